This design comes from an exercise in tuning for small area on the open sky130 flow, not from production work. Where RTL was checked, it was by simulation tests only, not by an equivalence proof against the original. The runs stand in the order in which they began. Some may have run side by side, so a run need not build on the results above it, and the first need not be the original design. Some runs may be left out. An edit can pass the tests and still lose a function that they never use. Function not checked in runs 3 and 5: the RTL went through the layout flow alone. Power figures rest on the tool's default switching activity, not on a simulated workload.

File: config.mk
export PLATFORM = sky130hd
export DESIGN_NAME = prbs_link_top
export DESIGN_NICKNAME = prbs_link_top
export VERILOG_FILES = /design/flow/design.v
export SDC_FILE = /design/flow/constraint.sdc
export NUM_CORES = 4
export LEC_CHECK = 0
export CAP_MARGIN = 20
export CORE_MARGIN = 2
export CORE_UTILIZATION = 40
export SLEW_MARGIN = 20
File: constraint.sdc
create_clock -name core_clock -period 12.0 [get_ports {clk_i}]
set_input_delay 2.4000 -clock core_clock [delete_from_list [all_inputs] [get_ports {clk_i}]]
set_output_delay 2.4000 -clock core_clock [all_outputs]
set_load 0.01 [all_outputs]
File: design.v
package prbs_link_pkg;
   localparam int PRBS_ORDER = 7;
   localparam int PRBS_TAP = 6;
   localparam logic [PRBS_ORDER-1:0] PRBS_SEED = '1;
   localparam int DEF_WORD_W = 64;
   localparam int DEF_NUM_LANES = 8;
   localparam int DEF_LOCK_WORDS = 4;
   localparam int WERR_W = 7;
   localparam int TOT_W = 24;
   localparam int INIT_W = 8;
   typedef struct packed {
      logic              aligned;
      logic [WERR_W-1:0] word_errors;
      logic [TOT_W-1:0]  total_errors;
   } lane_status_t;
   function automatic int sel_w(input int lanes);
      sel_w = (lanes > 1) ? $clog2(lanes) : 1;
   endfunction
endpackage
`timescale 1ns/1ps
import prbs_link_pkg::*;
module prbs7_gen #(
   parameter int WORD_W = prbs_link_pkg::DEF_WORD_W
) (
   input  logic              clk_i,
   input  logic              rst_i,
   output logic [WORD_W-1:0] word_o
);
   logic [PRBS_ORDER-1:0] state_q;
   logic [PRBS_ORDER-1:0] state_d;
   logic [WORD_W-1:0]     word_d;
   always_comb
   begin
      state_d = state_q;
      word_d  = '0;
      for (int i = 0; i < WORD_W; i++)
      begin
         word_d[i] = state_d[0];
         state_d = {state_d[0] ^ state_d[PRBS_ORDER-PRBS_TAP],
                    state_d[PRBS_ORDER-1:1]};
      end
   end
   always_ff @(posedge clk_i)
   begin
      if (rst_i)
      begin
         state_q <= PRBS_SEED;
         word_o  <= '0;
      end
      else
      begin
         state_q <= state_d;
         word_o  <= word_d;
      end
   end
endmodule
`timescale 1ns/1ps
import prbs_link_pkg::*;
module lane_checker #(
   parameter int WORD_W     = prbs_link_pkg::DEF_WORD_W,
   parameter int LOCK_WORDS = prbs_link_pkg::DEF_LOCK_WORDS
) (
   input  logic                        clk_i,
   input  logic                        rst_i,
   input  logic [WORD_W-1:0]           rx_word_i,
   output logic                        aligned_o,
   output logic [prbs_link_pkg::WERR_W-1:0] word_errors_o,
   output logic [prbs_link_pkg::TOT_W-1:0]  total_errors_o
);
   localparam int RUN_W = $clog2(LOCK_WORDS + 1);
   logic [WORD_W-1:0]   prev_q;
   logic                prev_vld_q;
   logic [2*WORD_W-1:0] hist;
   logic [WORD_W-1:0]   exp_bits;
   logic [WORD_W-1:0]   err_bits;
   logic [WERR_W-1:0]   werr_d;
   logic [RUN_W-1:0]    run_q;
   logic [RUN_W-1:0]    run_d;
   logic                aligned_d;
   logic [WERR_W-1:0]   werr_add;
   logic [TOT_W:0]      tot_sum;
   logic [TOT_W-1:0]    tot_d;
   logic                aligned_q;
   logic [WERR_W-1:0]   word_errors_q;
   logic [TOT_W-1:0]    total_errors_q;
   assign hist = {rx_word_i, prev_q};
   always_comb
   begin
      for (int n = 0; n < WORD_W; n++)
      begin
         exp_bits[n] = hist[WORD_W+n-PRBS_ORDER] ^ hist[WORD_W+n-PRBS_TAP];
      end
   end
   assign err_bits = rx_word_i ^ exp_bits;
   always_comb
   begin
      werr_d = '0;
      for (int n = 0; n < WORD_W; n++)
      begin
         werr_d = werr_d + WERR_W'(err_bits[n]);
      end
      if (!prev_vld_q)
      begin
         werr_d = '0;
      end
   end
   always_comb
   begin
      run_d     = run_q;
      aligned_d = aligned_q;
      if (werr_d != '0)
      begin
         run_d     = '0;
         aligned_d = 1'b0;
      end
      else if (prev_vld_q)
      begin
         if (run_q < RUN_W'(LOCK_WORDS))
         begin
            run_d = run_q + 1'b1;
         end
         if (run_d == RUN_W'(LOCK_WORDS))
         begin
            aligned_d = 1'b1;
         end
      end
   end
   assign werr_add = aligned_q ? werr_d : '0;
   assign tot_sum  = {1'b0, total_errors_q} + (TOT_W+1)'(werr_add);
   assign tot_d    = tot_sum[TOT_W] ? '1 : tot_sum[TOT_W-1:0];
   always_ff @(posedge clk_i)
   begin
      prev_q <= rx_word_i;
   end
   always_ff @(posedge clk_i)
   begin
      if (rst_i)
      begin
         prev_vld_q <= 1'b0;
         run_q      <= '0;
         aligned_q      <= 1'b0;
         word_errors_q  <= '0;
         total_errors_q <= '0;
      end
      else
      begin
         prev_vld_q            <= 1'b1;
         run_q                 <= run_d;
         aligned_q      <= aligned_d;
         word_errors_q  <= werr_d;
         total_errors_q <= tot_d;
      end
   end
   assign aligned_o      = aligned_q;
   assign word_errors_o  = word_errors_q;
   assign total_errors_o = total_errors_q;
endmodule
`timescale 1ns/1ps
import prbs_link_pkg::*;
module error_readout #(
   parameter int NUM_LANES = prbs_link_pkg::DEF_NUM_LANES
) (
   input  logic                                       clk_i,
   input  logic                                       rst_i,
   input  logic [NUM_LANES-1:0]                       lane_aligned_i,
   input  logic [NUM_LANES-1:0][prbs_link_pkg::WERR_W-1:0] lane_werr_i,
   input  logic [NUM_LANES-1:0][prbs_link_pkg::TOT_W-1:0]  lane_total_i,
   input  logic [prbs_link_pkg::sel_w(NUM_LANES)-1:0] chan_sel_i,
   input  logic [prbs_link_pkg::INIT_W-1:0]           err_init_i,
   output logic [prbs_link_pkg::TOT_W-1:0]            status_o,
   output logic                                       err_flag_o,
   output logic [NUM_LANES-1:0]                       aligned_o
);
   logic [TOT_W-1:0]     sel_total;
   logic [TOT_W:0]       sum;
   logic [TOT_W-1:0]     status_d;
   logic                 err_any;
   logic [NUM_LANES-1:0] aligned_d;
   always_comb
   begin
      sel_total = '0;
      err_any   = 1'b0;
      for (int k = 0; k < NUM_LANES; k++)
      begin
         if (int'(chan_sel_i) == k)
         begin
            sel_total = lane_total_i[k];
         end
         err_any      = err_any | (lane_werr_i[k] != '0);
         aligned_d[k] = lane_aligned_i[k];
      end
   end
   assign sum      = {1'b0, sel_total} + (TOT_W+1)'(err_init_i);
   assign status_d = sum[TOT_W] ? '1 : sum[TOT_W-1:0];
   always_ff @(posedge clk_i)
   begin
      if (rst_i)
      begin
         status_o   <= '0;
         err_flag_o <= 1'b0;
         aligned_o  <= '0;
      end
      else
      begin
         status_o   <= status_d;
         err_flag_o <= err_any;
         aligned_o  <= aligned_d;
      end
   end
endmodule
`timescale 1ns/1ps
import prbs_link_pkg::*;
module prbs_link_top #(
   parameter int WORD_W     = prbs_link_pkg::DEF_WORD_W,
   parameter int NUM_LANES  = prbs_link_pkg::DEF_NUM_LANES,
   parameter int LOCK_WORDS = prbs_link_pkg::DEF_LOCK_WORDS
) (
   input  logic                                       clk_i,
   input  logic                                       rst_i,
   input  logic [NUM_LANES-1:0][WORD_W-1:0]           rx_words_i,
   input  logic [prbs_link_pkg::sel_w(NUM_LANES)-1:0] chan_sel_i,
   input  logic [prbs_link_pkg::INIT_W-1:0]           err_init_i,
   output logic [WORD_W-1:0]                          tx_word_o,
   output logic [prbs_link_pkg::TOT_W-1:0]            status_o,
   output logic                                       err_flag_o,
   output logic [NUM_LANES-1:0]                       aligned_o
);
   logic [NUM_LANES-1:0]              lane_aligned;
   logic [NUM_LANES-1:0][WERR_W-1:0]  lane_werr;
   logic [NUM_LANES-1:0][TOT_W-1:0]   lane_total;
   prbs7_gen #(
      .WORD_W (WORD_W)
   ) u_gen (
      .clk_i  (clk_i),
      .rst_i  (rst_i),
      .word_o (tx_word_o)
   );
   for (genvar k = 0; k < NUM_LANES; k++)
   begin : g_lane
      lane_checker #(
         .WORD_W     (WORD_W),
         .LOCK_WORDS (LOCK_WORDS)
      ) u_chk (
         .clk_i     (clk_i),
         .rst_i     (rst_i),
         .rx_word_i (rx_words_i[k]),
         .aligned_o      (lane_aligned[k]),
         .word_errors_o  (lane_werr[k]),
         .total_errors_o (lane_total[k])
      );
   end
   error_readout #(
      .NUM_LANES (NUM_LANES)
   ) u_readout (
      .clk_i      (clk_i),
      .rst_i      (rst_i),
      .lane_aligned_i (lane_aligned),
      .lane_werr_i    (lane_werr),
      .lane_total_i   (lane_total),
      .chan_sel_i (chan_sel_i),
      .err_init_i (err_init_i),
      .status_o   (status_o),
      .err_flag_o (err_flag_o),
      .aligned_o  (aligned_o)
   );
endmodule
File: run.sh
#!/bin/bash
# synth_recipe.tcl (not shown) runs the flow's synth.tcl, then flattens the netlist and writes it again
# the make line also repeats each setting of config.mk as NAME=value (left out here)
make -C /OpenROAD-flow-scripts/flow DESIGN_CONFIG=/design/flow/config.mk WORK_HOME=/design/flow/orfs CLKGATE_MAP_FILE= SYNTH_SCRIPT=/design/flow/synth_recipe.tcl finish
==> flow_summary.json, run 1 <==
{
  "design.core.area_um2": 102000,
  "highest_layer": "met4",
  "worstSetupPathDepth": 29,
  "layout_commonest_cell": "xnor2_1",
  "cp-startpoint": "rx_words_i[192]",
  "crit_end": "g_lane[3].u_chk.total_errors_q[9]$_SDFF_PP0_",
  "setup-violations-final": 0,
  "seq_area_frac_synth_pct": 21.4,
  "cts_setup_buffers": 0,
  "track_usage_pct": 20.9,
  "met1_length_um": 48200,
  "end_kind": "register",
  "crit_path_max_fanout": 13,
  "die_w_um": 325,
  "rr_startpoint": "g_lane[3].u_chk.prev_q[59]$_DFF_P_",
  "cts_buffers": 52,
  "critPathLaunchType": "input pin",
  "drc": 0,
  "h-tree-depth": 2,
  "synth_seq_cells": 441,
  "nNetsFinal": 5952,
  "tightest_slew_ns": 0.983,
  "path_buf_inv": 4,
  "hold_buffers": 0,
  "fp-row-count": 117,
  "antenna_found_initial": 2,
  "worstReg2RegEnd": "g_lane[3].u_chk.total_errors_q[9]$_SDFF_PP0_",
  "nFillCells": 9645,
  "required_ns": 12.51,
  "clkSlewWorstSetupHoldPaths_ns": 0.06,
  "cp.arrival_ns": 11.57,
  "clkSinkCount": 441,
  "drt_iter0_drc": 1636,
  "dr_total_vias": 29900,
  "cts-root-buf": "clkbuf_16",
  "skew_ns": 0.0449,
  "wl_per_cell_um": 18.0,
  "vias_per_cell": 4.83,
  "async_flop_share_pct": 0,
  "fmax_mhz": 90.4,
  "hold_viol": 0,
  "crit_slowest_cell": "clkdlybuf4s50_1",
  "met3WireLength_um": 4810,
  "detailed_place_hpwl_um": 94500,
  "synth_ff_type": "dfxtp_1",
  "critPathMaxStageDelay_ns": 0.59,
  "crit_family": "adder cells",
  "synth_cells": 4177,
  "die-area_um2": 106000,
  "r2r_cells": 28,
  "grt_first_pass_wirelength_um": 176000,
  "drv_slew": 0,
  "cts_buffer_depth": 3,
  "grt_max_degree": 78,
  "hp-class": "reg2reg",
  "insertion_delay_ns": 0.62,
  "synth_edf_count": 0,
  "cap_violations": 0,
  "cts_tree": "done",
  "post-route-period-util_pct": 92.2,
  "relSlewSlack_pct": 33.8,
  "crit_top_cell": "fa_1",
  "drtPass1Iterations": 5,
  "yosysWarnings": 3,
  "start_util_pct": 40.4,
  "gp_congestion": 0.870,
  "netlist_area_um2": 41300,
  "fin_setup_tns_ns": 0,
  "yosysUniqueCellTypes": 78,
  "worstSetupPathType": "in2reg",
  "final_cell_mix": "xnor2_1 (892), clkdlybuf4s50_1 (618), fa_1 (441), dfxtp_1 (440), inv_1 (419)",
  "rsz0062_at_grt": "no",
  "routed-wl-met2_um": 56200,
  "r2r_setup_slack_ns": 3.00,
  "ioPinCount": 622,
  "status": "finished clean",
  "ant_nets": 0,
  "min_period_ns": 11.06,
  "grt_overflow": 0,
  "area_growth_pct": 22.7,
  "drive_above_1_share_pct": 3.46,
  "die_h_um": 325,
  "io_buffer_count": 621,
  "postSynthAreaPerCell_um2": 9.88,
  "drt-total-wl_um": 111000,
  "grt_pass1_vias": 31700,
  "cts_resized": 0
}
[metal layers]
metal	up-vias	track usage, %
met5	-	0
met4	0	4.29
met3	123	2.90
met2	584	37.3
met1	14500	26.9
li1	14700	-
[synthesized netlist by cell type, drive strengths merged, types with 50 or more instances]
cell,instances,share of area [%]
nand2,127,1.2
a21oi,238,3.0
clkbuf,66,0.60
o21ai,59,0.72
nor2b,50,0.76
dfxtp,441,21
inv,419,3.8
nand3,69,0.87
xor2,356,7.6
xnor2,892,19
nor2,262,2.4
nor3,73,0.89
fa,441,21
ha,200,6.1
[how the worst min path moves through the flow]
stage / start / end / depth (start not counted)
after floorplan: g_lane[6].u_chk.total_errors_q[15]$_SDFF_PP0_ / g_lane[6].u_chk.total_errors_q[15]$_SDFF_PP0_ / 1
after global placement: g_lane[7].u_chk.total_errors_q[23]$_SDFF_PP0_ / g_lane[7].u_chk.total_errors_q[23]$_SDFF_PP0_ / 1
after detailed placement: g_lane[7].u_chk.total_errors_q[23]$_SDFF_PP0_ / g_lane[7].u_chk.total_errors_q[23]$_SDFF_PP0_ / 1
after CTS: g_lane[7].u_chk.total_errors_q[23]$_SDFF_PP0_ / g_lane[7].u_chk.total_errors_q[23]$_SDFF_PP0_ / 1
after global routing: g_lane[6].u_chk.total_errors_q[22]$_SDFF_PP0_ / g_lane[6].u_chk.total_errors_q[22]$_SDFF_PP0_ / 1
final: g_lane[5].u_chk.total_errors_q[13]$_SDFF_PP0_ / g_lane[5].u_chk.total_errors_q[13]$_SDFF_PP0_ / 2
[layout make-up]
class / count / area (um2) / share of cell area, %
Antenna cell: 1 / 2.50 / 0.00494
Tap cell: 1368 / 1710 / 3.38
Inverter: 419 / 1570 / 3.11
Clock buffer: 75 / 1470 / 2.90
Clock inverter: 17 / 219 / 0.432
Sequential cell: 441 / 8830 / 17.4
Timing Repair Buffer: 650 / 6440 / 12.7
Multi-Input combinational cell: 3222 / 30400 / 60.0
[flip-flops by register name (all words and copies together) (netlist names)]
signal,flops
g_lane.u_chk.total_errors_q,192
u_readout.aligned_o,8
u_gen.state_q,7
u_readout.err_flag_o,1
g_lane.u_chk.word_errors_q,56
g_lane.u_chk.prev_vld_q,1
u_readout.status_o,24
u_gen.word_o,64
g_lane.u_chk.aligned_q,8
g_lane.u_chk.prev_q,56
g_lane.u_chk.run_q,24
[worst min-delay path: cells and delay by family (launching register included)]
kind | cells | cell delay (ns)
and+or+nand+nor | 2 | 0.15
DFF | 1 | 0.32
[cell families after synthesis]
logic type | after synthesis | share of synthesized area [%]
xor+xnor | 1248 | 26.5
simple gates | 805 | 9.87
fa+ha+maj | 641 | 27.5
buf+inv | 514 | 4.94
compound gates | 442 | 6.58
flops | 441 | 21.4
mux | 86 | 3.25
[metrics by stage]
| step | setup slack [ns] | instance area [um2] | hold WS [ns] | cells | utilization, % |
|---|---|---|---|---|---|
| finish | 0.936 | 50600 | 0.519 | 6193 | 49.6 |
| global route | 0.423 | 50600 | 0.539 | 6193 | 49.6 |
| CTS | 0.960 | 50600 | 0.517 | 6191 | 49.6 |
| detailed placement | 0.379 | 48900 | 0.503 | 6099 | 48.0 |
| global placement | 0.449 | 48900 | 0.506 | 6099 | 48.0 |
| floorplan | 1.57 | 41300 | 0.448 | 4177 | - |
Power of run 1 is left out: the tool's default activity adds up to more than one toggle a clock period on the data nets, which glitch-free logic cannot reach.
==> run 2: changes to the inputs <==
==> design.v (replaced) <==
package prbs_link_pkg;
   localparam int PRBS_ORDER = 7;
   localparam int PRBS_TAP = 6;
   localparam logic [PRBS_ORDER-1:0] PRBS_SEED = '1;
   localparam int DEF_WORD_W = 64;
   localparam int DEF_NUM_LANES = 8;
   localparam int DEF_LOCK_WORDS = 4;
   localparam int WERR_W = 7;
   localparam int TOT_W = 24;
   localparam int INIT_W = 8;
   typedef struct packed {
      logic              aligned;
      logic [WERR_W-1:0] word_errors;
      logic [TOT_W-1:0]  total_errors;
   } lane_status_t;
   function automatic int sel_w(input int lanes);
      sel_w = (lanes > 1) ? $clog2(lanes) : 1;
   endfunction
endpackage
`timescale 1ns/1ps
import prbs_link_pkg::*;
module prbs7_gen #(
   parameter int WORD_W = prbs_link_pkg::DEF_WORD_W
) (
   input  logic              clk_i,
   input  logic              rst_i,
   input  logic              vld_i,
   output logic [WORD_W-1:0] word_o
);
   localparam logic [PRBS_ORDER-1:0] PRE_SEED = 7'b0101010;
   logic [PRBS_ORDER-1:0]        hist_q;
   logic [PRBS_ORDER-1:0]        hist_d;
   logic [WORD_W+PRBS_ORDER-1:0] strm;
   assign strm[PRBS_ORDER-1:0] = hist_q;
   for (genvar n = PRBS_ORDER; n < WORD_W + PRBS_ORDER; n++)
   begin : g_strm
      assign strm[n] = strm[n-PRBS_ORDER] ^ strm[n-PRBS_TAP];
   end
   assign word_o = strm[WORD_W+PRBS_ORDER-1:PRBS_ORDER];
   assign hist_d = rst_i ? '0 : (vld_i ? strm[WORD_W+PRBS_ORDER-1 -: PRBS_ORDER] : PRE_SEED);
   always_ff @(posedge clk_i)
   begin
      hist_q <= hist_d;
   end
endmodule
`timescale 1ns/1ps
import prbs_link_pkg::*;
module prbs_fa (
   input  logic a,
   input  logic b,
   input  logic c,
   output logic s,
   output logic co
);
   assign s  = a ^ b ^ c;
   assign co = (a & b) | (a & c) | (b & c);
endmodule
module prbs_popcnt63 (
   input  logic [62:0] x_i,
   output logic [5:0]  cnt_o
);
   logic s0, c0;
   prbs_fa u_fa0 (.a(x_i[0]), .b(x_i[1]), .c(x_i[2]), .s(s0), .co(c0));
   logic s1, c1;
   prbs_fa u_fa1 (.a(x_i[3]), .b(x_i[4]), .c(x_i[5]), .s(s1), .co(c1));
   logic s2, c2;
   prbs_fa u_fa2 (.a(x_i[6]), .b(x_i[7]), .c(x_i[8]), .s(s2), .co(c2));
   logic s3, c3;
   prbs_fa u_fa3 (.a(x_i[9]), .b(x_i[10]), .c(x_i[11]), .s(s3), .co(c3));
   logic s4, c4;
   prbs_fa u_fa4 (.a(x_i[12]), .b(x_i[13]), .c(x_i[14]), .s(s4), .co(c4));
   logic s5, c5;
   prbs_fa u_fa5 (.a(x_i[15]), .b(x_i[16]), .c(x_i[17]), .s(s5), .co(c5));
   logic s6, c6;
   prbs_fa u_fa6 (.a(x_i[18]), .b(x_i[19]), .c(x_i[20]), .s(s6), .co(c6));
   logic s7, c7;
   prbs_fa u_fa7 (.a(x_i[21]), .b(x_i[22]), .c(x_i[23]), .s(s7), .co(c7));
   logic s8, c8;
   prbs_fa u_fa8 (.a(x_i[24]), .b(x_i[25]), .c(x_i[26]), .s(s8), .co(c8));
   logic s9, c9;
   prbs_fa u_fa9 (.a(x_i[27]), .b(x_i[28]), .c(x_i[29]), .s(s9), .co(c9));
   logic s10, c10;
   prbs_fa u_fa10 (.a(x_i[30]), .b(x_i[31]), .c(x_i[32]), .s(s10), .co(c10));
   logic s11, c11;
   prbs_fa u_fa11 (.a(x_i[33]), .b(x_i[34]), .c(x_i[35]), .s(s11), .co(c11));
   logic s12, c12;
   prbs_fa u_fa12 (.a(x_i[36]), .b(x_i[37]), .c(x_i[38]), .s(s12), .co(c12));
   logic s13, c13;
   prbs_fa u_fa13 (.a(x_i[39]), .b(x_i[40]), .c(x_i[41]), .s(s13), .co(c13));
   logic s14, c14;
   prbs_fa u_fa14 (.a(x_i[42]), .b(x_i[43]), .c(x_i[44]), .s(s14), .co(c14));
   logic s15, c15;
   prbs_fa u_fa15 (.a(x_i[45]), .b(x_i[46]), .c(x_i[47]), .s(s15), .co(c15));
   logic s16, c16;
   prbs_fa u_fa16 (.a(x_i[48]), .b(x_i[49]), .c(x_i[50]), .s(s16), .co(c16));
   logic s17, c17;
   prbs_fa u_fa17 (.a(x_i[51]), .b(x_i[52]), .c(x_i[53]), .s(s17), .co(c17));
   logic s18, c18;
   prbs_fa u_fa18 (.a(x_i[54]), .b(x_i[55]), .c(x_i[56]), .s(s18), .co(c18));
   logic s19, c19;
   prbs_fa u_fa19 (.a(x_i[57]), .b(x_i[58]), .c(x_i[59]), .s(s19), .co(c19));
   logic s20, c20;
   prbs_fa u_fa20 (.a(x_i[60]), .b(x_i[61]), .c(x_i[62]), .s(s20), .co(c20));
   logic s21, c21;
   prbs_fa u_fa21 (.a(s0), .b(s1), .c(s2), .s(s21), .co(c21));
   logic s22, c22;
   prbs_fa u_fa22 (.a(s3), .b(s4), .c(s5), .s(s22), .co(c22));
   logic s23, c23;
   prbs_fa u_fa23 (.a(s6), .b(s7), .c(s8), .s(s23), .co(c23));
   logic s24, c24;
   prbs_fa u_fa24 (.a(s9), .b(s10), .c(s11), .s(s24), .co(c24));
   logic s25, c25;
   prbs_fa u_fa25 (.a(s12), .b(s13), .c(s14), .s(s25), .co(c25));
   logic s26, c26;
   prbs_fa u_fa26 (.a(s15), .b(s16), .c(s17), .s(s26), .co(c26));
   logic s27, c27;
   prbs_fa u_fa27 (.a(s18), .b(s19), .c(s20), .s(s27), .co(c27));
   logic s28, c28;
   prbs_fa u_fa28 (.a(s21), .b(s22), .c(s23), .s(s28), .co(c28));
   logic s29, c29;
   prbs_fa u_fa29 (.a(s24), .b(s25), .c(s26), .s(s29), .co(c29));
   logic s30, c30;
   prbs_fa u_fa30 (.a(s27), .b(s28), .c(s29), .s(s30), .co(c30));
   logic s31, c31;
   prbs_fa u_fa31 (.a(c0), .b(c1), .c(c2), .s(s31), .co(c31));
   logic s32, c32;
   prbs_fa u_fa32 (.a(c3), .b(c4), .c(c5), .s(s32), .co(c32));
   logic s33, c33;
   prbs_fa u_fa33 (.a(c6), .b(c7), .c(c8), .s(s33), .co(c33));
   logic s34, c34;
   prbs_fa u_fa34 (.a(c9), .b(c10), .c(c11), .s(s34), .co(c34));
   logic s35, c35;
   prbs_fa u_fa35 (.a(c12), .b(c13), .c(c14), .s(s35), .co(c35));
   logic s36, c36;
   prbs_fa u_fa36 (.a(c15), .b(c16), .c(c17), .s(s36), .co(c36));
   logic s37, c37;
   prbs_fa u_fa37 (.a(c18), .b(c19), .c(c20), .s(s37), .co(c37));
   logic s38, c38;
   prbs_fa u_fa38 (.a(c21), .b(c22), .c(c23), .s(s38), .co(c38));
   logic s39, c39;
   prbs_fa u_fa39 (.a(c24), .b(c25), .c(c26), .s(s39), .co(c39));
   logic s40, c40;
   prbs_fa u_fa40 (.a(c27), .b(s31), .c(s32), .s(s40), .co(c40));
   logic s41, c41;
   prbs_fa u_fa41 (.a(s33), .b(s34), .c(s35), .s(s41), .co(c41));
   logic s42, c42;
   prbs_fa u_fa42 (.a(s36), .b(s37), .c(c28), .s(s42), .co(c42));
   logic s43, c43;
   prbs_fa u_fa43 (.a(c29), .b(s38), .c(s39), .s(s43), .co(c43));
   logic s44, c44;
   prbs_fa u_fa44 (.a(s40), .b(s41), .c(c30), .s(s44), .co(c44));
   logic s45, c45;
   prbs_fa u_fa45 (.a(s42), .b(s43), .c(s44), .s(s45), .co(c45));
   logic s46, c46;
   prbs_fa u_fa46 (.a(c31), .b(c32), .c(c33), .s(s46), .co(c46));
   logic s47, c47;
   prbs_fa u_fa47 (.a(c34), .b(c35), .c(c36), .s(s47), .co(c47));
   logic s48, c48;
   prbs_fa u_fa48 (.a(c37), .b(c38), .c(c39), .s(s48), .co(c48));
   logic s49, c49;
   prbs_fa u_fa49 (.a(c40), .b(c41), .c(s46), .s(s49), .co(c49));
   logic s50, c50;
   prbs_fa u_fa50 (.a(s47), .b(c42), .c(c43), .s(s50), .co(c50));
   logic s51, c51;
   prbs_fa u_fa51 (.a(s48), .b(s49), .c(c44), .s(s51), .co(c51));
   logic s52, c52;
   prbs_fa u_fa52 (.a(s50), .b(c45), .c(s51), .s(s52), .co(c52));
   logic s53, c53;
   prbs_fa u_fa53 (.a(c46), .b(c47), .c(c48), .s(s53), .co(c53));
   logic s54, c54;
   prbs_fa u_fa54 (.a(c49), .b(c50), .c(s53), .s(s54), .co(c54));
   logic s55, c55;
   prbs_fa u_fa55 (.a(c51), .b(s54), .c(c52), .s(s55), .co(c55));
   logic s56, c56;
   prbs_fa u_fa56 (.a(c53), .b(c54), .c(c55), .s(s56), .co(c56));
   assign cnt_o[0] = s30;
   assign cnt_o[1] = s45;
   assign cnt_o[2] = s52;
   assign cnt_o[3] = s55;
   assign cnt_o[4] = s56;
   assign cnt_o[5] = c56;
endmodule
module lane_checker #(
   parameter int WORD_W = prbs_link_pkg::DEF_WORD_W
) (
   input  logic                           clk_i,
   input  logic                           rst_i,
   input  logic                           vld_i,
   input  logic [WORD_W-1:0]              rx_word_i,
   output logic                           aligned_o,
   output logic                           word_err_o,
   output logic [prbs_link_pkg::TOT_W-1:0] total_errors_o
);
   logic [PRBS_ORDER-1:0] prev_q;
   logic [WORD_W+PRBS_ORDER-1:0] hist;
   logic [WORD_W-1:0]     err_bits;
   logic [5:0]            cnt;
   logic                  raw_nz;
   logic                  clean;
   logic [2:0]            run_q;
   logic [2:0]            run_d;
   logic                  lock;
   logic [TOT_W-1:0]      tot_q;
   logic [TOT_W-1:0]      tot_d;
   logic [5:0]            add_lo;
   logic                  add_ci;
   logic [TOT_W:0]        carry;
   logic [TOT_W-1:0]      sum;
   assign hist = {rx_word_i, prev_q};
   for (genvar n = 0; n < WORD_W; n++)
   begin : g_err
      assign err_bits[n] = hist[PRBS_ORDER+n] ^ hist[n] ^ hist[n+1];
   end
   prbs_popcnt63 u_cnt (
      .x_i   (err_bits[WORD_W-2:0]),
      .cnt_o (cnt)
   );
   assign raw_nz = (cnt != '0) | err_bits[WORD_W-1];
   assign clean  = vld_i & ~raw_nz;
   assign lock = run_q[2];
   always_comb
   begin
      run_d = '0;
      if (!rst_i && clean)
      begin
         run_d = lock ? 3'd4 : run_q + 3'd1;
      end
   end
   assign add_lo = lock ? cnt : '0;
   assign add_ci = lock & err_bits[WORD_W-1];
   assign carry[0] = add_ci;
   for (genvar i = 0; i < TOT_W; i++)
   begin : g_add
      if (i < 6)
      begin : g_fa
         assign sum[i]     = tot_q[i] ^ add_lo[i] ^ carry[i];
         assign carry[i+1] = (tot_q[i] & add_lo[i]) | (tot_q[i] & carry[i]) |
                             (add_lo[i] & carry[i]);
      end
      else
      begin : g_ha
         assign sum[i]     = tot_q[i] ^ carry[i];
         assign carry[i+1] = tot_q[i] & carry[i];
      end
   end
   assign tot_d = ~{TOT_W{rst_i}} & (sum | {TOT_W{carry[TOT_W]}});
   always_ff @(posedge clk_i)
   begin
      prev_q <= rx_word_i[WORD_W-1 -: PRBS_ORDER];
      run_q  <= run_d;
      tot_q  <= tot_d;
   end
   assign aligned_o      = lock;
   assign word_err_o     = vld_i & raw_nz;
   assign total_errors_o = tot_q;
endmodule
`timescale 1ns/1ps
import prbs_link_pkg::*;
module error_readout #(
   parameter int NUM_LANES = prbs_link_pkg::DEF_NUM_LANES
) (
   input  logic                                       clk_i,
   input  logic                                       rst_i,
   input  logic [NUM_LANES-1:0]                       lane_aligned_i,
   input  logic [NUM_LANES-1:0]                       lane_err_i,
   input  logic [NUM_LANES-1:0][prbs_link_pkg::TOT_W-1:0] lane_total_i,
   input  logic [prbs_link_pkg::sel_w(NUM_LANES)-1:0] chan_sel_i,
   input  logic [prbs_link_pkg::INIT_W-1:0]           err_init_i,
   output logic [prbs_link_pkg::TOT_W-1:0]            status_o,
   output logic                                       err_flag_o,
   output logic [NUM_LANES-1:0]                       aligned_o
);
   logic [TOT_W-1:0] sel_total;
   logic [TOT_W:0]   carry;
   logic [TOT_W-1:0] sum;
   logic [TOT_W-1:0] status_d;
   logic             err_any_q;
   always_comb
   begin
      sel_total = '0;
      for (int k = 0; k < NUM_LANES; k++)
      begin
         if (int'(chan_sel_i) == k)
         begin
            sel_total = lane_total_i[k];
         end
      end
   end
   assign carry[0] = 1'b0;
   for (genvar i = 0; i < TOT_W; i++)
   begin : g_add
      if (i < INIT_W)
      begin : g_fa
         assign sum[i]     = sel_total[i] ^ err_init_i[i] ^ carry[i];
         assign carry[i+1] = (sel_total[i] & err_init_i[i]) | (sel_total[i] & carry[i]) |
                             (err_init_i[i] & carry[i]);
      end
      else
      begin : g_ha
         assign sum[i]     = sel_total[i] ^ carry[i];
         assign carry[i+1] = sel_total[i] & carry[i];
      end
   end
   assign status_d = sum | {TOT_W{carry[TOT_W]}};
   always_ff @(posedge clk_i)
   begin
      if (rst_i)
      begin
         status_o   <= '0;
         err_flag_o <= 1'b0;
         aligned_o  <= '0;
         err_any_q  <= 1'b0;
      end
      else
      begin
         status_o   <= status_d;
         err_flag_o <= err_any_q;
         aligned_o  <= lane_aligned_i;
         err_any_q  <= |lane_err_i;
      end
   end
endmodule
`timescale 1ns/1ps
import prbs_link_pkg::*;
module prbs_link_top #(
   parameter int WORD_W     = prbs_link_pkg::DEF_WORD_W,
   parameter int NUM_LANES  = prbs_link_pkg::DEF_NUM_LANES,
   parameter int LOCK_WORDS = prbs_link_pkg::DEF_LOCK_WORDS
) (
   input  logic                                       clk_i,
   input  logic                                       rst_i,
   input  logic [NUM_LANES-1:0][WORD_W-1:0]           rx_words_i,
   input  logic [prbs_link_pkg::sel_w(NUM_LANES)-1:0] chan_sel_i,
   input  logic [prbs_link_pkg::INIT_W-1:0]           err_init_i,
   output logic [WORD_W-1:0]                          tx_word_o,
   output logic [prbs_link_pkg::TOT_W-1:0]            status_o,
   output logic                                       err_flag_o,
   output logic [NUM_LANES-1:0]                       aligned_o
);
   logic                              vld_q;
   logic [NUM_LANES-1:0]              lane_aligned;
   logic [NUM_LANES-1:0]              lane_err;
   logic [NUM_LANES-1:0][TOT_W-1:0]   lane_total;
   always_ff @(posedge clk_i)
   begin
      vld_q <= ~rst_i;
   end
   prbs7_gen #(
      .WORD_W (WORD_W)
   ) u_gen (
      .clk_i  (clk_i),
      .rst_i  (rst_i),
      .vld_i  (vld_q),
      .word_o (tx_word_o)
   );
   for (genvar k = 0; k < NUM_LANES; k++)
   begin : g_lane
      lane_checker #(
         .WORD_W (WORD_W)
      ) u_chk (
         .clk_i          (clk_i),
         .rst_i          (rst_i),
         .vld_i          (vld_q),
         .rx_word_i      (rx_words_i[k]),
         .aligned_o      (lane_aligned[k]),
         .word_err_o     (lane_err[k]),
         .total_errors_o (lane_total[k])
      );
   end
   error_readout #(
      .NUM_LANES (NUM_LANES)
   ) u_readout (
      .clk_i          (clk_i),
      .rst_i          (rst_i),
      .lane_aligned_i (lane_aligned),
      .lane_err_i     (lane_err),
      .lane_total_i   (lane_total),
      .chan_sel_i     (chan_sel_i),
      .err_init_i     (err_init_i),
      .status_o       (status_o),
      .err_flag_o     (err_flag_o),
      .aligned_o      (aligned_o)
   );
endmodule
--- a/config.mk
+++ b/config.mk
@@ -9,3 +9,4 @@
 export CORE_MARGIN = 2
 export CORE_UTILIZATION = 40
 export SLEW_MARGIN = 20
+export SYNTH_HIERARCHICAL = 1
==> run 2 against run 1 <==
Net effect: setup slack worse by 0.58 ns; maximum frequency shrank 5.0%; core utilization increased by 5.5 points; non-clock buffer count up 313; register-to-register slack got worse by 0.64 ns; sequential share of layout area decreased by 3.8 points; hold slack lost 0.071 ns; still clean on timing, DRC and antenna; die area down 18%; critical endpoint is now g_lane[1].u_chk.tot_q[1]$_DFF_P_.
==> flow_summary.json, run 2 <==
{
  "status": "finished clean",
  "crit_path_max_fanout": 23,
  "crit_top_cell": "ha_1",
  "p_sw_w": 0.00596,
  "grt_max_degree": 132,
  "worstReg2RegEnd": "g_lane[1].u_chk.tot_q[1]$_DFF_P_",
  "synth_top_area_cell": "fa_1",
  "area_growth_pct": 36.5,
  "yosysUniqueCellTypes": 45,
  "drc": 0,
  "drtPass1Iterations": 5,
  "drive_above_1_share_pct": 16.1,
  "cts_setup_buffers": 0,
  "io_buffer_count": 621,
  "netlist_area_um2": 33700,
  "cap_violations": 0,
  "largest_reg_flops": 192,
  "fin_total_pwr_w": 0.0130,
  "use_met2_pct": 37.8,
  "async_flop_share_pct": 0,
  "antenna_found_initial": 9,
  "fmax_mhz": 85.9,
  "synth_seq_cells": 314,
  "crit_end": "g_lane[1].u_chk.tot_q[1]$_DFF_P_",
  "start_util_pct": 40.4,
  "skew_ns": 0.0126,
  "clkSlewWorstSetupHoldPaths_ns": 0.06,
  "post-route-period-util_pct": 97.1,
  "tightest_slew_ns": 1.03,
  "yosysWarnings": 10,
  "layout_commonest_cell": "xnor2_1",
  "hp-class": "reg2reg",
  "synth_area_leaders": "fa_1 (30%), xnor2_1 (27%), dfxtp_1 (19%), ha_1 (5.9%), nor2_1 (5.0%)",
  "finalNonFillerCells": 5009,
  "synth_common_cells": "xnor2_1 (1039), fa_1 (511), nor2_1 (449)",
  "drt_iter0_drc": 711,
  "ant_nets": 0,
  "rr_startpoint": "g_lane[1].u_chk.prev_q[5]$_DFF_P_",
  "hold_viol": 0,
  "ioPinCount": 622,
  "cts_resized": 0,
  "critPathMaxStageDelay_ns": 0.57,
  "met3_usage_pct": 3.05,
  "fp-row-count": 106,
  "drt-total-wl_um": 89500,
  "design.core.area_um2": 83600,
  "cts-root-buf": "clkbuf_16",
  "final_core_util_pct": 55.1,
  "die_h_um": 294,
  "worstSetupPathType": "in2reg",
  "grt.busiest_layer": "met2",
  "dr_total_vias": 23000,
  "drv_slew": 0,
  "track_usage_pct": 20.8,
  "hold_buffers": 0,
  "leakage_nw": 20.2,
  "detailed_place_hpwl_um": 77600,
  "nFillCells": 7351,
  "place_inst": 4934,
  "grt_pass1_vias": 25000,
  "synth_ff_type": "dfxtp_1",
  "r2r_cells": 35,
  "yosysMostFrequentCell": "xnor2_1",
  "end_kind": "register",
  "seq_area_frac_synth_pct": 18.6,
  "insertion_delay_ns": 0.57,
  "gp_congestion": 0.835,
  "crit_slowest_cell": "clkdlybuf4s50_1",
  "top_register": "g_lane.u_chk.tot_q",
  "use_met1_pct": 26.1,
  "crit_family": "adder cells",
  "worstSetupPathDepth": 36,
  "nNetsFinal": 5091,
  "grt_first_pass_wirelength_um": 139000,
  "cts_tree": "done",
  "required_ns": 12.42,
  "grt_overflow": 0,
  "switching_share_pct": 45.7,
  "synth_top_area_share_pct": 30.3,
  "cts_buffer_depth": 3,
  "intPower_w": 0.00709,
  "wl_per_cell_um": 17.9,
  "final_cell_mix": "xnor2_1 (922), fa_1 (499), nor2_1 (449), clkdlybuf4s50_1 (365), buf_4 (335)",
  "ir_worst_vdd_mv": 0.435,
  "synth_edf_count": 0,
  "postSynthAreaPerCell_um2": 11.2,
  "power_density_nw_per_um2": 283,
  "r2r_setup_slack_ns": 2.36,
  "die-area_um2": 86700,
  "top_regs": "g_lane.u_chk.tot_q (192), g_lane.u_chk.prev_q (56)",
  "hp-start": "u_readout.err_any_q$_SDFF_PP0_",
  "cp-startpoint": "rx_words_i[116]",
  "synth_cells": 3026,
  "sequentialPowerShare_pct": 8.5,
  "vias_per_cell": 4.59,
  "relSlewSlack_pct": 31.4,
  "h-tree-depth": 2,
  "setup-violations-final": 0,
  "critPathLaunchType": "input pin",
  "min_period_ns": 11.65,
  "pwr-share-clk_pct": 9.7,
  "p_comb_share_pct": 81.8,
  "cp.arrival_ns": 12.07,
  "hold_ws_ns": 0.448,
  "clkSinkCount": 314,
  "path_buf_inv": 2,
  "cts_buffers": 39,
  "die_w_um": 294
}
run 2: changes by cell type after synthesis, moves of 70 or more:
cell and change:
xor2_1 -332, a21oi_1 -204, xnor2_1 +147, dfxtp_1 -127
fa_1 +70, nor2_1 +188, nand2_1 -113, inv_1 -373
run 2: cells by family (layout without fill, tap and decap cells):
group	count (synthesis)	count (layout)	share of synthesized area [%]
other cells	0	4	0
buf+inv	181	1080	3.03
mux	58	58	2.77
fa+ha+maj	671	671	36.3
xor+xnor	1089	1089	29.1
simple gates	610	610	7.82
compound gates	103	103	2.41
flops	314	314	18.6
run 2: layout make-up:
class	count	area, um2	share of cell area (%)
clock buffer	51	1120	2.43
multi-input combinational	2531	27300	59.4
antenna	4	10.0	0.0217
timing repair buffer	963	9510	20.7
sequential	314	6290	13.7
clock inverter	20	255	0.554
inverter	46	173	0.375
tap	1080	1350	2.93
run 2: modules after synthesis (local to each module, per instance), a selection:
module         copies in the design  cell area, um2  flip-flops and latches  cells inside
prbs_fa                         456            20.0                       0             1
prbs_popcnt63                     8            45.0                       0             6
prbs_link_top                     1            23.8                       1             2
run 2: power groups by stage:
| stage | combinational, W | clock, W | sequential (W) |
|---|---|---|---|
| finish | 0.0107 | 0.00127 | 0.00110 |
| global route | 0.0122 | 0.00135 | 0.00111 |
| CTS | 0.0109 | 0.00131 | 0.00110 |
| detailed placement | 0.0109 | 0 | 0.00113 |
| global placement | 0.0108 | 0 | 0.00113 |
| floorplan | 0.0107 | 0 | 0.00111 |
run 2: worst min path at each step:
stage,to,cells past startpoint,slack (ns)
final,u_readout.err_flag_o$_SDFF_PP0_,1,0.45
after global routing,u_readout.err_flag_o$_SDFF_PP0_,1,0.48
after CTS,u_readout.err_flag_o$_SDFF_PP0_,1,0.46
after detailed placement,u_readout.err_flag_o$_SDFF_PP0_,1,0.45
after global placement,u_readout.err_flag_o$_SDFF_PP0_,1,0.45
after floorplan,u_readout.err_flag_o$_SDFF_PP0_,1,0.41
run 2: metal layers:
layer	up-vias	part of all wire, %
met1	11100	41
met5	-	0.056
met2	487	52
met3	80	4.6
met4	8	1.7
li1	11300	-
run 2: through the flow:
step	worst slack, ns	TNS [ns]	cell area, um2
after global placement	-0.427	-57.85	43100
after detailed placement	-0.445	-64.58	43100
after global routing	-0.0326	-0.0528	46100
after floorplan	0.563	0	33700
after CTS	0.154	0	44500
final	0.352	0	46100
run 2: worst register-to-register path, delay by kind of cell, from the launching register on:
kind | cells | cell delay, ns
flops | 1 | 0.34
fa+ha+maj | 28 | 8.13
buf+inv | 1 | 0.16
xor+xnor | 2 | 0.37
simple gates | 4 | 0.53
==> run 3: changes to the inputs <==
--- a/design.v
+++ b/design.v
@@ -275,15 +275,17 @@
    logic [TOT_W-1:0] sum;
    logic [TOT_W-1:0] status_d;
    logic             err_any_q;
+   logic [NUM_LANES-1:0] sel_oh;
+   for (genvar k = 0; k < NUM_LANES; k++)
+   begin : g_oh
+      assign sel_oh[k] = (chan_sel_i == k);
+   end
    always_comb
    begin
       sel_total = '0;
       for (int k = 0; k < NUM_LANES; k++)
       begin
-         if (int'(chan_sel_i) == k)
-         begin
-            sel_total = lane_total_i[k];
-         end
+         sel_total = sel_total | (lane_total_i[k] & {TOT_W{sel_oh[k]}});
       end
    end
    assign carry[0] = 1'b0;
==> flow/run.sh (new file) <==
#!/bin/bash
set -o pipefail
cp standard.sh standard.sh.txt
export BUFFER_PORTS_ARGS="-buffer_cell sky130_fd_sc_hd__buf_1"
bash standard.sh > standard.log 2>&1
==> standard.sh (new file) <==
#!/bin/bash
# synth_recipe.tcl (not shown) runs the flow's synth.tcl, then flattens the netlist and writes it again
# the make line also repeats each setting of config.mk as NAME=value (left out here)
make -C /OpenROAD-flow-scripts/flow DESIGN_CONFIG=/design/flow/config.mk WORK_HOME=/design/flow/orfs CLKGATE_MAP_FILE= SYNTH_SCRIPT=/design/flow/synth_recipe.tcl "${@:-finish}"
--- a/config.mk
+++ b/config.mk
@@ -7,6 +7,7 @@
 export LEC_CHECK = 0
 export CAP_MARGIN = 20
 export CORE_MARGIN = 2
-export CORE_UTILIZATION = 40
+export CORE_UTILIZATION = 60
+export CTS_BUF_LIST = sky130_fd_sc_hd__clkbuf_4 sky130_fd_sc_hd__clkbuf_8
 export SLEW_MARGIN = 20
 export SYNTH_HIERARCHICAL = 1
removed: run.sh
==> run 3 against run 2 <==
Net effect: still clean; critical path depth stayed put; hold slack worse by 0.013 ns; sequential cell count stayed put; maximum frequency is 1.7% higher; clock-buffer cell count is 35 higher; final area is 18% lower; global-route usage is 7.4 points higher; setup slack better by 0.19 ns; critical endpoint is now g_lane[6].u_chk.tot_q[4]$_DFF_P_; largest cell class unchanged.
==> flow_summary.json, run 3 <==
{
  "die-area_um2": 57500,
  "holdPathStages": 1,
  "top_register": "g_lane.u_chk.tot_q",
  "relSlewSlack_pct": 31.2,
  "crit_slowest_cell": "fa_1",
  "placed_area_um2": 36600,
  "cts_buffer_depth": 3,
  "drv_slew": 0,
  "h-tree-depth": 2,
  "num_antenna_cells": 0,
  "hold_ws_ns": 0.435,
  "cts_tree": "done",
  "cts_setup_buffers": 0,
  "rsz0062_at_grt": "no",
  "synth_area_leaders": "fa_1 (31%), xnor2_1 (27%), dfxtp_1 (19%), ha_1 (6.0%), nor2_1 (4.6%)",
  "io_buffer_count": 621,
  "track_usage_pct": 28.1,
  "status": "finished clean",
  "final_cell_mix": "xnor2_1 (1039), buf_1 (618), fa_1 (511), nor2_1 (407), dfxtp_1 (313)",
  "netlist_area_um2": 33400,
  "synth_cells": 2996,
  "clkSlewWorstSetupHoldPaths_ns": 0.06,
  "postSynthAreaPerCell_um2": 11.1,
  "post-route-period-util_pct": 95.4,
  "insertion_delay_ns": 0.62,
  "synth_top_area_share_pct": 30.7,
  "drive_above_1_share_pct": 7.34,
  "synth_seq_cells": 314,
  "drtPass1Iterations": 5,
  "largest_reg_flops": 192,
  "top_regs": "g_lane.u_chk.tot_q (192), g_lane.u_chk.prev_q (56)",
  "worstSetupPathType": "in2reg",
  "yosysWarnings": 10,
  "critPathMaxStageDelay_ns": 0.61,
  "required_ns": 12.46,
  "end_kind": "register",
  "cts_buffers": 56,
  "drt_iter0_drc": 1062,
  "grt_max_degree": 181,
  "cp.arrival_ns": 11.91,
  "start_util_pct": 60.7,
  "ioPinCount": 622,
  "drc": 0,
  "fp-row-count": 86,
  "synth_top_area_cell": "fa_1",
  "drt-total-wl_um": 78800,
  "seq_area_frac_synth_pct": 18.8,
  "tightest_slew_ns": 1.02,
  "area_growth_pct": 13.6,
  "synth_edf_count": 0,
  "hold_viol": 0,
  "cts_resized": 0,
  "min_period_ns": 11.45,
  "synth_common_cells": "xnor2_1 (1039), fa_1 (511), nor2_1 (407)",
  "detailed_place_hpwl_um": 69200,
  "die_w_um": 240,
  "cts-root-buf": "clkbuf_8",
  "dr_total_vias": 22500,
  "fin_setup_tns_ns": 0,
  "hold_buffers": 0,
  "cap_violations": 0,
  "hp-class": "reg2reg",
  "yosysMostFrequentCell": "xnor2_1",
  "async_flop_share_pct": 0,
  "nNetsFinal": 4831,
  "clkSinkCount": 314,
  "crit_path_max_fanout": 23,
  "wl_per_cell_um": 17.8,
  "skew_ns": 0.0274,
  "gp_congestion": 0.916,
  "grt_overflow": 0,
  "design.core.area_um2": 55000,
  "antenna_found_initial": 0,
  "synth_ff_type": "dfxtp_1",
  "die_h_um": 240,
  "crit_top_cell": "ha_1",
  "r2r_cells": 35,
  "vias_per_cell": 5.09,
  "final_cell_area_um2": 37900,
  "fmax_mhz": 87.3,
  "grt_pass1_vias": 24200,
  "ant_nets": 0,
  "yosysUniqueCellTypes": 57,
  "critPathLaunchType": "input pin",
  "layout_commonest_cell": "xnor2_1",
  "setup-violations-final": 0,
  "grt_first_pass_wirelength_um": 126000
}
==> run 3: cell types whose count changed after synthesis, sizes merged, moves of 14 or more <==
cell / previous run / this run
a211oi: 25 / 0
a221oi: 0 / 25
a22oi: 6 / 20
nor2: 449 / 409
o21ai: 14 / 28
mux4: 27 / 6
==> run 3: worst paths after layout <==
kind,slack [ns],start,end
setup / recovery,0.55,rx_words_i[388],g_lane[6].u_chk.tot_q[4]$_DFF_P_
hold reg to reg,0.44,u_readout.err_any_q$_SDFF_PP0_,u_readout.err_flag_o$_SDFF_PP0_
setup reg to reg,2.22,g_lane[6].u_chk.prev_q[2]$_DFF_P_,g_lane[6].u_chk.tot_q[4]$_DFF_P_
hold / removal,0.44,u_readout.err_any_q$_SDFF_PP0_,u_readout.err_flag_o$_SDFF_PP0_
==> run 3: per-module statistics from Yosys, one instance, submodules excluded, a selection <==
module,area (um2),cells inside,copies in the design,flops+latches
prbs_popcnt63,45.0,6,8,0
prbs_link_top,23.8,2,1,1
prbs_fa,20.0,1,456,0
==> run 3: layer usage <==
metal	GRT usage, %	share of wire, %	vias to the layer above
li1	-	-	10700
met1	36.6	42	11100
met2	49.5	50	630
met3	3.95	5.7	112
met4	6.78	2.2	0
met5	0	0	-
==> run 3: critical path: cells and delay by family <==
kind / cells / cell delay, ns
buf+inv: 2 / 0.38
fa+ha+maj: 28 / 8.24
xor+xnor: 2 / 0.36
simple gates: 4 / 0.53
==> run 3: logic make-up after synthesis <==
group                      share of synthesized area, %
xor gates and xnor gates                           29.4
adders and majority gates                          36.7
and+or+nand+nor                                    7.37
DFF                                                18.8
buffers and inverters                              3.03
AOI/OAI and AO/OA                                  3.10
muxes                                              1.58
==> run 3: final cells by class <==
type / count / area [um2]
multi-input combinational: 2502 / 26100
sequential: 314 / 6290
timing repair buffer: 715 / 3160
clock inverter: 16 / 194
clock buffer: 86 / 1100
fill: 4334 / 17100
inverter: 46 / 173
tap: 748 / 936
==> run 3: per-stage QoR <==
| step | utilization (%) | worst slack [ns] | std cells |
|---|---|---|---|
| detailed placement | 66.6 | -0.0945 | 4325 |
| global placement | 66.6 | 0.0536 | 4325 |
| global route | 68.9 | 0.206 | 4427 |
| CTS | 68.9 | 0.563 | 4427 |
| floorplan | - | 0.563 | 2996 |
| finish | 68.9 | 0.546 | 4427 |
Power of run 3 is not shown: the default activity estimate is doubtful for this run.
==> run 4: changes to the inputs <==
--- a/design.v
+++ b/design.v
@@ -275,17 +275,15 @@
    logic [TOT_W-1:0] sum;
    logic [TOT_W-1:0] status_d;
    logic             err_any_q;
-   logic [NUM_LANES-1:0] sel_oh;
-   for (genvar k = 0; k < NUM_LANES; k++)
-   begin : g_oh
-      assign sel_oh[k] = (chan_sel_i == k);
-   end
    always_comb
    begin
       sel_total = '0;
       for (int k = 0; k < NUM_LANES; k++)
       begin
-         sel_total = sel_total | (lane_total_i[k] & {TOT_W{sel_oh[k]}});
+         if (int'(chan_sel_i) == k)
+         begin
+            sel_total = lane_total_i[k];
+         end
       end
    end
    assign carry[0] = 1'b0;
--- a/config.mk
+++ b/config.mk
@@ -7,7 +7,6 @@
 export LEC_CHECK = 0
 export CAP_MARGIN = 20
 export CORE_MARGIN = 2
-export CORE_UTILIZATION = 60
-export CTS_BUF_LIST = sky130_fd_sc_hd__clkbuf_4 sky130_fd_sc_hd__clkbuf_8
+export CORE_UTILIZATION = 40
 export SLEW_MARGIN = 20
 export SYNTH_HIERARCHICAL = 1
==> run 4 against run 3 <==
Net effect: still clean; global-route usage down 8.6 points; non-clock buffer count grew 41; sequential share of layout area shrank 0.50 points; hold slack improved by 0.012 ns; via count is 0.27% lower; core utilization fell by 22 points; clock-buffer cell count fell by 28; critical path type unchanged; largest cell class unchanged.
==> flow_summary.json, run 4 <==
{
  "cp-startpoint": "rx_words_i[264]",
  "rr_startpoint": "g_lane[4].u_chk.prev_q[3]$_DFF_P_",
  "cts-root-buf": "clkbuf_16",
  "hold_buffers": 0,
  "largest_reg_flops": 192,
  "synth_cells": 3026,
  "drt-total-wl_um": 83500,
  "grt_first_pass_wirelength_um": 132000,
  "end_kind": "register",
  "critPathLaunchType": "input pin",
  "wl_per_cell_um": 17.4,
  "worstSetupPathType": "in2reg",
  "top_register": "g_lane.u_chk.tot_q",
  "synth_edf_count": 0,
  "synth_ff_type": "dfxtp_1",
  "hold_viol": 0,
  "critPathMaxStageDelay_ns": 0.54,
  "start_util_pct": 40.4,
  "netlist_area_um2": 33700,
  "gp_congestion": 0.855,
  "layout_commonest_cell": "xnor2_1",
  "yosysMostFrequentCell": "xnor2_1",
  "clkSinkCount": 314,
  "nFillCells": 7866,
  "nNetsFinal": 4885,
  "die-area_um2": 86700,
  "cts_buffers": 40,
  "skew_ns": 0.0322,
  "detailed_place_hpwl_um": 72900,
  "final_core_util_pct": 46.8,
  "tightest_slew_ns": 1.16,
  "ant_nets": 0,
  "crit_top_cell": "ha_1",
  "min_period_ns": 11.48,
  "drc": 0,
  "cts_setup_buffers": 0,
  "hp-start": "u_readout.err_any_q$_SDFF_PP0_",
  "synth_top_area_share_pct": 30.3,
  "async_flop_share_pct": 0,
  "postSynthAreaPerCell_um2": 11.2,
  "required_ns": 12.42,
  "drtPass1Iterations": 5,
  "cts_buffer_depth": 3,
  "synth_top_area_cell": "fa_1",
  "insertion_delay_ns": 0.58,
  "cap_violations": 0,
  "dr_total_vias": 22500,
  "yosysUniqueCellTypes": 45,
  "drv_slew": 0,
  "cts_tree": "done",
  "status": "finished clean",
  "setup-violations-final": 0,
  "cp.arrival_ns": 11.90,
  "h-tree-depth": 2,
  "top_regs": "g_lane.u_chk.tot_q (192), g_lane.u_chk.prev_q (56)",
  "post-route-period-util_pct": 95.7,
  "multiInputGateArea_um2": 26400,
  "antenna_found_initial": 9,
  "ff_latch_area_um2": 6290,
  "fp-row-count": 106,
  "seq_area_frac_synth_pct": 18.6,
  "placed_area_um2": 37700,
  "vias_per_cell": 4.67,
  "area_growth_pct": 15.8,
  "synth_area_leaders": "fa_1 (30%), xnor2_1 (27%), dfxtp_1 (19%), ha_1 (5.9%), nor2_1 (5.0%)",
  "cts_resized": 0,
  "hold_ws_ns": 0.447,
  "track_usage_pct": 19.5,
  "grt_pass1_vias": 23900,
  "ioPinCount": 622,
  "fmax_mhz": 87.1,
  "drive_above_1_share_pct": 7.82,
  "rsz0062_at_grt": "no",
  "final_cell_area_um2": 39100,
  "final_cell_mix": "xnor2_1 (1039), buf_1 (617), fa_1 (511), nor2_1 (449), dfxtp_1 (313)",
  "die_h_um": 294,
  "drt_iter0_drc": 850,
  "clkSlewWorstSetupHoldPaths_ns": 0.06,
  "die_w_um": 294,
  "hp-class": "reg2reg",
  "io_buffer_count": 621,
  "synth_seq_cells": 314,
  "yosysWarnings": 10,
  "crit_slowest_cell": "fa_1",
  "synth_common_cells": "xnor2_1 (1039), fa_1 (511), nor2_1 (449)",
  "design.core.area_um2": 83600,
  "crit_path_max_fanout": 23,
  "grt_max_degree": 182,
  "relSlewSlack_pct": 22.0,
  "grt_overflow": 0
}
run 4: Yosys stat by module, one instance, submodules excluded, excerpt:
module         times used  flip-flops and latches  cells inside
prbs_link_top           1                       1             2
prbs_fa               456                       0             1
prbs_popcnt63           8                       0             6
run 4: cell families after synthesis:
family                     after synthesis  synth area share, %
DFF                                    314                 18.6
buffers and inverters                  181                 3.03
xor gates and xnor gates              1089                 29.1
and+or+nand+nor                        610                 7.82
AOI/OAI and AO/OA                      103                 2.41
adders and majority gates              671                 36.3
muxes                                   58                 2.77
run 4: layout make-up:
| class | count | share of cell area [%] |
|---|---|---|
| timing repair buffer | 756 | 8.87 |
| multi-input combinational | 2531 | 67.6 |
| sequential | 314 | 16.1 |
| clock inverter | 15 | 0.477 |
| antenna | 8 | 0.0512 |
| tap | 1080 | 3.46 |
| inverter | 46 | 0.442 |
| clock buffer | 58 | 2.97 |
run 4: critical path: cells and delay by family:
| kind | cells | cell delay, ns |
|---|---|---|
| buffers and inverters | 2 | 0.33 |
| XOR/XNOR | 2 | 0.50 |
| AND/OR/NAND/NOR | 4 | 0.53 |
| adder cells (fa/ha/maj) | 28 | 8.13 |
run 4: path summary, 6_finish.rpt:
check / endpoint / slack (ns) / cells past startpoint
max: g_lane[4].u_chk.tot_q[0]$_DFF_P_ / 0.52 / 36
min: u_readout.err_flag_o$_SDFF_PP0_ / 0.45 / 1
max reg2reg: g_lane[4].u_chk.tot_q[0]$_DFF_P_ / 2.20 / 35
min reg2reg: u_readout.err_flag_o$_SDFF_PP0_ / 0.45 / 1
run 4: metal layers:
layer,up-vias,wire [um],GRT usage (%)
li1,10900,-,-
met1,11000,34200,24.0
met2,523,43400,35.4
met3,104,3910,2.94
met4,2,2010,5.08
met5,-,13,0
run 4: through the flow:
step                std cells  TNS (ns)  setup WS (ns)
floorplan                3026         0          0.563
global placement         4727    -0.692        -0.0402
detailed placement       4727     -4.69         -0.102
CTS                      4800         0          0.500
global route             4808         0          0.143
finish                   4808         0          0.516
Power of run 4 is not shown: the default activity estimate is doubtful for this run.
==> run 5: changes to the inputs <==
--- a/design.v
+++ b/design.v
@@ -34,7 +34,11 @@
    assign strm[PRBS_ORDER-1:0] = hist_q;
    for (genvar n = PRBS_ORDER; n < WORD_W + PRBS_ORDER; n++)
    begin : g_strm
-      assign strm[n] = strm[n-PRBS_ORDER] ^ strm[n-PRBS_TAP];
+      prbs_xor2 u_x (
+         .a (strm[n-PRBS_ORDER]),
+         .b (strm[n-PRBS_TAP]),
+         .y (strm[n])
+      );
    end
    assign word_o = strm[WORD_W+PRBS_ORDER-1:PRBS_ORDER];
    assign hist_d = rst_i ? '0 : (vld_i ? strm[WORD_W+PRBS_ORDER-1 -: PRBS_ORDER] : PRE_SEED);
@@ -55,52 +59,109 @@
    assign s  = a ^ b ^ c;
    assign co = (a & b) | (a & c) | (b & c);
 endmodule
-module prbs_popcnt63 (
-   input  logic [62:0] x_i,
-   output logic [5:0]  cnt_o
+module prbs_ha (
+   input  logic a,
+   input  logic b,
+   output logic s,
+   output logic co
+);
+   assign s  = a ^ b;
+   assign co = a & b;
+endmodule
+module prbs_xor2 (
+   input  logic a,
+   input  logic b,
+   output logic y
+);
+   assign y = a ^ b;
+endmodule
+module prbs_nor2 (
+   input  logic a,
+   input  logic b,
+   output logic y
+);
+   assign y = ~(a | b);
+endmodule
+module prbs_sel8 (
+   input  logic [7:0] d_i,
+   input  logic [7:0] oh_i,
+   output logic       y_o
+);
+   assign y_o = |(d_i & oh_i);
+endmodule
+module lane_checker #(
+   parameter int WORD_W = prbs_link_pkg::DEF_WORD_W
+) (
+   input  logic                           clk_i,
+   input  logic                           rst_i,
+   input  logic                           vld_i,
+   input  logic [WORD_W-1:0]              rx_word_i,
+   output logic                           aligned_o,
+   output logic                           word_err_o,
+   output logic [prbs_link_pkg::TOT_W-1:0] total_errors_o
 );
+   logic [PRBS_ORDER-1:0] prev_q;
+   logic [WORD_W+PRBS_ORDER-1:0] hist;
+   logic [WORD_W-1:0]     err_bits;
+   logic [5:0]            cnt;
+   logic                  raw_nz;
+   logic                  clean;
+   logic [2:0]            run_q;
+   logic [2:0]            run_d;
+   logic                  lock;
+   logic [TOT_W-1:0]      tot_q;
+   logic [TOT_W-1:0]      tot_d;
+   logic [5:0]            add_lo;
+   logic                  add_ci;
+   logic [TOT_W:0]        carry;
+   logic [TOT_W-1:0]      sum;
+   assign hist = {rx_word_i, prev_q};
+   for (genvar n = 0; n < WORD_W; n++)
+   begin : g_err
+      assign err_bits[n] = hist[PRBS_ORDER+n] ^ hist[n] ^ hist[n+1];
+   end
    logic s0, c0;
-   prbs_fa u_fa0 (.a(x_i[0]), .b(x_i[1]), .c(x_i[2]), .s(s0), .co(c0));
+   prbs_fa u_fa0 (.a(err_bits[0]), .b(err_bits[1]), .c(err_bits[2]), .s(s0), .co(c0));
    logic s1, c1;
-   prbs_fa u_fa1 (.a(x_i[3]), .b(x_i[4]), .c(x_i[5]), .s(s1), .co(c1));
+   prbs_fa u_fa1 (.a(err_bits[3]), .b(err_bits[4]), .c(err_bits[5]), .s(s1), .co(c1));
    logic s2, c2;
-   prbs_fa u_fa2 (.a(x_i[6]), .b(x_i[7]), .c(x_i[8]), .s(s2), .co(c2));
+   prbs_fa u_fa2 (.a(err_bits[6]), .b(err_bits[7]), .c(err_bits[8]), .s(s2), .co(c2));
    logic s3, c3;
-   prbs_fa u_fa3 (.a(x_i[9]), .b(x_i[10]), .c(x_i[11]), .s(s3), .co(c3));
+   prbs_fa u_fa3 (.a(err_bits[9]), .b(err_bits[10]), .c(err_bits[11]), .s(s3), .co(c3));
    logic s4, c4;
-   prbs_fa u_fa4 (.a(x_i[12]), .b(x_i[13]), .c(x_i[14]), .s(s4), .co(c4));
+   prbs_fa u_fa4 (.a(err_bits[12]), .b(err_bits[13]), .c(err_bits[14]), .s(s4), .co(c4));
    logic s5, c5;
-   prbs_fa u_fa5 (.a(x_i[15]), .b(x_i[16]), .c(x_i[17]), .s(s5), .co(c5));
+   prbs_fa u_fa5 (.a(err_bits[15]), .b(err_bits[16]), .c(err_bits[17]), .s(s5), .co(c5));
    logic s6, c6;
-   prbs_fa u_fa6 (.a(x_i[18]), .b(x_i[19]), .c(x_i[20]), .s(s6), .co(c6));
+   prbs_fa u_fa6 (.a(err_bits[18]), .b(err_bits[19]), .c(err_bits[20]), .s(s6), .co(c6));
    logic s7, c7;
-   prbs_fa u_fa7 (.a(x_i[21]), .b(x_i[22]), .c(x_i[23]), .s(s7), .co(c7));
+   prbs_fa u_fa7 (.a(err_bits[21]), .b(err_bits[22]), .c(err_bits[23]), .s(s7), .co(c7));
    logic s8, c8;
-   prbs_fa u_fa8 (.a(x_i[24]), .b(x_i[25]), .c(x_i[26]), .s(s8), .co(c8));
+   prbs_fa u_fa8 (.a(err_bits[24]), .b(err_bits[25]), .c(err_bits[26]), .s(s8), .co(c8));
    logic s9, c9;
-   prbs_fa u_fa9 (.a(x_i[27]), .b(x_i[28]), .c(x_i[29]), .s(s9), .co(c9));
+   prbs_fa u_fa9 (.a(err_bits[27]), .b(err_bits[28]), .c(err_bits[29]), .s(s9), .co(c9));
    logic s10, c10;
-   prbs_fa u_fa10 (.a(x_i[30]), .b(x_i[31]), .c(x_i[32]), .s(s10), .co(c10));
+   prbs_fa u_fa10 (.a(err_bits[30]), .b(err_bits[31]), .c(err_bits[32]), .s(s10), .co(c10));
    logic s11, c11;
-   prbs_fa u_fa11 (.a(x_i[33]), .b(x_i[34]), .c(x_i[35]), .s(s11), .co(c11));
+   prbs_fa u_fa11 (.a(err_bits[33]), .b(err_bits[34]), .c(err_bits[35]), .s(s11), .co(c11));
    logic s12, c12;
-   prbs_fa u_fa12 (.a(x_i[36]), .b(x_i[37]), .c(x_i[38]), .s(s12), .co(c12));
+   prbs_fa u_fa12 (.a(err_bits[36]), .b(err_bits[37]), .c(err_bits[38]), .s(s12), .co(c12));
    logic s13, c13;
-   prbs_fa u_fa13 (.a(x_i[39]), .b(x_i[40]), .c(x_i[41]), .s(s13), .co(c13));
+   prbs_fa u_fa13 (.a(err_bits[39]), .b(err_bits[40]), .c(err_bits[41]), .s(s13), .co(c13));
    logic s14, c14;
-   prbs_fa u_fa14 (.a(x_i[42]), .b(x_i[43]), .c(x_i[44]), .s(s14), .co(c14));
+   prbs_fa u_fa14 (.a(err_bits[42]), .b(err_bits[43]), .c(err_bits[44]), .s(s14), .co(c14));
    logic s15, c15;
-   prbs_fa u_fa15 (.a(x_i[45]), .b(x_i[46]), .c(x_i[47]), .s(s15), .co(c15));
+   prbs_fa u_fa15 (.a(err_bits[45]), .b(err_bits[46]), .c(err_bits[47]), .s(s15), .co(c15));
    logic s16, c16;
-   prbs_fa u_fa16 (.a(x_i[48]), .b(x_i[49]), .c(x_i[50]), .s(s16), .co(c16));
+   prbs_fa u_fa16 (.a(err_bits[48]), .b(err_bits[49]), .c(err_bits[50]), .s(s16), .co(c16));
    logic s17, c17;
-   prbs_fa u_fa17 (.a(x_i[51]), .b(x_i[52]), .c(x_i[53]), .s(s17), .co(c17));
+   prbs_fa u_fa17 (.a(err_bits[51]), .b(err_bits[52]), .c(err_bits[53]), .s(s17), .co(c17));
    logic s18, c18;
-   prbs_fa u_fa18 (.a(x_i[54]), .b(x_i[55]), .c(x_i[56]), .s(s18), .co(c18));
+   prbs_fa u_fa18 (.a(err_bits[54]), .b(err_bits[55]), .c(err_bits[56]), .s(s18), .co(c18));
    logic s19, c19;
-   prbs_fa u_fa19 (.a(x_i[57]), .b(x_i[58]), .c(x_i[59]), .s(s19), .co(c19));
+   prbs_fa u_fa19 (.a(err_bits[57]), .b(err_bits[58]), .c(err_bits[59]), .s(s19), .co(c19));
    logic s20, c20;
-   prbs_fa u_fa20 (.a(x_i[60]), .b(x_i[61]), .c(x_i[62]), .s(s20), .co(c20));
+   prbs_fa u_fa20 (.a(err_bits[60]), .b(err_bits[61]), .c(err_bits[62]), .s(s20), .co(c20));
    logic s21, c21;
    prbs_fa u_fa21 (.a(s0), .b(s1), .c(s2), .s(s21), .co(c21));
    logic s22, c22;
@@ -173,48 +234,12 @@
    prbs_fa u_fa55 (.a(c51), .b(s54), .c(c52), .s(s55), .co(c55));
    logic s56, c56;
    prbs_fa u_fa56 (.a(c53), .b(c54), .c(c55), .s(s56), .co(c56));
-   assign cnt_o[0] = s30;
-   assign cnt_o[1] = s45;
-   assign cnt_o[2] = s52;
-   assign cnt_o[3] = s55;
-   assign cnt_o[4] = s56;
-   assign cnt_o[5] = c56;
-endmodule
-module lane_checker #(
-   parameter int WORD_W = prbs_link_pkg::DEF_WORD_W
-) (
-   input  logic                           clk_i,
-   input  logic                           rst_i,
-   input  logic                           vld_i,
-   input  logic [WORD_W-1:0]              rx_word_i,
-   output logic                           aligned_o,
-   output logic                           word_err_o,
-   output logic [prbs_link_pkg::TOT_W-1:0] total_errors_o
-);
-   logic [PRBS_ORDER-1:0] prev_q;
-   logic [WORD_W+PRBS_ORDER-1:0] hist;
-   logic [WORD_W-1:0]     err_bits;
-   logic [5:0]            cnt;
-   logic                  raw_nz;
-   logic                  clean;
-   logic [2:0]            run_q;
-   logic [2:0]            run_d;
-   logic                  lock;
-   logic [TOT_W-1:0]      tot_q;
-   logic [TOT_W-1:0]      tot_d;
-   logic [5:0]            add_lo;
-   logic                  add_ci;
-   logic [TOT_W:0]        carry;
-   logic [TOT_W-1:0]      sum;
-   assign hist = {rx_word_i, prev_q};
-   for (genvar n = 0; n < WORD_W; n++)
-   begin : g_err
-      assign err_bits[n] = hist[PRBS_ORDER+n] ^ hist[n] ^ hist[n+1];
-   end
-   prbs_popcnt63 u_cnt (
-      .x_i   (err_bits[WORD_W-2:0]),
-      .cnt_o (cnt)
-   );
+   assign cnt[0] = s30;
+   assign cnt[1] = s45;
+   assign cnt[2] = s52;
+   assign cnt[3] = s55;
+   assign cnt[4] = s56;
+   assign cnt[5] = c56;
    assign raw_nz = (cnt != '0) | err_bits[WORD_W-1];
    assign clean  = vld_i & ~raw_nz;
    assign lock = run_q[2];
@@ -270,50 +295,62 @@
    output logic                                       err_flag_o,
    output logic [NUM_LANES-1:0]                       aligned_o
 );
+   logic [7:0]       sel_oh;
    logic [TOT_W-1:0] sel_total;
    logic [TOT_W:0]   carry;
    logic [TOT_W-1:0] sum;
+   logic [TOT_W-1:0] sum_n;
    logic [TOT_W-1:0] status_d;
    logic             err_any_q;
-   always_comb
-   begin
-      sel_total = '0;
-      for (int k = 0; k < NUM_LANES; k++)
-      begin
-         if (int'(chan_sel_i) == k)
-         begin
-            sel_total = lane_total_i[k];
-         end
+   for (genvar k = 0; k < 8; k++)
+   begin : g_oh
+      assign sel_oh[k] = (k < NUM_LANES) && (int'(chan_sel_i) == k);
+   end
+   for (genvar i = 0; i < TOT_W; i++)
+   begin : g_sel
+      logic [7:0] col;
+      for (genvar k = 0; k < 8; k++)
+      begin : g_col
+         assign col[k] = (k < NUM_LANES) ? lane_total_i[k % NUM_LANES][i] : 1'b0;
       end
+      prbs_sel8 u_sel (
+         .d_i  (col),
+         .oh_i (sel_oh),
+         .y_o  (sel_total[i])
+      );
    end
    assign carry[0] = 1'b0;
    for (genvar i = 0; i < TOT_W; i++)
    begin : g_add
-      if (i < INIT_W)
+      if (i == 0)
+      begin : g_h0
+         prbs_ha u_ha (.a(sel_total[i]), .b(err_init_i[i]), .s(sum[i]), .co(carry[i+1]));
+      end
+      else if (i < INIT_W)
       begin : g_fa
-         assign sum[i]     = sel_total[i] ^ err_init_i[i] ^ carry[i];
-         assign carry[i+1] = (sel_total[i] & err_init_i[i]) | (sel_total[i] & carry[i]) |
-                             (err_init_i[i] & carry[i]);
+         prbs_fa u_fa (.a(sel_total[i]), .b(err_init_i[i]), .c(carry[i]), .s(sum[i]), .co(carry[i+1]));
       end
       else
       begin : g_ha
-         assign sum[i]     = sel_total[i] ^ carry[i];
-         assign carry[i+1] = sel_total[i] & carry[i];
+         prbs_ha u_ha (.a(sel_total[i]), .b(carry[i]), .s(sum[i]), .co(carry[i+1]));
       end
+      prbs_nor2 u_sat (.a(sum[i]), .b(carry[TOT_W]), .y(sum_n[i]));
+      prbs_nor2 u_clr (.a(sum_n[i]), .b(rst_i), .y(status_d[i]));
+   end
+   always_ff @(posedge clk_i)
+   begin
+      status_o <= status_d;
    end
-   assign status_d = sum | {TOT_W{carry[TOT_W]}};
    always_ff @(posedge clk_i)
    begin
       if (rst_i)
       begin
-         status_o   <= '0;
          err_flag_o <= 1'b0;
          aligned_o  <= '0;
          err_any_q  <= 1'b0;
       end
       else
       begin
-         status_o   <= status_d;
          err_flag_o <= err_any_q;
          aligned_o  <= lane_aligned_i;
          err_any_q  <= |lane_err_i;
==> flow/run.sh (replaced) <==
#!/bin/bash
set -o pipefail
export BUFFER_PORTS_ARGS="-buffer_cell sky130_fd_sc_hd__buf_1"
export CTS_ARGS="-sink_clustering_enable -repair_clock_nets -dont_use_dummy_load -buf_list sky130_fd_sc_hd__clkbuf_8 -sink_clustering_size 16 -sink_clustering_max_diameter 50"
bash standard.sh > standard.log 2>&1
--- a/config.mk
+++ b/config.mk
@@ -5,8 +5,8 @@
 export SDC_FILE = /design/flow/constraint.sdc
 export NUM_CORES = 4
 export LEC_CHECK = 0
-export CAP_MARGIN = 20
+export CAP_MARGIN = 10
 export CORE_MARGIN = 2
-export CORE_UTILIZATION = 40
-export SLEW_MARGIN = 20
+export CORE_UTILIZATION = 60
+export SLEW_MARGIN = 10
 export SYNTH_HIERARCHICAL = 1
==> run 5 against run 4 <==
Net effect: via count shrank 1.6%; synthesized cell count is 5.8% lower; sequential cell count did not move; core utilization up 22 points; hold slack got worse by 0.015 ns; setup slack better by 0.036 ns; sequential share of layout area up 1.2 points; die area down 36%; final area down 7.1%; critical path depth unchanged; non-clock buffer count decreased by 50.
==> flow_summary.json, run 5 <==
{
  "cap_violations": 0,
  "synth_cells": 2851,
  "nFillCells": 4221,
  "cts_setup_buffers": 0,
  "relSlewSlack_pct": 38.4,
  "cts-root-buf": "clkbuf_8",
  "synth_common_cells": "xnor2_1 (1008), fa_1 (511), nor2_1 (457)",
  "r2r_cells": 35,
  "status": "finished clean",
  "min_period_ns": 11.45,
  "cts_buffer_depth": 3,
  "yosysWarnings": 10,
  "clkSinkCount": 314,
  "vias_per_cell": 5.23,
  "fmax_mhz": 87.3,
  "setup-violations-final": 0,
  "hold_path_end": "g_lane[5].u_chk.run_q[0]$_SDFF_PP0_",
  "ant_nets": 0,
  "start_util_pct": 60.8,
  "drive_above_1_share_pct": 4.64,
  "drc": 0,
  "synth_seq_cells": 314,
  "cts_buffers": 36,
  "crit_top_cell": "ha_1",
  "synth_top_area_share_pct": 31.9,
  "io_buffer_count": 621,
  "grt_overflow": 0,
  "hp-start": "g_lane[5].u_chk.run_q[0]$_SDFF_PP0_",
  "dr_total_vias": 22100,
  "cp.arrival_ns": 11.89,
  "die_w_um": 235,
  "synth_ff_type": "dfxtp_1",
  "r2r_setup_slack_ns": 2.26,
  "top_regs": "g_lane.u_chk.tot_q (192), g_lane.u_chk.prev_q (56)",
  "grt_first_pass_wirelength_um": 128000,
  "final_cell_area_um2": 36300,
  "clkSlewWorstSetupHoldPaths_ns": 0.09,
  "antenna_found_initial": 7,
  "die-area_um2": 55300,
  "yosysMostFrequentCell": "xnor2_1",
  "netlist_area_um2": 32100,
  "track_usage_pct": 29.4,
  "skew_ns": 0.0667,
  "drt_iter0_drc": 1009,
  "hold_buffers": 0,
  "hp-class": "reg2reg",
  "critPathLaunchType": "input pin",
  "crit_path_max_fanout": 23,
  "synth_edf_count": 0,
  "cts_tree": "done",
  "area_growth_pct": 13.2,
  "hold_viol": 0,
  "critPathMaxStageDelay_ns": 0.62,
  "crit_slowest_cell": "fa_1",
  "ioPinCount": 622,
  "required_ns": 12.44,
  "synth_area_leaders": "fa_1 (32%), xnor2_1 (28%), dfxtp_1 (20%), ha_1 (6.3%), nor2_1 (5.3%)",
  "detailed_place_hpwl_um": 71400,
  "fin_setup_tns_ns": 0,
  "grt_max_degree": 73,
  "design.core.area_um2": 52800,
  "seq_area_frac_synth_pct": 19.6,
  "rr_startpoint": "g_lane[4].u_chk.prev_q[1]$_DFF_P_",
  "async_flop_share_pct": 0,
  "drv_slew": 0,
  "h-tree-depth": 2,
  "holdPathStages": 1,
  "cts_resized": 0,
  "final_cell_mix": "xnor2_1 (1008), buf_1 (620), fa_1 (511), nor2_1 (457), dfxtp_1 (314)",
  "drtPass1Iterations": 5,
  "rsz0062_at_grt": "no",
  "synth_top_area_cell": "fa_1",
  "postSynthAreaPerCell_um2": 11.3,
  "nNetsFinal": 4736,
  "grt_pass1_vias": 23900,
  "insertion_delay_ns": 0.60,
  "tightest_slew_ns": 0.923,
  "fp-row-count": 84,
  "die_h_um": 235,
  "layout_commonest_cell": "xnor2_1",
  "largest_reg_flops": 192,
  "drt-total-wl_um": 79800,
  "wl_per_cell_um": 18.9,
  "top_register": "g_lane.u_chk.tot_q",
  "post-route-period-util_pct": 95.4,
  "placed_area_um2": 35800,
  "worstSetupPathType": "in2reg",
  "gp_congestion": 0.937,
  "yosysUniqueCellTypes": 28,
  "end_kind": "register",
  "worstReg2RegEnd": "g_lane[4].u_chk.tot_q[4]$_DFF_P_"
}
==> run 5: how the worst max path moves through the flow <==
stage / startpoint / endpoint
finish: rx_words_i[270] / g_lane[4].u_chk.tot_q[4]$_DFF_P_
CTS: rx_words_i[258] / g_lane[4].u_chk.tot_q[4]$_DFF_P_
global placement: rx_words_i[258] / g_lane[4].u_chk.tot_q[3]$_DFF_P_
detailed placement: rx_words_i[256] / g_lane[4].u_chk.tot_q[0]$_DFF_P_
floorplan: rx_words_i[65] / g_lane[1].u_chk.tot_q[10]$_DFF_P_
global route: rx_words_i[277] / g_lane[4].u_chk.tot_q[4]$_DFF_P_
==> run 5: metrics by stage <==
step           cells  setup slack [ns]  hold WS (ns)  utilization [%]
5_1_grt         4228             0.112         0.451             68.8
4_1_cts         4225             0.527         0.435             68.8
3_5_place_dp    4189           -0.0696         0.423             67.9
6_report        4229             0.551         0.431             68.8
2_1_floorplan   2851             0.646         0.404                -
3_3_place_gp    4189            0.0460         0.412             67.9
==> run 5: per-module statistics from Yosys, one instance, submodules excluded, a selection <==
module	cell area (um2)	flops+latches	copies in the design	cells inside
prbs_fa	20.0	0	463	1
prbs_ha	12.5	0	17	1
prbs_link_top	23.8	1	1	2
prbs_nor2	3.75	0	48	1
prbs_sel8	36.3	0	24	5
prbs_xor2	8.76	0	64	1
==> run 5: final cells by class <==
type                    instances  area, um2  share of cell area [%]
multi-input cells            2469      25500                    70.3
flip-flops and latches        314       6290                    17.3
repair buffers                706       3070                    8.46
well taps                     688        861                    2.37
clock buffers                  36        495                    1.36
inverters                      12       45.0                   0.124
diodes                          4       10.0                  0.0276
==> run 5: logic make-up after synthesis <==
logic type	after synthesis	share of synthesized area, %
adders and majority gates	672	38.2
DFF	314	19.6
AOI/OAI and AO/OA	108	2.46
and+or+nand+nor	609	9.06
xor gates and xnor gates	1080	29.9
buffers and inverters	68	0.858
==> run 5: worst max-delay path, delay by kind of cell <==
family | cells | cell delay [ns]
adders and majority gates | 28 | 8.23
and+or+nand+nor | 4 | 0.51
buffers and inverters | 2 | 0.37
xor gates and xnor gates | 2 | 0.34
==> run 5: layer usage <==
layer | vias up | global-route usage (%) | wire (um)
met2 | 620 | 50.9 | 39600
met1 | 11000 | 37.7 | 32800
li1 | 10400 | - | -
met4 | 8 | 8.99 | 2400
met5 | - | 0 | 47
met3 | 115 | 5.22 | 4880
Power of run 5 is not shown: default switching activity piles up to over one toggle a cycle in this logic, so the estimate is an artifact.
==> run 6: changes to the inputs <==
--- a/design.v
+++ b/design.v
@@ -75,6 +75,12 @@
 );
    assign y = a ^ b;
 endmodule
+module prbs_or7 (
+   input  logic [6:0] a_i,
+   output logic       y_o
+);
+   assign y_o = |a_i;
+endmodule
 module prbs_nor2 (
    input  logic a,
    input  logic b,
@@ -95,6 +101,7 @@
    input  logic                           clk_i,
    input  logic                           rst_i,
    input  logic                           vld_i,
+   input  logic                           go_i,
    input  logic [WORD_W-1:0]              rx_word_i,
    output logic                           aligned_o,
    output logic                           word_err_o,
@@ -105,10 +112,19 @@
    logic [WORD_W-1:0]     err_bits;
    logic [5:0]            cnt;
    logic                  raw_nz;
-   logic                  clean;
-   logic [2:0]            run_q;
-   logic [2:0]            run_d;
+   typedef enum logic [2:0] {
+      ST_R0 = 3'b000,
+      ST_R1 = 3'b001,
+      ST_R2 = 3'b011,
+      ST_R3 = 3'b010,
+      ST_R4 = 3'b110,
+      ST_L4 = 3'b111,
+      ST_L0 = 3'b101
+   } lock_st_t;
+   lock_st_t              st_q;
+   lock_st_t              st_d;
    logic                  lock;
+   logic                  lock_prev;
    logic [TOT_W-1:0]      tot_q;
    logic [TOT_W-1:0]      tot_d;
    logic [5:0]            add_lo;
@@ -116,10 +132,21 @@
    logic [TOT_W:0]        carry;
    logic [TOT_W-1:0]      sum;
    assign hist = {rx_word_i, prev_q};
-   for (genvar n = 0; n < WORD_W; n++)
+   for (genvar n = 0; n < WORD_W - 1; n++)
    begin : g_err
       assign err_bits[n] = hist[PRBS_ORDER+n] ^ hist[n] ^ hist[n+1];
    end
+   logic exp_last;
+   prbs_xor2 u_exp_last (
+      .a (hist[WORD_W-1]),
+      .b (hist[WORD_W]),
+      .y (exp_last)
+   );
+   prbs_xor2 u_err_last (
+      .a (hist[PRBS_ORDER+WORD_W-1]),
+      .b (exp_last),
+      .y (err_bits[WORD_W-1])
+   );
    logic s0, c0;
    prbs_fa u_fa0 (.a(err_bits[0]), .b(err_bits[1]), .c(err_bits[2]), .s(s0), .co(c0));
    logic s1, c1;
@@ -240,15 +267,34 @@
    assign cnt[3] = s55;
    assign cnt[4] = s56;
    assign cnt[5] = c56;
-   assign raw_nz = (cnt != '0) | err_bits[WORD_W-1];
-   assign clean  = vld_i & ~raw_nz;
-   assign lock = run_q[2];
+   prbs_or7 u_nz (
+      .a_i ({err_bits[WORD_W-1], cnt}),
+      .y_o (raw_nz)
+   );
+   assign lock      = st_q[2] & st_q[1];
+   assign lock_prev = st_q[2] & st_q[0];
    always_comb
    begin
-      run_d = '0;
-      if (!rst_i && clean)
+      st_d = ST_R0;
+      if (go_i)
       begin
-         run_d = lock ? 3'd4 : run_q + 3'd1;
+         if (raw_nz)
+         begin
+            st_d = lock ? ST_L0 : ST_R0;
+         end
+         else
+         begin
+            case (st_q)
+               ST_R0:   st_d = ST_R1;
+               ST_R1:   st_d = ST_R2;
+               ST_R2:   st_d = ST_R3;
+               ST_R3:   st_d = ST_R4;
+               ST_R4:   st_d = ST_L4;
+               ST_L4:   st_d = ST_L4;
+               ST_L0:   st_d = ST_R1;
+               default: st_d = ST_R0;
+            endcase
+         end
       end
    end
    assign add_lo = lock ? cnt : '0;
@@ -256,27 +302,26 @@
    assign carry[0] = add_ci;
    for (genvar i = 0; i < TOT_W; i++)
    begin : g_add
+      logic sum_n;
       if (i < 6)
       begin : g_fa
-         assign sum[i]     = tot_q[i] ^ add_lo[i] ^ carry[i];
-         assign carry[i+1] = (tot_q[i] & add_lo[i]) | (tot_q[i] & carry[i]) |
-                             (add_lo[i] & carry[i]);
+         prbs_fa u_fa (.a(tot_q[i]), .b(add_lo[i]), .c(carry[i]), .s(sum[i]), .co(carry[i+1]));
       end
       else
       begin : g_ha
-         assign sum[i]     = tot_q[i] ^ carry[i];
-         assign carry[i+1] = tot_q[i] & carry[i];
+         prbs_ha u_ha (.a(tot_q[i]), .b(carry[i]), .s(sum[i]), .co(carry[i+1]));
       end
+      prbs_nor2 u_sat (.a(sum[i]), .b(carry[TOT_W]), .y(sum_n));
+      prbs_nor2 u_clr (.a(sum_n), .b(rst_i), .y(tot_d[i]));
    end
-   assign tot_d = ~{TOT_W{rst_i}} & (sum | {TOT_W{carry[TOT_W]}});
    always_ff @(posedge clk_i)
    begin
       prev_q <= rx_word_i[WORD_W-1 -: PRBS_ORDER];
-      run_q  <= run_d;
+      st_q   <= st_d;
       tot_q  <= tot_d;
    end
-   assign aligned_o      = lock;
-   assign word_err_o     = vld_i & raw_nz;
+   assign aligned_o      = lock_prev;
+   assign word_err_o     = raw_nz;
    assign total_errors_o = tot_q;
 endmodule
 `timescale 1ns/1ps
@@ -286,6 +331,7 @@
 ) (
    input  logic                                       clk_i,
    input  logic                                       rst_i,
+   input  logic                                       vld_i,
    input  logic [NUM_LANES-1:0]                       lane_aligned_i,
    input  logic [NUM_LANES-1:0]                       lane_err_i,
    input  logic [NUM_LANES-1:0][prbs_link_pkg::TOT_W-1:0] lane_total_i,
@@ -301,6 +347,7 @@
    logic [TOT_W-1:0] sum;
    logic [TOT_W-1:0] sum_n;
    logic [TOT_W-1:0] status_d;
+   assign aligned_o = lane_aligned_i;
    logic             err_any_q;
    for (genvar k = 0; k < 8; k++)
    begin : g_oh
@@ -346,14 +393,12 @@
       if (rst_i)
       begin
          err_flag_o <= 1'b0;
-         aligned_o  <= '0;
          err_any_q  <= 1'b0;
       end
       else
       begin
          err_flag_o <= err_any_q;
-         aligned_o  <= lane_aligned_i;
-         err_any_q  <= |lane_err_i;
+         err_any_q  <= vld_i & (|lane_err_i);
       end
    end
 endmodule
@@ -375,6 +420,7 @@
    output logic [NUM_LANES-1:0]                       aligned_o
 );
    logic                              vld_q;
+   logic                              go;
    logic [NUM_LANES-1:0]              lane_aligned;
    logic [NUM_LANES-1:0]              lane_err;
    logic [NUM_LANES-1:0][TOT_W-1:0]   lane_total;
@@ -382,6 +428,7 @@
    begin
       vld_q <= ~rst_i;
    end
+   assign go = vld_q & ~rst_i;
    prbs7_gen #(
       .WORD_W (WORD_W)
    ) u_gen (
@@ -398,6 +445,7 @@
          .clk_i          (clk_i),
          .rst_i          (rst_i),
          .vld_i          (vld_q),
+         .go_i           (go),
          .rx_word_i      (rx_words_i[k]),
          .aligned_o      (lane_aligned[k]),
          .word_err_o     (lane_err[k]),
@@ -409,6 +457,7 @@
    ) u_readout (
       .clk_i          (clk_i),
       .rst_i          (rst_i),
+      .vld_i          (vld_q),
       .lane_aligned_i (lane_aligned),
       .lane_err_i     (lane_err),
       .lane_total_i   (lane_total),
==> run 6 against run 5 <==
Net effect: critical path depth is the same; register-to-register slack gained 0.02 ns; cell count shrank 0.80%; largest cell class unchanged; highest routed layer unchanged; maximum frequency is 0.56% higher; hold slack improved by 0.028 ns; die area is 1.2% lower.
==> flow_summary.json, run 6 <==
{
  "rsz0062_at_grt": "no",
  "grt_overflow": 0,
  "detailed_place_hpwl_um": 68300,
  "fp-row-count": 84,
  "largest_reg_flops": 192,
  "drt_iter0_drc": 962,
  "yosysMostFrequentCell": "xnor2_1",
  "hold_viol": 0,
  "postSynthAreaPerCell_um2": 11.2,
  "drive_above_1_share_pct": 2.63,
  "gp_congestion": 0.888,
  "die_h_um": 234,
  "synth_cells": 2829,
  "yosysUniqueCellTypes": 27,
  "io_buffer_count": 621,
  "crit_slowest_cell": "fa_1",
  "ant_nets": 0,
  "cp.arrival_ns": 11.80,
  "required_ns": 12.42,
  "tightest_slew_ns": 1.16,
  "die_w_um": 234,
  "nNetsFinal": 4699,
  "area_growth_pct": 12.3,
  "end_kind": "register",
  "h-tree-depth": 1,
  "top_register": "g_lane.u_chk.tot_q",
  "path_buf_inv": 2,
  "placed_area_um2": 35200,
  "synth_top_area_cell": "fa_1",
  "drtPass1Iterations": 5,
  "final_cell_mix": "xnor2_1 (1008), buf_1 (620), fa_1 (511), nor2_1 (441), dfxtp_1 (306)",
  "synth_seq_cells": 306,
  "seq_area_frac_synth_pct": 19.3,
  "track_usage_pct": 28.1,
  "min_period_ns": 11.38,
  "synth_area_leaders": "fa_1 (32%), xnor2_1 (28%), dfxtp_1 (19%), ha_1 (6.4%), nor2_1 (5.2%)",
  "async_flop_share_pct": 0,
  "critPathLaunchType": "input pin",
  "critPathMaxStageDelay_ns": 0.55,
  "relSlewSlack_pct": 22.5,
  "cts_buffer_depth": 3,
  "drc": 0,
  "start_util_pct": 60.4,
  "cts_buffers": 30,
  "grt_pass1_vias": 23100,
  "cts_tree": "done",
  "design.core.area_um2": 52400,
  "antenna_found_initial": 6,
  "final_cell_area_um2": 35600,
  "synth_common_cells": "xnor2_1 (1008), fa_1 (511), nor2_1 (441)",
  "grt_first_pass_wirelength_um": 120000,
  "yosysWarnings": 10,
  "synth_ff_type": "dfxtp_1",
  "dr_total_vias": 21800,
  "die-area_um2": 54700,
  "netlist_area_um2": 31700,
  "clkSinkCount": 306,
  "crit_top_cell": "ha_1",
  "vias_per_cell": 5.20,
  "hold_buffers": 0,
  "drv_slew": 0,
  "fmax_mhz": 87.8,
  "insertion_delay_ns": 0.66,
  "synth_edf_count": 0,
  "post-route-period-util_pct": 94.9,
  "crit_family": "adder cells",
  "ioPinCount": 622,
  "top_regs": "g_lane.u_chk.tot_q (192), g_lane.u_chk.prev_q (56)",
  "cts_setup_buffers": 0,
  "final_core_util_pct": 67.9,
  "drt-total-wl_um": 75900,
  "status": "finished clean",
  "wl_per_cell_um": 18.1,
  "dp_slack_ns": -0.000700,
  "cts_resized": 0,
  "cap_violations": 0,
  "grt_max_degree": 115,
  "worstSetupPathType": "in2reg",
  "hp-class": "reg2reg",
  "clkSlewWorstSetupHoldPaths_ns": 0.10,
  "crit_path_max_fanout": 24,
  "cts-root-buf": "clkbuf_8",
  "setup-violations-final": 0,
  "synth_top_area_share_pct": 32.3,
  "skew_ns": 0.107,
  "layout_commonest_cell": "xnor2_1",
  "setup_ws_ns": 0.615
}
[run 6: changes by cell type in the layout (fill, tap and decap cells not counted), sizes merged, moves of 9 or more]
cell   delta
and3     +56
buf      -41
and2     -40
nand2    +16
nor2     -16
xor2     +16
and2b     -9
[run 6: per-layer routing]
metal | vias up | global-route usage [%] | part of all wire (%)
li1 | 10400 | - | -
met2 | 539 | 49.3 | 50
met5 | - | 0 | 0.021
met4 | 2 | 5.02 | 1.6
met1 | 10800 | 37.8 | 44
met3 | 82 | 3.60 | 4.5
[run 6: kinds of logic after synthesis]
kind of cell	synth area share, %
xor gates and xnor gates	30.1
DFF	19.3
adders and majority gates	38.6
AOI/OAI and AO/OA	2.90
buffers and inverters	0.742
and+or+nand+nor	8.34
[run 6: worst paths after layout]
check / start / slack, ns / cells past startpoint / endpoint
setup / recovery: rx_words_i[194] / 0.62 / 36 / g_lane[3].u_chk.tot_q[6]$_DFF_P_
setup reg to reg: g_lane[3].u_chk.prev_q[3]$_DFF_P_ / 2.28 / 35 / g_lane[3].u_chk.tot_q[6]$_DFF_P_
hold reg to reg: u_readout.err_any_q$_SDFF_PP0_ / 0.46 / 1 / u_readout.err_flag_o$_SDFF_PP0_
hold / removal: u_readout.err_any_q$_SDFF_PP0_ / 0.46 / 1 / u_readout.err_flag_o$_SDFF_PP0_
[run 6: layout make-up]
| cell class | instances | area [um2] |
|---|---|---|
| clock buffer | 30 | 413 |
| antenna | 7 | 17.5 |
| sequential | 306 | 6130 |
| fill | 4275 | 16900 |
| multi-input combinational | 2487 | 25400 |
| inverter | 12 | 45.0 |
| timing repair buffer | 665 | 2770 |
| tap | 688 | 861 |
[run 6: per-module statistics from Yosys (local to each module, per instance), excerpt]
module | copies in the design | area (um2) | cells | flops+latches
prbs_nor2 | 432 | 3.75 | 1 | 0
prbs_fa | 511 | 20.0 | 1 | 0
prbs_ha | 161 | 12.5 | 1 | 0
prbs_or7 | 8 | 15.0 | 3 | 0
prbs_xor2 | 80 | 8.76 | 1 | 0
prbs_link_top | 1 | 30.0 | 3 | 1
prbs_sel8 | 24 | 36.3 | 5 | 0
[run 6: stage by stage]
| step | cells | hold WS, ns | setup TNS [ns] |
|---|---|---|---|
| finish | 4195 | 0.459 | 0 |
| global route | 4192 | 0.482 | 0 |
| CTS | 4188 | 0.463 | 0 |
| detailed placement | 4158 | 0.446 | -0.000858 |
| global placement | 4158 | 0.444 | 0 |
| floorplan | 2829 | 0.414 | 0 |
Power of run 6 is left out for the same reason.
==> run 7: changes to the inputs <==
--- a/config.mk
+++ b/config.mk
@@ -8,5 +8,6 @@
 export CAP_MARGIN = 10
 export CORE_MARGIN = 2
 export CORE_UTILIZATION = 60
+export GPL_TIMING_DRIVEN = 0
 export SLEW_MARGIN = 10
 export SYNTH_HIERARCHICAL = 1
==> run 7 against run 6 <==
Net effect: via count shrank 0.32%; final area fell by 0.19%; sequential cell count did not move; routed wire length is 0.79% lower; register-to-register slack worse by 0.18 ns; global-route usage shrank 0.28 points; synthesized area is the same; synthesized cell count is the same; setup slack worse by 0.20 ns; cell count barely moved; first-iteration DRC count shrank 13%; die area unchanged; critical endpoint is now g_lane[1].u_chk.tot_q[0]$_DFF_P_.
==> flow_summary.json, run 7 <==
{
  "status": "finished clean",
  "drtPass1Iterations": 5,
  "synth_ff_type": "dfxtp_1",
  "netlist_area_um2": 31700,
  "gp_congestion": 0.885,
  "detailed_place_hpwl_um": 67700,
  "insertion_delay_ns": 0.65,
  "die_h_um": 234,
  "r2r_cells": 34,
  "die-area_um2": 54700,
  "rsz0062_at_grt": "no",
  "cts_buffers": 30,
  "min_period_ns": 11.58,
  "grt_overflow": 0,
  "drt_iter0_drc": 839,
  "cp.arrival_ns": 12.08,
  "async_flop_share_pct": 0,
  "yosysWarnings": 10,
  "drive_above_1_share_pct": 2.41,
  "required_ns": 12.49,
  "crit_top_cell": "ha_1",
  "use_met1_pct": 36.2,
  "ant_nets": 0,
  "cts_setup_buffers": 0,
  "hold_viol": 0,
  "grt_pass1_vias": 23300,
  "synth_common_cells": "xnor2_1 (1008), fa_1 (511), nor2_1 (441)",
  "postSynthAreaPerCell_um2": 11.2,
  "critPathMaxStageDelay_ns": 0.60,
  "synth_edf_count": 0,
  "use_met2_pct": 49.1,
  "die_w_um": 234,
  "start_util_pct": 60.4,
  "hold_buffers": 0,
  "synth_top_area_share_pct": 32.3,
  "yosysUniqueCellTypes": 27,
  "cts_resized": 0,
  "track_usage_pct": 27.8,
  "crit_slowest_cell": "fa_1",
  "critPathLaunchType": "input pin",
  "antenna_found_initial": 15,
  "clkSlewWorstSetupHoldPaths_ns": 0.10,
  "tightest_slew_ns": 0.961,
  "hp-class": "reg2reg",
  "synth_area_leaders": "fa_1 (32%), xnor2_1 (28%), dfxtp_1 (19%), ha_1 (6.4%), nor2_1 (5.2%)",
  "dr_total_vias": 21700,
  "worstSetupPathType": "in2reg",
  "crit_path_max_fanout": 24,
  "io_buffer_count": 621,
  "nNetsFinal": 4690,
  "yosysMostFrequentCell": "xnor2_1",
  "largest_reg_flops": 192,
  "clkSinkCount": 306,
  "drc": 0,
  "cap_violations": 0,
  "final_core_util_pct": 67.7,
  "design.core.area_um2": 52400,
  "top_regs": "g_lane.u_chk.tot_q (192), g_lane.u_chk.prev_q (56)",
  "vias_per_cell": 5.18,
  "wl_per_cell_um": 18.0,
  "h-tree-depth": 1,
  "drv_slew": 0,
  "end_kind": "register",
  "top_register": "g_lane.u_chk.tot_q",
  "grt_max_degree": 51,
  "cts_buffer_depth": 3,
  "fp-row-count": 84,
  "area_growth_pct": 12.1,
  "setup-violations-final": 0,
  "holdPathStages": 1,
  "cts-root-buf": "clkbuf_8",
  "seq_area_frac_synth_pct": 19.3,
  "drt-total-wl_um": 75300,
  "post-route-period-util_pct": 96.5,
  "grt.busiest_layer": "met2",
  "met3_usage_pct": 4.00,
  "cts_tree": "done",
  "skew_ns": 0.0960,
  "synth_seq_cells": 306,
  "grt_first_pass_wirelength_um": 119000,
  "relSlewSlack_pct": 35.9,
  "ioPinCount": 622,
  "place_inst": 4149,
  "synth_top_area_cell": "fa_1",
  "layout_commonest_cell": "xnor2_1",
  "finalNonFillerCells": 4191,
  "final_cell_mix": "xnor2_1 (1008), buf_1 (620), fa_1 (511), nor2_1 (440), dfxtp_1 (306)",
  "fmax_mhz": 86.3,
  "synth_cells": 2829
}
## run 7: changes by cell type in the layout (fill, tap and decap cells not counted), sizes merged
cell / before / now
clkbuf: 31 / 30
buf: 664 / 656
diode: 7 / 12
## run 7: worst paths after layout
| kind | start | endpoint | slack, ns |
|---|---|---|---|
| setup / recovery | rx_words_i[104] | g_lane[1].u_chk.tot_q[0]$_DFF_P_ | 0.42 |
| hold / removal | u_readout.err_any_q$_SDFF_PP0_ | u_readout.err_flag_o$_SDFF_PP0_ | 0.46 |
| setup reg to reg | g_lane[5].u_chk.prev_q[6]$_DFF_P_ | g_lane[5].u_chk.tot_q[2]$_DFF_P_ | 2.10 |
| hold reg to reg | u_readout.err_any_q$_SDFF_PP0_ | u_readout.err_flag_o$_SDFF_PP0_ | 0.46 |
## run 7: routing by layer
metal | vias to the layer above | share of wire [%]
met5 | - | 0.058
met4 | 8 | 2.4
met3 | 116 | 4.5
met2 | 481 | 51
met1 | 10700 | 42
li1 | 10400 | -
## run 7: metrics by stage
stage               instance area (um2)  worst slack (ns)  TNS [ns]  hold slack (ns)
CTS                               35500             0.418         0            0.458
global route                      35500          0.000528         0            0.473
detailed placement                35100            -0.241    -29.22            0.434
floorplan                         31700             0.732         0            0.414
global placement                  34900             -1.35    -93.32            0.429
finish                            35500             0.415         0            0.459
## run 7: cells by family (layout without fill, tap and decap cells)
group / Yosys count / count (layout) / synth area share, %
and+or+nand+nor: 603 / 603 / 8.34
adders and majority gates: 672 / 672 / 38.6
xor gates and xnor gates: 1088 / 1088 / 30.1
buffers and inverters: 36 / 698 / 0.742
other: 0 / 12 / 0
AOI/OAI and AO/OA: 124 / 124 / 2.90
DFF: 306 / 306 / 19.3
## run 7: critical path, delay by kind of cell
family	cells	cell delay [ns]
xor gates and xnor gates	2	0.35
and+or+nand+nor	3	0.49
adders and majority gates	29	8.53
buffers and inverters	1	0.30
## run 7: cell type report
class,count,area [um2]
well taps,688,861
plain buffers,24,190
inverters,12,45.0
diodes,12,30.0
multi-input cells,2487,25400
fillers,4147,16900
clock buffers,30,413
flip-flops and latches,306,6130
repair buffers,632,2490
## run 7: modules after synthesis, one instance, submodules excluded, excerpt
module         cells inside  area (um2)
prbs_xor2                 1        8.76
prbs_sel8                 5        36.3
prbs_fa                   1        20.0
prbs_link_top             3        30.0
prbs_ha                   1        12.5
prbs_or7                  3        15.0
prbs_nor2                 1        3.75
Power of run 7 is left out for the same reason.
==> run 8: changes to the inputs <==
--- a/config.mk
+++ b/config.mk
@@ -7,7 +7,7 @@
 export LEC_CHECK = 0
 export CAP_MARGIN = 10
 export CORE_MARGIN = 2
-export CORE_UTILIZATION = 60
+export CORE_UTILIZATION = 75
 export GPL_TIMING_DRIVEN = 0
 export SLEW_MARGIN = 10
 export SYNTH_HIERARCHICAL = 1
==> run 8 against run 7 <==
Net effect: register-to-register slack improved by 0.03 ns; global-route usage increased by 7.4 points; hold slack improved by 0.0061 ns; non-clock buffer count unchanged; first-iteration DRC count increased by 84%; synthesized cell count unchanged; clock-buffer cell count decreased by 2; clock skew decreased by 0.0083 ns; core utilization increased by 17 points; critical path depth unchanged.
==> flow_summary.json, run 8 <==
{
  "status": "finished clean",
  "async_flop_share_pct": 0,
  "r2r_cells": 34,
  "vias_per_cell": 5.61,
  "yosysMostFrequentCell": "xnor2_1",
  "fin_setup_tns_ns": 0,
  "start_util_pct": 75.7,
  "hold_viol": 0,
  "use_met2_pct": 64.0,
  "clkSlewWorstSetupHoldPaths_ns": 0.10,
  "critPathMaxStageDelay_ns": 0.53,
  "cp.arrival_ns": 12.08,
  "rr_startpoint": "g_lane[2].u_chk.prev_q[5]$_DFF_P_",
  "tightest_slew_ns": 1.00,
  "grt_max_degree": 48,
  "fp-row-count": 75,
  "track_usage_pct": 35.2,
  "cap_violations": 0,
  "grt_overflow": 0,
  "crit_slowest_cell": "fa_1",
  "netlist_area_um2": 31700,
  "worstSetupPathType": "in2reg",
  "multiInputGateArea_um2": 25400,
  "seq_area_frac_synth_pct": 19.3,
  "synth_cells": 2829,
  "synth_common_cells": "xnor2_1 (1008), fa_1 (511), nor2_1 (441)",
  "detailed_place_hpwl_um": 67300,
  "hp-class": "reg2reg",
  "dr_total_vias": 22700,
  "cts-root-buf": "clkbuf_8",
  "cts_buffer_depth": 3,
  "cts_setup_buffers": 0,
  "drv_slew": 0,
  "final_core_util_pct": 84.4,
  "synth_ff_type": "dfxtp_1",
  "relSlewSlack_pct": 33.3,
  "drc": 0,
  "synth_top_area_cell": "fa_1",
  "hold_ws_ns": 0.465,
  "end_kind": "register",
  "drive_above_1_share_pct": 2.49,
  "drt-total-wl_um": 76000,
  "use_met1_pct": 41.9,
  "synth_edf_count": 0,
  "ant_nets": 0,
  "layout_commonest_cell": "xnor2_1",
  "hold_path_end": "u_readout.err_flag_o$_SDFF_PP0_",
  "synth_top_area_share_pct": 32.3,
  "nFillCells": 2467,
  "synth_seq_cells": 306,
  "io_buffer_count": 621,
  "clkSinkCount": 306,
  "largest_reg_flops": 192,
  "wl_per_cell_um": 18.8,
  "fmax_mhz": 86.1,
  "crit_top_cell": "ha_1",
  "antenna_found_initial": 12,
  "final_cell_mix": "xnor2_1 (1008), buf_1 (620), fa_1 (511), nor2_1 (440), dfxtp_1 (306)",
  "grt_first_pass_wirelength_um": 122000,
  "grt_pass1_vias": 25000,
  "synth_area_leaders": "fa_1 (32%), xnor2_1 (28%), dfxtp_1 (19%), ha_1 (6.4%), nor2_1 (5.2%)",
  "cts_buffers": 28,
  "h-tree-depth": 1,
  "setup-violations-final": 0,
  "met3_usage_pct": 4.52,
  "nNetsFinal": 4688,
  "min_period_ns": 11.61,
  "die_w_um": 210,
  "die_h_um": 210,
  "worstReg2RegEnd": "g_lane[2].u_chk.tot_q[12]$_DFF_P_",
  "hp-start": "u_readout.err_any_q$_SDFF_PP0_",
  "design.core.area_um2": 41900,
  "post-route-period-util_pct": 96.8,
  "gp_congestion": 0.972,
  "skew_ns": 0.0876,
  "postSynthAreaPerCell_um2": 11.2,
  "drtPass1Iterations": 5,
  "area_growth_pct": 11.4,
  "ioPinCount": 622,
  "yosysUniqueCellTypes": 27,
  "drt_iter0_drc": 1547,
  "top_register": "g_lane.u_chk.tot_q",
  "insertion_delay_ns": 0.63,
  "yosysWarnings": 10,
  "required_ns": 12.47,
  "r2r_setup_slack_ns": 2.13,
  "grt.busiest_layer": "met2",
  "holdPathStages": 1,
  "die-area_um2": 43900,
  "rsz0062_at_grt": "no",
  "critPathLaunchType": "input pin",
  "crit_path_max_fanout": 24,
  "cts_tree": "done",
  "ff_latch_area_um2": 6130,
  "top_regs": "g_lane.u_chk.tot_q (192), g_lane.u_chk.prev_q (56)"
}
==> run 8: cell types whose count changed in the layout (fill, tap and decap cells not counted) <==
cell      before  now
buf_12         5    4
ha_2           0    5
ha_1         161  156
clkbuf_8      30   28
buf_16         0    1
==> run 8: layout make-up <==
type / count / area share, %
Tap cell: 539 / 1.91
Timing Repair Buffer: 632 / 7.08
Antenna cell: 12 / 0.0850
Sequential cell: 306 / 17.3
Clock buffer: 28 / 1.09
Multi-Input combinational cell: 2487 / 71.8
Inverter: 12 / 0.128
Buffer: 24 / 0.538
==> run 8: cells by family after synthesis <==
logic type,after synthesis,share of synthesized area (%)
AO/OA/AOI/OAI,124,2.90
XOR/XNOR,1088,30.1
adder cells (fa/ha/maj),672,38.6
buffers and inverters,36,0.742
flip-flops,306,19.3
AND/OR/NAND/NOR,603,8.34
==> run 8: critical path: cells and delay by family <==
family / cells / cell delay (ns)
adder cells (fa/ha/maj): 29 / 8.50
AND/OR/NAND/NOR: 3 / 0.51
XOR/XNOR: 2 / 0.35
buffers and inverters: 1 / 0.29
==> run 8: metal layers <==
layer / vias to the layer above / share of wire (%) / wire length (um)
met4: 6 / 4.9 / 3740
li1: 10400 / - / -
met5: - / 0.049 / 37
met2: 735 / 53 / 40100
met1: 11300 / 38 / 28600
met3: 240 / 4.7 / 3530
==> run 8: worst max-delay path by stage <==
| stage | startpoint | to | cells past startpoint |
|---|---|---|---|
| 6_report | rx_words_i[66] | g_lane[1].u_chk.tot_q[3]$_DFF_P_ | 35 |
| 5_1_grt | rx_words_i[321] | g_lane[5].u_chk.tot_q[2]$_DFF_P_ | 35 |
| 4_1_cts | rx_words_i[1] | g_lane[0].u_chk.tot_q[23]$_DFF_P_ | 35 |
| 3_5_place_dp | rx_words_i[1] | g_lane[0].u_chk.tot_q[23]$_DFF_P_ | 35 |
| 3_3_place_gp | rst_i | g_lane[7].u_chk.st_q[1]$_SDFF_PP0_ | 3 |
| 2_1_floorplan | rx_words_i[65] | g_lane[1].u_chk.tot_q[0]$_DFF_P_ | 34 |
==> run 8: timing repair <==
item                                   CTS  global route
hold buffers                             0             0
gates resized for setup                  0             5
setup endpoints to repair                0            21
endpoints found under the hold margin    0             0
==> run 8: metrics by stage <==
stage / area [um2] / instances / setup WS [ns]
after floorplan: 31700 / 2829 / 0.732
after global placement: 34700 / 3989 / -0.824
after detailed placement: 34900 / 4000 / -0.365
after CTS: 35300 / 4028 / 0.267
after global routing: 35300 / 4036 / 0.0394
final: 35300 / 4040 / 0.386
==> run 8: Yosys stat by module (local to each module, per instance), excerpt <==
module / flops+latches / cell area [um2] / cells
prbs_sel8: 0 / 36.3 / 5
prbs_nor2: 0 / 3.75 / 1
prbs_or7: 0 / 15.0 / 3
prbs_ha: 0 / 12.5 / 1
prbs_link_top: 1 / 30.0 / 3
prbs_xor2: 0 / 8.76 / 1
prbs_fa: 0 / 20.0 / 1
Power of run 8 is left out for the same reason.
==> run 9: changes to the inputs <==
==> flow/run.sh (replaced) <==
#!/bin/bash
set -o pipefail
export BUFFER_PORTS_ARGS="-buffer_cell sky130_fd_sc_hd__buf_1"
export CTS_ARGS="-sink_clustering_enable -repair_clock_nets -dont_use_dummy_load -buf_list sky130_fd_sc_hd__clkbuf_4 -sink_clustering_size 10 -sink_clustering_max_diameter 40"
export REMOVE_ABC_BUFFERS=1
bash standard.sh REMOVE_ABC_BUFFERS=1 finish > standard.log 2>&1
--- a/config.mk
+++ b/config.mk
@@ -7,7 +7,7 @@
 export LEC_CHECK = 0
 export CAP_MARGIN = 10
 export CORE_MARGIN = 2
-export CORE_UTILIZATION = 75
+export CORE_UTILIZATION = 60
 export GPL_TIMING_DRIVEN = 0
 export SLEW_MARGIN = 10
 export SYNTH_HIERARCHICAL = 1
==> run 9 against run 8 <==
Net effect: still clean; final area about the same; clock skew up 0.042 ns; maximum frequency grew 1.7%; critical path depth unchanged; sequential cell count did not move; via count decreased by 4.0%; first-iteration DRC count is 35% lower; routed wire length down 0.75%; cell count rose by 3.7%; synthesized cell count unchanged; global-route usage shrank 7.2 points; hold slack worse by 0.0073 ns.
==> flow_summary.json, run 9 <==
{
  "status": "finished clean",
  "post-route-period-util_pct": 95.1,
  "cp.arrival_ns": 12.05,
  "wl_per_cell_um": 18.0,
  "layout_commonest_cell": "xnor2_1",
  "ant_nets": 0,
  "hp-class": "reg2reg",
  "fmax_mhz": 87.6,
  "cts_tree": "done",
  "insertion_delay_ns": 0.81,
  "top_register": "g_lane.u_chk.tot_q",
  "min_period_ns": 11.42,
  "relSlewSlack_pct": 34.0,
  "hold_viol": 0,
  "critPathLaunchType": "input pin",
  "start_util_pct": 60.4,
  "worstReg2RegEnd": "g_lane[3].u_chk.tot_q[3]$_DFF_P_",
  "critPathMaxStageDelay_ns": 0.59,
  "ff_latch_area_um2": 6130,
  "io_buffer_count": 621,
  "grt_first_pass_wirelength_um": 120000,
  "drt_iter0_drc": 1002,
  "path_buf_inv": 1,
  "h-tree-depth": 2,
  "synth_ff_type": "dfxtp_1",
  "end_kind": "register",
  "drt-total-wl_um": 75400,
  "crit_family": "adder cells",
  "cap_violations": 0,
  "netlist_area_um2": 31700,
  "synth_cells": 2829,
  "yosysUniqueCellTypes": 27,
  "die-area_um2": 54700,
  "setup_ws_ns": 0.585,
  "drc": 0,
  "track_usage_pct": 28.1,
  "grt_max_degree": 50,
  "crit_path_max_fanout": 24,
  "ioPinCount": 622,
  "top_regs": "g_lane.u_chk.tot_q (192), g_lane.u_chk.prev_q (56)",
  "nNetsFinal": 4686,
  "grt_overflow": 0,
  "clkSinkCount": 306,
  "synth_edf_count": 0,
  "clkSlewWorstSetupHoldPaths_ns": 0.09,
  "vias_per_cell": 5.19,
  "synth_seq_cells": 306,
  "grt_pass1_vias": 23400,
  "synth_top_area_cell": "fa_1",
  "drive_above_1_share_pct": 2.29,
  "cts_setup_buffers": 0,
  "synth_top_area_share_pct": 32.3,
  "die_w_um": 234,
  "required_ns": 12.63,
  "postSynthAreaPerCell_um2": 11.2,
  "tightest_slew_ns": 0.990,
  "crit_slowest_cell": "fa_1",
  "cp-startpoint": "rx_words_i[76]",
  "multiInputGateArea_um2": 25400,
  "synth_common_cells": "xnor2_1 (1008), fa_1 (511), nor2_1 (441)",
  "synth_area_leaders": "fa_1 (32%), xnor2_1 (28%), dfxtp_1 (19%), ha_1 (6.4%), nor2_1 (5.2%)",
  "crit_top_cell": "ha_1",
  "area_growth_pct": 11.4,
  "cts-root-buf": "clkbuf_4",
  "cts_resized": 0,
  "place_inst": 4125,
  "hold_buffers": 0,
  "fp-row-count": 84,
  "setup-violations-final": 0,
  "r2r_setup_slack_ns": 2.12,
  "worstSetupPathType": "in2reg",
  "gp_congestion": 0.913,
  "yosysWarnings": 10,
  "rr_startpoint": "g_lane[3].u_chk.prev_q[3]$_DFF_P_",
  "finalNonFillerCells": 4188,
  "seq_area_frac_synth_pct": 19.3,
  "cts_buffer_depth": 3,
  "detailed_place_hpwl_um": 67700,
  "design.core.area_um2": 52400,
  "die_h_um": 234,
  "drtPass1Iterations": 5,
  "r2r_cells": 34,
  "nFillCells": 4309,
  "dp_slack_ns": -0.175,
  "cts_buffers": 50,
  "crit_end": "g_lane[1].u_chk.tot_q[4]$_DFF_P_",
  "final_cell_mix": "xnor2_1 (1008), buf_1 (620), fa_1 (511), nor2_1 (440), dfxtp_1 (306)",
  "yosysMostFrequentCell": "xnor2_1",
  "async_flop_share_pct": 0,
  "largest_reg_flops": 192,
  "skew_ns": 0.130,
  "antenna_found_initial": 13,
  "worstSetupPathDepth": 35,
  "dr_total_vias": 21700,
  "drv_slew": 0,
  "rsz0062_at_grt": "no"
}
## run 9: worst reg2reg max path, delay by kind of cell, from the launching register on
family | cells | cell delay (ns)
simple gates | 3 | 0.51
flops | 1 | 0.38
xor+xnor | 2 | 0.32
fa+ha+maj | 29 | 8.50
## run 9: metrics by stage
stage	utilization [%]	area, um2	setup TNS, ns	hold slack [ns]
after CTS	67.3	35300	0	0.458
after detailed placement	66.6	34900	-22.84	0.439
after floorplan	-	31500	0	0.414
final	67.4	35300	0	0.458
after global placement	66.2	34700	-80.51	0.432
after global routing	67.3	35300	0	0.485
## run 9: kinds of logic after synthesis
group,after synthesis,synth area share (%)
xor+xnor,1088,30.1
compound gates,124,2.90
fa+ha+maj,672,38.6
simple gates,603,8.34
buf+inv,36,0.742
flops,306,19.3
## run 9: layout make-up
type / instances / area share [%]
flip-flops and latches: 306 / 17.3
multi-input cells: 2487 / 71.8
repair buffers: 632 / 7.13
inverters: 12 / 0.128
diodes: 13 / 0.0921
well taps: 688 / 2.44
clock buffers: 50 / 1.06
## run 9: how the worst min path moves through the flow
stage                                                 end                            from  slack, ns  depth (start not counted)
after global routing      u_readout.err_flag_o$_SDFF_PP0_  u_readout.err_any_q$_SDFF_PP0_       0.49                          1
after detailed placement  u_readout.err_flag_o$_SDFF_PP0_  u_readout.err_any_q$_SDFF_PP0_       0.44                          1
after floorplan           u_readout.err_flag_o$_SDFF_PP0_  u_readout.err_any_q$_SDFF_PP0_       0.41                          1
after CTS                 u_readout.err_flag_o$_SDFF_PP0_  u_readout.err_any_q$_SDFF_PP0_       0.46                          1
after global placement    u_readout.err_flag_o$_SDFF_PP0_  u_readout.err_any_q$_SDFF_PP0_       0.43                          1
final                     u_readout.err_flag_o$_SDFF_PP0_  u_readout.err_any_q$_SDFF_PP0_       0.46                          1
## run 9: per-module statistics from Yosys (local to each module, per instance), excerpt
module	cell area [um2]	cells inside	times used	flip-flops and latches
prbs_fa	20.0	1	511	0
prbs_ha	12.5	1	161	0
prbs_or7	15.0	3	8	0
prbs_xor2	8.76	1	80	0
prbs_sel8	36.3	5	24	0
prbs_link_top	30.0	3	1	1
prbs_nor2	3.75	1	432	0
## run 9: layer usage
metal / wire, um / share of wire (%) / track usage (%) / vias up
li1: - / - / - / 10400
met1: 31900 / 42 / 36.9 / 10700
met2: 37700 / 50 / 48.1 / 549
met3: 3770 / 5.0 / 4.62 / 128
met4: 1990 / 2.6 / 7.63 / 2
met5: 13 / 0.017 / 0 / -
Power of run 9 is left out for the same reason.
==> run 10: changes to the inputs <==
--- a/design.v
+++ b/design.v
@@ -75,11 +75,18 @@
 );
    assign y = a ^ b;
 endmodule
-module prbs_or7 (
+module prbs_nand7 (
    input  logic [6:0] a_i,
    output logic       y_o
 );
-   assign y_o = |a_i;
+   assign y_o = ~&a_i;
+endmodule
+module prbs_xnor2 (
+   input  logic a,
+   input  logic b,
+   output logic y
+);
+   assign y = ~(a ^ b);
 endmodule
 module prbs_nor2 (
    input  logic a,
@@ -109,8 +116,9 @@
 );
    logic [PRBS_ORDER-1:0] prev_q;
    logic [WORD_W+PRBS_ORDER-1:0] hist;
-   logic [WORD_W-1:0]     err_bits;
-   logic [5:0]            cnt;
+   logic [WORD_W-1:0]     err_n;
+   logic [5:0]            cnt_n;
+   logic                  lock_n;
    logic                  raw_nz;
    typedef enum logic [2:0] {
       ST_R0 = 3'b000,
@@ -134,7 +142,7 @@
    assign hist = {rx_word_i, prev_q};
    for (genvar n = 0; n < WORD_W - 1; n++)
    begin : g_err
-      assign err_bits[n] = hist[PRBS_ORDER+n] ^ hist[n] ^ hist[n+1];
+      assign err_n[n] = ~(hist[PRBS_ORDER+n] ^ hist[n] ^ hist[n+1]);
    end
    logic exp_last;
    prbs_xor2 u_exp_last (
@@ -142,53 +150,53 @@
       .b (hist[WORD_W]),
       .y (exp_last)
    );
-   prbs_xor2 u_err_last (
+   prbs_xnor2 u_err_last (
       .a (hist[PRBS_ORDER+WORD_W-1]),
       .b (exp_last),
-      .y (err_bits[WORD_W-1])
+      .y (err_n[WORD_W-1])
    );
    logic s0, c0;
-   prbs_fa u_fa0 (.a(err_bits[0]), .b(err_bits[1]), .c(err_bits[2]), .s(s0), .co(c0));
+   prbs_fa u_fa0 (.a(err_n[0]), .b(err_n[1]), .c(err_n[2]), .s(s0), .co(c0));
    logic s1, c1;
-   prbs_fa u_fa1 (.a(err_bits[3]), .b(err_bits[4]), .c(err_bits[5]), .s(s1), .co(c1));
+   prbs_fa u_fa1 (.a(err_n[3]), .b(err_n[4]), .c(err_n[5]), .s(s1), .co(c1));
    logic s2, c2;
-   prbs_fa u_fa2 (.a(err_bits[6]), .b(err_bits[7]), .c(err_bits[8]), .s(s2), .co(c2));
+   prbs_fa u_fa2 (.a(err_n[6]), .b(err_n[7]), .c(err_n[8]), .s(s2), .co(c2));
    logic s3, c3;
-   prbs_fa u_fa3 (.a(err_bits[9]), .b(err_bits[10]), .c(err_bits[11]), .s(s3), .co(c3));
+   prbs_fa u_fa3 (.a(err_n[9]), .b(err_n[10]), .c(err_n[11]), .s(s3), .co(c3));
    logic s4, c4;
-   prbs_fa u_fa4 (.a(err_bits[12]), .b(err_bits[13]), .c(err_bits[14]), .s(s4), .co(c4));
+   prbs_fa u_fa4 (.a(err_n[12]), .b(err_n[13]), .c(err_n[14]), .s(s4), .co(c4));
    logic s5, c5;
-   prbs_fa u_fa5 (.a(err_bits[15]), .b(err_bits[16]), .c(err_bits[17]), .s(s5), .co(c5));
+   prbs_fa u_fa5 (.a(err_n[15]), .b(err_n[16]), .c(err_n[17]), .s(s5), .co(c5));
    logic s6, c6;
-   prbs_fa u_fa6 (.a(err_bits[18]), .b(err_bits[19]), .c(err_bits[20]), .s(s6), .co(c6));
+   prbs_fa u_fa6 (.a(err_n[18]), .b(err_n[19]), .c(err_n[20]), .s(s6), .co(c6));
    logic s7, c7;
-   prbs_fa u_fa7 (.a(err_bits[21]), .b(err_bits[22]), .c(err_bits[23]), .s(s7), .co(c7));
+   prbs_fa u_fa7 (.a(err_n[21]), .b(err_n[22]), .c(err_n[23]), .s(s7), .co(c7));
    logic s8, c8;
-   prbs_fa u_fa8 (.a(err_bits[24]), .b(err_bits[25]), .c(err_bits[26]), .s(s8), .co(c8));
+   prbs_fa u_fa8 (.a(err_n[24]), .b(err_n[25]), .c(err_n[26]), .s(s8), .co(c8));
    logic s9, c9;
-   prbs_fa u_fa9 (.a(err_bits[27]), .b(err_bits[28]), .c(err_bits[29]), .s(s9), .co(c9));
+   prbs_fa u_fa9 (.a(err_n[27]), .b(err_n[28]), .c(err_n[29]), .s(s9), .co(c9));
    logic s10, c10;
-   prbs_fa u_fa10 (.a(err_bits[30]), .b(err_bits[31]), .c(err_bits[32]), .s(s10), .co(c10));
+   prbs_fa u_fa10 (.a(err_n[30]), .b(err_n[31]), .c(err_n[32]), .s(s10), .co(c10));
    logic s11, c11;
-   prbs_fa u_fa11 (.a(err_bits[33]), .b(err_bits[34]), .c(err_bits[35]), .s(s11), .co(c11));
+   prbs_fa u_fa11 (.a(err_n[33]), .b(err_n[34]), .c(err_n[35]), .s(s11), .co(c11));
    logic s12, c12;
-   prbs_fa u_fa12 (.a(err_bits[36]), .b(err_bits[37]), .c(err_bits[38]), .s(s12), .co(c12));
+   prbs_fa u_fa12 (.a(err_n[36]), .b(err_n[37]), .c(err_n[38]), .s(s12), .co(c12));
    logic s13, c13;
-   prbs_fa u_fa13 (.a(err_bits[39]), .b(err_bits[40]), .c(err_bits[41]), .s(s13), .co(c13));
+   prbs_fa u_fa13 (.a(err_n[39]), .b(err_n[40]), .c(err_n[41]), .s(s13), .co(c13));
    logic s14, c14;
-   prbs_fa u_fa14 (.a(err_bits[42]), .b(err_bits[43]), .c(err_bits[44]), .s(s14), .co(c14));
+   prbs_fa u_fa14 (.a(err_n[42]), .b(err_n[43]), .c(err_n[44]), .s(s14), .co(c14));
    logic s15, c15;
-   prbs_fa u_fa15 (.a(err_bits[45]), .b(err_bits[46]), .c(err_bits[47]), .s(s15), .co(c15));
+   prbs_fa u_fa15 (.a(err_n[45]), .b(err_n[46]), .c(err_n[47]), .s(s15), .co(c15));
    logic s16, c16;
-   prbs_fa u_fa16 (.a(err_bits[48]), .b(err_bits[49]), .c(err_bits[50]), .s(s16), .co(c16));
+   prbs_fa u_fa16 (.a(err_n[48]), .b(err_n[49]), .c(err_n[50]), .s(s16), .co(c16));
    logic s17, c17;
-   prbs_fa u_fa17 (.a(err_bits[51]), .b(err_bits[52]), .c(err_bits[53]), .s(s17), .co(c17));
+   prbs_fa u_fa17 (.a(err_n[51]), .b(err_n[52]), .c(err_n[53]), .s(s17), .co(c17));
    logic s18, c18;
-   prbs_fa u_fa18 (.a(err_bits[54]), .b(err_bits[55]), .c(err_bits[56]), .s(s18), .co(c18));
+   prbs_fa u_fa18 (.a(err_n[54]), .b(err_n[55]), .c(err_n[56]), .s(s18), .co(c18));
    logic s19, c19;
-   prbs_fa u_fa19 (.a(err_bits[57]), .b(err_bits[58]), .c(err_bits[59]), .s(s19), .co(c19));
+   prbs_fa u_fa19 (.a(err_n[57]), .b(err_n[58]), .c(err_n[59]), .s(s19), .co(c19));
    logic s20, c20;
-   prbs_fa u_fa20 (.a(err_bits[60]), .b(err_bits[61]), .c(err_bits[62]), .s(s20), .co(c20));
+   prbs_fa u_fa20 (.a(err_n[60]), .b(err_n[61]), .c(err_n[62]), .s(s20), .co(c20));
    logic s21, c21;
    prbs_fa u_fa21 (.a(s0), .b(s1), .c(s2), .s(s21), .co(c21));
    logic s22, c22;
@@ -261,44 +269,29 @@
    prbs_fa u_fa55 (.a(c51), .b(s54), .c(c52), .s(s55), .co(c55));
    logic s56, c56;
    prbs_fa u_fa56 (.a(c53), .b(c54), .c(c55), .s(s56), .co(c56));
-   assign cnt[0] = s30;
-   assign cnt[1] = s45;
-   assign cnt[2] = s52;
-   assign cnt[3] = s55;
-   assign cnt[4] = s56;
-   assign cnt[5] = c56;
-   prbs_or7 u_nz (
-      .a_i ({err_bits[WORD_W-1], cnt}),
+   assign cnt_n[0] = s30;
+   assign cnt_n[1] = s45;
+   assign cnt_n[2] = s52;
+   assign cnt_n[3] = s55;
+   assign cnt_n[4] = s56;
+   assign cnt_n[5] = c56;
+   prbs_nand7 u_nz (
+      .a_i ({err_n[WORD_W-1], cnt_n}),
       .y_o (raw_nz)
    );
    assign lock      = st_q[2] & st_q[1];
    assign lock_prev = st_q[2] & st_q[0];
-   always_comb
-   begin
-      st_d = ST_R0;
-      if (go_i)
-      begin
-         if (raw_nz)
-         begin
-            st_d = lock ? ST_L0 : ST_R0;
-         end
-         else
-         begin
-            case (st_q)
-               ST_R0:   st_d = ST_R1;
-               ST_R1:   st_d = ST_R2;
-               ST_R2:   st_d = ST_R3;
-               ST_R3:   st_d = ST_R4;
-               ST_R4:   st_d = ST_L4;
-               ST_L4:   st_d = ST_L4;
-               ST_L0:   st_d = ST_R1;
-               default: st_d = ST_R0;
-            endcase
-         end
-      end
+   logic [2:0] st_n;
+   assign st_n[2] = raw_nz ? lock : (st_q[1] & (~st_q[0] | st_q[2]));
+   assign st_n[1] = ~raw_nz & (st_q[1] | (st_q[0] & ~st_q[2]));
+   assign st_n[0] = raw_nz ? lock : (~st_q[1] | st_q[2]);
+   assign st_d    = lock_st_t'(go_i ? st_n : 3'b000);
+   assign lock_n = ~lock;
+   for (genvar i = 0; i < 6; i++)
+   begin : g_gate
+      prbs_nor2 u_g (.a(cnt_n[i]), .b(lock_n), .y(add_lo[i]));
    end
-   assign add_lo = lock ? cnt : '0;
-   assign add_ci = lock & err_bits[WORD_W-1];
+   prbs_nor2 u_gci (.a(err_n[WORD_W-1]), .b(lock_n), .y(add_ci));
    assign carry[0] = add_ci;
    for (genvar i = 0; i < TOT_W; i++)
    begin : g_add
==> run 10 against run 9 <==
Net effect: still clean on timing, DRC and antenna; routed wire length is 5.6% higher; synthesized area shrank 0.92%; register-to-register slack worse by 0.21 ns; maximum frequency shrank 2.0%; cell count shrank 0.72%; largest cell class unchanged.
==> flow_summary.json, run 10 <==
{
  "status": "finished clean",
  "drv_slew": 0,
  "cts_tree": "done",
  "largest_reg_flops": 192,
  "top_regs": "g_lane.u_chk.tot_q (192), g_lane.u_chk.prev_q (56)",
  "cts_buffer_depth": 3,
  "synth_seq_cells": 306,
  "detailed_place_hpwl_um": 70600,
  "grt_max_degree": 47,
  "cts_buffers": 47,
  "fmax_mhz": 85.9,
  "relSlewSlack_pct": 21.4,
  "grt_first_pass_wirelength_um": 125000,
  "drc": 0,
  "fin_setup_tns_ns": 0,
  "area_growth_pct": 11.9,
  "cp.arrival_ns": 12.21,
  "vias_per_cell": 5.27,
  "clkSinkCount": 306,
  "rr_startpoint": "g_lane[7].u_chk.prev_q[6]$_DFF_P_",
  "synth_cells": 2797,
  "ant_nets": 0,
  "die-area_um2": 54200,
  "die_w_um": 233,
  "placed_area_um2": 34800,
  "top_register": "g_lane.u_chk.tot_q",
  "grt_overflow": 0,
  "track_usage_pct": 29.8,
  "crit_path_max_fanout": 24,
  "gp_congestion": 0.917,
  "seq_area_frac_synth_pct": 19.5,
  "crit_slowest_cell": "fa_1",
  "synth_top_area_cell": "fa_1",
  "crit_family": "adder cells",
  "crit_top_cell": "ha_1",
  "io_buffer_count": 621,
  "insertion_delay_ns": 0.78,
  "synth_common_cells": "xor2_1 (576), xnor2_1 (512), fa_1 (511)",
  "yosysMostFrequentCell": "xor2_1",
  "drt_iter0_drc": 796,
  "worstReg2RegEnd": "g_lane[7].u_chk.tot_q[6]$_DFF_P_",
  "post-route-period-util_pct": 97.1,
  "grt_pass1_vias": 24000,
  "place_inst": 4104,
  "dr_total_vias": 21900,
  "setup_ws_ns": 0.354,
  "nNetsFinal": 4670,
  "r2r_setup_slack_ns": 1.91,
  "worstSetupPathType": "in2reg",
  "final_cell_mix": "buf_1 (620), xor2_1 (576), xnor2_1 (512), fa_1 (511), nor2_1 (496)",
  "antenna_found_initial": 12,
  "h-tree-depth": 2,
  "cap_violations": 0,
  "wl_per_cell_um": 19.2,
  "cts_setup_buffers": 0,
  "start_util_pct": 61.0,
  "design.core.area_um2": 51500,
  "crit_end": "g_lane[7].u_chk.tot_q[6]$_DFF_P_",
  "die_h_um": 233,
  "path_buf_inv": 1,
  "hold_buffers": 0,
  "synth_area_leaders": "fa_1 (33%), dfxtp_1 (20%), xor2_1 (16%), xnor2_1 (14%), ha_1 (6.4%)",
  "cp-startpoint": "rx_words_i[462]",
  "r2r_cells": 34,
  "synth_top_area_share_pct": 32.6,
  "drive_above_1_share_pct": 2.10,
  "yosysUniqueCellTypes": 25,
  "hold_viol": 0,
  "final_cell_area_um2": 35100,
  "postSynthAreaPerCell_um2": 11.2,
  "cts-root-buf": "clkbuf_4",
  "end_kind": "register",
  "setup-violations-final": 0,
  "layout_commonest_cell": "buf_1",
  "critPathMaxStageDelay_ns": 0.60,
  "synth_edf_count": 0,
  "worstSetupPathDepth": 35,
  "fp-row-count": 83,
  "ioPinCount": 622,
  "netlist_area_um2": 31400,
  "finalNonFillerCells": 4158,
  "critPathLaunchType": "input pin",
  "tightest_slew_ns": 1.18,
  "drt-total-wl_um": 79700,
  "required_ns": 12.57,
  "synth_ff_type": "dfxtp_1",
  "hp-class": "reg2reg",
  "dp_slack_ns": -0.404,
  "async_flop_share_pct": 0,
  "skew_ns": 0.118,
  "min_period_ns": 11.65,
  "rsz0062_at_grt": "no",
  "clkSlewWorstSetupHoldPaths_ns": 0.06,
  "drtPass1Iterations": 5,
  "yosysWarnings": 10
}
==> run 10: layout make-up <==
class | count | area [um2]
Antenna cell | 7 | 17.5
Clock buffer | 47 | 353
Fill cell | 4102 | 16400
Inverter | 12 | 45.0
Multi-Input combinational cell | 2471 | 25200
Sequential cell | 306 | 6130
Tap cell | 680 | 851
Timing Repair Buffer | 635 | 2540
==> run 10: cells by family (layout without fill, tap and decap cells) <==
logic type	after synthesis	count (layout)	synth area share (%)
XOR/XNOR	1088	1088	30.3
adder cells (fa/ha/maj)	672	672	39.0
AND/OR/NAND/NOR	587	587	7.78
flip-flops	306	306	19.5
AO/OA/AOI/OAI	124	124	3.06
buffers and inverters	20	694	0.335
other	0	7	0
==> run 10: timing repair <==
item | in CTS | in global routing
hold endpoints to repair | 0 | 0
gates resized for setup | 0 | 1
setup endpoints to repair | 0 | 2
==> run 10: metal layers <==
metal  GRT usage, %  up-vias  share of wire (%)
met3           4.71      112                5.2
met4           8.10        6                2.4
met1           35.8    11000                 39
met5              0        -              0.048
li1               -    10300                  -
met2           55.2      576                 53
==> run 10: worst reg2reg max path, delay by kind of cell, from the launching register on <==
family                     cells  cell delay (ns)
xor gates and xnor gates       2             0.39
DFF                            1             0.38
and+or+nand+nor                3             0.36
adders and majority gates     29             8.84
==> run 10: per-module statistics from Yosys, one instance, submodules excluded, a selection <==
module / cells / copies in the design / area [um2]
prbs_fa: 1 / 511 / 20.0
prbs_ha: 1 / 161 / 12.5
prbs_link_top: 3 / 1 / 30.0
prbs_nand7: 2 / 8 / 15.0
prbs_nor2: 1 / 488 / 3.75
prbs_sel8: 5 / 24 / 36.3
prbs_xnor2: 1 / 8 / 8.76
prbs_xor2: 1 / 72 / 8.76
==> run 10: how the worst min path moves through the flow <==
stage / from / endpoint / cells past startpoint
after global routing: g_lane[0].u_chk.st_q[1]$_SDFF_PN0_ / g_lane[0].u_chk.st_q[2]$_SDFF_PN0_ / 1
after global placement: u_readout.err_any_q$_SDFF_PP0_ / u_readout.err_flag_o$_SDFF_PP0_ / 1
after floorplan: u_readout.err_any_q$_SDFF_PP0_ / u_readout.err_flag_o$_SDFF_PP0_ / 1
final: g_lane[0].u_chk.st_q[1]$_SDFF_PN0_ / g_lane[0].u_chk.st_q[2]$_SDFF_PN0_ / 1
after CTS: g_lane[5].u_chk.st_q[1]$_SDFF_PN0_ / g_lane[5].u_chk.st_q[2]$_SDFF_PN0_ / 1
after detailed placement: u_readout.err_any_q$_SDFF_PP0_ / u_readout.err_flag_o$_SDFF_PP0_ / 1
==> run 10: per-stage QoR <==
stage	util [%]	hold WS (ns)
final	68.2	0.486
after global routing	68.2	0.500
after CTS	68.2	0.484
after detailed placement	67.5	0.447
after global placement	67.0	0.441
after floorplan	-	0.414
Power of run 10 is left out for the same reason.
==> run 11: changes to the inputs <==
--- a/design.v
+++ b/design.v
@@ -25,6 +25,7 @@
    input  logic              clk_i,
    input  logic              rst_i,
    input  logic              vld_i,
+   input  logic              go_i,
    output logic [WORD_W-1:0] word_o
 );
    localparam logic [PRBS_ORDER-1:0] PRE_SEED = 7'b0101010;
@@ -41,7 +42,17 @@
       );
    end
    assign word_o = strm[WORD_W+PRBS_ORDER-1:PRBS_ORDER];
-   assign hist_d = rst_i ? '0 : (vld_i ? strm[WORD_W+PRBS_ORDER-1 -: PRBS_ORDER] : PRE_SEED);
+   for (genvar j = 0; j < PRBS_ORDER; j++)
+   begin : g_hist
+      if (PRE_SEED[j])
+      begin : g_one
+         assign hist_d[j] = ~rst_i & (strm[WORD_W+j] | ~vld_i);
+      end
+      else
+      begin : g_zero
+         assign hist_d[j] = go_i & strm[WORD_W+j];
+      end
+   end
    always_ff @(posedge clk_i)
    begin
       hist_q <= hist_d;
@@ -95,12 +106,29 @@
 );
    assign y = ~(a | b);
 endmodule
+module prbs_aoi222 (
+   input  logic [2:0] a_i,
+   input  logic [2:0] b_i,
+   output logic       y_o
+);
+   assign y_o = ~|(a_i & b_i);
+endmodule
+module prbs_nand3 (
+   input  logic [2:0] a_i,
+   output logic       y_o
+);
+   assign y_o = ~&a_i;
+endmodule
 module prbs_sel8 (
    input  logic [7:0] d_i,
    input  logic [7:0] oh_i,
    output logic       y_o
 );
-   assign y_o = |(d_i & oh_i);
+   logic [2:0] part_n;
+   prbs_aoi222 u_a0 (.a_i(d_i[2:0]), .b_i(oh_i[2:0]), .y_o(part_n[0]));
+   prbs_aoi222 u_a1 (.a_i(d_i[5:3]), .b_i(oh_i[5:3]), .y_o(part_n[1]));
+   prbs_aoi222 u_a2 (.a_i({d_i[7], d_i[7:6]}), .b_i({oh_i[7], oh_i[7:6]}), .y_o(part_n[2]));
+   prbs_nand3  u_or (.a_i(part_n), .y_o(y_o));
 endmodule
 module lane_checker #(
    parameter int WORD_W = prbs_link_pkg::DEF_WORD_W
@@ -428,6 +456,7 @@
       .clk_i  (clk_i),
       .rst_i  (rst_i),
       .vld_i  (vld_q),
+      .go_i   (go),
       .word_o (tx_word_o)
    );
    for (genvar k = 0; k < NUM_LANES; k++)
==> flow/run.sh (replaced) <==
#!/bin/bash
set -o pipefail
export BUFFER_PORTS_ARGS="-buffer_cell sky130_fd_sc_hd__buf_1"
export CTS_ARGS="-sink_clustering_enable -repair_clock_nets -dont_use_dummy_load -buf_list sky130_fd_sc_hd__clkbuf_2 -sink_clustering_size 6 -sink_clustering_max_diameter 30"
export REMOVE_ABC_BUFFERS=1
bash standard.sh REMOVE_ABC_BUFFERS=1 finish > standard.log 2>&1
==> run 11 against run 10 <==
Net effect: sequential share of layout area about the same; clock-buffer cell count increased by 32; cell count about the same; maximum frequency increased by 2.8%.
==> flow_summary.json, run 11 <==
{
  "status": "finished clean",
  "hold_buffers": 0,
  "drt-total-wl_um": 76400,
  "synth_ff_type": "dfxtp_1",
  "die-area_um2": 54100,
  "hold_path_end": "g_lane[4].u_chk.st_q[2]$_SDFF_PN0_",
  "r2r_cells": 34,
  "cts_resized": 0,
  "drc": 0,
  "nNetsFinal": 4672,
  "final_cell_mix": "buf_1 (620), xor2_1 (576), xnor2_1 (512), fa_1 (511), nor2_1 (496)",
  "ioPinCount": 622,
  "required_ns": 12.74,
  "cts_buffers": 79,
  "design.core.area_um2": 51500,
  "start_util_pct": 60.9,
  "cts_tree": "done",
  "die_h_um": 233,
  "cp.arrival_ns": 12.07,
  "setup-violations-final": 0,
  "synth_top_area_cell": "fa_1",
  "grt_max_degree": 49,
  "largest_reg_flops": 192,
  "drv_slew": 0,
  "layout_commonest_cell": "buf_1",
  "crit_family": "adder cells",
  "fp-row-count": 83,
  "min_period_ns": 11.33,
  "seq_area_frac_synth_pct": 19.5,
  "cp-startpoint": "rx_words_i[1]",
  "crit_top_cell": "ha_1",
  "r2r_setup_slack_ns": 2.07,
  "grt.busiest_layer": "met2",
  "insertion_delay_ns": 0.99,
  "h-tree-depth": 3,
  "worstSetupPathType": "in2reg",
  "drt_iter0_drc": 1204,
  "synth_seq_cells": 306,
  "rr_startpoint": "g_lane[0].u_chk.prev_q[2]$_DFF_P_",
  "final_cell_area_um2": 35000,
  "area_growth_pct": 11.7,
  "synth_edf_count": 0,
  "gp_congestion": 0.943,
  "crit_slowest_cell": "fa_1",
  "clkSlewWorstSetupHoldPaths_ns": 0.11,
  "wl_per_cell_um": 18.4,
  "grt_overflow": 0,
  "synth_top_area_share_pct": 32.6,
  "hold_viol": 0,
  "yosysWarnings": 10,
  "cap_violations": 0,
  "use_met1_pct": 35.9,
  "drtPass1Iterations": 14,
  "cts-root-buf": "clkbuf_2",
  "fmax_mhz": 88.3,
  "crit_path_max_fanout": 24,
  "die_w_um": 233,
  "top_regs": "g_lane.u_chk.tot_q (192), g_lane.u_chk.prev_q (56)",
  "yosysMostFrequentCell": "xor2_1",
  "relSlewSlack_pct": 34.1,
  "postSynthAreaPerCell_um2": 11.3,
  "hp-class": "reg2reg",
  "detailed_place_hpwl_um": 67900,
  "cts_buffer_depth": 3,
  "post-route-period-util_pct": 94.4,
  "track_usage_pct": 28.7,
  "holdPathStages": 1,
  "synth_area_leaders": "fa_1 (33%), dfxtp_1 (20%), xor2_1 (16%), xnor2_1 (14%), ha_1 (6.4%)",
  "drive_above_1_share_pct": 2.82,
  "clkSinkCount": 306,
  "hp-start": "g_lane[4].u_chk.st_q[1]$_SDFF_PN0_",
  "critPathLaunchType": "input pin",
  "ant_nets": 0,
  "path_buf_inv": 1,
  "synth_common_cells": "xor2_1 (576), xnor2_1 (512), fa_1 (511)",
  "yosysUniqueCellTypes": 25,
  "grt_pass1_vias": 23600,
  "critPathMaxStageDelay_ns": 0.56,
  "skew_ns": 0.159,
  "use_met2_pct": 51.0,
  "antenna_found_initial": 6,
  "met3_usage_pct": 4.85,
  "end_kind": "register",
  "netlist_area_um2": 31400,
  "synth_cells": 2772,
  "dr_total_vias": 21800,
  "cts_setup_buffers": 0,
  "tightest_slew_ns": 0.989,
  "async_flop_share_pct": 0,
  "rsz0062_at_grt": "no",
  "worstReg2RegEnd": "g_lane[0].u_chk.tot_q[12]$_DFF_P_",
  "vias_per_cell": 5.25,
  "io_buffer_count": 621,
  "grt_first_pass_wirelength_um": 122000,
  "placed_area_um2": 34600,
  "top_register": "g_lane.u_chk.tot_q"
}
[run 11: logic make-up (layout without fill, tap and decap cells)]
family	count (synthesis)	count (layout)	synth area share (%)
xor gates and xnor gates	1088	1088	30.4
adders and majority gates	672	672	39.0
and+or+nand+nor	586	586	7.65
DFF	306	306	19.5
AOI/OAI and AO/OA	100	100	3.06
buffers and inverters	20	721	0.335
other	0	3	0
[run 11: layout make-up]
type                       instances  area (um2)
clock buffer                      79         395
sequential                       306        6130
fill                            4243       16500
multi-input combinational       2446       25200
tap                              680         851
antenna                            3        7.51
inverter                          12        45.0
timing repair buffer             630        2460
[run 11: through the flow]
step / hold WS (ns) / util (%) / setup TNS [ns] / worst slack (ns) / std cells
detailed placement: 0.453 / 67.3 / -21.71 / -0.240 / 4074
global placement: 0.443 / 67.0 / -112.68 / -2.35 / 4065
global route: 0.305 / 68.0 / 0 / 0.320 / 4155
CTS: 0.308 / 68.0 / 0 / 0.773 / 4153
finish: 0.306 / 68.0 / 0 / 0.674 / 4156
floorplan: 0.414 / - / 0 / 0.814 / 2764
[run 11: worst max-delay path by stage]
stage | depth (start not counted) | end
after floorplan | 34 | g_lane[1].u_chk.tot_q[0]$_DFF_P_
after global placement | 3 | u_gen.hist_q[0]$_DFF_P_
after detailed placement | 35 | g_lane[0].u_chk.tot_q[21]$_DFF_P_
after CTS | 35 | g_lane[0].u_chk.tot_q[12]$_DFF_P_
after global routing | 35 | g_lane[2].u_chk.tot_q[23]$_DFF_P_
final | 35 | g_lane[0].u_chk.tot_q[12]$_DFF_P_
[run 11: per-layer routing]
| metal | vias to the layer above | wire, um |
|---|---|---|
| li1 | 10300 | - |
| met1 | 10800 | 31300 |
| met2 | 608 | 39000 |
| met3 | 136 | 3940 |
| met4 | 6 | 2000 |
| met5 | - | 34 |
[run 11: worst reg2reg max path: cells and delay by family (launching register included)]
family,cells,cell delay (ns)
fa+ha+maj,29,8.69
flops,1,0.37
simple gates,3,0.37
xor+xnor,2,0.36
[run 11: per-module statistics from Yosys (local to each module, per instance), a selection]
| module | flip-flops and latches | times used | cell area [um2] | cells inside |
|---|---|---|---|---|
| prbs_aoi222 | 0 | 72 | 10.0 | 1 |
| prbs_fa | 0 | 511 | 20.0 | 1 |
| prbs_ha | 0 | 161 | 12.5 | 1 |
| prbs_link_top | 1 | 1 | 30.0 | 3 |
| prbs_nand3 | 0 | 24 | 5.00 | 1 |
| prbs_nand7 | 0 | 8 | 15.0 | 2 |
| prbs_nor2 | 0 | 488 | 3.75 | 1 |
| prbs_xnor2 | 0 | 8 | 8.76 | 1 |
| prbs_xor2 | 0 | 72 | 8.76 | 1 |
Power of run 11 is left out for the same reason.
==> run 12: changes to the inputs <==
==> flow/run.sh (replaced) <==
#!/bin/bash
set -o pipefail
export BUFFER_PORTS_ARGS="-buffer_cell sky130_fd_sc_hd__buf_1"
export CTS_ARGS="-sink_clustering_enable -repair_clock_nets -dont_use_dummy_load -buf_list sky130_fd_sc_hd__clkbuf_4 -sink_clustering_size 10 -sink_clustering_max_diameter 40"
export REMOVE_ABC_BUFFERS=1
bash standard.sh REMOVE_ABC_BUFFERS=1 finish > standard.log 2>&1
==> run 12 against run 11 <==
Net effect: largest cell class unchanged; clock skew is 0.084 ns lower; non-clock buffer count did not move; global-route usage is 0.17 points lower; routed wire length fell by 0.80%; cell count fell by 0.75%; core utilization is 0.078 points lower; highest routed layer unchanged; critical endpoint is now g_lane[0].u_chk.tot_q[21]$_DFF_P_; first-iteration DRC count grew 8.6%; final area shrank 0.11%; hold slack better by 0.13 ns; register-to-register slack gained 0.02 ns; setup slack worse by 0.13 ns.
==> flow_summary.json, run 12 <==
{
  "critPathMaxStageDelay_ns": 0.56,
  "cts_buffer_depth": 3,
  "required_ns": 12.57,
  "synth_top_area_share_pct": 32.6,
  "vias_per_cell": 5.26,
  "top_regs": "g_lane.u_chk.tot_q (192), g_lane.u_chk.prev_q (56)",
  "ioPinCount": 622,
  "final_cell_mix": "buf_1 (620), xor2_1 (576), xnor2_1 (512), fa_1 (511), nor2_1 (496)",
  "drtPass1Iterations": 9,
  "synth_seq_cells": 306,
  "relSlewSlack_pct": 35.7,
  "skew_ns": 0.0752,
  "synth_cells": 2772,
  "h-tree-depth": 2,
  "post-route-period-util_pct": 95.5,
  "track_usage_pct": 28.6,
  "grt_overflow": 0,
  "met3WireLength_um": 3990,
  "cts-root-buf": "clkbuf_4",
  "worstSetupPathType": "in2reg",
  "status": "finished clean",
  "cap_violations": 0,
  "crit_slowest_cell": "fa_1",
  "routed-wl-met2_um": 38900,
  "setup-violations-final": 0,
  "clkSlewWorstSetupHoldPaths_ns": 0.10,
  "hold_viol": 0,
  "synth_area_leaders": "fa_1 (33%), dfxtp_1 (20%), xor2_1 (16%), xnor2_1 (14%), ha_1 (6.4%)",
  "drive_above_1_share_pct": 1.92,
  "cts_setup_buffers": 0,
  "insertion_delay_ns": 0.76,
  "grt_pass1_vias": 23300,
  "dr_total_vias": 21700,
  "crit_top_cell": "ha_1",
  "antenna_found_initial": 7,
  "start_util_pct": 60.9,
  "cts_buffers": 47,
  "end_kind": "register",
  "synth_top_area_cell": "fa_1",
  "detailed_place_hpwl_um": 67900,
  "design.core.area_um2": 51500,
  "yosysWarnings": 10,
  "io_buffer_count": 621,
  "rsz0062_at_grt": "no",
  "hold_buffers": 0,
  "largest_reg_flops": 192,
  "synth_ff_type": "dfxtp_1",
  "cp.arrival_ns": 12.03,
  "tightest_slew_ns": 0.965,
  "layout_commonest_cell": "buf_1",
  "area_growth_pct": 11.6,
  "crit_path_max_fanout": 24,
  "met1_length_um": 31000,
  "drv_slew": 0,
  "nFillCells": 4209,
  "yosysUniqueCellTypes": 25,
  "drc": 0,
  "drt_iter0_drc": 1308,
  "grt_first_pass_wirelength_um": 121000,
  "r2r_setup_slack_ns": 2.09,
  "ant_nets": 0,
  "synth_edf_count": 0,
  "grt_max_degree": 49,
  "netlist_area_um2": 31400,
  "drt-total-wl_um": 75700,
  "cts_tree": "done",
  "clkSinkCount": 306,
  "hp-class": "reg2reg",
  "place_inst": 4074,
  "gp_congestion": 0.943,
  "top_register": "g_lane.u_chk.tot_q",
  "fp-row-count": 83,
  "critPathLaunchType": "input pin",
  "wl_per_cell_um": 18.4,
  "die_w_um": 233,
  "synth_common_cells": "xor2_1 (576), xnor2_1 (512), fa_1 (511)",
  "highest_layer": "met5",
  "die-area_um2": 54100,
  "seq_area_frac_synth_pct": 19.5,
  "async_flop_share_pct": 0,
  "cts_resized": 0,
  "yosysMostFrequentCell": "xor2_1",
  "finalNonFillerCells": 4125,
  "fmax_mhz": 87.3,
  "die_h_um": 233,
  "nNetsFinal": 4640,
  "postSynthAreaPerCell_um2": 11.3,
  "min_period_ns": 11.46
}
## run 12: metal layers
layer,track usage (%),up-vias
li1,-,10300
met1,36.1,10700
met2,50.9,617
met3,4.67,120
met4,7.44,6
met5,0,-
## run 12: stage by stage
step | util, % | hold slack [ns] | area [um2] | setup WS [ns] | TNS [ns]
6_report | 68.0 | 0.438 | 35000 | 0.540 | 0
2_1_floorplan | - | 0.414 | 31300 | 0.814 | 0
3_3_place_gp | 67.0 | 0.443 | 34500 | -2.35 | -112.68
3_5_place_dp | 67.3 | 0.453 | 34600 | -0.240 | -21.71
5_1_grt | 68.0 | 0.458 | 35000 | 0.142 | 0
4_1_cts | 67.9 | 0.443 | 35000 | 0.564 | 0
## run 12: path summary, 6_finish.rpt
path                                                          from                            endpoint  cells after the start
worst max-delay path                                 rx_words_i[1]   g_lane[0].u_chk.tot_q[21]$_DFF_P_                     35
worst max register to register   g_lane[0].u_chk.prev_q[2]$_DFF_P_   g_lane[0].u_chk.tot_q[21]$_DFF_P_                     34
worst min register to register  g_lane[5].u_chk.st_q[1]$_SDFF_PN0_  g_lane[5].u_chk.st_q[2]$_SDFF_PN0_                      1
worst min-delay path            g_lane[5].u_chk.st_q[1]$_SDFF_PN0_  g_lane[5].u_chk.st_q[2]$_SDFF_PN0_                      1
## run 12: worst max-delay path, delay by kind of cell
kind / cells / cell delay [ns]
xor gates and xnor gates: 2 / 0.38
and+or+nand+nor: 3 / 0.36
adders and majority gates: 29 / 8.68
buffers and inverters: 1 / 0.22
## run 12: modules after synthesis, one instance, submodules excluded, a selection
module         cells  flip-flops and latches  copies in the design  cell area (um2)
prbs_aoi222        1                       0                    72             10.0
prbs_fa            1                       0                   511             20.0
prbs_ha            1                       0                   161             12.5
prbs_link_top      3                       1                     1             30.0
prbs_nand3         1                       0                    24             5.00
prbs_nand7         2                       0                     8             15.0
prbs_nor2          1                       0                   488             3.75
prbs_xnor2         1                       0                     8             8.76
prbs_xor2          1                       0                    72             8.76
## run 12: area by class of cell
type	count	area [um2]	share of cell area [%]
sequential	306	6130	17.5
tap	680	851	2.43
timing repair buffer	630	2460	7.02
antenna	4	10.0	0.0286
multi-input combinational	2446	25200	71.9
clock buffer	47	353	1.01
inverter	12	45.0	0.129
## run 12: kinds of logic (layout without fill, tap and decap cells)
family | after synthesis | in the layout | synth area share (%)
XOR/XNOR | 1088 | 1088 | 30.4
flip-flops | 306 | 306 | 19.5
buffers and inverters | 20 | 689 | 0.335
other | 0 | 4 | 0
AND/OR/NAND/NOR | 586 | 586 | 7.65
AO/OA/AOI/OAI | 100 | 100 | 3.06
adder cells (fa/ha/maj) | 672 | 672 | 39.0
Power of run 12 is left out for the same reason.

==> static timing again, ports no longer ideal <==
In the flow no input, the clock included, has a driving cell. The finished layouts below were timed again as built, in two steps.
Step 1 sets driving cells, clkbuf_16 on the clock port and buf_2 on the other inputs (assumed; they add their load-dependent delay and slew).
Step 2 times the ports against the registers' clock, not the clock port: input delays grow and output delays shrink by t, the midpoint of the rising clock arrivals with the driver on.
Slacks: ideal ports / drivers / drivers and shift; pairs: ideal ports / drivers.
run	shift t [ns]	setup WS [ns]	worst slew at a driven data input, ns
run 1	0.672	0.936 / 0.984 / 0.311	0.09
run 2	0.623	0.352 / 0.380 / -0.243	0.11
run 3	0.660	0.546 / 0.572 / -0.088	0.09
run 4	0.631	0.516 / 0.543 / -0.088	0.11
run 5	0.621	0.551 / 0.577 / -0.044	0.16
run 6	0.663	0.615 / 0.640 / -0.023	0.19
run 7	0.652	0.415 / 0.443 / -0.209	0.18
run 8	0.645	0.386 / 0.406 / -0.240	0.13
run 9	0.790	0.585 / 0.601 / -0.189	0.18
run 10	0.770	0.354 / 0.341 / -0.429	0.13
run 11	0.955	0.674 / 0.696 / -0.259	0.17
run 12	0.773	0.540 / 0.565 / -0.208	0.16
Met with ideal ports but missed after step 2: setup timing in 11 of these runs. For run 11, which loses most, drivers alone change the setup slack by +0.022 ns; drivers and shift together by -0.933 ns.
